Background: an optimization exercise with open tools, aiming at small area, a short achievable clock period and few clock cycles. Do not read the settings as production practice. Function was checked by simulation only, so behaviour that the tests miss may differ from the original. The runs stand in the order in which they began. Some may have run side by side, so a run need not build on the results above it, and the first need not be the original design. The series may have gaps, and a smaller design here may also do less where the tests do not look.

**design/flow/run.sh**
```bash
#!/bin/bash
# synth_recipe.tcl (not shown) runs the flow's synth.tcl, then flattens the netlist and writes it again
# the make line also repeats each setting of config.mk as NAME=value (left out here)
make -C /OpenROAD-flow-scripts/flow DESIGN_CONFIG=/design/flow/config.mk WORK_HOME=/design/flow/orfs CLKGATE_MAP_FILE= SYNTH_SCRIPT=/design/flow/synth_recipe.tcl finish
```
**design/flow/config.mk**
```make
export PLATFORM = sky130hd
export DESIGN_NAME = rank_code_stream_decoder_unit
export DESIGN_NICKNAME = rank_code_stream_decoder_unit
export VERILOG_FILES = /design/flow/design.v
export SDC_FILE = /design/flow/constraint.sdc
export NUM_CORES = 4
export LEC_CHECK = 0
export CAP_MARGIN = 20
export CORE_MARGIN = 2
export CORE_UTILIZATION = 40
export SETUP_SLACK_MARGIN = 0.5
export SLEW_MARGIN = 20
```
**design/flow/constraint.sdc**
```tcl
create_clock -name core_clock -period 7.0 [get_ports {clk}]
set_input_delay 1.4000 -clock core_clock [delete_from_list [all_inputs] [get_ports {clk}]]
set_output_delay 1.4000 -clock core_clock [all_outputs]
set_load 0.01 [all_outputs]
```
**design/flow/design.v**
```verilog
package rcsd_pkg;
  localparam logic [7:0] UNKNOWN_SYMBOL = 8'd88;
  localparam logic [7:0] TERM_SYMBOL = 8'd0;
  typedef enum logic [1:0] {
    PH_COUNT,
    PH_WIDTH,
    PH_SYMS,
    PH_BITS
  } phase_t;
  typedef enum logic [1:0] {
    ST_IDLE,
    ST_BIT,
    ST_READ,
    ST_FLUSH
  } ctl_state_t;
  typedef struct packed {
    logic accept;   
    logic step;     
    logic take;     
    logic flush;    
  } ctl_cmd_t;
  typedef struct packed {
    logic phase_bits;   
    logic hdr_emit;     
    logic done;         
    logic bit_last;     
    logic byte_end;     
    logic eof_new;      
    logic p_valid;      
    logic o_free;       
  } dp_sts_t;
endpackage
module rcsd_ctrl
(
  input  logic     clk,
  input  logic     rst_n,
  input  logic     in_valid,
  output logic     in_ready,
  input  rcsd_pkg::dp_sts_t  sts,
  output rcsd_pkg::ctl_cmd_t cmd
);
  rcsd_pkg::ctl_state_t state_r;
  rcsd_pkg::ctl_state_t state_nxt;
  always_ff @(posedge clk) begin
    if (!rst_n) begin
      state_r <= rcsd_pkg::ST_IDLE;
    end else begin
      state_r <= state_nxt;
    end
  end
  always_comb begin
    state_nxt = state_r;
    unique case (state_r)
      rcsd_pkg::ST_IDLE: begin
        if (in_valid) begin
          if (sts.phase_bits) begin
            state_nxt = rcsd_pkg::ST_BIT;
          end else if (sts.hdr_emit) begin
            state_nxt = rcsd_pkg::ST_READ;
          end
        end
      end
      rcsd_pkg::ST_BIT: begin
        if (sts.done) begin
          state_nxt = rcsd_pkg::ST_READ;
        end else if (sts.bit_last) begin
          state_nxt = sts.p_valid ? rcsd_pkg::ST_FLUSH : rcsd_pkg::ST_IDLE;
        end
      end
      rcsd_pkg::ST_READ: begin
        if (!sts.p_valid || sts.o_free) begin
          state_nxt = (sts.eof_new || sts.byte_end) ? rcsd_pkg::ST_FLUSH : rcsd_pkg::ST_BIT;
        end
      end
      rcsd_pkg::ST_FLUSH: begin
        if (sts.o_free) begin
          state_nxt = rcsd_pkg::ST_IDLE;
        end
      end
      default: state_nxt = rcsd_pkg::ST_IDLE;
    endcase
  end
  always_comb begin
    in_ready   = 1'b0;
    cmd        = '0;
    unique case (state_r)
      rcsd_pkg::ST_IDLE: begin
        in_ready   = 1'b1;
        cmd.accept = in_valid;
      end
      rcsd_pkg::ST_BIT: begin
        cmd.step = 1'b1;
      end
      rcsd_pkg::ST_READ: begin
        cmd.take = !sts.p_valid || sts.o_free;
      end
      rcsd_pkg::ST_FLUSH: begin
        cmd.flush = sts.o_free;
      end
      default: begin
        in_ready = 1'b0;
      end
    endcase
  end
endmodule
module rcsd_datapath
#(
  parameter int MAX_SYMBOLS = 255,
  parameter int MAX_WIDTH   = 4
) (
  input  logic       clk,
  input  logic       rst_n,
  input  rcsd_pkg::ctl_cmd_t   cmd,
  output rcsd_pkg::dp_sts_t    sts,
  input  logic [7:0] in_stream_byte,
  input  logic       out_ready,
  output logic       out_valid,
  output logic [7:0] out_symbol,
  output logic       out_unknown_code,
  output logic       out_end_of_frame,
  output logic       out_last
);
  localparam int AW  = (MAX_SYMBOLS > 1) ? $clog2(MAX_SYMBOLS) : 1;
  localparam int LWW = $clog2(MAX_WIDTH + 1);
  localparam int CW  = MAX_WIDTH;
  localparam int OW  = (1 << MAX_WIDTH) - 1;
  localparam int RW  = OW + 1;
  localparam int KW  = (RW > 9) ? RW : 9;
  rcsd_pkg::phase_t           phase_r, phase_nxt;
  logic [7:0]       count_r, count_nxt;
  logic [LWW-1:0]   lw_r, lw_nxt;
  logic [7:0]       hi_r, hi_nxt;
  logic             stage_r, stage_nxt;
  logic [CW-1:0]    bc_r, bc_nxt;
  logic [CW-1:0]    la_r, la_nxt;
  logic [OW-1:0]    off_r, off_nxt;
  logic [7:0]       byte_r, byte_nxt;
  logic [2:0]       bidx_r, bidx_nxt;
  logic             byte_end_r, byte_end_nxt;
  logic             unk_r, unk_nxt;
  logic             term_r, term_nxt;
  logic [7:0]       mem [MAX_SYMBOLS];
  logic [7:0]       mem_q_r;
  logic             wr_en, rd_en;
  logic [AW-1:0]    wr_addr, rd_addr;
  logic             p_vld_r, p_vld_nxt;
  logic [7:0]       p_sym_r, p_sym_nxt;
  logic             p_unk_r, p_unk_nxt;
  logic             p_eof_r, p_eof_nxt;
  logic             o_vld_r, o_vld_nxt;
  logic [7:0]       o_sym_r, o_sym_nxt;
  logic             o_unk_r, o_unk_nxt;
  logic             o_eof_r, o_eof_nxt;
  logic             o_last_r, o_last_nxt;
  logic [7:0]       hi_inc;
  logic             hdr_final;
  logic [LWW-1:0]   lw_clip;
  logic             bit_c;
  logic [CW:0]      la_ext;
  logic [CW-1:0]    la_step;
  logic [OW-1:0]    off_step;
  logic [CW-1:0]    bc_inc;
  logic             len_end;
  logic             done_c;
  logic [CW-1:0]    la_use;
  logic [RW-1:0]    rank_c;
  logic [KW-1:0]    rank_k;
  logic             known_c;
  logic [7:0]       res_sym;
  logic             res_eof;
  logic             o_free;
  always_comb begin
    hi_inc    = hi_r + 8'd1;
    hdr_final = (hi_inc >= count_r) || (hi_inc == 8'd0);
    lw_clip   = (in_stream_byte > 8'(MAX_WIDTH)) ? LWW'(MAX_WIDTH)
                                                 : in_stream_byte[LWW-1:0];
  end
  always_comb begin
    bit_c  = byte_r[bidx_r];
    la_ext = {la_r, bit_c};
    bc_inc = bc_r + CW'(1);
    if (!stage_r) begin
      la_step  = la_ext[CW-1:0];
      off_step = off_r;
      len_end  = bc_inc >= CW'(lw_r);
      done_c   = len_end && (la_step == '0);
      la_use   = '0;
    end else begin
      la_step  = la_r;
      off_step = off_r | (OW'(bit_c) << bc_r);
      len_end  = 1'b0;
      done_c   = bc_inc >= la_r;
      la_use   = la_r;
    end
    rank_c  = ((RW'(1) << la_use) - RW'(1)) + RW'(off_step);
    rank_k  = KW'(rank_c);
    known_c = (rank_k < KW'(count_r)) && (rank_k < KW'(MAX_SYMBOLS));
  end
  always_comb begin
    res_sym = unk_r ? rcsd_pkg::UNKNOWN_SYMBOL : mem_q_r;
    res_eof = term_r || (!unk_r && (mem_q_r == rcsd_pkg::TERM_SYMBOL));
    o_free  = !o_vld_r || out_ready;
  end
  always_comb begin
    phase_nxt    = phase_r;
    count_nxt    = count_r;
    lw_nxt       = lw_r;
    hi_nxt       = hi_r;
    stage_nxt    = stage_r;
    bc_nxt       = bc_r;
    la_nxt       = la_r;
    off_nxt      = off_r;
    byte_nxt     = byte_r;
    bidx_nxt     = bidx_r;
    byte_end_nxt = byte_end_r;
    unk_nxt      = unk_r;
    term_nxt     = term_r;
    wr_en        = 1'b0;
    wr_addr      = hi_r[AW-1:0];
    rd_en        = 1'b0;
    rd_addr      = '0;
    p_vld_nxt    = p_vld_r;
    p_sym_nxt    = p_sym_r;
    p_unk_nxt    = p_unk_r;
    p_eof_nxt    = p_eof_r;
    o_vld_nxt    = o_vld_r && !out_ready;
    o_sym_nxt    = o_sym_r;
    o_unk_nxt    = o_unk_r;
    o_eof_nxt    = o_eof_r;
    o_last_nxt   = o_last_r;
    if (cmd.accept) begin
      unique case (phase_r)
        rcsd_pkg::PH_COUNT: begin
          count_nxt = in_stream_byte;
          hi_nxt    = 8'd0;
          if (in_stream_byte != 8'd0) begin
            phase_nxt = rcsd_pkg::PH_WIDTH;
          end
        end
        rcsd_pkg::PH_WIDTH: begin
          lw_nxt    = lw_clip;
          phase_nxt = rcsd_pkg::PH_SYMS;
        end
        rcsd_pkg::PH_SYMS: begin
          wr_en        = hi_r < 8'(MAX_SYMBOLS);
          hi_nxt       = hi_inc;
          byte_end_nxt = 1'b1;
          if (hdr_final) begin
            stage_nxt = 1'b0;
            bc_nxt    = '0;
            la_nxt    = '0;
            off_nxt   = '0;
            if (lw_r == '0) begin
              rd_en     = 1'b1;
              unk_nxt   = 1'b0;
              term_nxt  = 1'b1;
              phase_nxt = rcsd_pkg::PH_COUNT;
            end else begin
              phase_nxt = rcsd_pkg::PH_BITS;
            end
          end
        end
        rcsd_pkg::PH_BITS: begin
          byte_nxt     = in_stream_byte;
          bidx_nxt     = 3'd7;
          byte_end_nxt = 1'b0;
        end
        default: phase_nxt = rcsd_pkg::PH_COUNT;
      endcase
    end else if (cmd.step) begin
      bidx_nxt     = bidx_r - 3'd1;
      byte_end_nxt = (bidx_r == 3'd0);
      if (done_c) begin
        stage_nxt = 1'b0;
        bc_nxt    = '0;
        la_nxt    = '0;
        off_nxt   = '0;
        unk_nxt   = !known_c;
        term_nxt  = 1'b0;
        rd_en     = known_c;
        rd_addr   = rank_k[AW-1:0];
      end else if (!stage_r) begin
        la_nxt = la_step;
        if (len_end) begin
          bc_nxt    = '0;
          stage_nxt = 1'b1;
        end else begin
          bc_nxt = bc_inc;
        end
      end else begin
        off_nxt = off_step;
        bc_nxt  = bc_inc;
      end
    end else if (cmd.take) begin
      if (p_vld_r) begin
        o_vld_nxt  = 1'b1;
        o_sym_nxt  = p_sym_r;
        o_unk_nxt  = p_unk_r;
        o_eof_nxt  = p_eof_r;
        o_last_nxt = 1'b0;
      end
      p_vld_nxt = 1'b1;
      p_sym_nxt = res_sym;
      p_unk_nxt = unk_r;
      p_eof_nxt = res_eof;
      if (res_eof) begin
        phase_nxt = rcsd_pkg::PH_COUNT;
      end
    end else if (cmd.flush) begin
      o_vld_nxt  = 1'b1;
      o_sym_nxt  = p_sym_r;
      o_unk_nxt  = p_unk_r;
      o_eof_nxt  = p_eof_r;
      o_last_nxt = 1'b1;
      p_vld_nxt  = 1'b0;
    end
  end
  always_ff @(posedge clk) begin
    if (!rst_n) begin
      phase_r <= rcsd_pkg::PH_COUNT;
      count_r <= '0;
      lw_r    <= '0;
      hi_r    <= '0;
      stage_r <= 1'b0;
      bc_r    <= '0;
      la_r    <= '0;
      off_r   <= '0;
      p_vld_r <= 1'b0;
      o_vld_r <= 1'b0;
    end else begin
      phase_r <= phase_nxt;
      count_r <= count_nxt;
      lw_r    <= lw_nxt;
      hi_r    <= hi_nxt;
      stage_r <= stage_nxt;
      bc_r    <= bc_nxt;
      la_r    <= la_nxt;
      off_r   <= off_nxt;
      p_vld_r <= p_vld_nxt;
      o_vld_r <= o_vld_nxt;
    end
  end
  always_ff @(posedge clk) begin
    byte_r     <= byte_nxt;
    bidx_r     <= bidx_nxt;
    byte_end_r <= byte_end_nxt;
    unk_r      <= unk_nxt;
    term_r     <= term_nxt;
    p_sym_r    <= p_sym_nxt;
    p_unk_r    <= p_unk_nxt;
    p_eof_r    <= p_eof_nxt;
    o_sym_r    <= o_sym_nxt;
    o_unk_r    <= o_unk_nxt;
    o_eof_r    <= o_eof_nxt;
    o_last_r   <= o_last_nxt;
  end
  always_ff @(posedge clk) begin
    if (wr_en) begin
      mem[wr_addr] <= in_stream_byte;
    end
    if (rd_en) begin
      mem_q_r <= (wr_en && (wr_addr == rd_addr)) ? in_stream_byte : mem[rd_addr];
    end
  end
  always_comb begin
    sts.phase_bits = (phase_r == rcsd_pkg::PH_BITS);
    sts.hdr_emit   = (phase_r == rcsd_pkg::PH_SYMS) && hdr_final && (lw_r == '0);
    sts.done       = done_c;
    sts.bit_last   = (bidx_r == 3'd0);
    sts.byte_end   = byte_end_r;
    sts.eof_new    = res_eof;
    sts.p_valid    = p_vld_r;
    sts.o_free     = o_free;
  end
  assign out_valid        = o_vld_r;
  assign out_symbol       = o_sym_r;
  assign out_unknown_code = o_unk_r;
  assign out_end_of_frame = o_eof_r;
  assign out_last         = o_last_r;
endmodule
module rank_code_stream_decoder_unit
#(
  parameter int MAX_SYMBOLS = 255,
  parameter int MAX_WIDTH   = 4
) (
  input  logic       clk,
  input  logic       rst_n,
  input  logic       in_valid,
  output logic       in_ready,
  input  logic [7:0] in_stream_byte,
  output logic       out_valid,
  input  logic       out_ready,
  output logic [7:0] out_symbol,
  output logic       out_unknown_code,
  output logic       out_end_of_frame,
  output logic       out_last
);
  rcsd_pkg::ctl_cmd_t cmd;
  rcsd_pkg::dp_sts_t  sts;
  rcsd_ctrl u_ctrl (
    .clk      (clk),
    .rst_n    (rst_n),
    .in_valid (in_valid),
    .in_ready (in_ready),
    .sts      (sts),
    .cmd      (cmd)
  );
  rcsd_datapath #(
    .MAX_SYMBOLS (MAX_SYMBOLS),
    .MAX_WIDTH   (MAX_WIDTH)
  ) u_datapath (
    .clk              (clk),
    .rst_n            (rst_n),
    .cmd              (cmd),
    .sts              (sts),
    .in_stream_byte   (in_stream_byte),
    .out_ready        (out_ready),
    .out_valid        (out_valid),
    .out_symbol       (out_symbol),
    .out_unknown_code (out_unknown_code),
    .out_end_of_frame (out_end_of_frame),
    .out_last         (out_last)
  );
endmodule
```
==> impl_metrics.py, run 1 <==
metrics = {
    "critical_path": {
        "crit_buf_inv": 3,
        "slowest_delay_ps": 760,
        "cp_data_arrival_time_ps": 7150,
        "crit_fanout": 30,
        "crit_family": "compound AO/OA/AOI/OAI gates",
        "slowest_stage": "fa_1",
        "critPathKind": "reg2reg",
        "endpoint_kind": "register",
        "crit_chain": "mux4_2, mux2i_4, nor4_4, a21oi_1, ha_1, inv_1, ha_1, inv_1, fa_1, nor2_2, and4_1, a32oi_4, buf_12, o22ai_1, a311o_1, nor3_2, a21oi_1, and4_1, o32ai_1, o211a_1",
        "required_ps": 7740,
        "worstSetupStartpointType": "register",
        "reg2reg_slack_ps": 580,
    },
    "route": {
        "vias": 53280,
        "via_per_inst": 6.096,
        "drc": 0,
        "avgRoutedWirePerCell_um": 29.86,
        "wl_um": 260900,
        "first_pass_iters": 6,
        "drt_iter0_drc": 7360,
        "drtAntennaViolNets": 0,
    },
    "sta": {
        "clock.fmax_mhz": 155.9,
        "fin_worst_skew_ps": 42.66,
        "tns_ps": 0,
        "fin_crit_sh": 0.9165,
        "rsz0062_at_grt": "true",
        "hold_ws_ps": 419.3,
        "worst_pin_slew_ps": 1242,
        "slew_headroom": 0.1694,
        "drv_slew": 0,
        "hold_violations": 0,
        "setup_viol_count_final": 0,
        "finalCriticalPeriod_ps": 6415,
    },
    "placed_design": {
        "place.gp.congestion": 0.9589,
        "post-dp-hpwl_um": 158800,
        "portBuffers": 24,
    },
    "layout": {
        "multi_input_area_um2": 17920,
        "layout-drive-gt1-share": 0.09620,
        "regArea_um2": 63530,
        "layout.nets": 5945,
        "final_cell_mix": "edfxtp_1 (2083), nand2_1 (902), nor2_1 (450)",
        "final_common_cell": "edfxtp_1",
        "area_growth_pct": 13.51,
        "n_fill_cell": 17940,
        "final_util": 0.4556,
    },
    "grt": {
        "grt_usage": 0.2423,
        "antenna_found_initial": 7,
        "grt_max_degree": 180,
        "overflow": 0,
        "grt_pass1_vias": 50350,
        "grt_pass1_wl_um": 370000,
    },
    "synth": {
        "synth_edf_count": 2083,
        "synth_comb_area_leader": "simple AND/OR/NAND/NOR gates",
        "syn_avg_cell_area_um2": 14.40,
        "synth_xor_area_frac": 0.002519,
        "synth.distinct_cells": 82,
        "synth_fa_ha_area_frac": 0.009896,
        "synth_simple_gate_area_frac": 0.09822,
        "synthFlopType": "edfxtp_1",
        "ys_seq_elements": 2132,
        "synth_nets": 5838,
        "synthArstFlopShare": 0,
        "synth_mux_area_frac": 0.01139,
        "ys_warn_count": 2,
        "synth_compound_gate_area_share": 0.09086,
        "netlist_area_um2": 82940,
        "syn-instance-count": 5761,
        "seq_area_frac_synth": 0.7659,
    },
    "floorplan": {
        "rows": 167,
        "coreArea_um2": 206700,
        "die_w_um": 459.4,
        "initial_utilization": 0.4014,
        "die_area_um2": 211000,
        "pin_count": 25,
        "chipHeight_um": 459.4,
    },
    "cts": {
        "clk_path_buf_depth": 3,
        "cts_hold_buf": 0,
        "cts_tree": "done",
        "cts.htree.levels": 4,
        "numCtsBuffers": 209,
        "ctsRootBufferMaster": "clkbuf_16",
        "cts_sinks": 2132,
        "clkTransAtPathRegs_ps": 60,
        "insertion_delay_ps": 870,
    },
    "hold_path": {
        "hold_path_class": "reg2reg",
    },
    "run": {
        "max-cap-violations": 0,
    },
    "status": {
        "status": "no timing/DRC/antenna violations",
    },
}
## what timing repair did
action,in CTS,in global routing
endpoints found under the setup margin,16,16
gates cloned,0,1
gates resized for setup,4,16
pin swaps,0,4
setup buffers,0,11
## kinds of logic (layout without fill, tap and decap cells)
kind of cell / after synthesis / after routing
buffers and inverters: 430 / 697
other: 0 / 6
adders and majority gates: 65 / 65
DFF: 2132 / 2132
AOI/OAI and AO/OA: 1117 / 1117
muxes: 90 / 90
xor gates and xnor gates: 23 / 23
and+or+nand+nor: 1904 / 1905
## final timing paths
path	cells after the start	end	from
worst max-delay path	20	u_datapath.mem_q_r[1]	u_datapath.bidx_r[0]
worst max register to register	20	u_datapath.mem_q_r[1]	u_datapath.bidx_r[0]
worst min-delay path	0	u_datapath.o_sym_r[6]	u_datapath.p_sym_r[6]
worst min register to register	0	u_datapath.o_sym_r[6]	u_datapath.p_sym_r[6]
## Yosys cell counts, types with 10 or more instances
library cell / number / area share
edfxtp_1: 2083 / 0.75
nand2_1: 906 / 0.041
nor2_1: 455 / 0.021
o22ai_1: 423 / 0.032
nand3_1: 251 / 0.015
clkbuf_1: 205 / 0.0093
a21oi_1: 154 / 0.0093
a31oi_1: 147 / 0.011
buf_2: 87 / 0.0052
mux2i_1: 82 / 0.0099
inv_1: 73 / 0.0033
nor3_1: 73 / 0.0044
o221ai_1: 73 / 0.0077
nand4_1: 68 / 0.0051
ha_1: 64 / 0.0097
o21ai_0: 61 / 0.0037
buf_1: 52 / 0.0024
nor4_1: 50 / 0.0038
dfxtp_1: 49 / 0.012
a32oi_1: 37 / 0.0039
and3_1: 35 / 0.0026
a211oi_1: 30 / 0.0027
a311oi_1: 21 / 0.0022
nor2b_1: 16 / 0.0012
xnor2_1: 16 / 0.0017
a21o_1: 15 / 0.0014
a311o_1: 14 / 0.0017
o211ai_1: 13 / 0.0012
a2111oi_0: 11 / 0.0012
a22oi_1: 10 / 0.00091
o22a_1: 10 / 0.0011
## final cells by class
cell class	count	area share
antenna	6	0.0001595
clock buffer	265	0.05823
clock inverter	107	0.01084
inverter	77	0.003070
multi-input combinational	3200	0.1903
sequential	2132	0.6748
tap	2704	0.03593
timing repair buffer	248	0.02666
## flip-flops by register name, indices dropped and copies added, names as in the netlist, 2 cells and up
| signal | cells |
|---|---|
| u_datapath.mem_q_r | 8 |
| u_datapath.p_sym_r | 8 |
| u_datapath.o_sym_r | 8 |
| u_datapath.bidx_r | 3 |
| u_datapath.bc_r | 4 |
| u_datapath.phase_r | 2 |
| u_datapath.off_r | 15 |
| u_datapath.la_r | 4 |
| u_datapath.lw_r | 3 |
| u_datapath.byte_r | 8 |
| u_ctrl.state_r | 2 |
| u_datapath.count_r | 8 |
| u_datapath.hi_r | 8 |
| u_datapath.mem | 2040 |
## stage by stage
| stage | instances | cell area, um2 | worst slack [ps] |
|---|---|---|---|
| after floorplan | 5761 | 82940 | 1195 |
| after global placement | 8349 | 87410 | 126.1 |
| after detailed placement | 8349 | 87430 | 52.96 |
| after CTS | 8721 | 93960 | 505.6 |
| after global routing | 8733 | 94130 | 453.5 |
| final | 8739 | 94150 | 584.7 |
## layer usage
layer / up-vias / global-route usage / wire length [um]
met2: 3200 / 0.3634 / 116500
met4: 2 / 0.1038 / 11610
li1: 22510 / - / -
met5: - / 0 / 12
met1: 27030 / 0.3381 / 104200
met3: 541 / 0.05673 / 28570
Testbench counts, summed over its fixed seeds: cycles 102,410.
Power of run 1 is not shown: the default activity estimate is doubtful for this run.
==> inputs of run 2 (changes only) <==
==> design/flow/design.v (replaced) <==
package rcsd_pkg;
  localparam logic [7:0] UNKNOWN_SYMBOL = 8'd88;
  localparam logic [1:0] PH_COUNT = 2'd0;
  localparam logic [1:0] PH_WIDTH = 2'd1;
  localparam logic [1:0] PH_SYMS  = 2'd2;
  localparam logic [1:0] PH_BITS  = 2'd3;
endpackage
module rcsd_datapath (
  input  logic       clk,
  input  logic       shift,
  input  logic [7:0] wr_data,
  input  logic [7:0] rd_addr,
  output logic [7:0] rd_data
);
  logic [254:0][7:0] tbl;
  always_ff @(posedge clk) begin
    if (shift) begin
      tbl <= {tbl[253:0], wr_data};
    end
  end
  assign rd_data = tbl[rd_addr];
endmodule
module rank_code_stream_decoder_unit
#(
  parameter int MAX_SYMBOLS = 255,
  parameter int MAX_WIDTH   = 4
) (
  input  logic       clk,
  input  logic       rst_n,
  input  logic       in_valid,
  output logic       in_ready,
  input  logic [7:0] in_stream_byte,
  output logic       out_valid,
  input  logic       out_ready,
  output logic [7:0] out_symbol,
  output logic       out_unknown_code,
  output logic       out_end_of_frame,
  output logic       out_last
);
  logic [7:0]  fb [4];
  logic [2:0]  fn;
  logic        in_rdy_r;
  logic [1:0]  phase;
  logic [7:0]  cnt;         
  logic [2:0]  wid;         
  logic [7:0]  rem;         
  logic [2:0]  bp;          
  logic [3:0]  pw;          
  logic        l_v;
  logic [7:0]  l_addr;
  logic        l_known;
  logic        l_hdr;
  logic        o_v;
  logic [7:0]  o_sym;
  logic        o_unk;
  logic        o_eof;
  logic        o_last;
  logic        tbl_shift;
  logic [7:0]  tbl_q;
  rcsd_datapath u_table (
    .clk     (clk),
    .shift   (tbl_shift),
    .wr_data (fb[0]),
    .rd_addr (l_addr),
    .rd_data (tbl_q)
  );
  logic [35:0] win;
  logic [3:0]  len_raw;
  logic [3:0]  len_f;
  logic [6:0]  off_f;
  logic [7:0]  rank1;       
  logic [8:0]  diff;        
  logic        known_c;
  logic [4:0]  code_end;    
  logic        complete;
  logic        fit;         
  always_comb begin
    win     = {4'b0, fb[0], fb[1], fb[2], fb[3]};
    len_raw = win[6'd35 - 6'(pw) -: 4];
    unique case (wid)
      3'd1:    len_f = {3'b0, len_raw[0]};
      3'd2:    len_f = {2'b0, len_raw[1:0]};
      3'd3:    len_f = {1'b0, len_raw[2:0]};
      default: len_f = len_raw;
    endcase
    for (int k = 0; k < 7; k++) begin
      off_f[k] = win[6'd31 - 6'(pw) - 6'(k)];
    end
    for (int k = 0; k < 8; k++) begin
      rank1[k] = (len_f == 4'(k)) || ((len_f > 4'(k)) && (k < 7) && off_f[k > 6 ? 6 : k]);
    end
    diff     = {1'b0, cnt} - {1'b0, rank1};
    known_c  = !len_f[3] && !diff[8];
    code_end = 5'(pw) + 5'(len_f);
    complete = {2'b0, code_end} <= {1'b0, fn, 3'b0};
    fit      = code_end <= 5'd8;
  end
  logic        o_free;
  logic        l_move;
  logic        l_accept;
  logic        term;
  logic        issue;
  logic        hdr_go;
  logic        hdr_final;
  logic [1:0]  sh;
  logic        take;
  logic [2:0]  fn_mid;
  logic [2:0]  fn_nxt;
  logic [2:0]  wid_clip;
  always_comb begin
    o_free   = !o_v || out_ready;
    l_move   = l_v && o_free;
    l_accept = !l_v || o_free;
    term     = l_move && !l_hdr && l_known && (tbl_q == 8'd0);
    take     = in_valid && in_rdy_r;
    wid_clip = (fb[0] > 8'd4) ? 3'd4 : fb[0][2:0];
    hdr_final = (rem == 8'd1);
    hdr_go    = (phase != rcsd_pkg::PH_BITS) && (fn != 3'd0) &&
                !((phase == rcsd_pkg::PH_SYMS) && l_v);
    tbl_shift = hdr_go && (phase == rcsd_pkg::PH_SYMS);
    issue     = (phase == rcsd_pkg::PH_BITS) && complete && l_accept && !term;
    if (term)        sh = {1'b0, (bp != 3'd0)};
    else if (issue)  sh = code_end[4:3];
    else if (hdr_go) sh = 2'd1;
    else             sh = 2'd0;
    fn_mid = fn - 3'(sh);
    fn_nxt = fn_mid + 3'(take);
  end
  always_ff @(posedge clk) begin
    for (int j = 0; j < 4; j++) begin
      if (3'(j) + 3'(sh) < fn) begin
        fb[j] <= fb[(j + 32'(sh)) & 3];
      end else begin
        fb[j] <= in_stream_byte;
      end
    end
  end
  always_ff @(posedge clk) begin
    if (!rst_n) begin
      fn       <= 3'd0;
      in_rdy_r <= 1'b1;
    end else begin
      fn       <= fn_nxt;
      in_rdy_r <= (fn_nxt != 3'd4);
    end
  end
  always_ff @(posedge clk) begin
    if (!rst_n) begin
      phase <= rcsd_pkg::PH_COUNT;
    end else if (term) begin
      phase <= rcsd_pkg::PH_COUNT;
    end else if (hdr_go) begin
      unique case (phase)
        rcsd_pkg::PH_COUNT: if (fb[0] != 8'd0) phase <= rcsd_pkg::PH_WIDTH;
        rcsd_pkg::PH_WIDTH: phase <= rcsd_pkg::PH_SYMS;
        default:            if (hdr_final) phase <= (wid == 3'd0) ? rcsd_pkg::PH_COUNT
                                                                  : rcsd_pkg::PH_BITS;
      endcase
    end
  end
  always_ff @(posedge clk) begin
    if (hdr_go && phase == rcsd_pkg::PH_COUNT) begin
      cnt <= fb[0];
    end
    if (hdr_go && phase == rcsd_pkg::PH_WIDTH) begin
      wid <= wid_clip;
      rem <= cnt;
    end else if (tbl_shift) begin
      rem <= rem - 8'd1;
    end
    if (tbl_shift && hdr_final) begin
      bp <= 3'd0;
      pw <= {1'b0, wid};
    end else if (issue) begin
      bp <= code_end[2:0];
      pw <= {1'b0, code_end[2:0]} + {1'b0, wid};
    end
  end
  always_ff @(posedge clk) begin
    if (!rst_n) begin
      l_v <= 1'b0;
    end else if (tbl_shift && hdr_final && wid == 3'd0) begin
      l_v <= 1'b1;
    end else if (issue) begin
      l_v <= 1'b1;
    end else if (l_move) begin
      l_v <= 1'b0;
    end
  end
  always_ff @(posedge clk) begin
    if (tbl_shift && hdr_final && wid == 3'd0) begin
      l_addr  <= cnt - 8'd1;
      l_known <= 1'b1;
      l_hdr   <= 1'b1;
    end else if (issue) begin
      l_addr  <= diff[7:0];
      l_known <= known_c;
      l_hdr   <= 1'b0;
    end
  end
  always_ff @(posedge clk) begin
    if (!rst_n) begin
      o_v <= 1'b0;
    end else if (o_free) begin
      o_v <= l_v;
    end
  end
  always_ff @(posedge clk) begin
    if (l_move) begin
      o_sym  <= l_known ? tbl_q : rcsd_pkg::UNKNOWN_SYMBOL;
      o_unk  <= !l_known;
      o_eof  <= l_hdr || (l_known && (tbl_q == 8'd0));
      o_last <= l_hdr || (l_known && (tbl_q == 8'd0)) || (bp == 3'd0) || !fit;
    end
  end
  assign in_ready         = in_rdy_r;
  assign out_valid        = o_v;
  assign out_symbol       = o_sym;
  assign out_unknown_code = o_unk;
  assign out_end_of_frame = o_eof;
  assign out_last         = o_last;
endmodule
==> run 2 against run 1 <==
Against the previous run:
- maximum frequency increased by 2.5%
- setup slack improved by 150 ps
- utilization decreased by 0.17 points
- register-to-register slack improved by 150 ps
- first-iteration DRC count decreased by 33%
- hold slack got worse by 19 ps
- largest cell class unchanged
==> impl_metrics.py, run 2 <==
metrics = {
    "sta": {
        "fin_worst_skew_ps": 52.61,
        "setup_viol_count_final": 0,
        "hold_violations": 0,
        "drv_slew": 0,
        "clock.fmax_mhz": 159.7,
        "finalCriticalPeriod_ps": 6260,
        "tns_ps": 0,
        "slew_headroom": 0.2225,
        "worst_pin_slew_ps": 1163,
        "fin_crit_sh": 0.8943,
        "rsz0062_at_grt": "false",
    },
    "cts": {
        "clkTransAtPathRegs_ps": 60,
        "cts_sinks": 2127,
        "insertion_delay_ps": 850,
        "cts_tree": "done",
        "cts.htree.levels": 4,
        "clk_path_buf_depth": 3,
        "numCtsBuffers": 211,
        "ctsRootBufferMaster": "clkbuf_16",
    },
    "floorplan": {
        "pin_count": 25,
        "initial_utilization": 0.4017,
        "chipHeight_um": 467.8,
        "rows": 170,
        "die_area_um2": 218800,
        "die_w_um": 467.8,
        "coreArea_um2": 214200,
    },
    "placed_design": {
        "portBuffers": 24,
        "post-dp-hpwl_um": 119100,
        "place.gp.congestion": 0.8235,
    },
    "critical_path": {
        "worstSetupStartpointType": "register",
        "critPathKind": "reg2reg",
        "slowest_delay_ps": 500,
        "crit_fanout": 17,
        "reg2reg_slack_ps": 740,
        "critical_path.most_common_cell": "ha_1",
        "endpoint_kind": "register",
        "required_ps": 7580,
        "cp_data_arrival_time_ps": 6840,
        "slowest_stage": "mux4_2",
    },
    "status": {
        "status": "no timing/DRC/antenna violations",
    },
    "synth": {
        "syn-instance-count": 4261,
        "ys_seq_elements": 2127,
        "synth_commonest_cells": "edfxtp_1 (2113), mux4_2 (477), mux2i_1 (279)",
        "netlist_area_um2": 86040,
        "seq_area_frac_synth": 0.7407,
        "synth.distinct_cells": 81,
        "syn_avg_cell_area_um2": 20.19,
        "yosysMostFrequentCell": "edfxtp_1",
        "synth_area_leaders": "edfxtp_1 (74%), mux4_2 (12%), mux2i_1 (3.2%)",
        "synth_top_area_cell": "edfxtp_1",
        "synthFlopType": "edfxtp_1",
        "ys_warn_count": 4,
        "yosysTopAreaCellShare": 0.7375,
        "synth_edf_count": 2113,
        "synth_nets": 4323,
        "synthArstFlopShare": 0,
    },
    "layout": {
        "largest_register_ffs": 2040,
        "layout.nets": 4530,
        "final_common_cell": "edfxtp_1",
        "regMostFlops": "u_table.tbl",
        "layout-drive-gt1-share": 0.2327,
        "final_cell_mix": "edfxtp_1 (2113), mux4_2 (477), mux2i_1 (277)",
        "reg_top3": "u_table.tbl x2040, fb x32",
        "area_growth_pct": 12.99,
    },
    "route": {
        "wl_um": 191400,
        "via_per_inst": 5.730,
        "drc": 0,
        "avgRoutedWirePerCell_um": 25.60,
        "vias": 42830,
        "drtAntennaViolNets": 0,
        "first_pass_iters": 6,
        "drt_iter0_drc": 4896,
    },
    "grt": {
        "grt_max_degree": 208,
        "grt_use_met2": 0.2596,
        "gr-usage-met1": 0.2595,
        "overflow": 0,
        "grt_busiest_layer": "met2",
        "grtUsageMet3": 0.02824,
        "antenna_found_initial": 7,
        "grt_usage": 0.1717,
        "grt_pass1_vias": 43070,
        "grt_pass1_wl_um": 285600,
    },
    "run": {
        "max-cap-violations": 0,
    },
    "hold_path": {
        "hold_path_class": "reg2reg",
    },
}
-- run 2: worst max-delay path: cells and delay by family, from the launching register on --
family	cells	cell delay, ps
simple gates	3	520
buf+inv	4	540
mux	3	1330
flops	1	370
fa+ha+maj	5	1540
compound gates	10	1710
-- run 2: cells by family (layout without fill, tap and decap cells) --
| group | after synthesis | after routing | share of synthesized area |
|---|---|---|---|
| XOR/XNOR | 30 | 30 | 0.003054 |
| AO/OA/AOI/OAI | 497 | 497 | 0.04079 |
| AND/OR/NAND/NOR | 458 | 458 | 0.02615 |
| other | 0 | 1 | 0 |
| multiplexers | 804 | 804 | 0.1636 |
| flip-flops | 2127 | 2127 | 0.7407 |
| adder cells (fa/ha/maj) | 50 | 50 | 0.007620 |
| buffers and inverters | 295 | 671 | 0.01808 |
-- run 2: path summary, 6_finish.rpt --
| path | startpoint | cells past startpoint | to |
|---|---|---|---|
| max | pw[1] | 25 | fb[1][6] |
| min | u_table.tbl[486] | 0 | u_table.tbl[494] |
| max reg2reg | pw[1] | 25 | fb[1][6] |
| min reg2reg | u_table.tbl[486] | 0 | u_table.tbl[494] |
-- run 2: layout make-up --
class / instances / area, um2
clock buffers: 259 / 5460
fillers: 17920 / 117000
multi-input cells: 1839 / 20840
inverters: 41 / 157.7
clock inverters: 123 / 1072
flip-flops and latches: 2127 / 63730
diodes: 1 / 2.502
repair buffers: 248 / 2400
well taps: 2838 / 3551
-- run 2: repair_timing --
| item | CTS | global route |
|---|---|---|
| resized for setup | 5 | 15 |
| setup endpoints to repair | 58 | 66 |
| hold buffers | 0 | 0 |
| pin swaps | 0 | 2 |
| gates cloned | 0 | 1 |
| setup buffers | 0 | 8 |
-- run 2: per-layer routing --
| layer | share of wire | vias up |
|---|---|---|
| met4 | 0.021 | 0 |
| met3 | 0.064 | 274 |
| met1 | 0.45 | 22860 |
| met5 | 0 | - |
| li1 | - | 18210 |
| met2 | 0.46 | 1486 |
-- run 2: per-stage QoR --
stage	worst slack (ps)	area [um2]	utilization	std cells	hold WS, ps
final	739.7	97220	0.4539	7476	400.5
after detailed placement	185.2	90490	0.4225	7083	427.9
after CTS	523.8	97050	0.4531	7465	399.6
after floorplan	-25020	86070	-	4261	417.4
after global placement	278.2	90490	0.4225	7082	422.0
after global routing	459.7	97220	0.4539	7476	405.5
Testbench counts for the RTL of run 2, summed over its fixed seeds: cycles 22,941.
Power of run 2 is not shown: the default activity estimate is doubtful for this run.
==> inputs of run 3 (changes only) <==
--- a/design/flow/design.v
+++ b/design/flow/design.v
@@ -7,18 +7,18 @@
 endpackage
 module rcsd_datapath (
   input  logic       clk,
-  input  logic       shift,
+  input  logic       wr_en,
   input  logic [7:0] wr_data,
   input  logic [7:0] rd_addr,
   output logic [7:0] rd_data
 );
-  logic [254:0][7:0] tbl;
-  always_ff @(posedge clk) begin
-    if (shift) begin
-      tbl <= {tbl[253:0], wr_data};
-    end
-  end
-  assign rd_data = tbl[rd_addr];
+  logic [255:0][7:0] ring;
+  logic [255:0][7:0] rot;
+  always_ff @(posedge clk) begin
+    ring <= {ring[254:0], wr_en ? wr_data : ring[255]};
+  end
+  assign rot     = {ring[1:0], ring[255:2]};
+  assign rd_data = rot[rd_addr];
 endmodule
 module rank_code_stream_decoder_unit
 #(
@@ -44,6 +44,9 @@
   logic [7:0]  cnt;         
   logic [2:0]  wid;         
   logic [7:0]  rem;         
+  logic        sym_first;   
+  logic [7:0]  ac;          
+  logic [7:0]  sl;          
   logic [2:0]  bp;          
   logic [3:0]  pw;          
   logic        l_v;
@@ -59,7 +62,7 @@
   logic [7:0]  tbl_q;
   rcsd_datapath u_table (
     .clk     (clk),
-    .shift   (tbl_shift),
+    .wr_en   (tbl_shift),
     .wr_data (fb[0]),
     .rd_addr (l_addr),
     .rd_data (tbl_q)
@@ -70,6 +73,7 @@
   logic [6:0]  off_f;
   logic [7:0]  rank1;       
   logic [8:0]  diff;        
+  logic [7:0]  pos;         
   logic        known_c;
   logic [4:0]  code_end;    
   logic        complete;
@@ -91,6 +95,7 @@
     end
     diff     = {1'b0, cnt} - {1'b0, rank1};
     known_c  = !len_f[3] && !diff[8];
+    pos      = ac - rank1;
     code_end = 5'(pw) + 5'(len_f);
     complete = {2'b0, code_end} <= {1'b0, fn, 3'b0};
     fit      = code_end <= 5'd8;
@@ -116,7 +121,7 @@
     wid_clip = (fb[0] > 8'd4) ? 3'd4 : fb[0][2:0];
     hdr_final = (rem == 8'd1);
     hdr_go    = (phase != rcsd_pkg::PH_BITS) && (fn != 3'd0) &&
-                !((phase == rcsd_pkg::PH_SYMS) && l_v);
+                !((phase == rcsd_pkg::PH_SYMS) && (l_v || !(sym_first || sl == 8'd0)));
     tbl_shift = hdr_go && (phase == rcsd_pkg::PH_SYMS);
     issue     = (phase == rcsd_pkg::PH_BITS) && complete && l_accept && !term;
     if (term)        sh = {1'b0, (bp != 3'd0)};
@@ -163,10 +168,19 @@
       cnt <= fb[0];
     end
     if (hdr_go && phase == rcsd_pkg::PH_WIDTH) begin
-      wid <= wid_clip;
-      rem <= cnt;
+      wid       <= wid_clip;
+      rem       <= cnt;
+      sym_first <= 1'b1;
     end else if (tbl_shift) begin
-      rem <= rem - 8'd1;
+      rem       <= rem - 8'd1;
+      sym_first <= 1'b0;
+    end
+    if (tbl_shift && sym_first) begin
+      ac <= 8'd0;
+      sl <= 8'd0;
+    end else begin
+      ac <= ac + 8'd1;
+      sl <= sl + 8'(!tbl_shift);
     end
     if (tbl_shift && hdr_final) begin
       bp <= 3'd0;
@@ -189,13 +203,15 @@
   end
   always_ff @(posedge clk) begin
     if (tbl_shift && hdr_final && wid == 3'd0) begin
-      l_addr  <= cnt - 8'd1;
+      l_addr  <= sym_first ? 8'd254 : ac - 8'd1;
       l_known <= 1'b1;
       l_hdr   <= 1'b1;
     end else if (issue) begin
-      l_addr  <= diff[7:0];
+      l_addr  <= pos;
       l_known <= known_c;
       l_hdr   <= 1'b0;
+    end else begin
+      l_addr  <= l_addr + 8'd1;
     end
   end
   always_ff @(posedge clk) begin
--- a/design/flow/config.mk
+++ b/design/flow/config.mk
@@ -5,8 +5,9 @@
 export SDC_FILE = /design/flow/constraint.sdc
 export NUM_CORES = 4
 export LEC_CHECK = 0
+export ABC_CLOCK_PERIOD_IN_PS = 3000
 export CAP_MARGIN = 20
 export CORE_MARGIN = 2
 export CORE_UTILIZATION = 40
-export SETUP_SLACK_MARGIN = 0.5
+export SETUP_SLACK_MARGIN = 4.0
 export SLEW_MARGIN = 20
==> run 3 against run 2 <==
Against the previous run:
- still clean
- critical path depth rose by 2
- count of clock-buffer cells in the layout rose by 45
- hold slack got worse by 73 ps
- setup slack improved by 280 ps
- register-to-register slack improved by 280 ps
- final cell count fell by 3.2%
- utilization rose by 3.3 points
- clock skew fell by 9.1 ps
- wire length fell by 8.6%
- synthesized cell count rose by 5.7%
- critical endpoint is now fb[1][2]
- highest routed layer unchanged
==> impl_metrics.py, run 3 <==
metrics = {
    "layout": {
        "final_common_cell": "dfxtp_1",
        "regMostFlops": "u_table.ring",
        "layout.nets": 4934,
        "n_fill_cell": 14140,
        "reg_top3": "u_table.ring x2048, fb x32",
        "largest_register_ffs": 2048,
        "multi_input_area_um2": 22870,
        "layout-drive-gt1-share": 0.2851,
        "regArea_um2": 43760,
        "final_cell_mix": "dfxtp_1 (2080), mux4_2 (428), mux2i_1 (300)",
        "area_growth_pct": 20.71,
    },
    "cts": {
        "insertion_delay_ps": 840,
        "ctsRootBufferMaster": "clkbuf_16",
        "cts_tree": "done",
        "numCtsBuffers": 205,
        "clk_path_buf_depth": 3,
        "clkTransAtPathRegs_ps": 60,
        "cts_sinks": 2152,
        "cts.htree.levels": 4,
    },
    "critical_path": {
        "slowest_delay_ps": 590,
        "cp_data_arrival_time_ps": 6540,
        "crit_fanout": 30,
        "slowest_stage": "mux4_2",
        "endpoint_kind": "register",
        "worstSetupStartpointType": "register",
        "critPathKind": "reg2reg",
        "required_ps": 7560,
        "critical_path.most_common_cell": "ha_4",
    },
    "floorplan": {
        "die_w_um": 414.9,
        "pin_count": 25,
        "rows": 150,
        "chipHeight_um": 414.9,
        "initial_utilization": 0.4033,
        "die_area_um2": 172100,
        "coreArea_um2": 167400,
    },
    "route": {
        "wl_um": 174900,
        "avgRoutedWirePerCell_um": 24.16,
        "drtAntennaViolNets": 0,
        "drt_iter0_drc": 2985,
        "vias": 38270,
        "via_per_inst": 5.287,
        "first_pass_iters": 7,
        "drc": 0,
    },
    "grt": {
        "grt_max_degree": 51,
        "grt_usage": 0.1990,
        "grt_busiest_layer": "met2",
        "gr-usage-met1": 0.2746,
        "grt_pass1_wl_um": 258300,
        "grt_use_met2": 0.3168,
        "antenna_found_initial": 6,
        "overflow": 0,
        "grt_pass1_vias": 39320,
        "grtUsageMet3": 0.03841,
    },
    "synth": {
        "synth_edf_count": 65,
        "synth_top_area_cell": "dfxtp_1",
        "yosysMostFrequentCell": "dfxtp_1",
        "synth_area_leaders": "dfxtp_1 (62%), mux4_2 (14%), mux2i_1 (4.6%)",
        "synth_commonest_cells": "dfxtp_1 (2087), mux4_2 (428), mux2i_1 (311)",
        "ys_warn_count": 4,
        "synth.distinct_cells": 96,
        "ys_seq_elements": 2152,
        "yosysTopAreaCellShare": 0.6188,
        "synthArstFlopShare": 0,
        "syn_avg_cell_area_um2": 15.00,
        "synthFlopType": "dfxtp_1",
        "netlist_area_um2": 67520,
        "syn-instance-count": 4502,
        "seq_area_frac_synth": 0.6477,
        "synth_nets": 4574,
    },
    "placed_design": {
        "place.gp.congestion": 0.8568,
        "post-dp-hpwl_um": 107100,
        "portBuffers": 24,
    },
    "sta": {
        "clock.fmax_mhz": 167.3,
        "finalCriticalPeriod_ps": 5976,
        "rsz0062_at_grt": "true",
        "fin_crit_sh": 0.8538,
        "drv_slew": 0,
        "worst_pin_slew_ps": 976.9,
        "hold_violations": 0,
        "tns_ps": 0,
        "slew_headroom": 0.3480,
        "setup_viol_count_final": 0,
        "fin_worst_skew_ps": 43.55,
    },
    "run": {
        "max-cap-violations": 0,
    },
    "status": {
        "status": "no timing/DRC/antenna violations",
    },
    "hold_path": {
        "hold_path_class": "reg2reg",
    },
}
[run 3: cell count changes after synthesis, moves of 32 or more]
cell,delta
edfxtp_1,-2048
dfxtp_1,+2073
nand2_1,+69
nor2_1,+40
a21oi_1,+36
mux4_2,-49
mux2i_1,+32
a22oi_1,-52
[run 3: layout make-up]
class / count / area share
multi-input combinational: 2046 / 0.2805
inverter: 48 / 0.002794
antenna: 2 / 0.00006140
timing repair inverter: 1 / 0.0001075
clock inverter: 74 / 0.01153
clock buffer: 304 / 0.07433
tap: 2204 / 0.03383
timing repair buffer: 408 / 0.06000
sequential: 2152 / 0.5368
[run 3: worst max-delay path, delay by kind of cell (launching register included)]
kind            cells  cell delay [ps]
compound gates      6              780
flops               1              450
mux                 4             1540
buf+inv             6              900
fa+ha+maj           5             1270
simple gates        6              770
[run 3: repair_timing]
| action | 4_1_cts | 5_1_grt |
|---|---|---|
| gates cloned | 21 | 6 |
| pin swaps | 31 | 63 |
| resized for setup | 229 | 112 |
| hold buffers | 0 | 0 |
| setup endpoints to repair | 115 | 104 |
| setup buffers | 111 | 65 |
[run 3: logic make-up (layout without fill, tap and decap cells)]
kind of cell / count (synthesis) / in the layout / synth area share
AO/OA/AOI/OAI: 539 / 539 / 0.05672
AND/OR/NAND/NOR: 562 / 562 / 0.03839
other: 0 / 2 / 0
multiplexers: 834 / 834 / 0.2091
flip-flops: 2152 / 2152 / 0.6477
adder cells (fa/ha/maj): 60 / 60 / 0.01156
buffers and inverters: 304 / 835 / 0.02994
XOR/XNOR: 51 / 51 / 0.006615
[run 3: final timing paths]
| path | start | end | slack, ps | cells past startpoint |
|---|---|---|---|---|
| worst min-delay path | u_table.ring[1594] | u_table.ring[1602] | 330 | 0 |
| worst min register to register | u_table.ring[1594] | u_table.ring[1602] | 330 | 0 |
| worst max register to register | pw[0] | fb[1][2] | 1020 | 27 |
| worst max-delay path | pw[0] | fb[1][2] | 1020 | 27 |
[run 3: stage by stage]
stage	instances	hold slack, ps	util	setup WS (ps)	area [um2]
detailed placement	6656	327.3	0.4224	311.3	70720
CTS	7166	327.2	0.4802	963.0	80390
global route	7238	331.3	0.4869	837.8	81510
global placement	6656	324.5	0.4224	502.8	70720
floorplan	4502	322.9	-	147.4	67940
finish	7239	327.3	0.4869	1024	81510
[run 3: metal layers]
| layer | part of all wire | vias up | routed length, um |
|---|---|---|---|
| li1 | - | 17310 | - |
| met1 | 0.45 | 19540 | 78870 |
| met2 | 0.46 | 1125 | 80000 |
| met3 | 0.061 | 294 | 10660 |
| met4 | 0.031 | 0 | 5350 |
| met5 | 0 | - | 0 |
Testbench counts for the RTL of run 3, summed over its fixed seeds: cycles 22,941.
Power of run 3 is not shown: the default activity estimate is doubtful for this run.
==> inputs of run 4 (changes only) <==
==> design/flow/design.v (replaced) <==
package rcsd_pkg;
  localparam logic [7:0] UNKNOWN_SYMBOL = 8'd88;
  localparam logic [1:0] PH_COUNT = 2'd0;
  localparam logic [1:0] PH_WIDTH = 2'd1;
  localparam logic [1:0] PH_SYMS  = 2'd2;
  localparam logic [1:0] PH_BITS  = 2'd3;
endpackage
module rcsd_datapath (
  input  logic       clk,
  input  logic       wr_en,
  input  logic [7:0] wr_data,
  input  logic [7:0] rd_addr,
  output logic [7:0] rd_data
);
  logic [255:0][7:0] ring;
  logic [255:0][7:0] rot;
  always_ff @(posedge clk) begin
    ring <= {ring[254:0], wr_en ? wr_data : ring[255]};
  end
  assign rot     = {ring[0], ring[255:1]};
  assign rd_data = rot[rd_addr];
endmodule
module rank_code_stream_decoder_unit
#(
  parameter int MAX_SYMBOLS = 255,
  parameter int MAX_WIDTH   = 4
) (
  input  logic       clk,
  input  logic       rst_n,
  input  logic       in_valid,
  output logic       in_ready,
  input  logic [7:0] in_stream_byte,
  output logic       out_valid,
  input  logic       out_ready,
  output logic [7:0] out_symbol,
  output logic       out_unknown_code,
  output logic       out_end_of_frame,
  output logic       out_last
);
  logic [7:0]  fb [4];
  logic [2:0]  fn;
  logic        in_rdy_r;
  logic [1:0]  phase;
  logic [7:0]  cnt;         
  logic [2:0]  wid;         
  logic [7:0]  k1;          
  logic        sym_first;   
  logic [7:0]  ac;          
  logic [7:0]  sl;          
  logic [1:0]  zc;          
  logic [7:0]  z1;          
  logic [2:0]  bp;          
  logic [3:0]  pw;          
  logic        term_r;      
  logic        l_v;
  logic [7:0]  l_r1;        
  logic        l_known;
  logic        l_hdr;       
  logic        o_v;
  logic [7:0]  o_sym;
  logic        o_unk;
  logic        o_eof;
  logic        o_last;
  logic        s_v;
  logic [7:0]  s_sym;
  logic        s_unk;
  logic        s_eof;
  logic        s_last;
  logic        tbl_wr;
  logic [7:0]  tbl_q;
  rcsd_datapath u_table (
    .clk     (clk),
    .wr_en   (tbl_wr),
    .wr_data (fb[0]),
    .rd_addr (ac - l_r1),
    .rd_data (tbl_q)
  );
  logic [35:0] win;
  logic [3:0]  len_raw;
  logic [3:0]  len_f;
  logic [6:0]  off_f;
  logic [7:0]  rank1;       
  logic [8:0]  diff;        
  logic        known_c;
  logic        tpred;       
  logic [4:0]  code_end;    
  logic        complete;
  logic        fit;         
  always_comb begin
    win     = {4'b0, fb[0], fb[1], fb[2], fb[3]};
    len_raw = win[6'd35 - 6'(pw) -: 4];
    unique case (wid)
      3'd1:    len_f = {3'b0, len_raw[0]};
      3'd2:    len_f = {2'b0, len_raw[1:0]};
      3'd3:    len_f = {1'b0, len_raw[2:0]};
      default: len_f = len_raw;
    endcase
    for (int k = 0; k < 7; k++) begin
      off_f[k] = win[6'd31 - 6'(pw) - 6'(k)];
    end
    for (int k = 0; k < 8; k++) begin
      rank1[k] = (len_f == 4'(k)) || ((len_f > 4'(k)) && (k < 7) && off_f[k > 6 ? 6 : k]);
    end
    diff     = {1'b0, cnt} - {1'b0, rank1};
    known_c  = !len_f[3] && !diff[8];
    tpred    = (zc == 2'd1) && !len_f[3] && (rank1 == z1);
    code_end = 5'(pw) + 5'(len_f);
    complete = {2'b0, code_end} <= {1'b0, fn, 3'b0};
    fit      = code_end <= 5'd8;
  end
  logic        l_move;
  logic        l_free;
  logic        o_free;
  logic        term_l;
  logic        issue;
  logic        hdr_go;
  logic        hdr_final;
  logic        two_hdr;
  logic [2:0]  sh;
  logic        take;
  logic [2:0]  fn_nxt;
  logic [2:0]  clip0;
  logic [2:0]  clip1;
  logic [7:0]  res_sym;
  logic        res_unk;
  logic        res_eof;
  logic        res_last;
  always_comb begin
    take   = in_valid && in_rdy_r;
    o_free = !o_v || out_ready;
    l_move = l_v && !s_v;
    l_free = !l_v || !s_v;
    clip0  = (fb[0] > 8'd4) ? 3'd4 : fb[0][2:0];
    clip1  = (fb[1] > 8'd4) ? 3'd4 : fb[1][2:0];
    res_sym  = l_known ? tbl_q : rcsd_pkg::UNKNOWN_SYMBOL;
    res_unk  = !l_known;
    res_eof  = l_hdr || (l_known && (tbl_q == 8'd0));
    res_last = res_eof || (bp == 3'd0) || !fit;
    term_l   = l_move && !l_hdr && (zc == 2'd2) && l_known && (tbl_q == 8'd0);
    hdr_final = (k1 == cnt);
    two_hdr   = (phase == rcsd_pkg::PH_COUNT) && (fn >= 3'd2) && (fb[0] != 8'd0);
    hdr_go    = (phase != rcsd_pkg::PH_BITS) && (fn != 3'd0) &&
                !((phase == rcsd_pkg::PH_SYMS) && (l_v || !(sym_first || sl == 8'd0)));
    tbl_wr    = hdr_go && (phase == rcsd_pkg::PH_SYMS);
    issue     = (phase == rcsd_pkg::PH_BITS) && complete && !term_r &&
                ((zc == 2'd2) ? !l_v : l_free);
    if (term_r)                sh = {2'b0, (bp != 3'd0)};
    else if (issue && tpred)   sh = {1'b0, code_end[4:3]} + 3'(code_end[2:0] != 3'd0);
    else if (issue)            sh = {1'b0, code_end[4:3]};
    else if (hdr_go)           sh = two_hdr ? 3'd2 : 3'd1;
    else                       sh = 3'd0;
    fn_nxt = fn - sh + 3'(take);
  end
  always_ff @(posedge clk) begin
    for (int j = 0; j < 4; j++) begin
      if (3'(j) + sh < fn) begin
        fb[j] <= fb[(j + 32'(sh)) & 3];
      end else begin
        fb[j] <= in_stream_byte;
      end
    end
  end
  always_ff @(posedge clk) begin
    if (!rst_n) begin
      fn       <= 3'd0;
      in_rdy_r <= 1'b1;
    end else begin
      fn       <= fn_nxt;
      in_rdy_r <= (fn_nxt != 3'd4);
    end
  end
  always_ff @(posedge clk) begin
    if (!rst_n) begin
      phase  <= rcsd_pkg::PH_COUNT;
      term_r <= 1'b0;
    end else begin
      term_r <= term_l;
      if (term_r || (issue && tpred)) begin
        phase <= rcsd_pkg::PH_COUNT;
      end else if (hdr_go) begin
        unique case (phase)
          rcsd_pkg::PH_COUNT: if (fb[0] != 8'd0) phase <= two_hdr ? rcsd_pkg::PH_SYMS
                                                                  : rcsd_pkg::PH_WIDTH;
          rcsd_pkg::PH_WIDTH: phase <= rcsd_pkg::PH_SYMS;
          default:            if (hdr_final) phase <= (wid == 3'd0) ? rcsd_pkg::PH_COUNT
                                                                      : rcsd_pkg::PH_BITS;
        endcase
      end
    end
  end
  always_ff @(posedge clk) begin
    if (hdr_go && phase == rcsd_pkg::PH_COUNT) begin
      cnt <= fb[0];
    end
    if (hdr_go && (phase == rcsd_pkg::PH_WIDTH || two_hdr)) begin
      wid       <= two_hdr ? clip1 : clip0;
      k1        <= 8'd1;
      sym_first <= 1'b1;
      zc        <= 2'd0;
    end else if (tbl_wr) begin
      k1        <= k1 + 8'd1;
      sym_first <= 1'b0;
      if (fb[0] == 8'd0) begin
        if (zc == 2'd0) z1 <= k1;
        if (zc != 2'd2) zc <= zc + 2'd1;
      end
    end
    if (tbl_wr && sym_first) begin
      ac <= 8'd0;
      sl <= 8'd0;
    end else begin
      ac <= ac + 8'd1;
      sl <= sl + 8'(!tbl_wr);
    end
    if (tbl_wr && hdr_final) begin
      bp <= 3'd0;
      pw <= {1'b0, wid};
    end else if (issue) begin
      bp <= code_end[2:0];
      pw <= {1'b0, code_end[2:0]} + {1'b0, wid};
    end
  end
  always_ff @(posedge clk) begin
    if (!rst_n) begin
      l_v <= 1'b0;
    end else if ((tbl_wr && hdr_final && wid == 3'd0) || issue) begin
      l_v <= 1'b1;
    end else if (l_move) begin
      l_v <= 1'b0;
    end
  end
  always_ff @(posedge clk) begin
    if (tbl_wr && hdr_final && wid == 3'd0) begin
      l_r1    <= 8'd1;
      l_known <= 1'b1;
      l_hdr   <= 1'b1;
    end else if (issue) begin
      l_r1    <= rank1;
      l_known <= known_c;
      l_hdr   <= 1'b0;
    end
  end
  always_ff @(posedge clk) begin
    if (!rst_n) begin
      o_v <= 1'b0;
      s_v <= 1'b0;
    end else begin
      if (o_free) begin
        o_v <= s_v || l_move;
        s_v <= 1'b0;
      end else if (l_move) begin
        s_v <= 1'b1;
      end
    end
  end
  always_ff @(posedge clk) begin
    if (o_free) begin
      o_sym  <= s_v ? s_sym  : res_sym;
      o_unk  <= s_v ? s_unk  : res_unk;
      o_eof  <= s_v ? s_eof  : res_eof;
      o_last <= s_v ? s_last : res_last;
    end
    if (!s_v) begin
      s_sym  <= res_sym;
      s_unk  <= res_unk;
      s_eof  <= res_eof;
      s_last <= res_last;
    end
  end
  assign in_ready         = in_rdy_r;
  assign out_valid        = o_v;
  assign out_symbol       = o_sym;
  assign out_unknown_code = o_unk;
  assign out_end_of_frame = o_eof;
  assign out_last         = o_last;
endmodule
==> run 4 against run 3 <==
Against the previous run:
- synthesized cell count fell by 13%
- flip-flop and latch count is 23 higher
- clock skew about the same
- non-clock buffer count down 146
- via count is 14% lower
- maximum frequency fell by 13%
- first-iteration DRC count fell by 33%
- setup slack got worse by 920 ps
- largest cell class unchanged
- highest routed layer unchanged
==> impl_metrics.py, run 4 <==
metrics = {
    "status": {
        "status": "no timing/DRC/antenna violations",
    },
    "route": {
        "drc": 0,
        "wl_um": 131400,
        "first_pass_iters": 6,
        "vias": 33100,
        "via_per_inst": 5.074,
        "drtAntennaViolNets": 0,
        "avgRoutedWirePerCell_um": 20.14,
        "drt_iter0_drc": 1997,
    },
    "cts": {
        "cts.htree.levels": 4,
        "insertion_delay_ps": 810,
        "ctsRootBufferMaster": "clkbuf_16",
        "clkTransAtPathRegs_ps": 60,
        "clk_path_buf_depth": 3,
        "cts_sinks": 2175,
        "cts_tree": "done",
        "numCtsBuffers": 202,
    },
    "layout": {
        "layout-drive-gt1-share": 0.3481,
        "antenna_cells": 0,
        "reg_top3": "u_table.ring x2048, fb x32",
        "largest_register_ffs": 2048,
        "layout.nets": 4228,
        "final_common_cell": "dfxtp_1",
        "regMostFlops": "u_table.ring",
        "final_util": 0.4823,
        "design_area_um2": 80470,
        "n_fill_cell": 13770,
        "final_cell_mix": "dfxtp_1 (2108), mux4_2 (722), clkbuf_16 (228)",
        "area_growth_pct": 19.95,
    },
    "synth": {
        "synth_nets": 3983,
        "synthFlopType": "dfxtp_1",
        "ys_warn_count": 4,
        "synth_top_area_cell": "dfxtp_1",
        "yosysTopAreaCellShare": 0.6297,
        "synthArstFlopShare": 0,
        "synth_commonest_cells": "dfxtp_1 (2110), mux4_2 (722), clkbuf_1 (133)",
        "synth_area_leaders": "dfxtp_1 (63%), mux4_2 (24%), edfxtp_1 (2.9%)",
        "syn-instance-count": 3908,
        "netlist_area_um2": 67080,
        "seq_area_frac_synth": 0.6588,
        "synth.distinct_cells": 79,
        "ys_seq_elements": 2175,
        "yosysMostFrequentCell": "dfxtp_1",
        "syn_avg_cell_area_um2": 17.17,
        "synth_edf_count": 65,
    },
    "floorplan": {
        "chipHeight_um": 413.5,
        "rows": 150,
        "coreArea_um2": 166800,
        "die_w_um": 413.5,
        "die_area_um2": 171000,
        "pin_count": 25,
        "initial_utilization": 0.4021,
    },
    "sta": {
        "slew_headroom": 0.3339,
        "fin_crit_sh": 0.9855,
        "rsz0062_at_grt": "true",
        "fin_worst_skew_ps": 43.13,
        "hold_ws_ps": 322.5,
        "hold_violations": 0,
        "drv_slew": 0,
        "finalCriticalPeriod_ps": 6899,
        "clock.fmax_mhz": 145.0,
        "setup_viol_count_final": 0,
        "worst_pin_slew_ps": 995.5,
    },
    "placed_design": {
        "post-dp-hpwl_um": 74490,
        "portBuffers": 24,
        "place.gp.congestion": 0.8522,
        "placed_area_um2": 70810,
    },
    "critical_path": {
        "critPathKind": "reg2reg",
        "cp_data_arrival_time_ps": 7430,
        "slowest_stage": "fa_2",
        "slowest_delay_ps": 590,
        "crit_fanout": 7,
        "worstSetupStartpointType": "register",
        "endpoint_kind": "register",
        "required_ps": 7530,
    },
    "grt": {
        "grt_pass1_vias": 34990,
        "grt_max_degree": 72,
        "antenna_found_initial": 1,
        "grt_usage": 0.1513,
        "grt_pass1_wl_um": 203900,
        "overflow": 0,
    },
    "hold_path": {
        "hold_path_class": "reg2reg",
    },
    "run": {
        "max-cap-violations": 0,
    },
}
run 4: critical path: cells and delay by family (launching register included):
kind | cells | cell delay, ps
compound gates | 5 | 1020
xor+xnor | 1 | 130
flops | 1 | 390
mux | 4 | 1220
buf+inv | 7 | 700
fa+ha+maj | 5 | 1450
simple gates | 7 | 1760
run 4: area by class of cell:
cell class                      count  area [um2]  area share
Clock buffer                      290        5963     0.07411
Clock inverter                     81       983.4     0.01222
Inverter                           56       225.2    0.002799
Multi-Input combinational cell   1456       22780      0.2831
Sequential cell                  2175       44200      0.5493
Tap cell                         2204        2758     0.03427
Timing Repair Buffer              262        3557     0.04421
run 4: worst paths after layout:
kind | cells past startpoint | slack [ps] | start | to
worst min register to register | 0 | 320 | u_table.ring[1602] | u_table.ring[1610]
worst min-delay path | 0 | 320 | u_table.ring[1602] | u_table.ring[1610]
worst max-delay path | 29 | 100 | pw[1] | fb[3][6]
worst max register to register | 29 | 100 | pw[1] | fb[3][6]
run 4: stage by stage:
stage	setup slack [ps]	setup TNS [ps]	instances
6_report	101.3	0	6524
5_1_grt	-136.6	-2006	6524
4_1_cts	95.37	0	6465
3_5_place_dp	-31.33	-159.8	6041
3_3_place_gp	44.15	0	6039
2_1_floorplan	-932.8	-31740	3908
run 4: kinds of logic (layout without fill, tap and decap cells):
group           count (synthesis)  in the layout  share of synthesized area
flops                        2175           2175                     0.6588
mux                           856            856                     0.2639
simple gates                  286            286                    0.02072
buf+inv                       277            689                    0.01638
compound gates                200            200                    0.02124
fa+ha+maj                      64             64                    0.01240
xor+xnor                       50             50                   0.006640
run 4: routing by layer:
metal	up-vias	share of wire	GRT usage
met2	640	0.45	0.2291
li1	15150	-	-
met1	17090	0.47	0.2161
met3	224	0.041	0.02776
met4	0	0.030	0.05812
met5	-	0	0
run 4: repair_timing:
item,4_1_cts,5_1_grt
endpoints found under the setup margin,125,128
setup buffers,41,37
cloned,12,22
pin swaps,21,26
hold buffers,0,0
resized for setup,96,133
Testbench counts for the RTL of run 4, summed over its fixed seeds: cycles 22,735.
Power of run 4 is not shown: the default activity estimate is doubtful for this run.
==> inputs of run 5 (changes only) <==
==> design/flow/design.v (replaced) <==
package rcsd_pkg;
  localparam logic [7:0] UNKNOWN_SYMBOL = 8'd88;
  localparam logic [1:0] PH_COUNT = 2'd0;
  localparam logic [1:0] PH_WIDTH = 2'd1;
  localparam logic [1:0] PH_SYMS  = 2'd2;
  localparam logic [1:0] PH_BITS  = 2'd3;
endpackage
module rcsd_datapath (
  input  logic              clk,
  input  logic              wr_en,
  input  logic [7:0]        wr_data,
  input  logic [5:0]        rd_addr,
  output logic [3:0][7:0]   rd_quarter
);
  logic [255:0][7:0] ring;
  logic [255:0][7:0] rot;
  always_ff @(posedge clk) begin
    ring <= {ring[254:0], wr_en ? wr_data : ring[255]};
  end
  assign rot = {ring[1:0], ring[255:2]};
  always_comb begin
    for (int g = 0; g < 4; g++) begin
      rd_quarter[g] = rot[{g[1:0], rd_addr}];
    end
  end
endmodule
module rank_code_stream_decoder_unit
#(
  parameter int MAX_SYMBOLS = 255,
  parameter int MAX_WIDTH   = 4
) (
  input  logic       clk,
  input  logic       rst_n,
  input  logic       in_valid,
  output logic       in_ready,
  input  logic [7:0] in_stream_byte,
  output logic       out_valid,
  input  logic       out_ready,
  output logic [7:0] out_symbol,
  output logic       out_unknown_code,
  output logic       out_end_of_frame,
  output logic       out_last
);
  logic [7:0]  fb [4];
  logic [3:0]  fgt;
  logic        in_rdy_r;
  logic [1:0]  phase;
  logic [7:0]  cnt;         
  logic [2:0]  wid;         
  logic [7:0]  k1;          
  logic        sym_first;   
  logic [7:0]  ac;          
  logic [7:0]  sl;          
  logic [1:0]  zc;          
  logic [7:0]  z1;          
  logic [2:0]  bp;          
  logic [11:1] pw_oh;       
  logic        term_r;      
  logic        l1_v;
  logic [7:0]  l1_addr;
  logic        l1_known;
  logic        l1_hdr;      
  logic        l1_slow;     
  logic        l2_v;
  logic [3:0][7:0] l2_q;
  logic [1:0]  l2_hi;
  logic        l2_known;
  logic        l2_hdr;
  logic        l2_slow;
  logic        l2_lastp;
  logic        o_v;
  logic [7:0]  o_sym;
  logic        o_unk;
  logic        o_eof;
  logic        o_last;
  logic        s_v;
  logic [7:0]  s_sym;
  logic        s_unk;
  logic        s_eof;
  logic        s_last;
  logic        tbl_wr;
  logic [3:0][7:0] tbl_quarter;
  rcsd_datapath u_table (
    .clk        (clk),
    .wr_en      (tbl_wr),
    .wr_data    (fb[0]),
    .rd_addr    (l1_addr[5:0]),
    .rd_quarter (tbl_quarter)
  );
  logic [35:0] win;
  logic [3:0]  wmask;
  logic [3:0]  lp    [12];
  logic [3:0]  shp   [12];    
  logic [3:0]  ndp   [12];    
  logic [3:0]  len_f;
  logic [6:0]  off_f;
  logic [3:1]  shge;
  logic [3:1]  ndge;
  logic [3:0]  pw_bin;
  logic [2:0]  bp_nxt;
  logic [7:0]  rank1;       
  logic [8:0]  diff;        
  logic        known_c;
  logic        tpred;       
  logic        complete;
  always_comb begin
    win   = {4'b0, fb[0], fb[1], fb[2], fb[3]};
    unique case (wid)
      3'd1:    wmask = 4'b0001;
      3'd2:    wmask = 4'b0011;
      3'd3:    wmask = 4'b0111;
      default: wmask = 4'b1111;
    endcase
    lp[0]  = '0;
    shp[0] = '0;
    ndp[0] = '0;
    for (int p = 1; p < 12; p++) begin
      lp[p] = win[35 - p -: 4] & wmask;
      for (int m = 0; m < 4; m++) begin
        shp[p][m] = (5'(p) + 5'(lp[p])) >= 5'(8 * m);
        ndp[p][m] = (5'(p) + 5'(lp[p])) >= 5'(8 * m + 1);
      end
    end
    len_f = '0;
    off_f = '0;
    shge  = '0;
    ndge  = '0;
    pw_bin = '0;
    for (int p = 1; p < 12; p++) begin
      if (pw_oh[p]) begin
        len_f  = len_f | lp[p];
        shge   = shge | shp[p][3:1];
        ndge   = ndge | ndp[p][3:1];
        pw_bin = pw_bin | 4'(p);
        for (int k = 0; k < 7; k++) begin
          off_f[k] = off_f[k] | win[31 - p - k];
        end
      end
    end
    bp_nxt = pw_bin[2:0] + len_f[2:0];
    for (int k = 0; k < 8; k++) begin
      rank1[k] = (len_f == 4'(k)) || ((len_f > 4'(k)) && (k < 7) && off_f[k > 6 ? 6 : k]);
    end
    diff     = {1'b0, cnt} - {1'b0, rank1};
    known_c  = !len_f[3] && !diff[8];
    tpred    = (zc == 2'd1) && !len_f[3] && (rank1 == z1);
    complete = fgt[0] && (!ndge[1] || fgt[1]) && (!ndge[2] || fgt[2]) && (!ndge[3] || fgt[3]);
  end
  logic        slow;
  logic        l2_move;
  logic        l1_move;
  logic        l1_free;
  logic        o_free;
  logic        term_l;
  logic        content;
  logic        issue;
  logic        hb;          
  logic [7:0]  c_byte;
  logic [7:0]  w_byte;
  logic        have_c;
  logic        have_w;
  logic        cnt_go;      
  logic        wid_go;      
  logic        sym_go;      
  logic        hdr_final;
  logic        hdr_emit;    
  logic [1:0]  hdr_sh;
  logic [3:0]  sh_oh;
  logic        take;
  logic [3:0]  fgt_mid;
  logic [3:0]  fgt_nxt;
  logic [7:0]  tbl_q;
  logic [7:0]  res_sym;
  logic        res_unk;
  logic        res_eof;
  logic        res_last;
  always_comb begin
    slow    = (zc == 2'd2);
    take    = in_valid && in_rdy_r;
    o_free  = !o_v || out_ready;
    l2_move = l2_v && !s_v;
    l1_move = l1_v && (!l2_v || !s_v);
    l1_free = !l1_v || !l2_v || !s_v;
    tbl_q    = l2_q[l2_hi];
    res_sym  = l2_known ? tbl_q : rcsd_pkg::UNKNOWN_SYMBOL;
    res_unk  = !l2_known;
    res_eof  = l2_hdr || (l2_known && (tbl_q == 8'd0));
    res_last = res_eof || l2_lastp;
    term_l   = l2_move && l2_slow && !l2_hdr && l2_known && (tbl_q == 8'd0);
    hb     = term_r && (bp != 3'd0);
    c_byte = hb ? fb[1] : fb[0];
    w_byte = hb ? fb[2] : fb[1];
    have_c = hb ? fgt[1] : fgt[0];
    have_w = hb ? fgt[2] : fgt[1];
    cnt_go = (term_r || phase == rcsd_pkg::PH_COUNT) && have_c;
    wid_go = (cnt_go && (c_byte != 8'd0) && have_w) ||
             (!term_r && phase == rcsd_pkg::PH_WIDTH && fgt[0]);
    sym_go = !term_r && phase == rcsd_pkg::PH_SYMS && fgt[0] && !l1_v &&
             (sym_first || sl == 8'd0);
    hdr_final = (k1 == cnt);
    hdr_emit  = sym_go && hdr_final && (wid == 3'd0);
    tbl_wr    = sym_go;
    if (cnt_go) begin
      hdr_sh = 2'(hb) + ((c_byte != 8'd0 && have_w) ? 2'd2 : 2'd1);
    end else if (term_r) begin
      hdr_sh = 2'(hb);
    end else begin
      hdr_sh = 2'(wid_go || sym_go);
    end
    content = (phase == rcsd_pkg::PH_BITS) && !term_r;
    issue   = content && complete && (slow ? (!l1_v && !l2_v) : l1_free);
    if (content) begin
      sh_oh = !issue   ? 4'b0001 :
              shge[3]  ? 4'b1000 :
              shge[2]  ? 4'b0100 :
              shge[1]  ? 4'b0010 : 4'b0001;
    end else begin
      sh_oh = 4'b0001 << hdr_sh;
    end
    for (int k = 0; k < 4; k++) begin
      fgt_mid[k] = 1'b0;
      for (int s = 0; s < 4; s++) begin
        if (k + s < 4) fgt_mid[k] = fgt_mid[k] | (sh_oh[s] & fgt[(k + s) & 3]);
      end
    end
    fgt_nxt[0] = fgt_mid[0] | take;
    for (int k = 1; k < 4; k++) begin
      fgt_nxt[k] = fgt_mid[k] | (take & fgt_mid[k - 1]);
    end
  end
  always_ff @(posedge clk) begin
    for (int j = 0; j < 4; j++) begin
      logic [7:0] nb;
      nb = '0;
      for (int s = 0; s < 4; s++) begin
        if (sh_oh[s]) begin
          nb = nb | ((j + s < 4 && fgt[(j + s) & 3]) ? fb[(j + s) & 3] : in_stream_byte);
        end
      end
      fb[j] <= nb;
    end
  end
  always_ff @(posedge clk) begin
    if (!rst_n) begin
      fgt      <= 4'd0;
      in_rdy_r <= 1'b1;
    end else begin
      fgt      <= fgt_nxt;
      in_rdy_r <= !fgt_nxt[3];
    end
  end
  always_ff @(posedge clk) begin
    if (!rst_n) begin
      phase  <= rcsd_pkg::PH_COUNT;
      term_r <= 1'b0;
    end else begin
      term_r <= (issue && tpred && !slow) || term_l;
      if (cnt_go) begin
        phase <= (c_byte == 8'd0) ? rcsd_pkg::PH_COUNT :
                 have_w           ? rcsd_pkg::PH_SYMS : rcsd_pkg::PH_WIDTH;
      end else if (term_r) begin
        phase <= rcsd_pkg::PH_COUNT;
      end else if (wid_go) begin
        phase <= rcsd_pkg::PH_SYMS;
      end else if (sym_go && hdr_final) begin
        phase <= (wid == 3'd0) ? rcsd_pkg::PH_COUNT : rcsd_pkg::PH_BITS;
      end
    end
  end
  always_ff @(posedge clk) begin
    if (cnt_go) begin
      cnt <= c_byte;
    end
    if (wid_go) begin
      wid       <= (cnt_go ? w_byte : fb[0]) > 8'd4 ? 3'd4 : (cnt_go ? w_byte[2:0] : fb[0][2:0]);
      k1        <= 8'd1;
      sym_first <= 1'b1;
      zc        <= 2'd0;
    end else if (sym_go) begin
      k1        <= k1 + 8'd1;
      sym_first <= 1'b0;
      if (fb[0] == 8'd0) begin
        if (zc == 2'd0) z1 <= k1;
        if (zc != 2'd2) zc <= zc + 2'd1;
      end
    end
    if (sym_go && sym_first) begin
      ac <= 8'd0;
      sl <= 8'd0;
    end else begin
      ac <= ac + 8'd1;
      sl <= sl + 8'(!sym_go);
    end
    if (sym_go && hdr_final) begin
      bp    <= 3'd0;
      pw_oh <= 11'b1 << (wid - 3'd1);
    end else if (issue) begin
      bp    <= bp_nxt;
      pw_oh <= 11'b1 << ({1'b0, bp_nxt} + {1'b0, wid} - 4'd1);
    end
  end
  always_ff @(posedge clk) begin
    if (!rst_n) begin
      l1_v <= 1'b0;
    end else if (hdr_emit || issue) begin
      l1_v <= 1'b1;
    end else if (l1_move) begin
      l1_v <= 1'b0;
    end
  end
  always_ff @(posedge clk) begin
    if (hdr_emit) begin
      l1_addr  <= sym_first ? 8'd254 : ac - 8'd1;
      l1_known <= 1'b1;
      l1_hdr   <= 1'b1;
      l1_slow  <= 1'b0;
    end else if (issue) begin
      l1_addr  <= ac - rank1;
      l1_known <= known_c;
      l1_hdr   <= 1'b0;
      l1_slow  <= slow;
    end else begin
      l1_addr  <= l1_addr + 8'd1;
    end
  end
  always_ff @(posedge clk) begin
    if (!rst_n) begin
      l2_v <= 1'b0;
    end else if (l1_move) begin
      l2_v <= 1'b1;
    end else if (l2_move) begin
      l2_v <= 1'b0;
    end
  end
  always_ff @(posedge clk) begin
    if (l1_move) begin
      l2_q     <= tbl_quarter;
      l2_hi    <= l1_addr[7:6];
      l2_known <= l1_known;
      l2_hdr   <= l1_hdr;
      l2_slow  <= l1_slow;
      l2_lastp <= (bp == 3'd0) || ndge[1];
    end
  end
  always_ff @(posedge clk) begin
    if (!rst_n) begin
      o_v <= 1'b0;
      s_v <= 1'b0;
    end else begin
      if (o_free) begin
        o_v <= s_v || l2_move;
        s_v <= 1'b0;
      end else if (l2_move) begin
        s_v <= 1'b1;
      end
    end
  end
  always_ff @(posedge clk) begin
    if (o_free) begin
      o_sym  <= s_v ? s_sym  : res_sym;
      o_unk  <= s_v ? s_unk  : res_unk;
      o_eof  <= s_v ? s_eof  : res_eof;
      o_last <= s_v ? s_last : res_last;
    end
    if (!s_v) begin
      s_sym  <= res_sym;
      s_unk  <= res_unk;
      s_eof  <= res_eof;
      s_last <= res_last;
    end
  end
  assign in_ready         = in_rdy_r;
  assign out_valid        = o_v;
  assign out_symbol       = o_sym;
  assign out_unknown_code = o_unk;
  assign out_end_of_frame = o_eof;
  assign out_last         = o_last;
endmodule
==> run 5 against run 4 <==
Against the previous run:
- utilization decreased by 0.52 points
- via count increased by 1.8%
- wire length decreased by 0.75%
==> impl_metrics.py, run 5 <==
metrics = {
    "layout": {
        "largest_register_ffs": 2048,
        "final_cell_mix": "dfxtp_1 (2131), mux4_2 (680), clkbuf_16 (214)",
        "final_common_cell": "dfxtp_1",
        "antenna_cells": 0,
        "regMostFlops": "u_table.ring",
        "area_growth_pct": 18.31,
        "design_area_um2": 79770,
        "reg_top3": "u_table.ring x2048, fb x32, l2_q x32",
        "layout.nets": 4243,
        "layout-drive-gt1-share": 0.3230,
    },
    "sta": {
        "clock.fmax_mhz": 243.9,
        "setup_ws_ps": 2900,
        "tns_ps": 0,
        "fin_worst_skew_ps": 52.40,
        "rsz0062_at_grt": "true",
        "slew_headroom": 0.2689,
        "hold_ws_ps": 315.8,
        "hold_violations": 0,
        "finalCriticalPeriod_ps": 4100,
        "worst_pin_slew_ps": 1097,
        "setup_viol_count_final": 0,
        "fin_crit_sh": 0.5857,
        "drv_slew": 0,
    },
    "hold_path": {
        "min_path_cells": 0,
        "hold_path_class": "reg2reg",
        "min_to": "u_table.ring[1018]",
        "min_from": "u_table.ring[1010]",
    },
    "route": {
        "via_per_inst": 5.146,
        "vias": 33700,
        "wl_um": 130400,
        "drtAntennaViolNets": 0,
        "drc": 0,
        "drt_iter0_drc": 2145,
        "first_pass_iters": 7,
        "avgRoutedWirePerCell_um": 19.91,
    },
    "synth": {
        "yosysMostFrequentCell": "dfxtp_1",
        "netlist_area_um2": 67430,
        "ys_seq_elements": 2223,
        "synth.distinct_cells": 84,
        "synth_area_leaders": "dfxtp_1 (64%), mux4_2 (23%), edfxtp_1 (3.5%)",
        "synthArstFlopShare": 0,
        "yosysTopAreaCellShare": 0.6365,
        "syn-instance-count": 3995,
        "ys_warn_count": 10,
        "syn_avg_cell_area_um2": 16.88,
        "synthFlopType": "dfxtp_1",
        "synth_top_area_cell": "dfxtp_1",
        "seq_area_frac_synth": 0.6717,
        "synth_nets": 4063,
        "synth_edf_count": 79,
        "synth_commonest_cells": "dfxtp_1 (2144), mux4_2 (680), clkbuf_1 (177)",
    },
    "critical_path": {
        "cp_data_arrival_time_ps": 4790,
        "worstSetupStartpointType": "register",
        "critPathKind": "reg2reg",
        "r2r-end": "fb[1][7]",
        "reg2reg_depth": 20,
        "endpoint_kind": "register",
        "reg2reg_slack_ps": 2900,
        "required_ps": 7690,
        "crit_fanout": 8,
        "r2r-start": "wid[0]",
    },
    "cts": {
        "insertion_delay_ps": 820,
        "numCtsBuffers": 205,
        "cts_sinks": 2223,
        "clk_path_buf_depth": 3,
        "clkTransAtPathRegs_ps": 70,
        "cts_hold_buf": 0,
        "ctsRootBufferMaster": "clkbuf_16",
        "cts.htree.levels": 4,
        "cts_tree": "done",
    },
    "floorplan": {
        "initial_utilization": 0.4032,
        "die_w_um": 414.6,
        "die_area_um2": 171900,
        "chipHeight_um": 414.6,
        "coreArea_um2": 167200,
        "pin_count": 25,
        "rows": 150,
    },
    "grt": {
        "grt_pass1_wl_um": 208400,
        "overflow": 0,
        "grt_usage": 0.1513,
        "antenna_found_initial": 4,
        "grt_pass1_vias": 35840,
        "grt_max_degree": 104,
    },
    "run": {
        "max-cap-violations": 0,
    },
    "placed_design": {
        "placed_area_um2": 70140,
        "place_ws_ps": 2133,
        "post-dp-hpwl_um": 70960,
        "place.gp.congestion": 0.8937,
        "portBuffers": 24,
    },
    "status": {
        "status": "no timing/DRC/antenna violations",
    },
}
## run 5: critical path: stages (launching register included)
cell	delay, ps
edfxtp_1	470
inv_2	90
ha_4	200
or4b_4	590
buf_12	180
nand2_8	70
inv_8	40
ha_4	160
a311o_1	360
a21oi_2	230
a2111oi_4	50
nand4_1	130
a21oi_2	70
and2b_2	240
buf_6	120
buf_6	120
buf_6	120
a31oi_4	220
buf_6	150
o21ai_1	50
a221o_1	320
## run 5: cell families after synthesis
group	after synthesis	synth area share
flip-flops	2223	0.6717
multiplexers	733	0.2353
AND/OR/NAND/NOR	349	0.02618
AO/OA/AOI/OAI	286	0.03142
buffers and inverters	282	0.01607
XOR/XNOR	66	0.008573
adder cells (fa/ha/maj)	56	0.01073
## run 5: how the worst max path moves through the flow
stage | startpoint | cells after the start | slack [ps] | to
2_1_floorplan | pw_oh[7] | 14 | 3190 | pw_oh[1]
3_3_place_gp | wid[0] | 15 | 2180 | fb[1][6]
3_5_place_dp | wid[0] | 15 | 2130 | fb[1][1]
4_1_cts | wid[1] | 16 | 2930 | fb[2][1]
5_1_grt | wid[0] | 17 | 2720 | fb[2][1]
6_report | wid[0] | 20 | 2900 | fb[1][7]
## run 5: cell type report
cell class              instances  area, um2
inverters                      48      193.9
fillers                     13960      87450
clock buffers                 312       6198
clock inverters                64      725.7
multi-input cells            1493      22180
well taps                    2204       2758
flip-flops and latches       2223      45320
repair buffers                204       2387
## run 5: routing by layer
| layer | track usage | up-vias | routed length [um] |
|---|---|---|---|
| met5 | 0 | - | 19 |
| met4 | 0.05041 | 4 | 3348 |
| met3 | 0.03003 | 235 | 6293 |
| met2 | 0.2324 | 752 | 59240 |
| met1 | 0.2149 | 17330 | 61480 |
| li1 | - | 15370 | - |
## run 5: through the flow
step             util  cells
2_1_floorplan       -   3995
3_3_place_gp   0.4195   6029
3_5_place_dp   0.4195   6029
4_1_cts        0.4721   6512
5_1_grt        0.4770   6548
6_report       0.4770   6548
## run 5: what timing repair did
| item | 4_1_cts | 5_1_grt |
|---|---|---|
| resized for setup | 208 | 105 |
| hold endpoints to repair | 0 | 0 |
| setup buffers | 96 | 31 |
| setup endpoints to repair | 142 | 102 |
| pin swaps | 76 | 48 |
| gates cloned | 11 | 5 |
Testbench counts for the RTL of run 5, summed over its fixed seeds: cycles 22,743.
Power of run 5 is not shown: the default activity estimate is doubtful for this run.
==> inputs of run 6 (changes only) <==
--- a/design/flow/design.v
+++ b/design/flow/design.v
@@ -14,13 +14,20 @@
 );
   logic [255:0][7:0] ring;
   logic [255:0][7:0] rot;
+  logic [7:0]        sel_lo;
+  logic [7:0]        sel_hi;
   always_ff @(posedge clk) begin
     ring <= {ring[254:0], wr_en ? wr_data : ring[255]};
   end
   assign rot = {ring[1:0], ring[255:2]};
+  logic [63:0] sel;
   always_comb begin
+    sel = 64'b1 << rd_addr;
     for (int g = 0; g < 4; g++) begin
-      rd_quarter[g] = rot[{g[1:0], rd_addr}];
+      rd_quarter[g] = '0;
+      for (int i = 0; i < 64; i++) begin
+        rd_quarter[g] = rd_quarter[g] | (rot[g * 64 + i] & {8{sel[i]}});
+      end
     end
   end
 endmodule
==> run 6 against run 5 <==
Against the previous run:
- setup slack got worse by 420 ps
- critical endpoint is now fb[1][1]
- flip-flop and latch count unchanged
- via count increased by 32%
- synthesized cell count increased by 19%
- maximum frequency decreased by 9.4%
- utilization increased by 0.98 points
- wire length increased by 82%
- final cell count increased by 10%
- global-route usage increased by 13 points
- hold slack got worse by 20 ps
- critical path depth decreased by 3
- critical path type unchanged
- sequential share of layout area increased by 2.8 points
==> impl_metrics.py, run 6 <==
metrics = {
    "status": {
        "status": "no timing/DRC/antenna violations",
    },
    "hold_path": {
        "min_from": "u_table.ring[2015]",
        "min_to": "u_table.ring[2023]",
        "hold_path_class": "reg2reg",
        "min_path_cells": 0,
    },
    "critical_path": {
        "crit_chain": "buf_6, ha_4, or4b_4, nand2_4, inv_2, ha_4, and3b_2, nand2_1, o221a_2, or4_4, a311o_1, o41ai_4, nand3_4, buf_6, a21o_4, a21o_4, a221o_1",
        "slowest_delay_ps": 630,
        "crit_fanout": 7,
        "crit_buf_inv": 3,
        "slowest_stage": "or4b_4",
        "reg2reg_slack_ps": 2480,
        "startpoint": "wid[0]",
        "r2r-start": "wid[0]",
        "required_ps": 7660,
        "crit_family": "compound AO/OA/AOI/OAI gates",
        "worstSetupStartpointType": "register",
        "reg2reg_depth": 17,
        "endpoint_kind": "register",
        "critPathKind": "reg2reg",
        "cp_data_arrival_time_ps": 5190,
        "r2r-end": "fb[1][1]",
    },
    "layout": {
        "regArea_um2": 45320,
        "n_fill_cell": 13440,
        "area_growth_pct": 21.10,
        "reg_top3": "u_table.ring x2048, fb x32, l2_q x32",
        "layout.nets": 5065,
        "final_cell_mix": "dfxtp_1 (2133), a22oi_1 (476), a22o_1 (229)",
        "layout-drive-gt1-share": 0.1710,
        "regMostFlops": "u_table.ring",
        "final_common_cell": "dfxtp_1",
        "multi_input_area_um2": 17600,
        "largest_register_ffs": 2048,
    },
    "placed_design": {
        "post-dp-hpwl_um": 133500,
        "portBuffers": 24,
        "place.gp.congestion": 0.9102,
        "place_ws_ps": 1193,
    },
    "floorplan": {
        "chipHeight_um": 400.0,
        "pin_count": 25,
        "die_area_um2": 160000,
        "coreArea_um2": 156000,
        "initial_utilization": 0.4020,
        "die_w_um": 400.0,
        "rows": 145,
    },
    "grt": {
        "grt_usage": 0.2854,
        "grt_pass1_wl_um": 324300,
        "grt_max_degree": 39,
        "overflow": 0,
        "grt_pass1_vias": 43570,
        "antenna_found_initial": 10,
    },
    "sta": {
        "setup_ws_ps": 2476,
        "drv_slew": 0,
        "finalCriticalPeriod_ps": 4524,
        "fin_crit_sh": 0.6463,
        "slew_headroom": 0.3410,
        "clock.fmax_mhz": 221.0,
        "fin_worst_skew_ps": 78.67,
        "tns_ps": 0,
        "hold_violations": 0,
        "setup_viol_count_final": 0,
        "worst_pin_slew_ps": 988.6,
        "rsz0062_at_grt": "true",
    },
    "route": {
        "wl_um": 237800,
        "drtAntennaViolNets": 0,
        "avgRoutedWirePerCell_um": 32.97,
        "via_per_inst": 6.188,
        "drt_iter0_drc": 6391,
        "first_pass_iters": 12,
        "drc": 0,
        "vias": 44640,
    },
    "cts": {
        "clk_path_buf_depth": 3,
        "clkTransAtPathRegs_ps": 60,
        "ctsRootBufferMaster": "clkbuf_16",
        "cts.htree.levels": 4,
        "numCtsBuffers": 199,
        "cts_tree": "done",
        "cts_sinks": 2223,
        "insertion_delay_ps": 850,
        "cts_hold_buf": 0,
    },
    "synth": {
        "netlist_area_um2": 62720,
        "yosysMostFrequentCell": "dfxtp_1",
        "synth.distinct_cells": 81,
        "syn-instance-count": 4763,
        "ys_seq_elements": 2223,
        "yosysTopAreaCellShare": 0.6843,
        "syn_avg_cell_area_um2": 13.17,
        "synthFlopType": "dfxtp_1",
        "ys_warn_count": 10,
        "synth_commonest_cells": "dfxtp_1 (2144), a22oi_1 (477), a221oi_1 (233)",
        "synthArstFlopShare": 0,
        "synth_nets": 4835,
        "synth_edf_count": 79,
        "synth_area_leaders": "dfxtp_1 (68%), a22oi_1 (5.7%), edfxtp_1 (3.8%)",
        "synth_top_area_cell": "dfxtp_1",
        "seq_area_frac_synth": 0.7222,
    },
    "run": {
        "max-cap-violations": 0,
    },
}
-- run 6: worst max path at each step --
stage / cells after the start / endpoint
2_1_floorplan: 18 / fb[1][0]
3_3_place_gp: 14 / fb[1][0]
3_5_place_dp: 15 / fb[1][0]
4_1_cts: 18 / fb[2][7]
5_1_grt: 17 / fb[1][1]
6_report: 17 / fb[1][1]
-- run 6: worst reg2reg max path, stage by stage (launching register included) --
cell and delay (ps):
edfxtp_1 470, buf_6 160, ha_4 150, or4b_4 630
nand2_4 110, inv_2 40, ha_4 130, and3b_2 220
nand2_1 50, o221a_2 250, or4_4 410, a311o_1 340
o41ai_4 300, nand3_4 160, buf_6 160, a21o_4 240
a21o_4 260, a221o_1 310
-- run 6: repair_timing --
item / in CTS / in global routing
pin swaps: 45 / 55
gates cloned: 9 / 8
setup buffers: 117 / 52
setup endpoints to repair: 141 / 99
resized for setup: 256 / 121
-- run 6: area by class of cell --
type,instances,area share
Sequential cell,2223,0.5967
Multi-Input combinational cell,2188,0.2317
Clock buffer,290,0.07732
Timing Repair Buffer,309,0.04411
Tap cell,2058,0.03390
Clock inverter,71,0.01247
Inverter,72,0.003772
Antenna cell,3,0.00009884
-- run 6: logic make-up (layout without fill, tap and decap cells) --
kind of cell    after synthesis  in the layout  synth area share
xor+xnor                     61             61          0.008518
buf+inv                     355            742           0.02145
simple gates                721            722           0.05971
compound gates             1287           1289            0.1650
fa+ha+maj                    60             60           0.01233
other cells                   0              3                 0
flops                      2223           2223            0.7222
mux                          56             56           0.01089
-- run 6: stage by stage --
step           instances  utilization  area [um2]  hold WS [ps]
6_report            7214       0.4868       75960         295.4
5_1_grt             7211       0.4868       75950         312.7
4_1_cts             7151       0.4795       74820         301.7
3_5_place_dp        6664       0.4217       65800         335.5
3_3_place_gp        6663       0.4215       65770         332.2
2_1_floorplan       4763            -       62860         329.8
-- run 6: routing by layer --
metal  share of wire  global-route usage  vias up
met2            0.44              0.4443     3169
met4           0.057              0.1443        8
met3            0.11             0.06659      743
met5         0.00022            0.003935        -
met1            0.39              0.3713    22180
li1                -                   -    18540
Testbench counts for the RTL of run 6, summed over its fixed seeds: cycles 22,743.
Power of run 6 is not shown: the default activity estimate is doubtful for this run.
==> inputs of run 7 (changes only) <==
--- a/design/flow/design.v
+++ b/design/flow/design.v
@@ -48,12 +48,15 @@
   output logic       out_end_of_frame,
   output logic       out_last
 );
-  logic [7:0]  fb [4];
-  logic [3:0]  fgt;
+  logic [7:0]  ib;
+  logic        ib_v;
+  logic [7:0]  fb [5];
+  logic [4:0]  fgt;
   logic        in_rdy_r;
   logic [1:0]  phase;
   logic [7:0]  cnt;         
   logic [2:0]  wid;         
+  logic [3:0]  wmask;       
   logic [7:0]  k1;          
   logic        sym_first;   
   logic [7:0]  ac;          
@@ -94,17 +97,27 @@
     .rd_addr    (l1_addr[5:0]),
     .rd_quarter (tbl_quarter)
   );
+  function automatic logic ge_lut(input logic [3:0] v, input int t);
+    logic [15:0] m;
+    for (int i = 0; i < 16; i++) m[i] = (i >= t);
+    ge_lut = m[v];
+  endfunction
+  function automatic logic [2:0] mod8_lut(input logic [2:0] v, input int c);
+    logic [7:0][2:0] m;
+    for (int i = 0; i < 8; i++) m[i] = 3'((i + c) % 8);
+    mod8_lut = m[v];
+  endfunction
   logic [35:0] win;
-  logic [3:0]  wmask;
   logic [3:0]  lp    [12];
   logic [3:0]  shp   [12];    
   logic [3:0]  ndp   [12];    
+  logic [2:0]  bpp   [12];    
   logic [3:0]  len_f;
   logic [6:0]  off_f;
   logic [3:1]  shge;
   logic [3:1]  ndge;
-  logic [3:0]  pw_bin;
   logic [2:0]  bp_nxt;
+  logic [11:0] pw_nxt;
   logic [7:0]  rank1;       
   logic [8:0]  diff;        
   logic        known_c;
@@ -112,39 +125,35 @@
   logic        complete;
   always_comb begin
     win   = {4'b0, fb[0], fb[1], fb[2], fb[3]};
-    unique case (wid)
-      3'd1:    wmask = 4'b0001;
-      3'd2:    wmask = 4'b0011;
-      3'd3:    wmask = 4'b0111;
-      default: wmask = 4'b1111;
-    endcase
     lp[0]  = '0;
     shp[0] = '0;
     ndp[0] = '0;
+    bpp[0] = '0;
     for (int p = 1; p < 12; p++) begin
       lp[p] = win[35 - p -: 4] & wmask;
       for (int m = 0; m < 4; m++) begin
-        shp[p][m] = (5'(p) + 5'(lp[p])) >= 5'(8 * m);
-        ndp[p][m] = (5'(p) + 5'(lp[p])) >= 5'(8 * m + 1);
+        shp[p][m] = ge_lut(lp[p], 8 * m - p);
+        ndp[p][m] = ge_lut(lp[p], 8 * m + 1 - p);
       end
+      bpp[p] = mod8_lut(lp[p][2:0], p);
     end
-    len_f = '0;
-    off_f = '0;
-    shge  = '0;
-    ndge  = '0;
-    pw_bin = '0;
+    len_f  = '0;
+    off_f  = '0;
+    shge   = '0;
+    ndge   = '0;
+    bp_nxt = '0;
     for (int p = 1; p < 12; p++) begin
       if (pw_oh[p]) begin
         len_f  = len_f | lp[p];
         shge   = shge | shp[p][3:1];
         ndge   = ndge | ndp[p][3:1];
-        pw_bin = pw_bin | 4'(p);
+        bp_nxt = bp_nxt | bpp[p];
         for (int k = 0; k < 7; k++) begin
           off_f[k] = off_f[k] | win[31 - p - k];
         end
       end
     end
-    bp_nxt = pw_bin[2:0] + len_f[2:0];
+    pw_nxt = {4'b0, 8'b1 << bp_nxt} << wid;
     for (int k = 0; k < 8; k++) begin
       rank1[k] = (len_f == 4'(k)) || ((len_f > 4'(k)) && (k < 7) && off_f[k > 6 ? 6 : k]);
     end
@@ -174,8 +183,8 @@
   logic [1:0]  hdr_sh;
   logic [3:0]  sh_oh;
   logic        take;
-  logic [3:0]  fgt_mid;
-  logic [3:0]  fgt_nxt;
+  logic [4:0]  fgt_mid;
+  logic [4:0]  fgt_nxt;
   logic [7:0]  tbl_q;
   logic [7:0]  res_sym;
   logic        res_unk;
@@ -224,36 +233,41 @@
     end else begin
       sh_oh = 4'b0001 << hdr_sh;
     end
-    for (int k = 0; k < 4; k++) begin
+    for (int k = 0; k < 5; k++) begin
       fgt_mid[k] = 1'b0;
       for (int s = 0; s < 4; s++) begin
-        if (k + s < 4) fgt_mid[k] = fgt_mid[k] | (sh_oh[s] & fgt[(k + s) & 3]);
+        if (k + s < 5) fgt_mid[k] = fgt_mid[k] | (sh_oh[s] & fgt[(k + s) % 5]);
       end
     end
-    fgt_nxt[0] = fgt_mid[0] | take;
-    for (int k = 1; k < 4; k++) begin
-      fgt_nxt[k] = fgt_mid[k] | (take & fgt_mid[k - 1]);
+    fgt_nxt[0] = fgt_mid[0] | ib_v;
+    for (int k = 1; k < 5; k++) begin
+      fgt_nxt[k] = fgt_mid[k] | (ib_v & fgt_mid[k - 1]);
     end
   end
   always_ff @(posedge clk) begin
-    for (int j = 0; j < 4; j++) begin
+    for (int j = 0; j < 5; j++) begin
       logic [7:0] nb;
       nb = '0;
       for (int s = 0; s < 4; s++) begin
         if (sh_oh[s]) begin
-          nb = nb | ((j + s < 4 && fgt[(j + s) & 3]) ? fb[(j + s) & 3] : in_stream_byte);
+          nb = nb | ((j + s < 5 && fgt[(j + s) % 5]) ? fb[(j + s) % 5] : ib);
         end
       end
       fb[j] <= nb;
     end
   end
   always_ff @(posedge clk) begin
+    ib <= in_stream_byte;
+  end
+  always_ff @(posedge clk) begin
     if (!rst_n) begin
-      fgt      <= 4'd0;
+      ib_v     <= 1'b0;
+      fgt      <= 5'd0;
       in_rdy_r <= 1'b1;
     end else begin
+      ib_v     <= take;
       fgt      <= fgt_nxt;
-      in_rdy_r <= !fgt_nxt[3];
+      in_rdy_r <= !(fgt_nxt[4] || (take && fgt_nxt[3]));
     end
   end
   always_ff @(posedge clk) begin
@@ -280,6 +294,8 @@
     end
     if (wid_go) begin
       wid       <= (cnt_go ? w_byte : fb[0]) > 8'd4 ? 3'd4 : (cnt_go ? w_byte[2:0] : fb[0][2:0]);
+      wmask     <= (cnt_go ? w_byte : fb[0]) > 8'd3 ? 4'b1111 :
+                   4'((5'b1 << (cnt_go ? w_byte[1:0] : fb[0][1:0])) - 5'd1);
       k1        <= 8'd1;
       sym_first <= 1'b1;
       zc        <= 2'd0;
@@ -303,7 +319,7 @@
       pw_oh <= 11'b1 << (wid - 3'd1);
     end else if (issue) begin
       bp    <= bp_nxt;
-      pw_oh <= 11'b1 << ({1'b0, bp_nxt} + {1'b0, wid} - 4'd1);
+      pw_oh <= pw_nxt[11:1];
     end
   end
   always_ff @(posedge clk) begin
--- a/design/flow/config.mk
+++ b/design/flow/config.mk
@@ -5,9 +5,10 @@
 export SDC_FILE = /design/flow/constraint.sdc
 export NUM_CORES = 4
 export LEC_CHECK = 0
-export ABC_CLOCK_PERIOD_IN_PS = 3000
+export ABC_CLOCK_PERIOD_IN_PS = 2000
 export CAP_MARGIN = 20
 export CORE_MARGIN = 2
 export CORE_UTILIZATION = 40
+export CTS_BUF_LIST = sky130_fd_sc_hd__clkbuf_8
 export SETUP_SLACK_MARGIN = 4.0
 export SLEW_MARGIN = 20
==> run 7 against run 6 <==
Against the previous run:
- non-clock buffer count decreased by 4
- highest routed layer unchanged
- die area up 0.82%
- still clean on timing, DRC and antenna
- utilization down 0.24 points
- register-to-register slack gained 1200 ps
- design area decreased by 0.14%
==> impl_metrics.py, run 7 <==
metrics = {
    "status": {
        "status": "no timing/DRC/antenna violations",
    },
    "cts": {
        "cts_hold_buf": 0,
        "numCtsBuffers": 349,
        "ctsRootBufferMaster": "clkbuf_8",
        "cts_tree": "done",
        "clk_path_buf_depth": 4,
        "cts_sinks": 2245,
        "clkTransAtPathRegs_ps": 70,
        "cts.htree.levels": 5,
        "insertion_delay_ps": 1040,
    },
    "floorplan": {
        "rows": 145,
        "pin_count": 25,
        "initial_utilization": 0.4039,
        "die_area_um2": 161300,
        "coreArea_um2": 156600,
        "die_w_um": 401.6,
        "chipHeight_um": 401.6,
    },
    "critical_path": {
        "reg2reg_slack_ps": 3640,
        "slowest_stage": "dfxtp_4",
        "endpoint_kind": "register",
        "slowest_delay_ps": 440,
        "crit_chain": "a22oi_2, nand2_2, o41ai_4, nand4_1, nand3_2, ha_4, buf_4, buf_4, nor2b_4, o21ai_2, a21boi_2, o21ai_2, a21oi_2, or3_1, a21oi_2, o31ai_1",
        "required_ps": 7900,
        "critPathKind": "reg2reg",
        "crit_fanout": 23,
        "worstSetupStartpointType": "register",
        "cp_data_arrival_time_ps": 4250,
    },
    "synth": {
        "synth_area_leaders": "dfxtp_1 (68%), a22oi_1 (7.1%), edfxtp_1 (3.9%)",
        "yosysTopAreaCellShare": 0.6844,
        "netlist_area_um2": 63240,
        "yosysMostFrequentCell": "dfxtp_1",
        "ys_warn_count": 12,
        "synth_nets": 4884,
        "synthFlopType": "dfxtp_1",
        "seq_area_frac_synth": 0.7238,
        "syn-instance-count": 4828,
        "synthArstFlopShare": 0,
        "synth_top_area_cell": "dfxtp_1",
        "synth_commonest_cells": "dfxtp_1 (2162), a22oi_1 (602), clkbuf_1 (260)",
        "ys_seq_elements": 2245,
        "synth_edf_count": 83,
        "synth.distinct_cells": 72,
        "syn_avg_cell_area_um2": 13.10,
    },
    "sta": {
        "setup_viol_count_final": 0,
        "rsz0062_at_grt": "true",
        "fin_worst_skew_ps": 89.02,
        "clock.fmax_mhz": 297.8,
        "drv_slew": 0,
        "worst_pin_slew_ps": 1089,
        "finalCriticalPeriod_ps": 3357,
        "fin_crit_sh": 0.4796,
        "hold_violations": 0,
        "tns_ps": 0,
        "slew_headroom": 0.2740,
    },
    "route": {
        "first_pass_iters": 10,
        "wl_um": 237600,
        "avgRoutedWirePerCell_um": 31.67,
        "drt_iter0_drc": 7252,
        "drtAntennaViolNets": 0,
        "via_per_inst": 6.146,
        "vias": 46100,
        "drc": 0,
    },
    "grt": {
        "grt_pass1_wl_um": 328200,
        "grt_pass1_vias": 44910,
        "grt_max_degree": 39,
        "grt_usage": 0.2820,
        "overflow": 0,
        "antenna_found_initial": 11,
    },
    "layout": {
        "n_fill_cell": 13450,
        "multi_input_area_um2": 17580,
        "regArea_um2": 45840,
        "layout.nets": 5250,
        "area_growth_pct": 19.94,
        "layout-drive-gt1-share": 0.1987,
        "reg_top3": "u_table.ring x2048, fb x40, l2_q x32",
        "regMostFlops": "u_table.ring",
        "largest_register_ffs": 2048,
        "final_cell_mix": "dfxtp_1 (2139), a22oi_1 (591), clkbuf_8 (434)",
        "final_common_cell": "dfxtp_1",
    },
    "run": {
        "max-cap-violations": 0,
    },
    "placed_design": {
        "portBuffers": 24,
        "place.gp.congestion": 0.9149,
        "post-dp-hpwl_um": 132900,
    },
    "hold_path": {
        "hold_path_class": "reg2reg",
    },
}
## run 7: cell count changes after synthesis, moves of 20 or more
| cell | before | now |
|---|---|---|
| nand2_1 | 123 | 145 |
| nand3_1 | 91 | 125 |
| a22oi_1 | 477 | 602 |
| inv_1 | 71 | 41 |
| a221o_1 | 25 | 2 |
| mux2_2 | 18 | 59 |
| clkbuf_1 | 225 | 260 |
| mux2i_1 | 30 | 10 |
| a222oi_1 | 94 | 38 |
| a21oi_1 | 50 | 29 |
## run 7: final timing paths
| check | from | end | cells past startpoint |
|---|---|---|---|
| hold / removal | u_table.ring[1743] | u_table.ring[1751] | 0 |
| setup reg to reg | fb[0][0] | l1_addr[7] | 16 |
| hold reg to reg | u_table.ring[1743] | u_table.ring[1751] | 0 |
| setup / recovery | fb[0][0] | l1_addr[7] | 16 |
## run 7: cell families after synthesis
family,synth area share
adders and majority gates,0.008824
DFF,0.7238
xor gates and xnor gates,0.007617
AOI/OAI and AO/OA,0.1629
and+or+nand+nor,0.06195
buffers and inverters,0.01994
muxes,0.01494
## run 7: metal layers
layer	share of wire	track usage	vias to the layer above
met1	0.40	0.3797	22790
met4	0.055	0.1474	10
met5	0.00030	0	-
met3	0.11	0.06509	847
met2	0.43	0.4220	3444
li1	-	-	19020
## run 7: what timing repair did
| action | 4_1_cts | 5_1_grt |
|---|---|---|
| setup buffers | 136 | 51 |
| setup endpoints to repair | 142 | 109 |
| pin swaps | 92 | 77 |
| resized for setup | 166 | 155 |
| cloned | 4 | 1 |
## run 7: final cells by class
type                    instances  share of cell area
diodes                          5           0.0001650
clock buffers                 434             0.07875
clock inverters               162             0.01221
inverters                      42            0.002079
multi-input cells            2251              0.2318
flip-flops and latches       2245              0.6043
well taps                    2058             0.03395
repair buffers                305             0.03672
## run 7: metrics by stage
stage                     setup slack (ps)  hold WS [ps]  cells  area, um2  utilization
after global placement                3113         331.9   6706      66200       0.4228
after detailed placement              3051         335.5   6709      66270       0.4233
final                                 3643         299.8   7502      75850       0.4844
after CTS                             3780         289.5   7445      74770       0.4775
after global routing                  3482         289.7   7500      75840       0.4844
after floorplan                       3843         330.8   4828      63350            -
## run 7: worst max-delay path: cells and delay by family, from the launching register on
| family | cells | cell delay [ps] |
|---|---|---|
| AOI/OAI and AO/OA | 8 | 1410 |
| adders and majority gates | 1 | 150 |
| DFF | 1 | 440 |
| buffers and inverters | 2 | 190 |
| and+or+nand+nor | 5 | 1040 |
Testbench counts for the RTL of run 7, summed over its fixed seeds: cycles 22,751.
Power of run 7 is not shown: the default activity estimate is doubtful for this run.
==> inputs of run 8 (changes only) <==
--- a/design/flow/config.mk
+++ b/design/flow/config.mk
@@ -5,10 +5,9 @@
 export SDC_FILE = /design/flow/constraint.sdc
 export NUM_CORES = 4
 export LEC_CHECK = 0
-export ABC_CLOCK_PERIOD_IN_PS = 2000
+export ABC_CLOCK_PERIOD_IN_PS = 3000
 export CAP_MARGIN = 20
 export CORE_MARGIN = 2
 export CORE_UTILIZATION = 40
-export CTS_BUF_LIST = sky130_fd_sc_hd__clkbuf_8
 export SETUP_SLACK_MARGIN = 4.0
 export SLEW_MARGIN = 20
==> run 8 against run 7 <==
Against the previous run:
- setup slack worse by 84 ps
- wire length down 0.86%
- clock skew down 15 ps
- global-route usage down 0.22 points
- critical path depth unchanged
- final cell count down 2.9%
- utilization up 0.056 points
- flip-flop and latch count unchanged
- die area unchanged
- register-to-register slack worse by 80 ps
- highest routed layer unchanged
==> impl_metrics.py, run 8 <==
metrics = {
    "floorplan": {
        "die_w_um": 401.6,
        "chipHeight_um": 401.6,
        "coreArea_um2": 156600,
        "die_area_um2": 161300,
        "initial_utilization": 0.4039,
        "pin_count": 25,
        "rows": 145,
    },
    "sta": {
        "slew_headroom": 0.2898,
        "rsz0062_at_grt": "true",
        "clock.fmax_mhz": 290.6,
        "fin_crit_sh": 0.4916,
        "hold_violations": 0,
        "tns_ps": 0,
        "worst_pin_slew_ps": 1065,
        "finalCriticalPeriod_ps": 3441,
        "setup_viol_count_final": 0,
        "drv_slew": 0,
        "fin_worst_skew_ps": 73.70,
    },
    "critical_path": {
        "critPathKind": "reg2reg",
        "endpoint_kind": "register",
        "crit_fanout": 4,
        "required_ps": 7720,
        "cp_data_arrival_time_ps": 4160,
        "worstSetupStartpointType": "register",
    },
    "grt": {
        "grt_pass1_vias": 43570,
        "antenna_found_initial": 4,
        "grt_usage": 0.2798,
        "grt_max_degree": 39,
        "overflow": 0,
        "grt_pass1_wl_um": 324900,
    },
    "synth": {
        "synth_edf_count": 83,
        "synthFlopType": "dfxtp_1",
        "synth_area_leaders": "dfxtp_1 (68%), a22oi_1 (7.1%), edfxtp_1 (3.9%)",
        "synth_simple_gate_area_frac": 0.06195,
        "synth_comb_area_leader": "compound AO/OA/AOI/OAI gates",
        "netlist_area_um2": 63240,
        "synth.distinct_cells": 72,
        "synth_top_area_cell": "dfxtp_1",
        "syn_avg_cell_area_um2": 13.10,
        "synth_nets": 4884,
        "synth_fa_ha_area_frac": 0.008824,
        "ys_warn_count": 12,
        "synth_compound_gate_area_share": 0.1629,
        "synthArstFlopShare": 0,
        "seq_area_frac_synth": 0.7238,
        "yosysMostFrequentCell": "dfxtp_1",
        "ys_seq_elements": 2245,
        "synth_commonest_cells": "dfxtp_1 (2162), a22oi_1 (602), clkbuf_1 (260)",
        "yosysTopAreaCellShare": 0.6844,
        "syn-instance-count": 4828,
        "synth_xor_area_frac": 0.007617,
        "synth_mux_area_frac": 0.01494,
    },
    "placed_design": {
        "portBuffers": 24,
        "post-dp-hpwl_um": 132900,
        "place.gp.congestion": 0.9149,
    },
    "cts": {
        "cts_tree": "done",
        "ctsRootBufferMaster": "clkbuf_16",
        "cts_sinks": 2245,
        "insertion_delay_ps": 860,
        "clkTransAtPathRegs_ps": 70,
        "numCtsBuffers": 206,
        "clk_path_buf_depth": 3,
        "cts_hold_buf": 0,
        "cts.htree.levels": 4,
    },
    "route": {
        "vias": 45420,
        "drt_iter0_drc": 7430,
        "via_per_inst": 6.233,
        "drc": 0,
        "first_pass_iters": 8,
        "drtAntennaViolNets": 0,
        "wl_um": 235500,
        "avgRoutedWirePerCell_um": 32.32,
    },
    "layout": {
        "final_common_cell": "dfxtp_1",
        "area_growth_pct": 20.08,
        "layout-drive-gt1-share": 0.1713,
        "n_fill_cell": 13410,
        "reg_top3": "u_table.ring x2048, fb x40, l2_q x32",
        "final_cell_mix": "dfxtp_1 (2141), a22oi_1 (598), a22o_1 (246)",
        "regMostFlops": "u_table.ring",
        "layout.nets": 5102,
        "largest_register_ffs": 2048,
    },
    "run": {
        "max-cap-violations": 0,
    },
    "hold_path": {
        "hold_path_class": "reg2reg",
    },
    "status": {
        "status": "no timing/DRC/antenna violations",
    },
}
==> run 8: cell types whose count changed in the layout (fill, tap and decap cells not counted), sizes merged <==
cell and delta:
o311a +1, bufinv +5, a22o +1, clkinv +6
o221ai +1, dlygate4sd2 +11, clkdlybuf4s15 +1, clkinvlp -3
buf -21, inv -90, clkbuf -125, diode -3
==> run 8: cell families after synthesis <==
logic type	count (synthesis)
DFF	2245
and+or+nand+nor	780
AOI/OAI and AO/OA	1293
buffers and inverters	334
muxes	77
adders and majority gates	44
xor gates and xnor gates	55
==> run 8: area by class of cell <==
cell class,instances,area (um2),area share
clock buffer,308,6151,0.08100
inverter,42,157.7,0.002076
multi-input combinational,2254,17490,0.2303
antenna,2,5.005,0.00006591
timing repair buffer,297,2699,0.03554
sequential,2245,45830,0.6035
clock inverter,80,1028,0.01354
tap,2058,2575,0.03391
==> run 8: stage by stage <==
stage	hold WS (ps)	utilization	instances	worst slack [ps]	instance area [um2]
global placement	331.9	0.4228	6706	3113	66200
floorplan	330.8	-	4828	3843	63350
finish	307.6	0.4850	7286	3559	75930
global route	304.4	0.4850	7284	3390	75930
CTS	302.3	0.4793	7233	3781	75050
detailed placement	335.5	0.4233	6709	3051	66270
==> run 8: routing by layer <==
metal,part of all wire,track usage,wire [um]
met3,0.12,0.06648,27420
met5,0.00014,0,34
met2,0.43,0.4181,100600
met1,0.40,0.3827,95290
met4,0.052,0.1288,12130
==> run 8: final timing paths <==
check                          start                  to  slack [ps]  cells past startpoint
setup / recovery            pw_oh[6]          l1_addr[7]        3560                     16
hold / removal    u_table.ring[1743]  u_table.ring[1751]         310                      0
setup reg to reg            pw_oh[6]          l1_addr[7]        3560                     16
hold reg to reg   u_table.ring[1743]  u_table.ring[1751]         310                      0
==> run 8: what timing repair did <==
action,in CTS,in global routing
endpoints found under the setup margin,139,104
setup buffers,131,48
resized for setup,127,109
gates cloned,5,3
pin swaps,70,67
==> run 8: critical path, cell delays in order, from the launching register on <==
cell,delay (ps)
edfxtp_1,510
buf_4,190
buf_6,110
buf_6,110
buf_6,110
a222oi_1,370
nand3_1,260
o21ai_4,230
ha_1,250
nor2b_4,130
o21ai_2,150
a21boi_2,90
o21ai_2,190
a21oi_2,80
or3_1,360
a21oi_2,140
o31ai_1,80
Power of run 8 is not shown: the default activity estimate is doubtful for this run.
==> inputs of run 9 (changes only) <==
--- a/design/flow/config.mk
+++ b/design/flow/config.mk
@@ -5,9 +5,9 @@
 export SDC_FILE = /design/flow/constraint.sdc
 export NUM_CORES = 4
 export LEC_CHECK = 0
-export ABC_CLOCK_PERIOD_IN_PS = 3000
+export ABC_CLOCK_PERIOD_IN_PS = 1500
 export CAP_MARGIN = 20
 export CORE_MARGIN = 2
 export CORE_UTILIZATION = 40
-export SETUP_SLACK_MARGIN = 4.0
+export SETUP_SLACK_MARGIN = 4.6
 export SLEW_MARGIN = 20
==> run 9 against run 8 <==
Against the previous run:
- still clean on timing, DRC and antenna
- design area is 2.5% higher
- critical path depth down 1
- setup slack gained 120 ps
- hold slack improved by 15 ps
- register-to-register slack better by 120 ps
- utilization increased by 1.2 points
- wire length grew 3.3%
- sequential share of layout area fell by 1.5 points
- critical path type unchanged
==> impl_metrics.py, run 9 <==
metrics = {
    "synth": {
        "seq_area_frac_synth": 0.7238,
        "syn_avg_cell_area_um2": 13.10,
        "synth_area_leaders": "dfxtp_1 (68%), a22oi_1 (7.1%), edfxtp_1 (3.9%)",
        "synth_commonest_cells": "dfxtp_1 (2162), a22oi_1 (602), clkbuf_1 (260)",
        "netlist_area_um2": 63240,
        "yosysTopAreaCellShare": 0.6844,
        "ys_warn_count": 12,
        "yosysMostFrequentCell": "dfxtp_1",
        "synth.distinct_cells": 72,
        "synth_top_area_cell": "dfxtp_1",
        "synthArstFlopShare": 0,
        "ys_seq_elements": 2245,
        "synthFlopType": "dfxtp_1",
        "synth_nets": 4884,
        "synth_edf_count": 83,
        "syn-instance-count": 4828,
    },
    "placed_design": {
        "place.gp.congestion": 0.8760,
        "placed_area_um2": 66320,
        "portBuffers": 24,
        "post-dp-hpwl_um": 131500,
    },
    "route": {
        "via_per_inst": 6.263,
        "drt_iter0_drc": 7437,
        "drc": 0,
        "wl_um": 243300,
        "drtAntennaViolNets": 0,
        "first_pass_iters": 12,
        "vias": 46170,
        "avgRoutedWirePerCell_um": 33.00,
    },
    "layout": {
        "regMostFlops": "u_table.ring",
        "n_fill_cell": 13220,
        "largest_register_ffs": 2048,
        "final_common_cell": "dfxtp_1",
        "layout-drive-gt1-share": 0.2027,
        "area_growth_pct": 23.06,
        "design_area_um2": 77820,
        "reg_top3": "u_table.ring x2048, fb x40, l2_q x32",
        "layout.nets": 5191,
        "final_cell_mix": "dfxtp_1 (2137), a22oi_1 (591), a22o_1 (246), buf_4 (246), a221oi_1 (221)",
    },
    "floorplan": {
        "pin_count": 25,
        "coreArea_um2": 156600,
        "die_area_um2": 161300,
        "die_w_um": 401.6,
        "initial_utilization": 0.4039,
        "rows": 145,
        "chipHeight_um": 401.6,
    },
    "critical_path": {
        "r2r-end": "l1_addr[7]",
        "cp_data_arrival_time_ps": 4010,
        "r2r-start": "pw_oh[5]",
        "crit_buf_inv": 2,
        "slowest_stage": "o41ai_4",
        "reg2reg_slack_ps": 3670,
        "endpoint_kind": "register",
        "reg2reg_depth": 15,
        "crit_family": "compound AO/OA/AOI/OAI gates",
        "endpoint": "l1_addr[7]",
        "cp_num_cells": 15,
        "slowest_delay_ps": 470,
        "worstSetupStartpointType": "register",
        "critPathKind": "reg2reg",
        "critical_path.most_common_cell": "buf_4",
        "required_ps": 7690,
        "crit_chain": "buf_4, and2_2, o41ai_4, nand4_1, buf_4, o21ai_4, ha_4, nor2b_4, o21ai_2, a21boi_2, o21ai_1, a21oi_1, or3_1, a21oi_2, o31ai_1",
        "startpoint": "pw_oh[5]",
        "crit_fanout": 4,
    },
    "cts": {
        "numCtsBuffers": 202,
        "clkTransAtPathRegs_ps": 70,
        "ctsRootBufferMaster": "clkbuf_16",
        "clk_path_buf_depth": 3,
        "insertion_delay_ps": 870,
        "cts_sinks": 2245,
        "cts.htree.levels": 4,
        "cts_tree": "done",
    },
    "grt": {
        "grt_pass1_vias": 44380,
        "grt_max_degree": 39,
        "grt_usage": 0.2887,
        "grt_pass1_wl_um": 333100,
        "antenna_found_initial": 5,
        "overflow": 0,
    },
    "sta": {
        "finalCriticalPeriod_ps": 3326,
        "drv_slew": 0,
        "clock.fmax_mhz": 300.6,
        "tns_ps": 0,
        "hold_violations": 0,
        "rsz0062_at_grt": "true",
        "worst_pin_slew_ps": 1023,
        "fin_crit_sh": 0.4752,
        "fin_worst_skew_ps": 56.92,
        "setup_viol_count_final": 0,
        "slew_headroom": 0.3180,
    },
    "run": {
        "max-cap-violations": 0,
    },
    "status": {
        "status": "no timing/DRC/antenna violations",
    },
    "hold_path": {
        "hold_path_class": "reg2reg",
    },
}
[run 9: cell counts after synthesis]
No cell type changed its count.
[run 9: worst min-delay path by stage]
stage                             from            endpoint  slack [ps]  cells past startpoint
detailed placement   u_table.ring[705]   u_table.ring[713]         340                      0
finish               u_table.ring[214]   u_table.ring[222]         320                      0
CTS                  u_table.ring[214]   u_table.ring[222]         310                      0
global placement     u_table.ring[176]   u_table.ring[184]         330                      0
global route         u_table.ring[982]   u_table.ring[990]         330                      0
floorplan           u_table.ring[1000]  u_table.ring[1008]         330                      0
[run 9: worst register-to-register path, delay by kind of cell (launching register included)]
kind,cells,cell delay [ps]
flops,1,450
compound gates,8,1260
buf+inv,2,370
fa+ha+maj,1,220
simple gates,4,920
[run 9: kinds of logic after synthesis]
logic type	share of synthesized area
mux	0.01494
flops	0.7238
fa+ha+maj	0.008824
xor+xnor	0.007617
simple gates	0.06195
buf+inv	0.01994
compound gates	0.1629
[run 9: through the flow]
step           hold slack (ps)  worst slack (ps)  instances    util
2_1_floorplan            330.8              3825       4828       -
3_3_place_gp             332.0              3179       6699  0.4235
3_5_place_dp             335.5              3129       6700  0.4236
4_1_cts                  309.8              3807       7333  0.4925
5_1_grt                  325.1              3505       7369  0.4970
6_report                 322.4              3674       7371  0.4970
[run 9: layout make-up]
class / instances / area [um2] / share of cell area
timing repair buffer: 391 / 4054 / 0.05209
inverter: 42 / 157.7 / 0.002026
sequential: 2245 / 45840 / 0.5890
clock buffer: 295 / 5938 / 0.07631
multi-input combinational: 2253 / 18080 / 0.2324
tap: 2058 / 2575 / 0.03309
clock inverter: 83 / 1166 / 0.01499
antenna: 4 / 10.01 / 0.0001286
[run 9: timing repair]
action | CTS | global route
pin swaps | 135 | 63
hold buffers | 0 | 0
setup buffers | 243 | 32
gates cloned | 12 | 2
setup endpoints to repair | 177 | 136
resized for setup | 377 | 81
[run 9: per-layer routing]
layer / global-route usage / up-vias / routed length (um)
li1: - / 18880 / -
met3: 0.07497 / 807 / 29140
met5: 0 / - / 0
met2: 0.4312 / 3519 / 104900
met4: 0.1458 / 0 / 13200
met1: 0.3860 / 22960 / 95990
Power of run 9 is not shown: the default activity estimate is doubtful for this run.
==> inputs of run 10 (changes only) <==
--- a/design/flow/config.mk
+++ b/design/flow/config.mk
@@ -9,5 +9,7 @@
 export CAP_MARGIN = 20
 export CORE_MARGIN = 2
 export CORE_UTILIZATION = 40
+export CTS_CLUSTER_DIAMETER = 60
+export CTS_CLUSTER_SIZE = 24
 export SETUP_SLACK_MARGIN = 4.6
 export SLEW_MARGIN = 20
==> run 10 against run 9 <==
Against the previous run:
- utilization is 2.2 points lower
- still clean on timing, DRC and antenna
- critical path depth grew 1
- non-clock buffer count up 4
- register-to-register slack got worse by 70 ps
==> impl_metrics.py, run 10 <==
metrics = {
    "layout": {
        "reg_top3": "u_table.ring x2048, fb x40, l2_q x32",
        "largest_register_ffs": 2048,
        "final_cell_mix": "dfxtp_1 (2137), a22oi_1 (590), buf_4 (254)",
        "layout.nets": 5112,
        "design_area_um2": 74340,
        "regArea_um2": 45840,
        "regMostFlops": "u_table.ring",
        "multi_input_area_um2": 18030,
        "n_fill_cell": 13580,
        "area_growth_pct": 17.56,
        "layout-drive-gt1-share": 0.1785,
        "final_cells": 7199,
        "final_common_cell": "dfxtp_1",
    },
    "critical_path": {
        "critical_path.most_common_cell": "buf_4",
        "cp_data_arrival_time_ps": 4040,
        "crit_fanout": 7,
        "slowest_delay_ps": 510,
        "endpoint_kind": "register",
        "worstSetupStartpointType": "register",
        "required_ps": 7650,
        "crit_chain": "buf_4, a22o_4, o41ai_4, buf_4, nand4_1, buf_4, o21ai_4, ha_4, nor2b_4, o21ai_2, a21boi_2, o21ai_1, a21oi_1, or3_1, a21oi_2, o31ai_1",
        "critPathKind": "reg2reg",
        "slowest_stage": "edfxtp_1",
    },
    "synth": {
        "seq_area_frac_synth": 0.7238,
        "synth_area_leaders": "dfxtp_1 (68%), a22oi_1 (7.1%), edfxtp_1 (3.9%)",
        "yosysTopAreaCellShare": 0.6844,
        "ys_seq_elements": 2245,
        "synth.distinct_cells": 72,
        "synth_nets": 4884,
        "synth_edf_count": 83,
        "synth_commonest_cells": "dfxtp_1 (2162), a22oi_1 (602), clkbuf_1 (260)",
        "syn-instance-count": 4828,
        "synth_top_area_cell": "dfxtp_1",
        "netlist_area_um2": 63240,
        "synthArstFlopShare": 0,
        "syn_avg_cell_area_um2": 13.10,
        "synthFlopType": "dfxtp_1",
        "yosysMostFrequentCell": "dfxtp_1",
        "ys_warn_count": 12,
    },
    "route": {
        "via_per_inst": 6.295,
        "met1_length_um": 95470,
        "topRoutingLayerUsed": "met5",
        "wl_um": 237800,
        "first_pass_iters": 13,
        "wl_met2_um": 103100,
        "dr_wl_met3_um": 26910,
        "vias": 45320,
        "drt_iter0_drc": 7321,
        "drc": 0,
        "avgRoutedWirePerCell_um": 33.03,
        "drtAntennaViolNets": 0,
    },
    "sta": {
        "finalCriticalPeriod_ps": 3394,
        "clock.fmax_mhz": 294.6,
        "rsz0062_at_grt": "true",
        "fin_crit_sh": 0.4849,
        "slew_headroom": 0.3169,
        "drv_slew": 0,
        "setup_viol_count_final": 0,
        "hold_ws_ps": 311.5,
        "fin_worst_skew_ps": 70.09,
        "tns_ps": 0,
        "worst_pin_slew_ps": 1025,
        "hold_violations": 0,
    },
    "hold_path": {
        "hold_path_class": "reg2reg",
    },
    "placed_design": {
        "post-dp-hpwl_um": 131500,
        "placed_cells": 6700,
        "portBuffers": 24,
        "placed_area_um2": 66320,
        "place.gp.congestion": 0.8760,
    },
    "grt": {
        "overflow": 0,
        "antenna_found_initial": 7,
        "grt_pass1_vias": 43200,
        "grt_max_degree": 39,
        "grt_pass1_wl_um": 326800,
        "grt_usage": 0.2819,
    },
    "floorplan": {
        "die_area_um2": 161300,
        "die_w_um": 401.6,
        "coreArea_um2": 156600,
        "chipHeight_um": 401.6,
        "rows": 145,
        "pin_count": 25,
        "initial_utilization": 0.4039,
    },
    "cts": {
        "ctsRootBufferMaster": "clkbuf_16",
        "numCtsBuffers": 117,
        "cts.htree.levels": 3,
        "clkTransAtPathRegs_ps": 100,
        "cts_hold_buf": 0,
        "clk_path_buf_depth": 3,
        "cts_tree": "done",
        "insertion_delay_ps": 810,
        "cts_sinks": 2245,
    },
    "status": {
        "status": "no timing/DRC/antenna violations",
    },
    "run": {
        "max-cap-violations": 0,
    },
}
run 10: cell counts after synthesis:
No cell type changed its count.
run 10: per-layer routing:
metal,vias to the layer above,global-route usage
met4,2,0.1252
met3,703,0.05732
met5,-,0
met1,22690,0.3877
met2,3301,0.4281
li1,18620,-
run 10: worst paths after layout:
check             cells after the start                end  slack (ps)         startpoint
hold / removal                        0  u_table.ring[222]         310  u_table.ring[214]
hold reg to reg                       0  u_table.ring[222]         310  u_table.ring[214]
setup / recovery                     16         l1_addr[7]        3610           pw_oh[4]
setup reg to reg                     16         l1_addr[7]        3610           pw_oh[4]
run 10: timing repair:
action / CTS / global route
pin swaps: 105 / 87
resized for setup: 343 / 117
cloned: 15 / 2
endpoints found under the setup margin: 177 / 138
setup buffers: 233 / 45
run 10: final cells by class:
class,instances,share of cell area
Sequential cell,2245,0.6165
Multi-Input combinational cell,2255,0.2425
Timing Repair Buffer,395,0.05308
Clock buffer,162,0.04346
Tap cell,2058,0.03464
Clock inverter,37,0.007439
Inverter,42,0.002171
Antenna cell,5,0.0001683
run 10: cell families after synthesis:
family	synth area share
DFF	0.7238
AOI/OAI and AO/OA	0.1629
buffers and inverters	0.01994
and+or+nand+nor	0.06195
adders and majority gates	0.008824
muxes	0.01494
xor gates and xnor gates	0.007617
run 10: critical path: cells and delay by family (launching register included):
| kind | cells | cell delay (ps) |
|---|---|---|
| buffers and inverters | 3 | 600 |
| DFF | 1 | 510 |
| AOI/OAI and AO/OA | 9 | 1340 |
| adders and majority gates | 1 | 220 |
| and+or+nand+nor | 3 | 630 |
run 10: metrics by stage:
stage	util	setup slack, ps
after floorplan	-	3825
after global placement	0.4235	3179
after detailed placement	0.4236	3129
after CTS	0.4691	3815
after global routing	0.4748	3534
final	0.4748	3606
Power of run 10 is not shown: the default activity estimate is doubtful for this run.
==> inputs of run 11 (changes only) <==
--- a/design/flow/design.v
+++ b/design/flow/design.v
@@ -66,11 +66,18 @@
   logic [2:0]  bp;          
   logic [11:1] pw_oh;       
   logic        term_r;      
+  logic        a_v;
+  logic [7:0]  a_r1;        
+  logic        a_big;       
+  logic [7:0]  a_cnt;
+  logic        a_hdr;
+  logic        a_slow;
   logic        l1_v;
   logic [7:0]  l1_addr;
   logic        l1_known;
   logic        l1_hdr;      
   logic        l1_slow;     
+  logic        l1_lastp;
   logic        l2_v;
   logic [3:0][7:0] l2_q;
   logic [1:0]  l2_hi;
@@ -119,8 +126,6 @@
   logic [2:0]  bp_nxt;
   logic [11:0] pw_nxt;
   logic [7:0]  rank1;       
-  logic [8:0]  diff;        
-  logic        known_c;
   logic        tpred;       
   logic        complete;
   always_comb begin
@@ -157,15 +162,14 @@
     for (int k = 0; k < 8; k++) begin
       rank1[k] = (len_f == 4'(k)) || ((len_f > 4'(k)) && (k < 7) && off_f[k > 6 ? 6 : k]);
     end
-    diff     = {1'b0, cnt} - {1'b0, rank1};
-    known_c  = !len_f[3] && !diff[8];
     tpred    = (zc == 2'd1) && !len_f[3] && (rank1 == z1);
     complete = fgt[0] && (!ndge[1] || fgt[1]) && (!ndge[2] || fgt[2]) && (!ndge[3] || fgt[3]);
   end
   logic        slow;
   logic        l2_move;
   logic        l1_move;
-  logic        l1_free;
+  logic        a_move;
+  logic        a_free;
   logic        o_free;
   logic        term_l;
   logic        content;
@@ -196,7 +200,8 @@
     o_free  = !o_v || out_ready;
     l2_move = l2_v && !s_v;
     l1_move = l1_v && (!l2_v || !s_v);
-    l1_free = !l1_v || !l2_v || !s_v;
+    a_move  = a_v && (!l1_v || l1_move);
+    a_free  = !a_v || !l1_v || l1_move;
     tbl_q    = l2_q[l2_hi];
     res_sym  = l2_known ? tbl_q : rcsd_pkg::UNKNOWN_SYMBOL;
     res_unk  = !l2_known;
@@ -211,7 +216,7 @@
     cnt_go = (term_r || phase == rcsd_pkg::PH_COUNT) && have_c;
     wid_go = (cnt_go && (c_byte != 8'd0) && have_w) ||
              (!term_r && phase == rcsd_pkg::PH_WIDTH && fgt[0]);
-    sym_go = !term_r && phase == rcsd_pkg::PH_SYMS && fgt[0] && !l1_v &&
+    sym_go = !term_r && phase == rcsd_pkg::PH_SYMS && fgt[0] && !a_v && (!l1_v || l1_move) &&
              (sym_first || sl == 8'd0);
     hdr_final = (k1 == cnt);
     hdr_emit  = sym_go && hdr_final && (wid == 3'd0);
@@ -224,7 +229,7 @@
       hdr_sh = 2'(wid_go || sym_go);
     end
     content = (phase == rcsd_pkg::PH_BITS) && !term_r;
-    issue   = content && complete && (slow ? (!l1_v && !l2_v) : l1_free);
+    issue   = content && complete && (slow ? (!a_v && !l1_v && !l2_v) : a_free);
     if (content) begin
       sh_oh = !issue   ? 4'b0001 :
               shge[3]  ? 4'b1000 :
@@ -324,24 +329,38 @@
   end
   always_ff @(posedge clk) begin
     if (!rst_n) begin
-      l1_v <= 1'b0;
+      a_v <= 1'b0;
     end else if (hdr_emit || issue) begin
+      a_v <= 1'b1;
+    end else if (a_move) begin
+      a_v <= 1'b0;
+    end
+  end
+  always_ff @(posedge clk) begin
+    if (hdr_emit || issue) begin
+      a_r1   <= hdr_emit ? 8'd1 : rank1;
+      a_big  <= !hdr_emit && len_f[3];
+      a_cnt  <= cnt;
+      a_hdr  <= hdr_emit;
+      a_slow <= !hdr_emit && slow;
+    end
+  end
+  always_ff @(posedge clk) begin
+    if (!rst_n) begin
+      l1_v <= 1'b0;
+    end else if (a_move) begin
       l1_v <= 1'b1;
     end else if (l1_move) begin
       l1_v <= 1'b0;
     end
   end
   always_ff @(posedge clk) begin
-    if (hdr_emit) begin
-      l1_addr  <= sym_first ? 8'd254 : ac - 8'd1;
-      l1_known <= 1'b1;
-      l1_hdr   <= 1'b1;
-      l1_slow  <= 1'b0;
-    end else if (issue) begin
-      l1_addr  <= ac - rank1;
-      l1_known <= known_c;
-      l1_hdr   <= 1'b0;
-      l1_slow  <= slow;
+    if (a_move) begin
+      l1_addr  <= ac - a_r1;
+      l1_known <= !a_big && (a_r1 <= a_cnt);
+      l1_hdr   <= a_hdr;
+      l1_slow  <= a_slow;
+      l1_lastp <= (bp == 3'd0) || ndge[1];
     end else begin
       l1_addr  <= l1_addr + 8'd1;
     end
@@ -362,7 +381,7 @@
       l2_known <= l1_known;
       l2_hdr   <= l1_hdr;
       l2_slow  <= l1_slow;
-      l2_lastp <= (bp == 3'd0) || ndge[1];
+      l2_lastp <= l1_lastp;
     end
   end
   always_ff @(posedge clk) begin
--- a/design/flow/config.mk
+++ b/design/flow/config.mk
@@ -5,11 +5,11 @@
 export SDC_FILE = /design/flow/constraint.sdc
 export NUM_CORES = 4
 export LEC_CHECK = 0
-export ABC_CLOCK_PERIOD_IN_PS = 1500
+export ABC_CLOCK_PERIOD_IN_PS = 2000
 export CAP_MARGIN = 20
 export CORE_MARGIN = 2
 export CORE_UTILIZATION = 40
 export CTS_CLUSTER_DIAMETER = 60
 export CTS_CLUSTER_SIZE = 24
-export SETUP_SLACK_MARGIN = 4.6
+export SETUP_SLACK_MARGIN = 4.0
 export SLEW_MARGIN = 20
==> run 11 against run 10 <==
Against the previous run:
- final cell count is 0.54% lower
- clock skew is 20 ps lower
- flip-flop and latch count is 21 higher
- via count is 1.3% lower
- hold slack better by 11 ps
- setup slack better by 300 ps
- wire length is 0.85% lower
- maximum frequency is 9.5% higher
- utilization is 1.3 points lower
- first-iteration DRC count is 3.1% higher
- still clean on timing, DRC and antenna
- synthesized cell count is 0.89% higher
- area after synthesis is 1.0% higher
==> impl_metrics.py, run 11 <==
metrics = {
    "run": {
        "max-cap-violations": 0,
    },
    "critical_path": {
        "cp_data_arrival_time_ps": 3780,
        "crit_fanout": 16,
        "endpoint_kind": "register",
        "startpoint": "pw_oh[7]",
        "crit_chain": "inv_1, o22ai_1, a221oi_2, buf_4, a31oi_4, o32a_1, buf_12, o211ai_1, buf_4, a221o_1",
        "critPathKind": "reg2reg",
        "required_ps": 7680,
        "crit_family": "compound AO/OA/AOI/OAI gates",
        "crit_buf_inv": 4,
        "worstSetupStartpointType": "register",
        "critical_path.most_common_cell": "buf_4",
        "slowest_stage": "edfxtp_1",
        "r2r-start": "pw_oh[7]",
        "slowest_delay_ps": 800,
    },
    "route": {
        "wl_um": 235800,
        "first_pass_iters": 7,
        "via_per_inst": 6.248,
        "avgRoutedWirePerCell_um": 32.93,
        "drt_iter0_drc": 7551,
        "drtAntennaViolNets": 0,
        "drc": 0,
        "vias": 44740,
    },
    "layout": {
        "reg_top3": "u_table.ring x2048, fb x40, l2_q x32",
        "largest_register_ffs": 2048,
        "area_growth_pct": 14.70,
        "final_common_cell": "dfxtp_1",
        "layout-drive-gt1-share": 0.1288,
        "final_cell_mix": "dfxtp_1 (2138), a22oi_1 (603), a22o_1 (238)",
        "layout.nets": 5051,
        "regMostFlops": "u_table.ring",
    },
    "synth": {
        "synthFlopType": "dfxtp_1",
        "synth_simple_gate_area_frac": 0.06372,
        "synthArstFlopShare": 0,
        "synth_top_area_cell": "dfxtp_1",
        "ys_seq_elements": 2266,
        "synth.distinct_cells": 80,
        "ys_warn_count": 12,
        "syn-instance-count": 4871,
        "synth_compound_gate_area_share": 0.1621,
        "synth_comb_area_leader": "compound AO/OA/AOI/OAI gates",
        "synth_xor_area_frac": 0.006170,
        "netlist_area_um2": 63880,
        "synth_mux_area_frac": 0.01201,
        "synth_edf_count": 106,
        "seq_area_frac_synth": 0.7267,
        "syn_avg_cell_area_um2": 13.11,
        "synth_fa_ha_area_frac": 0.008736,
        "synth_area_leaders": "dfxtp_1 (68%), a22oi_1 (7.1%), edfxtp_1 (5.0%)",
        "yosysTopAreaCellShare": 0.6769,
        "synth_nets": 4927,
        "synth_commonest_cells": "dfxtp_1 (2160), a22oi_1 (603), a22o_1 (238)",
        "yosysMostFrequentCell": "dfxtp_1",
    },
    "sta": {
        "finalCriticalPeriod_ps": 3098,
        "hold_violations": 0,
        "setup_ws_ps": 3902,
        "slew_headroom": 0.2889,
        "fin_worst_skew_ps": 49.83,
        "drv_slew": 0,
        "worst_pin_slew_ps": 1067,
        "rsz0062_at_grt": "true",
        "fin_crit_sh": 0.4426,
        "setup_viol_count_final": 0,
        "clock.fmax_mhz": 322.8,
        "tns_ps": 0,
    },
    "cts": {
        "cts_hold_buf": 0,
        "numCtsBuffers": 131,
        "clkTransAtPathRegs_ps": 90,
        "ctsRootBufferMaster": "clkbuf_16",
        "insertion_delay_ps": 800,
        "cts.htree.levels": 4,
        "cts_tree": "done",
        "clk_path_buf_depth": 3,
        "cts_sinks": 2266,
    },
    "floorplan": {
        "initial_utilization": 0.4029,
        "pin_count": 25,
        "chipHeight_um": 403.6,
        "coreArea_um2": 158600,
        "die_area_um2": 162900,
        "die_w_um": 403.6,
        "rows": 146,
    },
    "status": {
        "status": "no timing/DRC/antenna violations",
    },
    "grt": {
        "grt_pass1_wl_um": 323800,
        "antenna_found_initial": 7,
        "grt_max_degree": 38,
        "overflow": 0,
        "grt_pass1_vias": 43560,
        "grt_usage": 0.2784,
    },
    "placed_design": {
        "place_ws_ps": 2964,
        "portBuffers": 24,
        "post-dp-hpwl_um": 134000,
        "place.gp.congestion": 0.8983,
    },
    "hold_path": {
        "min_from": "u_table.ring[845]",
        "hold_path_class": "reg2reg",
    },
}
run 11: cell types whose count changed after synthesis, sizes merged, moves of 22 or more:
cell,before,now
a222oi,38,12
buf,32,57
clkbuf,260,226
edfxtp,83,106
mux2,59,13
mux2i,10,44
nand3,125,148
nand4,170,146
nor4,25,47
o22ai,9,45
run 11: cell type report:
type / count / area, um2
multi-input cells: 2264 / 17140
repair inverters: 1 / 6.256
fillers: 13960 / 85290
inverters: 58 / 229.0
clock inverters: 57 / 738.2
clock buffers: 167 / 3601
repair buffers: 273 / 2476
flip-flops and latches: 2266 / 46480
well taps: 2072 / 2592
diodes: 2 / 5.005
run 11: metal layers:
| layer | vias to the layer above | share of wire | GRT usage |
|---|---|---|---|
| met2 | 3292 | 0.43 | 0.4152 |
| li1 | 18500 | - | - |
| met3 | 717 | 0.12 | 0.07750 |
| met5 | - | 0.00040 | 0 |
| met1 | 22220 | 0.40 | 0.3775 |
| met4 | 10 | 0.049 | 0.1208 |
run 11: path summary, 6_finish.rpt:
path              slack, ps           endpoint  cells past startpoint
setup reg to reg       3900           fb[3][3]                     10
hold / removal          320  u_table.ring[853]                      0
hold reg to reg         320  u_table.ring[853]                      0
setup / recovery       3900           fb[3][3]                     10
run 11: through the flow:
step	area, um2	hold slack [ps]	utilization	instances
floorplan	63910	330.8	-	4871
global placement	66740	332.3	0.4209	6767
detailed placement	66770	335.5	0.4211	6769
CTS	72310	322.2	0.4561	7103
global route	73270	316.0	0.4621	7158
finish	73270	322.8	0.4621	7160
run 11: cell families after synthesis:
logic type      after synthesis
compound gates             1311
xor+xnor                     45
flops                      2266
mux                          65
fa+ha+maj                    44
buf+inv                     341
simple gates                799
run 11: repair_timing:
item                                    CTS  global route
cloned                                    2             4
pin swaps                                50            58
setup buffers                           108            51
endpoints found under the setup margin  173           121
gates resized for setup                 105           112
Testbench counts for the RTL of run 11, summed over its fixed seeds: cycles 22,759.
Power of run 11 is not shown: the default activity estimate is doubtful for this run.
==> inputs of run 12 (changes only) <==
--- a/design/flow/config.mk
+++ b/design/flow/config.mk
@@ -9,7 +9,7 @@
 export CAP_MARGIN = 20
 export CORE_MARGIN = 2
 export CORE_UTILIZATION = 40
-export CTS_CLUSTER_DIAMETER = 60
-export CTS_CLUSTER_SIZE = 24
+export CTS_CLUSTER_DIAMETER = 80
+export CTS_CLUSTER_SIZE = 32
 export SETUP_SLACK_MARGIN = 4.0
 export SLEW_MARGIN = 20
==> run 12 against run 11 <==
Against the previous run:
- maximum frequency up 1.0%
- critical path type unchanged
- still clean on timing, DRC and antenna
- register-to-register slack better by 30 ps
- largest cell class unchanged
- hold slack better by 10 ps
- synthesized cell count unchanged
- highest routed layer unchanged
==> impl_metrics.py, run 12 <==
metrics = {
    "status": {
        "status": "no timing/DRC/antenna violations",
    },
    "layout": {
        "n_fill_cell": 14070,
        "reg_top3": "u_table.ring x2048, fb x40, l2_q x32",
        "multi_input_area_um2": 17150,
        "area_growth_pct": 12.62,
        "layout-drive-gt1-share": 0.1185,
        "regMostFlops": "u_table.ring",
        "final_common_cell": "dfxtp_1",
        "largest_register_ffs": 2048,
        "layout.nets": 5008,
        "final_cell_mix": "dfxtp_1 (2135), a22oi_1 (602), a22o_1 (238)",
        "regArea_um2": 46490,
    },
    "cts": {
        "ctsRootBufferMaster": "clkbuf_16",
        "insertion_delay_ps": 770,
        "cts_hold_buf": 0,
        "cts_tree": "done",
        "clkTransAtPathRegs_ps": 110,
        "cts.htree.levels": 3,
        "clk_path_buf_depth": 3,
        "numCtsBuffers": 91,
        "cts_sinks": 2266,
    },
    "placed_design": {
        "post-dp-hpwl_um": 134000,
        "portBuffers": 24,
        "place.gp.congestion": 0.8983,
    },
    "synth": {
        "yosysMostFrequentCell": "dfxtp_1",
        "yosysTopAreaCellShare": 0.6769,
        "seq_area_frac_synth": 0.7267,
        "syn_avg_cell_area_um2": 13.11,
        "syn-instance-count": 4871,
        "synth_area_leaders": "dfxtp_1 (68%), a22oi_1 (7.1%), edfxtp_1 (5.0%)",
        "synthArstFlopShare": 0,
        "synth_commonest_cells": "dfxtp_1 (2160), a22oi_1 (603), a22o_1 (238)",
        "ys_seq_elements": 2266,
        "synth_top_area_cell": "dfxtp_1",
        "synthFlopType": "dfxtp_1",
        "netlist_area_um2": 63880,
        "ys_warn_count": 12,
        "synth_edf_count": 106,
        "synth.distinct_cells": 80,
        "synth_nets": 4927,
    },
    "critical_path": {
        "slowest_delay_ps": 390,
        "endpoint_kind": "register",
        "reg2reg_depth": 14,
        "r2r-start": "bp[1]",
        "cp_data_arrival_time_ps": 3720,
        "crit_chain": "or3_4, and2_4, inv_8, o41ai_2, nand2b_1, ha_1, o21ai_1, a21o_1, buf_4, a21oi_4, o31ai_4, buf_12, or2_4, mux2_1",
        "crit_fanout": 11,
        "required_ps": 7660,
        "critPathKind": "reg2reg",
        "worstSetupStartpointType": "register",
        "r2r-end": "fb[4][0]",
        "slowest_stage": "or3_4",
        "reg2reg_slack_ps": 3930,
    },
    "sta": {
        "finalCriticalPeriod_ps": 3066,
        "tns_ps": 0,
        "worst_pin_slew_ps": 1059,
        "fin_crit_sh": 0.4381,
        "drv_slew": 0,
        "setup_viol_count_final": 0,
        "hold_violations": 0,
        "fin_worst_skew_ps": 38.10,
        "rsz0062_at_grt": "true",
        "clock.fmax_mhz": 326.1,
        "slew_headroom": 0.2940,
    },
    "floorplan": {
        "coreArea_um2": 158600,
        "chipHeight_um": 403.6,
        "rows": 146,
        "pin_count": 25,
        "initial_utilization": 0.4029,
        "die_w_um": 403.6,
        "die_area_um2": 162900,
    },
    "grt": {
        "antenna_found_initial": 7,
        "grt_pass1_vias": 42880,
        "grt_max_degree": 38,
        "grt_pass1_wl_um": 321800,
        "grt_usage": 0.2759,
        "overflow": 0,
    },
    "hold_path": {
        "hold_path_class": "reg2reg",
        "min_to": "u_table.ring[525]",
        "min_path_cells": 0,
        "min_from": "u_table.ring[517]",
    },
    "route": {
        "via_per_inst": 6.290,
        "vias": 44580,
        "avgRoutedWirePerCell_um": 33.06,
        "first_pass_iters": 7,
        "drt_iter0_drc": 7586,
        "drtAntennaViolNets": 0,
        "wl_um": 234300,
        "drc": 0,
    },
    "run": {
        "max-cap-violations": 0,
    },
}
run 12: cell counts after synthesis:
No cell type changed its count.
run 12: per-stage QoR:
stage	worst slack, ps	cells	instance area (um2)	utilization	hold slack (ps)
after floorplan	3964	4871	63910	-	330.8
after global placement	3017	6767	66740	0.4209	332.3
after detailed placement	2964	6769	66770	0.4211	335.5
after CTS	4005	7032	70940	0.4474	333.5
after global routing	3857	7086	71930	0.4537	341.4
final	3934	7088	71940	0.4537	333.2
run 12: area by class of cell:
type / count / share of cell area
repair buffers: 270 / 0.03454
multi-input cells: 2264 / 0.2385
flip-flops and latches: 2266 / 0.6463
clock buffers: 116 / 0.03383
repair inverters: 1 / 0.00008696
diodes: 2 / 0.00006957
well taps: 2072 / 0.03604
clock inverters: 39 / 0.007548
inverters: 58 / 0.003183
run 12: logic make-up after synthesis:
| logic type | share of synthesized area |
|---|---|
| xor gates and xnor gates | 0.006170 |
| AOI/OAI and AO/OA | 0.1621 |
| buffers and inverters | 0.02055 |
| adders and majority gates | 0.008736 |
| DFF | 0.7267 |
| and+or+nand+nor | 0.06372 |
| muxes | 0.01201 |
run 12: what timing repair did:
item,4_1_cts,5_1_grt
endpoints found under the hold margin,0,0
gates cloned,2,2
resized for setup,111,132
setup buffers,106,52
endpoints found under the setup margin,170,123
pin swaps,49,39
run 12: worst max-delay path, delay by kind of cell (launching register included):
| family | cells | cell delay [ps] |
|---|---|---|
| adders and majority gates | 1 | 270 |
| and+or+nand+nor | 4 | 1020 |
| DFF | 1 | 330 |
| buffers and inverters | 3 | 390 |
| AOI/OAI and AO/OA | 5 | 620 |
| muxes | 1 | 310 |
run 12: worst max-delay path by stage:
stage,start,endpoint,slack (ps),cells past startpoint
final,bp[1],fb[4][0],3930,14
after detailed placement,fb[0][6],fb[3][3],2960,7
after floorplan,bp[1],fgt[3],3960,16
after global placement,fb[0][6],fb[3][0],3020,7
after global routing,wmask[2],fgt[2],3860,13
after CTS,wmask[1],pw_oh[4],4000,12
run 12: routing by layer:
layer  share of wire  wire, um  up-vias  global-route usage
met2            0.43     99650     3271              0.4139
met4           0.053     12340        8              0.1138
met5         0.00023        54        -                   0
li1                -         -    18370                   -
met1            0.40     94410    22140              0.3801
met3            0.12     27900      791             0.06809
Power of run 12 is not shown: the default activity estimate is doubtful for this run.
==> inputs of run 13 (changes only) <==
--- a/design/flow/design.v
+++ b/design/flow/design.v
@@ -9,7 +9,8 @@
   input  logic              clk,
   input  logic              wr_en,
   input  logic [7:0]        wr_data,
-  input  logic [5:0]        rd_addr,
+  input  logic [7:0]        rd_lo,
+  input  logic [7:0]        rd_mid,
   output logic [3:0][7:0]   rd_quarter
 );
   logic [255:0][7:0] ring;
@@ -22,7 +23,7 @@
   assign rot = {ring[1:0], ring[255:2]};
   logic [63:0] sel;
   always_comb begin
-    sel = 64'b1 << rd_addr;
+    for (int i = 0; i < 64; i++) sel[i] = rd_mid[i / 8] && rd_lo[i % 8];
     for (int g = 0; g < 4; g++) begin
       rd_quarter[g] = '0;
       for (int i = 0; i < 64; i++) begin
@@ -61,9 +62,12 @@
   logic        sym_first;   
   logic [7:0]  ac;          
   logic [7:0]  sl;          
+  logic        sl_z;        
+  logic        fin;         
   logic [1:0]  zc;          
   logic [7:0]  z1;          
   logic [2:0]  bp;          
+  logic        bp_nz;       
   logic [11:1] pw_oh;       
   logic        term_r;      
   logic        a_v;
@@ -73,7 +77,9 @@
   logic        a_hdr;
   logic        a_slow;
   logic        l1_v;
-  logic [7:0]  l1_addr;
+  logic [7:0]  l1_lo;       
+  logic [7:0]  l1_mid;      
+  logic [1:0]  l1_hi;       
   logic        l1_known;
   logic        l1_hdr;      
   logic        l1_slow;     
@@ -101,7 +107,8 @@
     .clk        (clk),
     .wr_en      (tbl_wr),
     .wr_data    (fb[0]),
-    .rd_addr    (l1_addr[5:0]),
+    .rd_lo      (l1_lo),
+    .rd_mid     (l1_mid),
     .rd_quarter (tbl_quarter)
   );
   function automatic logic ge_lut(input logic [3:0] v, input int t);
@@ -184,7 +191,8 @@
   logic        sym_go;      
   logic        hdr_final;
   logic        hdr_emit;    
-  logic [1:0]  hdr_sh;
+  logic        two_hdr;     
+  logic [7:0]  pos;
   logic [3:0]  sh_oh;
   logic        take;
   logic [4:0]  fgt_mid;
@@ -202,32 +210,27 @@
     l1_move = l1_v && (!l2_v || !s_v);
     a_move  = a_v && (!l1_v || l1_move);
     a_free  = !a_v || !l1_v || l1_move;
+    pos     = ac - a_r1;
     tbl_q    = l2_q[l2_hi];
     res_sym  = l2_known ? tbl_q : rcsd_pkg::UNKNOWN_SYMBOL;
     res_unk  = !l2_known;
     res_eof  = l2_hdr || (l2_known && (tbl_q == 8'd0));
     res_last = res_eof || l2_lastp;
     term_l   = l2_move && l2_slow && !l2_hdr && l2_known && (tbl_q == 8'd0);
-    hb     = term_r && (bp != 3'd0);
+    hb     = term_r && bp_nz;
     c_byte = hb ? fb[1] : fb[0];
     w_byte = hb ? fb[2] : fb[1];
     have_c = hb ? fgt[1] : fgt[0];
     have_w = hb ? fgt[2] : fgt[1];
     cnt_go = (term_r || phase == rcsd_pkg::PH_COUNT) && have_c;
-    wid_go = (cnt_go && (c_byte != 8'd0) && have_w) ||
+    two_hdr = (c_byte != 8'd0) && have_w;
+    wid_go = (cnt_go && two_hdr) ||
              (!term_r && phase == rcsd_pkg::PH_WIDTH && fgt[0]);
     sym_go = !term_r && phase == rcsd_pkg::PH_SYMS && fgt[0] && !a_v && (!l1_v || l1_move) &&
-             (sym_first || sl == 8'd0);
-    hdr_final = (k1 == cnt);
+             (sym_first || sl_z);
+    hdr_final = fin;
     hdr_emit  = sym_go && hdr_final && (wid == 3'd0);
     tbl_wr    = sym_go;
-    if (cnt_go) begin
-      hdr_sh = 2'(hb) + ((c_byte != 8'd0 && have_w) ? 2'd2 : 2'd1);
-    end else if (term_r) begin
-      hdr_sh = 2'(hb);
-    end else begin
-      hdr_sh = 2'(wid_go || sym_go);
-    end
     content = (phase == rcsd_pkg::PH_BITS) && !term_r;
     issue   = content && complete && (slow ? (!a_v && !l1_v && !l2_v) : a_free);
     if (content) begin
@@ -235,8 +238,12 @@
               shge[3]  ? 4'b1000 :
               shge[2]  ? 4'b0100 :
               shge[1]  ? 4'b0010 : 4'b0001;
+    end else if (cnt_go) begin
+      sh_oh = hb ? (two_hdr ? 4'b1000 : 4'b0100) : (two_hdr ? 4'b0100 : 4'b0010);
+    end else if (term_r) begin
+      sh_oh = hb ? 4'b0010 : 4'b0001;
     end else begin
-      sh_oh = 4'b0001 << hdr_sh;
+      sh_oh = (wid_go || sym_go) ? 4'b0010 : 4'b0001;
     end
     for (int k = 0; k < 5; k++) begin
       fgt_mid[k] = 1'b0;
@@ -302,10 +309,12 @@
       wmask     <= (cnt_go ? w_byte : fb[0]) > 8'd3 ? 4'b1111 :
                    4'((5'b1 << (cnt_go ? w_byte[1:0] : fb[0][1:0])) - 5'd1);
       k1        <= 8'd1;
+      fin       <= ((cnt_go ? c_byte : cnt) == 8'd1);
       sym_first <= 1'b1;
       zc        <= 2'd0;
     end else if (sym_go) begin
       k1        <= k1 + 8'd1;
+      fin       <= (k1 + 8'd1 == cnt);
       sym_first <= 1'b0;
       if (fb[0] == 8'd0) begin
         if (zc == 2'd0) z1 <= k1;
@@ -313,17 +322,21 @@
       end
     end
     if (sym_go && sym_first) begin
-      ac <= 8'd0;
-      sl <= 8'd0;
+      ac   <= 8'd0;
+      sl   <= 8'd0;
+      sl_z <= 1'b1;
     end else begin
-      ac <= ac + 8'd1;
-      sl <= sl + 8'(!sym_go);
+      ac   <= ac + 8'd1;
+      sl   <= sl + 8'(!sym_go);
+      sl_z <= sym_go ? (sl == 8'd0) : (sl == 8'd255);
     end
     if (sym_go && hdr_final) begin
       bp    <= 3'd0;
+      bp_nz <= 1'b0;
       pw_oh <= 11'b1 << (wid - 3'd1);
     end else if (issue) begin
       bp    <= bp_nxt;
+      bp_nz <= (bp_nxt != 3'd0);
       pw_oh <= pw_nxt[11:1];
     end
   end
@@ -356,13 +369,19 @@
   end
   always_ff @(posedge clk) begin
     if (a_move) begin
-      l1_addr  <= ac - a_r1;
+      l1_lo    <= 8'b1 << pos[2:0];
+      l1_mid   <= 8'b1 << pos[5:3];
+      l1_hi    <= pos[7:6];
       l1_known <= !a_big && (a_r1 <= a_cnt);
       l1_hdr   <= a_hdr;
       l1_slow  <= a_slow;
       l1_lastp <= (bp == 3'd0) || ndge[1];
     end else begin
-      l1_addr  <= l1_addr + 8'd1;
+      l1_lo <= {l1_lo[6:0], l1_lo[7]};
+      if (l1_lo[7]) begin
+        l1_mid <= {l1_mid[6:0], l1_mid[7]};
+        if (l1_mid[7]) l1_hi <= l1_hi + 2'd1;
+      end
     end
   end
   always_ff @(posedge clk) begin
@@ -377,7 +396,7 @@
   always_ff @(posedge clk) begin
     if (l1_move) begin
       l2_q     <= tbl_quarter;
-      l2_hi    <= l1_addr[7:6];
+      l2_hi    <= l1_hi;
       l2_known <= l1_known;
       l2_hdr   <= l1_hdr;
       l2_slow  <= l1_slow;
--- a/design/flow/config.mk
+++ b/design/flow/config.mk
@@ -9,7 +9,7 @@
 export CAP_MARGIN = 20
 export CORE_MARGIN = 2
 export CORE_UTILIZATION = 40
-export CTS_CLUSTER_DIAMETER = 80
-export CTS_CLUSTER_SIZE = 32
+export CTS_CLUSTER_DIAMETER = 70
+export CTS_CLUSTER_SIZE = 28
 export SETUP_SLACK_MARGIN = 4.0
 export SLEW_MARGIN = 20
==> run 13 against run 12 <==
Against the previous run:
- final cell count down 1.9%
- area after synthesis is 1.2% higher
- sequential share of layout area is 0.88 points higher
- count of clock-buffer cells in the layout rose by 20
- die area is 1.1% higher
- flip-flop and latch count rose by 13
- global-route usage decreased by 0.77 points
- clock skew grew 15 ps
- utilization shrank 0.92 points
- setup slack improved by 25 ps
==> impl_metrics.py, run 13 <==
metrics = {
    "synth": {
        "synth_xor_area_frac": 0.006371,
        "syn_avg_cell_area_um2": 13.45,
        "synth_top_area_cell": "dfxtp_1",
        "yosysMostFrequentCell": "dfxtp_1",
        "ys_seq_elements": 2279,
        "synth_fa_ha_area_frac": 0.007668,
        "synth_compound_gate_area_share": 0.1762,
        "yosysTopAreaCellShare": 0.6723,
        "synthFlopType": "dfxtp_1",
        "synth.distinct_cells": 82,
        "ys_warn_count": 12,
        "seq_area_frac_synth": 0.7230,
        "netlist_area_um2": 64620,
        "synth_commonest_cells": "dfxtp_1 (2170), a22o_1 (542), a221oi_1 (527)",
        "synthArstFlopShare": 0,
        "syn-instance-count": 4804,
        "synth_comb_area_leader": "compound AO/OA/AOI/OAI gates",
        "synth_mux_area_frac": 0.009953,
        "synth_area_leaders": "dfxtp_1 (67%), a22o_1 (7.3%), a221oi_1 (7.1%)",
        "synth_edf_count": 109,
        "synth_nets": 4855,
        "synth_simple_gate_area_frac": 0.05240,
    },
    "layout": {
        "regMostFlops": "u_table.ring",
        "final_cell_mix": "dfxtp_1 (2158), a22o_1 (542), a221oi_1 (525)",
        "area_growth_pct": 10.45,
        "antenna_cells": 0,
        "layout.nets": 4782,
        "reg_top3": "u_table.ring x2048, fb x40, l2_q x32",
        "final_common_cell": "dfxtp_1",
        "design_area_um2": 71370,
        "largest_register_ffs": 2048,
        "layout-drive-gt1-share": 0.09345,
    },
    "route": {
        "wl_um": 229700,
        "drtAntennaViolNets": 0,
        "drc": 0,
        "topRoutingLayerUsed": "met5",
        "met1_length_um": 91650,
        "avgRoutedWirePerCell_um": 33.03,
        "wl_met2_um": 103100,
        "vias": 43280,
        "via_per_inst": 6.224,
        "dr_wl_met3_um": 22470,
        "drt_iter0_drc": 5839,
        "first_pass_iters": 7,
    },
    "floorplan": {
        "initial_utilization": 0.4024,
        "die_area_um2": 164800,
        "rows": 147,
        "pin_count": 25,
        "chipHeight_um": 405.9,
        "die_w_um": 405.9,
        "coreArea_um2": 160600,
    },
    "cts": {
        "cts_hold_buf": 0,
        "ctsRootBufferMaster": "clkbuf_16",
        "insertion_delay_ps": 790,
        "cts_sinks": 2279,
        "numCtsBuffers": 102,
        "clkTransAtPathRegs_ps": 110,
        "cts.htree.levels": 3,
        "clk_path_buf_depth": 3,
        "cts_tree": "done",
    },
    "sta": {
        "tns_ps": 0,
        "clock.fmax_mhz": 328.8,
        "hold_violations": 0,
        "fin_worst_skew_ps": 53.14,
        "rsz0062_at_grt": "true",
        "fin_crit_sh": 0.4345,
        "hold_ws_ps": 318.7,
        "setup_viol_count_final": 0,
        "slew_headroom": 0.3280,
        "worst_pin_slew_ps": 1008,
        "finalCriticalPeriod_ps": 3041,
        "drv_slew": 0,
    },
    "critical_path": {
        "endpoint_kind": "register",
        "critPathKind": "reg2reg",
        "cp_data_arrival_time_ps": 3550,
        "crit_fanout": 22,
        "required_ps": 7510,
        "worstSetupStartpointType": "register",
    },
    "run": {
        "max-cap-violations": 0,
    },
    "grt": {
        "antenna_found_initial": 2,
        "grt_max_degree": 45,
        "grt_pass1_vias": 41690,
        "overflow": 0,
        "grt_pass1_wl_um": 314700,
        "grt_usage": 0.2682,
    },
    "placed_design": {
        "place.gp.congestion": 0.8855,
        "portBuffers": 24,
        "post-dp-hpwl_um": 133200,
        "placed_area_um2": 66800,
    },
    "status": {
        "status": "no timing/DRC/antenna violations",
    },
    "hold_path": {
        "hold_path_class": "reg2reg",
    },
}
## run 13: cell types whose count changed after synthesis, sizes merged, moves of 31 or more
cell | previous run | this run
a221oi | 236 | 527
a22o | 238 | 542
a22oi | 603 | 18
and2 | 10 | 75
clkbuf | 226 | 303
nand3 | 148 | 47
nor2 | 145 | 106
nor3 | 48 | 17
nor4 | 47 | 12
or4 | 1 | 34
## run 13: critical path: stages, from the launching register on
cell and delay [ps]:
edfxtp_1 530, and2_2 490, buf_6 380, a22o_1 300, a221oi_1 340, nand4_1 150
or4_1 580
## run 13: kinds of logic after synthesis
logic type | after synthesis
xor gates and xnor gates | 47
muxes | 54
buffers and inverters | 404
and+or+nand+nor | 631
DFF | 2279
AOI/OAI and AO/OA | 1350
adders and majority gates | 39
## run 13: routing by layer
metal  up-vias  global-route usage
met2      2810              0.4239
met3       678             0.04896
li1      18000                   -
met4         4              0.1277
met5         -                   0
met1     21790              0.3554
## run 13: path summary, 6_finish.rpt
kind / startpoint / endpoint / slack (ps) / cells past startpoint
setup reg to reg: l1_mid[6] / l2_q[16] / 3960 / 6
hold reg to reg: u_table.ring[1959] / u_table.ring[1967] / 320 / 0
setup / recovery: l1_mid[6] / l2_q[16] / 3960 / 6
hold / removal: u_table.ring[1959] / u_table.ring[1967] / 320 / 0
## run 13: through the flow
step,worst slack (ps),util,cells
2_1_floorplan,4053,-,4804
3_3_place_gp,2942,0.4160,6707
3_5_place_dp,2881,0.4160,6707
4_1_cts,3992,0.4399,6914
5_1_grt,3847,0.4445,6954
6_report,3959,0.4445,6954
## run 13: final cells by class
class | count | area [um2]
sequential | 2279 | 46750
clock buffer | 136 | 2804
clock inverter | 31 | 474.2
timing repair buffer | 173 | 1677
tap | 2160 | 2703
inverter | 53 | 209.0
multi-input combinational | 2122 | 16750
fill | 14310 | 89200
## run 13: what timing repair did
item,4_1_cts,5_1_grt
setup buffers,40,33
gates resized for setup,103,102
endpoints found under the setup margin,171,89
pin swaps,2,21
cloned,0,7
Testbench counts for the RTL of run 13, summed over its fixed seeds: cycles 22,759.
Power of run 13 is not shown: the default activity estimate is doubtful for this run.
==> inputs of run 14 (changes only) <==
--- a/design/flow/config.mk
+++ b/design/flow/config.mk
@@ -8,7 +8,7 @@
 export ABC_CLOCK_PERIOD_IN_PS = 2000
 export CAP_MARGIN = 20
 export CORE_MARGIN = 2
-export CORE_UTILIZATION = 40
+export CORE_UTILIZATION = 55
 export CTS_CLUSTER_DIAMETER = 70
 export CTS_CLUSTER_SIZE = 28
 export SETUP_SLACK_MARGIN = 4.0
==> run 14 against run 13 <==
Against the previous run:
- flip-flop and latch count unchanged
- final cell count is 8.7% lower
- critical path depth unchanged
- area after synthesis unchanged
- design area is 0.84% lower
- setup slack worse by 60 ps
- sequential share of layout area up 0.56 points
- utilization is 16 points higher
- register-to-register slack lost 60 ps
- non-clock buffer count up 11
- maximum frequency decreased by 1.9%
- count of clock-buffer cells in the layout fell by 10
==> impl_metrics.py, run 14 <==
metrics = {
    "grt": {
        "antenna_found_initial": 5,
        "grt_pass1_vias": 40940,
        "grt_usage": 0.3663,
        "grt_max_degree": 45,
        "grt_pass1_wl_um": 313600,
        "overflow": 0,
    },
    "layout": {
        "layout.nets": 4796,
        "largest_register_ffs": 2048,
        "regMostFlops": "u_table.ring",
        "reg_top3": "u_table.ring x2048, fb x40, l2_q x32",
        "final_cells": 6348,
        "final_cell_mix": "dfxtp_1 (2156), a22o_1 (542), a221oi_1 (526)",
        "layout-drive-gt1-share": 0.09811,
        "area_growth_pct": 9.525,
        "final_common_cell": "dfxtp_1",
    },
    "route": {
        "drt_iter0_drc": 6110,
        "wl_um": 227600,
        "first_pass_iters": 10,
        "drc": 0,
        "vias": 43060,
        "via_per_inst": 6.783,
        "drtAntennaViolNets": 0,
        "avgRoutedWirePerCell_um": 35.86,
    },
    "synth": {
        "ys_seq_elements": 2279,
        "yosysMostFrequentCell": "dfxtp_1",
        "syn-instance-count": 4804,
        "yosysTopAreaCellShare": 0.6723,
        "seq_area_frac_synth": 0.7230,
        "synth.distinct_cells": 82,
        "syn_avg_cell_area_um2": 13.45,
        "ys_warn_count": 12,
        "synthArstFlopShare": 0,
        "synth_top_area_cell": "dfxtp_1",
        "netlist_area_um2": 64620,
        "synth_edf_count": 109,
        "synth_nets": 4855,
        "synth_area_leaders": "dfxtp_1 (67%), a22o_1 (7.3%), a221oi_1 (7.1%)",
        "synth_commonest_cells": "dfxtp_1 (2170), a22o_1 (542), a221oi_1 (527)",
        "synthFlopType": "dfxtp_1",
    },
    "placed_design": {
        "post-dp-hpwl_um": 127800,
        "portBuffers": 24,
        "placed_cells": 6067,
        "place_ws_ps": 3072,
        "place.gp.congestion": 0.8902,
    },
    "sta": {
        "fin_worst_skew_ps": 28.20,
        "worst_pin_slew_ps": 1134,
        "clock.fmax_mhz": 322.5,
        "setup_ws_ps": 3899,
        "rsz0062_at_grt": "true",
        "drv_slew": 0,
        "slew_headroom": 0.2443,
        "finalCriticalPeriod_ps": 3101,
        "setup_viol_count_final": 0,
        "tns_ps": 0,
        "fin_crit_sh": 0.4430,
        "hold_violations": 0,
    },
    "floorplan": {
        "rows": 125,
        "coreArea_um2": 116400,
        "chipHeight_um": 346.8,
        "die_area_um2": 120200,
        "initial_utilization": 0.5553,
        "die_w_um": 346.8,
        "pin_count": 25,
    },
    "run": {
        "max-cap-violations": 0,
    },
    "cts": {
        "ctsRootBufferMaster": "clkbuf_16",
        "clk_path_buf_depth": 3,
        "clkTransAtPathRegs_ps": 110,
        "cts_hold_buf": 0,
        "numCtsBuffers": 106,
        "insertion_delay_ps": 760,
        "cts.htree.levels": 3,
        "cts_sinks": 2279,
        "cts_tree": "done",
    },
    "critical_path": {
        "reg2reg_slack_ps": 3900,
        "crit_fanout": 22,
        "critPathKind": "reg2reg",
        "endpoint_kind": "register",
        "cp_data_arrival_time_ps": 3540,
        "worstSetupStartpointType": "register",
        "required_ps": 7440,
    },
    "hold_path": {
        "hold_path_class": "reg2reg",
    },
    "status": {
        "status": "no timing/DRC/antenna violations",
    },
}
## run 14: cell counts after synthesis
Identical to the previous run, type by type.
## run 14: cell type report
type | count | area, um2
antenna | 3 | 7.507
clock buffer | 126 | 2853
clock inverter | 58 | 710.7
fill | 9217 | 45590
inverter | 53 | 201.4
multi-input combinational | 2121 | 16700
sequential | 2279 | 46750
tap | 1524 | 1907
timing repair buffer | 184 | 1643
## run 14: worst max-delay path, stage by stage, from the launching register on
cell	delay, ps
edfxtp_1	570
and2_2	480
buf_6	370
a22o_1	250
a221oi_1	280
nand4_1	140
or4_1	650
## run 14: cells by family after synthesis
| family | after synthesis | synth area share |
|---|---|---|
| DFF | 2279 | 0.7230 |
| AOI/OAI and AO/OA | 1350 | 0.1762 |
| and+or+nand+nor | 631 | 0.05240 |
| buffers and inverters | 404 | 0.02440 |
| muxes | 54 | 0.009953 |
| xor gates and xnor gates | 47 | 0.006371 |
| adders and majority gates | 39 | 0.007668 |
## run 14: timing repair
item | in CTS | in global routing
pin swaps | 3 | 20
resized for setup | 99 | 54
gates cloned | 0 | 2
setup buffers | 35 | 57
setup endpoints to repair | 138 | 108
## run 14: stage by stage
step / utilization / area (um2) / hold slack (ps)
after floorplan: - / 64620 / 330.8
after global placement: 0.5673 / 66010 / 331.5
after detailed placement: 0.5673 / 66010 / 335.5
after CTS: 0.6024 / 70090 / 338.1
after global routing: 0.6082 / 70770 / 337.8
final: 0.6082 / 70770 / 333.1
## run 14: layer usage
layer	vias to the layer above	global-route usage	wire length, um
met2	2796	0.5541	98430
met4	6	0.1467	10820
li1	18020	-	-
met3	605	0.07131	23090
met5	-	0	39
met1	21640	0.5183	95260
## run 14: final timing paths
check	start	endpoint	cells after the start
setup reg to reg	l1_mid[4]	l2_q[20]	6
setup / recovery	l1_mid[4]	l2_q[20]	6
hold reg to reg	u_table.ring[1311]	u_table.ring[1319]	0
hold / removal	u_table.ring[1311]	u_table.ring[1319]	0
Power of run 14 is not shown: the default activity estimate is doubtful for this run.
==> inputs of run 15 (changes only) <==
--- a/design/flow/config.mk
+++ b/design/flow/config.mk
@@ -5,10 +5,10 @@
 export SDC_FILE = /design/flow/constraint.sdc
 export NUM_CORES = 4
 export LEC_CHECK = 0
-export ABC_CLOCK_PERIOD_IN_PS = 2000
+export ABC_AREA = 1
 export CAP_MARGIN = 20
 export CORE_MARGIN = 2
-export CORE_UTILIZATION = 55
+export CORE_UTILIZATION = 40
 export CTS_CLUSTER_DIAMETER = 70
 export CTS_CLUSTER_SIZE = 28
 export SETUP_SLACK_MARGIN = 4.0
==> run 15 against run 14 <==
Against the previous run:
- register-to-register slack better by 20 ps
- first-iteration DRC count is 13% higher
- synthesized cell count is 39% higher
- hold slack worse by 25 ps
- non-clock buffer count is 61 lower
- wire length is 5.6% higher
- via count is 15% higher
- utilization is 17 points lower
- global-route usage is 9.1 points lower
- sequential share of layout area is 2.3 points lower
- critical path depth is 1 higher
- clock skew is 39 ps higher
- critical path type unchanged
- critical endpoint is now l2_q[16]
==> impl_metrics.py, run 15 <==
metrics = {
    "placed_design": {
        "post-dp-hpwl_um": 144800,
        "placed_area_um2": 69240,
        "placed_cells": 8710,
        "place_ws_ps": 3607,
        "portBuffers": 24,
        "place.gp.congestion": 0.9167,
    },
    "run": {
        "max-cap-violations": 0,
    },
    "route": {
        "drtAntennaViolNets": 0,
        "vias": 49600,
        "wl_um": 240300,
        "first_pass_iters": 8,
        "avgRoutedWirePerCell_um": 26.91,
        "drc": 0,
        "drt_iter0_drc": 6878,
        "via_per_inst": 5.553,
    },
    "grt": {
        "grt_pass1_wl_um": 336200,
        "grt_usage": 0.2750,
        "overflow": 0,
        "grt_pass1_vias": 46640,
        "grt_max_degree": 39,
        "grt_busiest_layer": "met2",
        "gr-usage-met1": 0.3905,
        "grt_use_met2": 0.4113,
        "antenna_found_initial": 11,
        "grtUsageMet3": 0.05660,
    },
    "critical_path": {
        "cp_data_arrival_time_ps": 3480,
        "critPathKind": "reg2reg",
        "endpoint_kind": "register",
        "startpoint": "l1_mid[5]",
        "crit_fanout": 16,
        "required_ps": 7400,
        "worstSetupStartpointType": "register",
        "reg2reg_depth": 7,
        "r2r-start": "l1_mid[5]",
        "reg2reg_slack_ps": 3920,
        "endpoint": "l2_q[16]",
        "r2r-end": "l2_q[16]",
    },
    "synth": {
        "synthArstFlopShare": 0,
        "synth_commonest_cells": "nand2_1 (2448), dfxtp_1 (2170), nand4_1 (536)",
        "synth_area_leaders": "dfxtp_1 (65%), nand2_1 (14%), nand4_1 (5.0%)",
        "yosysTopAreaCellShare": 0.6501,
        "synth_top_area_cell": "dfxtp_1",
        "synth_nets": 6732,
        "synthFlopType": "dfxtp_1",
        "ys_seq_elements": 2279,
        "yosysMostFrequentCell": "nand2_1",
        "ys_warn_count": 12,
        "synth_edf_count": 109,
        "netlist_area_um2": 66820,
        "syn-instance-count": 6681,
        "synth.distinct_cells": 56,
        "seq_area_frac_synth": 0.6991,
        "syn_avg_cell_area_um2": 10.00,
    },
    "floorplan": {
        "die_w_um": 412.7,
        "coreArea_um2": 166500,
        "rows": 150,
        "initial_utilization": 0.4014,
        "pin_count": 25,
        "chipHeight_um": 412.7,
        "die_area_um2": 170300,
    },
    "sta": {
        "finalCriticalPeriod_ps": 3079,
        "setup_ws_ps": 3921,
        "fin_worst_skew_ps": 66.71,
        "clock.fmax_mhz": 324.8,
        "worst_pin_slew_ps": 1085,
        "fin_crit_sh": 0.4399,
        "setup_viol_count_final": 0,
        "hold_violations": 0,
        "slew_headroom": 0.2759,
        "tns_ps": 0,
        "rsz0062_at_grt": "true",
        "drv_slew": 0,
    },
    "layout": {
        "final_cells": 8931,
        "area_growth_pct": 9.742,
        "layout-drive-gt1-share": 0.06053,
        "n_fill_cell": 15770,
        "design_area_um2": 73330,
        "largest_register_ffs": 2048,
        "layout.nets": 6697,
        "final_cell_mix": "nand2_1 (2443), dfxtp_1 (2158), nand4_1 (536)",
        "final_common_cell": "nand2_1",
        "reg_top3": "u_table.ring x2048, fb x40, l2_q x32",
        "regMostFlops": "u_table.ring",
    },
    "cts": {
        "ctsRootBufferMaster": "clkbuf_16",
        "cts_tree": "done",
        "cts_hold_buf": 0,
        "clkTransAtPathRegs_ps": 110,
        "cts.htree.levels": 3,
        "numCtsBuffers": 108,
        "insertion_delay_ps": 810,
        "clk_path_buf_depth": 3,
        "cts_sinks": 2279,
    },
    "hold_path": {
        "hold_path_class": "reg2reg",
    },
    "status": {
        "status": "no timing/DRC/antenna violations",
    },
}
## run 15: worst min-delay path by stage
stage	from	endpoint	slack (ps)	depth (start not counted)
global route	u_table.ring[1529]	u_table.ring[1537]	310	0
detailed placement	u_table.ring[1119]	u_table.ring[1127]	330	0
finish	u_table.ring[1529]	u_table.ring[1537]	310	0
global placement	u_table.ring[198]	u_table.ring[206]	330	0
floorplan	u_table.ring[125]	u_table.ring[133]	330	0
CTS	u_table.ring[1529]	u_table.ring[1537]	300	0
## run 15: repair_timing
action / CTS / global route
resized for setup: 35 / 29
pin swaps: 1 / 3
setup endpoints to repair: 107 / 89
hold endpoints to repair: 0 / 0
setup buffers: 18 / 12
## run 15: per-layer routing
metal,share of wire,up-vias
met5,0.00020,-
met4,0.042,8
met3,0.11,561
met2,0.42,2876
met1,0.42,24270
li1,-,21880
## run 15: final cells by class
cell class                 instances  area [um2]  area share
clock buffer                     138        3013     0.04109
inverter                         296        1135     0.01548
tap                             2204        2758     0.03761
sequential                      2279       46730      0.6372
multi-input combinational       3838       17980      0.2451
timing repair buffer             123        1011     0.01379
clock inverter                    50       700.7    0.009555
antenna                            3       7.507   0.0001024
## run 15: logic make-up after synthesis
kind of cell,share of synthesized area
simple gates,0.2198
flops,0.6991
buf+inv,0.03327
compound gates,0.03732
fa+ha+maj,0.007415
xor+xnor,0.003146
## run 15: stage by stage
| stage | utilization | hold slack, ps |
|---|---|---|
| after floorplan | - | 326.9 |
| after global placement | 0.4159 | 327.9 |
| after detailed placement | 0.4159 | 334.9 |
| after CTS | 0.4395 | 301.8 |
| after global routing | 0.4405 | 312.8 |
| final | 0.4405 | 307.6 |
## run 15: critical path: stages, from the launching register on
cell	delay, ps
edfxtp_1	590
nand2_1	270
inv_2	400
buf_4	460
nand2_1	120
nand4_1	80
nor4_1	370
nand4_1	400
Power of run 15 is not shown: the default activity estimate is doubtful for this run.
==> inputs of run 16 (changes only) <==
--- a/design/flow/design.v
+++ b/design/flow/design.v
@@ -73,7 +73,6 @@
   logic        a_v;
   logic [7:0]  a_r1;        
   logic        a_big;       
-  logic [7:0]  a_cnt;
   logic        a_hdr;
   logic        a_slow;
   logic        l1_v;
@@ -86,7 +85,7 @@
   logic        l1_lastp;
   logic        l2_v;
   logic [3:0][7:0] l2_q;
-  logic [1:0]  l2_hi;
+  logic [3:0]  l2_hi;       
   logic        l2_known;
   logic        l2_hdr;
   logic        l2_slow;
@@ -198,6 +197,7 @@
   logic [4:0]  fgt_mid;
   logic [4:0]  fgt_nxt;
   logic [7:0]  tbl_q;
+  logic        tbl_z;       
   logic [7:0]  res_sym;
   logic        res_unk;
   logic        res_eof;
@@ -211,18 +211,23 @@
     a_move  = a_v && (!l1_v || l1_move);
     a_free  = !a_v || !l1_v || l1_move;
     pos     = ac - a_r1;
-    tbl_q    = l2_q[l2_hi];
+    tbl_q    = '0;
+    tbl_z    = 1'b0;
+    for (int g = 0; g < 4; g++) begin
+      tbl_q = tbl_q | (l2_q[g] & {8{l2_hi[g]}});
+      tbl_z = tbl_z | (l2_hi[g] && (l2_q[g] == 8'd0));
+    end
     res_sym  = l2_known ? tbl_q : rcsd_pkg::UNKNOWN_SYMBOL;
     res_unk  = !l2_known;
-    res_eof  = l2_hdr || (l2_known && (tbl_q == 8'd0));
+    res_eof  = l2_hdr || (l2_known && tbl_z);
     res_last = res_eof || l2_lastp;
-    term_l   = l2_move && l2_slow && !l2_hdr && l2_known && (tbl_q == 8'd0);
+    term_l   = l2_move && l2_slow && !l2_hdr && l2_known && tbl_z;
     hb     = term_r && bp_nz;
     c_byte = hb ? fb[1] : fb[0];
     w_byte = hb ? fb[2] : fb[1];
     have_c = hb ? fgt[1] : fgt[0];
     have_w = hb ? fgt[2] : fgt[1];
-    cnt_go = (term_r || phase == rcsd_pkg::PH_COUNT) && have_c;
+    cnt_go = (term_r || phase == rcsd_pkg::PH_COUNT) && have_c && (!a_v || a_move);
     two_hdr = (c_byte != 8'd0) && have_w;
     wid_go = (cnt_go && two_hdr) ||
              (!term_r && phase == rcsd_pkg::PH_WIDTH && fgt[0]);
@@ -353,7 +358,6 @@
     if (hdr_emit || issue) begin
       a_r1   <= hdr_emit ? 8'd1 : rank1;
       a_big  <= !hdr_emit && len_f[3];
-      a_cnt  <= cnt;
       a_hdr  <= hdr_emit;
       a_slow <= !hdr_emit && slow;
     end
@@ -372,7 +376,7 @@
       l1_lo    <= 8'b1 << pos[2:0];
       l1_mid   <= 8'b1 << pos[5:3];
       l1_hi    <= pos[7:6];
-      l1_known <= !a_big && (a_r1 <= a_cnt);
+      l1_known <= !a_big && (a_r1 <= cnt);
       l1_hdr   <= a_hdr;
       l1_slow  <= a_slow;
       l1_lastp <= (bp == 3'd0) || ndge[1];
@@ -396,7 +400,7 @@
   always_ff @(posedge clk) begin
     if (l1_move) begin
       l2_q     <= tbl_quarter;
-      l2_hi    <= l1_hi;
+      l2_hi    <= 4'b1 << l1_hi;
       l2_known <= l1_known;
       l2_hdr   <= l1_hdr;
       l2_slow  <= l1_slow;
--- a/design/flow/config.mk
+++ b/design/flow/config.mk
@@ -5,7 +5,7 @@
 export SDC_FILE = /design/flow/constraint.sdc
 export NUM_CORES = 4
 export LEC_CHECK = 0
-export ABC_AREA = 1
+export ABC_CLOCK_PERIOD_IN_PS = 2000
 export CAP_MARGIN = 20
 export CORE_MARGIN = 2
 export CORE_UTILIZATION = 40
==> run 16 against run 15 <==
Against the previous run:
- register-to-register slack gained 50 ps
- die area fell by 3.6%
- wire length is 4.4% lower
- design area down 3.0%
- hold slack better by 12 ps
- final cell count shrank 22%
- first-iteration DRC count down 3.3%
- synthesized cell count is 27% lower
- maximum frequency increased by 1.6%
- utilization rose by 0.37 points
==> impl_metrics.py, run 16 <==
metrics = {
    "status": {
        "status": "no timing/DRC/antenna violations",
    },
    "layout": {
        "layout.nets": 4821,
        "area_growth_pct": 10.52,
        "regMostFlops": "u_table.ring",
        "reg_top3": "u_table.ring x2048, fb x40, l2_q x32",
        "final_common_cell": "dfxtp_1",
        "largest_register_ffs": 2048,
        "final_cell_mix": "dfxtp_1 (2155), a22o_1 (541), a221oi_1 (531)",
        "layout-drive-gt1-share": 0.09269,
        "n_fill_cell": 14420,
    },
    "placed_design": {
        "portBuffers": 24,
        "place.gp.congestion": 0.8991,
        "place_ws_ps": 3275,
        "post-dp-hpwl_um": 129900,
    },
    "synth": {
        "seq_area_frac_synth": 0.7227,
        "synth_comb_area_leader": "compound AO/OA/AOI/OAI gates",
        "synthFlopType": "dfxtp_1",
        "yosysTopAreaCellShare": 0.6747,
        "synth_mux_area_frac": 0.007714,
        "netlist_area_um2": 64390,
        "ys_seq_elements": 2273,
        "synth_commonest_cells": "dfxtp_1 (2170), a22o_1 (541), a221oi_1 (531)",
        "syn_avg_cell_area_um2": 13.28,
        "synth_compound_gate_area_share": 0.1744,
        "synth_area_leaders": "dfxtp_1 (67%), a22o_1 (7.4%), a221oi_1 (7.2%)",
        "synth_edf_count": 103,
        "synth_fa_ha_area_frac": 0.007695,
        "synth_simple_gate_area_frac": 0.05592,
        "synth_top_area_cell": "dfxtp_1",
        "ys_warn_count": 12,
        "synth_xor_area_frac": 0.006529,
        "synth.distinct_cells": 77,
        "yosysMostFrequentCell": "dfxtp_1",
        "synthArstFlopShare": 0,
        "synth_nets": 4898,
        "syn-instance-count": 4847,
    },
    "sta": {
        "fin_worst_skew_ps": 60.33,
        "clock.fmax_mhz": 330.0,
        "tns_ps": 0,
        "finalCriticalPeriod_ps": 3030,
        "rsz0062_at_grt": "true",
        "fin_crit_sh": 0.4329,
        "slew_headroom": 0.2380,
        "drv_slew": 0,
        "hold_ws_ps": 319.2,
        "setup_viol_count_final": 0,
        "hold_violations": 0,
        "worst_pin_slew_ps": 1143,
        "setup_ws_ps": 3970,
    },
    "grt": {
        "grt_usage": 0.2687,
        "grt_max_degree": 41,
        "overflow": 0,
        "grt_pass1_wl_um": 314500,
        "grt_pass1_vias": 41480,
        "antenna_found_initial": 7,
    },
    "critical_path": {
        "crit_buf_inv": 1,
        "critPathKind": "reg2reg",
        "cp_data_arrival_time_ps": 3520,
        "crit_family": "simple AND/OR/NAND/NOR gates",
        "slowest_stage": "or4_1",
        "endpoint_kind": "register",
        "crit_chain": "and2_2, buf_4, a22o_1, a221oi_1, nand4_1, or4_1",
        "required_ps": 7490,
        "slowest_delay_ps": 690,
        "crit_fanout": 28,
        "worstSetupStartpointType": "register",
    },
    "route": {
        "avgRoutedWirePerCell_um": 32.79,
        "vias": 43460,
        "first_pass_iters": 9,
        "via_per_inst": 6.204,
        "drt_iter0_drc": 6654,
        "drc": 0,
        "wl_um": 229700,
        "drtAntennaViolNets": 0,
    },
    "cts": {
        "clkTransAtPathRegs_ps": 100,
        "cts_tree": "done",
        "numCtsBuffers": 107,
        "insertion_delay_ps": 790,
        "ctsRootBufferMaster": "clkbuf_16",
        "cts.htree.levels": 3,
        "cts_sinks": 2273,
        "clk_path_buf_depth": 3,
    },
    "floorplan": {
        "initial_utilization": 0.4019,
        "pin_count": 25,
        "die_w_um": 405.2,
        "rows": 147,
        "coreArea_um2": 160200,
        "die_area_um2": 164200,
        "chipHeight_um": 405.2,
    },
    "hold_path": {
        "hold_path_class": "reg2reg",
    },
    "run": {
        "max-cap-violations": 0,
    },
}
==> run 16: cell count changes after synthesis, sizes merged, moves of 82 or more <==
cell    before  now
o21ai      145   63
nand4      536  143
a22o        39  541
inv        294   54
nand2     2460  152
nor4       111   15
clkbuf     206  310
a221oi       7  531
==> run 16: repair_timing <==
item | in CTS | in global routing
gates cloned | 2 | 3
setup buffers | 33 | 37
setup endpoints to repair | 162 | 120
hold buffers | 0 | 0
pin swaps | 5 | 11
gates resized for setup | 102 | 61
==> run 16: cells by family (layout without fill, tap and decap cells) <==
logic type | after synthesis | count (layout)
and+or+nand+nor | 683 | 684
buffers and inverters | 414 | 407
AOI/OAI and AO/OA | 1341 | 1344
adders and majority gates | 39 | 39
xor gates and xnor gates | 48 | 48
muxes | 49 | 49
other | 0 | 1
DFF | 2273 | 2273
==> run 16: final cells by class <==
class	count	area, um2	area share
inverter	57	220.2	0.003095
clock buffer	136	2960	0.04160
sequential	2273	46580	0.6545
clock inverter	47	591.8	0.008316
multi-input combinational	2164	16600	0.2332
antenna	1	2.502	0.00003516
tap	2160	2703	0.03798
timing repair buffer	167	1511	0.02124
==> run 16: metrics by stage <==
step | util | instances | instance area (um2)
final | 0.4442 | 7005 | 71160
after detailed placement | 0.4157 | 6746 | 66590
after floorplan | - | 4847 | 64400
after global placement | 0.4157 | 6746 | 66590
after CTS | 0.4412 | 6964 | 70680
after global routing | 0.4442 | 7004 | 71160
==> run 16: metal layers <==
| layer | vias to the layer above | global-route usage | wire length (um) |
|---|---|---|---|
| met2 | 2979 | 0.4046 | 99210 |
| li1 | 18090 | - | - |
| met1 | 21730 | 0.3622 | 92380 |
| met4 | 6 | 0.1259 | 11640 |
| met5 | - | 0.001784 | 45 |
| met3 | 660 | 0.06664 | 26400 |
==> run 16: worst paths after layout <==
check | slack [ps] | cells past startpoint | from | endpoint
setup / recovery | 3970 | 6 | l1_mid[0] | l2_q[21]
hold / removal | 320 | 0 | u_table.ring[1888] | u_table.ring[1896]
setup reg to reg | 3970 | 6 | l1_mid[0] | l2_q[21]
hold reg to reg | 320 | 0 | u_table.ring[1888] | u_table.ring[1896]
Testbench counts for the RTL of run 16, summed over its fixed seeds: cycles 22,759.
Power of run 16 is not shown: the default activity estimate is doubtful for this run.
==> inputs of run 17 (changes only) <==
--- a/design/flow/config.mk
+++ b/design/flow/config.mk
@@ -11,5 +11,6 @@
 export CORE_UTILIZATION = 40
 export CTS_CLUSTER_DIAMETER = 70
 export CTS_CLUSTER_SIZE = 28
+export PLACE_DENSITY = 0.75
 export SETUP_SLACK_MARGIN = 4.0
 export SLEW_MARGIN = 20
==> run 17 against run 16 <==
Against the previous run:
- clock skew decreased by 24 ps
- synthesized cell count did not move
- hold slack gained 15 ps
- maximum frequency decreased by 0.92%
- utilization shrank 0.34 points
- global-route usage is 2.0 points lower
- setup slack worse by 28 ps
- sequential share of layout area is 0.49 points higher
- first-iteration DRC count increased by 17%
- count of clock-buffer cells in the layout down 20
- final cell count decreased by 0.66%
- wire length decreased by 7.1%
- critical path type unchanged
- critical endpoint is now l2_q[14]
==> impl_metrics.py, run 17 <==
metrics = {
    "sta": {
        "slew_headroom": 0.3105,
        "setup_viol_count_final": 0,
        "worst_pin_slew_ps": 1020,
        "tns_ps": 0,
        "hold_violations": 0,
        "rsz0062_at_grt": "true",
        "clock.fmax_mhz": 327.0,
        "drv_slew": 0,
        "fin_crit_sh": 0.4369,
        "fin_worst_skew_ps": 36.24,
        "finalCriticalPeriod_ps": 3058,
    },
    "layout": {
        "area_growth_pct": 9.675,
        "n_fill_cell": 14020,
        "regMostFlops": "u_table.ring",
        "design_area_um2": 70620,
        "layout.nets": 4802,
        "layout-drive-gt1-share": 0.08279,
        "regArea_um2": 46560,
        "final_cell_mix": "dfxtp_1 (2156), a22o_1 (541), a221oi_1 (529)",
        "reg_top3": "u_table.ring x2048, fb x40, l2_q x32",
        "multi_input_area_um2": 16600,
        "final_common_cell": "dfxtp_1",
        "final_cells": 6959,
        "largest_register_ffs": 2048,
    },
    "placed_design": {
        "place.gp.congestion": 0.9196,
        "post-dp-hpwl_um": 123600,
        "placed_area_um2": 66580,
        "placed_cells": 6745,
        "portBuffers": 24,
    },
    "synth": {
        "ys_warn_count": 12,
        "seq_area_frac_synth": 0.7227,
        "ys_seq_elements": 2273,
        "synth_top_area_cell": "dfxtp_1",
        "yosysMostFrequentCell": "dfxtp_1",
        "synth_area_leaders": "dfxtp_1 (67%), a22o_1 (7.4%), a221oi_1 (7.2%)",
        "netlist_area_um2": 64390,
        "yosysTopAreaCellShare": 0.6747,
        "synth_edf_count": 103,
        "synth_commonest_cells": "dfxtp_1 (2170), a22o_1 (541), a221oi_1 (531)",
        "syn_avg_cell_area_um2": 13.28,
        "syn-instance-count": 4847,
        "synthArstFlopShare": 0,
        "synthFlopType": "dfxtp_1",
        "synth.distinct_cells": 77,
        "synth_nets": 4898,
    },
    "route": {
        "drc": 0,
        "avgRoutedWirePerCell_um": 30.65,
        "wl_um": 213300,
        "first_pass_iters": 9,
        "drt_iter0_drc": 7806,
        "via_per_inst": 6.363,
        "drtAntennaViolNets": 0,
        "vias": 44280,
    },
    "critical_path": {
        "crit_chain": "and2_2, buf_6, a22o_1, a221oi_1, nand4_1, or4_1",
        "critPathKind": "reg2reg",
        "crit_fanout": 27,
        "cp_data_arrival_time_ps": 3510,
        "slowest_delay_ps": 670,
        "crit_buf_inv": 1,
        "crit_family": "simple AND/OR/NAND/NOR gates",
        "slowest_stage": "or4_1",
        "worstSetupStartpointType": "register",
        "endpoint_kind": "register",
        "required_ps": 7450,
    },
    "floorplan": {
        "rows": 147,
        "chipHeight_um": 405.2,
        "pin_count": 25,
        "die_area_um2": 164200,
        "coreArea_um2": 160200,
        "initial_utilization": 0.4019,
        "die_w_um": 405.2,
    },
    "run": {
        "max-cap-violations": 0,
    },
    "cts": {
        "insertion_delay_ps": 760,
        "clk_path_buf_depth": 3,
        "cts_tree": "done",
        "ctsRootBufferMaster": "clkbuf_16",
        "numCtsBuffers": 100,
        "cts_sinks": 2273,
        "clkTransAtPathRegs_ps": 100,
        "cts_hold_buf": 0,
        "cts.htree.levels": 3,
    },
    "hold_path": {
        "hold_path_class": "reg2reg",
    },
    "grt": {
        "grt_usage": 0.2487,
        "antenna_found_initial": 9,
        "grt_max_degree": 41,
        "grt_pass1_vias": 41750,
        "overflow": 0,
        "grt_pass1_wl_um": 298200,
    },
    "status": {
        "status": "no timing/DRC/antenna violations",
    },
}
==> run 17: path summary, 6_finish.rpt <==
| path | from | to | slack (ps) | depth (start not counted) |
|---|---|---|---|---|
| worst max-delay path | l1_mid[3] | l2_q[14] | 3940 | 6 |
| worst min-delay path | u_table.ring[295] | u_table.ring[303] | 330 | 0 |
| worst max register to register | l1_mid[3] | l2_q[14] | 3940 | 6 |
| worst min register to register | u_table.ring[295] | u_table.ring[303] | 330 | 0 |
==> run 17: cell families (layout without fill, tap and decap cells) <==
family	after synthesis	in the layout	share of synthesized area
compound gates	1341	1344	0.1744
other cells	0	4	0
mux	49	49	0.007714
flops	2273	2273	0.7227
simple gates	683	683	0.05592
xor+xnor	48	48	0.006529
fa+ha+maj	39	39	0.007695
buf+inv	414	359	0.02503
==> run 17: final cells by class <==
class                   count  area share
clock inverters            30    0.007034
inverters                  57    0.003118
repair buffers            156     0.01919
multi-input cells        2163      0.2351
well taps                2160     0.03827
diodes                      4   0.0001417
clock buffers             116     0.03776
flip-flops and latches   2273      0.6594
==> run 17: timing repair <==
| item | CTS | global route |
|---|---|---|
| setup buffers | 28 | 33 |
| resized for setup | 97 | 64 |
| gates cloned | 2 | 1 |
| setup endpoints to repair | 146 | 105 |
| pin swaps | 5 | 8 |
==> run 17: stage by stage <==
step	util	hold slack (ps)	worst slack (ps)
finish	0.4408	334.5	3942
global route	0.4408	342.2	3885
CTS	0.4381	326.9	3928
detailed placement	0.4156	336.2	3311
global placement	0.4156	331.9	3490
floorplan	-	330.8	4024
==> run 17: routing by layer <==
| metal | part of all wire | vias to the layer above | routed length [um] | global-route usage |
|---|---|---|---|---|
| met3 | 0.14 | 973 | 29780 | 0.07003 |
| met1 | 0.38 | 21540 | 80430 | 0.3300 |
| met5 | 0.00058 | - | 123 | 0 |
| met4 | 0.069 | 10 | 14770 | 0.1379 |
| li1 | - | 18010 | - | - |
| met2 | 0.41 | 3747 | 88180 | 0.3646 |
Power of run 17 is not shown: the default activity estimate is doubtful for this run.
==> inputs of run 18 (changes only) <==
--- a/design/flow/design.v
+++ b/design/flow/design.v
@@ -49,10 +49,8 @@
   output logic       out_end_of_frame,
   output logic       out_last
 );
-  logic [7:0]  ib;
-  logic        ib_v;
-  logic [7:0]  fb [5];
-  logic [4:0]  fgt;
+  logic [7:0]  fb [4];
+  logic [3:0]  fgt;
   logic        in_rdy_r;
   logic [1:0]  phase;
   logic [7:0]  cnt;         
@@ -194,8 +192,8 @@
   logic [7:0]  pos;
   logic [3:0]  sh_oh;
   logic        take;
-  logic [4:0]  fgt_mid;
-  logic [4:0]  fgt_nxt;
+  logic [3:0]  fgt_mid;
+  logic [3:0]  fgt_nxt;
   logic [7:0]  tbl_q;
   logic        tbl_z;       
   logic [7:0]  res_sym;
@@ -250,41 +248,36 @@
     end else begin
       sh_oh = (wid_go || sym_go) ? 4'b0010 : 4'b0001;
     end
-    for (int k = 0; k < 5; k++) begin
+    for (int k = 0; k < 4; k++) begin
       fgt_mid[k] = 1'b0;
       for (int s = 0; s < 4; s++) begin
-        if (k + s < 5) fgt_mid[k] = fgt_mid[k] | (sh_oh[s] & fgt[(k + s) % 5]);
+        if (k + s < 4) fgt_mid[k] = fgt_mid[k] | (sh_oh[s] & fgt[(k + s) % 4]);
       end
     end
-    fgt_nxt[0] = fgt_mid[0] | ib_v;
-    for (int k = 1; k < 5; k++) begin
-      fgt_nxt[k] = fgt_mid[k] | (ib_v & fgt_mid[k - 1]);
+    fgt_nxt[0] = fgt_mid[0] | take;
+    for (int k = 1; k < 4; k++) begin
+      fgt_nxt[k] = fgt_mid[k] | (take & fgt_mid[k - 1]);
     end
   end
   always_ff @(posedge clk) begin
-    for (int j = 0; j < 5; j++) begin
+    for (int j = 0; j < 4; j++) begin
       logic [7:0] nb;
       nb = '0;
       for (int s = 0; s < 4; s++) begin
         if (sh_oh[s]) begin
-          nb = nb | ((j + s < 5 && fgt[(j + s) % 5]) ? fb[(j + s) % 5] : ib);
+          nb = nb | ((j + s < 4 && fgt[(j + s) % 4]) ? fb[(j + s) % 4] : in_stream_byte);
         end
       end
       fb[j] <= nb;
     end
   end
   always_ff @(posedge clk) begin
-    ib <= in_stream_byte;
-  end
-  always_ff @(posedge clk) begin
     if (!rst_n) begin
-      ib_v     <= 1'b0;
-      fgt      <= 5'd0;
+      fgt      <= 4'd0;
       in_rdy_r <= 1'b1;
     end else begin
-      ib_v     <= take;
       fgt      <= fgt_nxt;
-      in_rdy_r <= !(fgt_nxt[4] || (take && fgt_nxt[3]));
+      in_rdy_r <= !fgt_nxt[3];
     end
   end
   always_ff @(posedge clk) begin
--- a/design/flow/config.mk
+++ b/design/flow/config.mk
@@ -11,6 +11,5 @@
 export CORE_UTILIZATION = 40
 export CTS_CLUSTER_DIAMETER = 70
 export CTS_CLUSTER_SIZE = 28
-export PLACE_DENSITY = 0.75
 export SETUP_SLACK_MARGIN = 4.0
 export SLEW_MARGIN = 20
==> run 18 against run 17 <==
Against the previous run:
- critical path depth up 1
- wire length up 8.6%
- maximum frequency down 2.8%
- sequential share of layout area down 0.77 points
- setup slack worse by 87 ps
- flip-flop and latch count down 18
- largest cell class unchanged
- highest routed layer unchanged
==> impl_metrics.py, run 18 <==
metrics = {
    "route": {
        "drtAntennaViolNets": 0,
        "first_pass_iters": 9,
        "vias": 43750,
        "via_per_inst": 6.359,
        "wl_um": 231600,
        "drc": 0,
        "avgRoutedWirePerCell_um": 33.66,
        "drt_iter0_drc": 6159,
    },
    "critical_path": {
        "reg2reg_depth": 7,
        "r2r-start": "l1_mid[6]",
        "worstSetupStartpointType": "register",
        "crit_buf_inv": 2,
        "r2r-end": "l2_q[14]",
        "crit_family": "simple AND/OR/NAND/NOR gates",
        "crit_chain": "clkbuf_2, and2_2, buf_6, a22o_1, a221oi_1, nand4_1, or4_1",
        "slowest_delay_ps": 680,
        "slowest_stage": "or4_1",
        "critPathKind": "reg2reg",
        "crit_fanout": 29,
        "endpoint_kind": "register",
        "reg2reg_slack_ps": 3860,
        "required_ps": 7460,
        "cp_data_arrival_time_ps": 3600,
    },
    "placed_design": {
        "post-dp-hpwl_um": 133700,
        "placed_cells": 6630,
        "place.gp.congestion": 0.8997,
        "portBuffers": 24,
        "place_ws_ps": 3088,
    },
    "synth": {
        "synth_area_leaders": "dfxtp_1 (67%), a22o_1 (7.5%), a221oi_1 (7.2%)",
        "synth_commonest_cells": "dfxtp_1 (2152), a22o_1 (550), a221oi_1 (527)",
        "synth.distinct_cells": 84,
        "synth_edf_count": 103,
        "syn_avg_cell_area_um2": 13.30,
        "synth_nets": 4859,
        "synth_top_area_cell": "dfxtp_1",
        "yosysTopAreaCellShare": 0.6737,
        "synthArstFlopShare": 0,
        "netlist_area_um2": 63950,
        "ys_warn_count": 12,
        "synthFlopType": "dfxtp_1",
        "yosysMostFrequentCell": "dfxtp_1",
        "seq_area_frac_synth": 0.7220,
        "syn-instance-count": 4808,
        "ys_seq_elements": 2255,
    },
    "cts": {
        "cts_tree": "done",
        "ctsRootBufferMaster": "clkbuf_16",
        "clkTransAtPathRegs_ps": 110,
        "numCtsBuffers": 107,
        "clk_path_buf_depth": 3,
        "insertion_delay_ps": 780,
        "cts_sinks": 2255,
        "cts.htree.levels": 3,
        "cts_hold_buf": 0,
    },
    "sta": {
        "hold_violations": 0,
        "finalCriticalPeriod_ps": 3145,
        "tns_ps": 0,
        "setup_viol_count_final": 0,
        "drv_slew": 0,
        "worst_pin_slew_ps": 979.1,
        "fin_crit_sh": 0.4493,
        "fin_worst_skew_ps": 36.12,
        "rsz0062_at_grt": "true",
        "setup_ws_ps": 3855,
        "slew_headroom": 0.3457,
        "clock.fmax_mhz": 318.0,
    },
    "floorplan": {
        "rows": 146,
        "initial_utilization": 0.4033,
        "chipHeight_um": 403.8,
        "die_w_um": 403.8,
        "coreArea_um2": 158600,
        "pin_count": 25,
        "die_area_um2": 163100,
    },
    "layout": {
        "layout-drive-gt1-share": 0.09573,
        "final_cells": 6879,
        "final_cell_mix": "dfxtp_1 (2138), a22o_1 (550), a221oi_1 (526)",
        "final_common_cell": "dfxtp_1",
        "layout.nets": 4787,
        "largest_register_ffs": 2048,
        "reg_top3": "u_table.ring x2048, fb x32, l2_q x32",
        "area_growth_pct": 10.88,
        "regMostFlops": "u_table.ring",
    },
    "grt": {
        "overflow": 0,
        "grt_pass1_wl_um": 320000,
        "grt_usage": 0.2746,
        "antenna_found_initial": 4,
        "grt_max_degree": 41,
        "grt_pass1_vias": 41970,
    },
    "hold_path": {
        "min_path_cells": 0,
        "min_to": "u_table.ring[1796]",
        "min_from": "u_table.ring[1788]",
        "hold_path_class": "reg2reg",
    },
    "status": {
        "status": "no timing/DRC/antenna violations",
    },
    "run": {
        "max-cap-violations": 0,
    },
}
## run 18: worst max-delay path by stage
stage | start | end | slack, ps | cells after the start
after floorplan | fb[0][5] | fb[2][0] | 4100 | 13
after global placement | wmask[2] | fb[1][0] | 3140 | 9
after detailed placement | wmask[2] | fb[1][4] | 3090 | 9
after CTS | l1_mid[6] | l2_q[14] | 3960 | 6
after global routing | l1_mid[6] | l2_q[14] | 3940 | 7
final | l1_mid[6] | l2_q[14] | 3860 | 7
## run 18: cell type report
type | count | area, um2
sequential | 2255 | 46210
fill | 14250 | 87650
multi-input combinational | 2139 | 16580
antenna | 2 | 5.005
tap | 2072 | 2592
clock buffer | 125 | 2839
inverter | 61 | 237.7
clock inverter | 53 | 874.6
timing repair buffer | 172 | 1565
## run 18: per-layer routing
| layer | global-route usage | share of wire |
|---|---|---|
| met1 | 0.3835 | 0.41 |
| met2 | 0.4129 | 0.43 |
| met3 | 0.06770 | 0.12 |
| met4 | 0.09728 | 0.042 |
| met5 | 0 | 0.000073 |
## run 18: logic make-up after synthesis
group,share of synthesized area
flip-flops,0.7220
AO/OA/AOI/OAI,0.1809
AND/OR/NAND/NOR,0.05468
buffers and inverters,0.02528
XOR/XNOR,0.006026
adder cells (fa/ha/maj),0.007748
multiplexers,0.003365
## run 18: stage by stage
step	utilization	hold slack (ps)	cell area, um2
final	0.4472	336.2	70910
after global routing	0.4472	345.9	70900
after CTS	0.4436	340.3	70330
after detailed placement	0.4168	335.6	66080
after global placement	0.4168	331.9	66080
after floorplan	-	330.8	63950
## run 18: what timing repair did
item | in CTS | in global routing
gates resized for setup | 115 | 88
setup buffers | 33 | 36
setup endpoints to repair | 147 | 89
pin swaps | 2 | 20
Testbench counts for the RTL of run 18, summed over its fixed seeds: cycles 22,751.
Power of run 18 is not shown: the default activity estimate is doubtful for this run.
==> inputs of run 19 (changes only) <==
--- a/design/flow/design.v
+++ b/design/flow/design.v
@@ -93,11 +93,6 @@
   logic        o_unk;
   logic        o_eof;
   logic        o_last;
-  logic        s_v;
-  logic [7:0]  s_sym;
-  logic        s_unk;
-  logic        s_eof;
-  logic        s_last;
   logic        tbl_wr;
   logic [3:0][7:0] tbl_quarter;
   rcsd_datapath u_table (
@@ -204,8 +199,8 @@
     slow    = (zc == 2'd2);
     take    = in_valid && in_rdy_r;
     o_free  = !o_v || out_ready;
-    l2_move = l2_v && !s_v;
-    l1_move = l1_v && (!l2_v || !s_v);
+    l2_move = l2_v && o_free;
+    l1_move = l1_v && (!l2_v || o_free);
     a_move  = a_v && (!l1_v || l1_move);
     a_free  = !a_v || !l1_v || l1_move;
     pos     = ac - a_r1;
@@ -403,28 +398,16 @@
   always_ff @(posedge clk) begin
     if (!rst_n) begin
       o_v <= 1'b0;
-      s_v <= 1'b0;
-    end else begin
-      if (o_free) begin
-        o_v <= s_v || l2_move;
-        s_v <= 1'b0;
-      end else if (l2_move) begin
-        s_v <= 1'b1;
-      end
+    end else if (o_free) begin
+      o_v <= l2_v;
     end
   end
   always_ff @(posedge clk) begin
     if (o_free) begin
-      o_sym  <= s_v ? s_sym  : res_sym;
-      o_unk  <= s_v ? s_unk  : res_unk;
-      o_eof  <= s_v ? s_eof  : res_eof;
-      o_last <= s_v ? s_last : res_last;
-    end
-    if (!s_v) begin
-      s_sym  <= res_sym;
-      s_unk  <= res_unk;
-      s_eof  <= res_eof;
-      s_last <= res_last;
+      o_sym  <= res_sym;
+      o_unk  <= res_unk;
+      o_eof  <= res_eof;
+      o_last <= res_last;
     end
   end
   assign in_ready         = in_rdy_r;
--- a/design/flow/config.mk
+++ b/design/flow/config.mk
@@ -11,5 +11,6 @@
 export CORE_UTILIZATION = 40
 export CTS_CLUSTER_DIAMETER = 70
 export CTS_CLUSTER_SIZE = 28
+export PLACE_DENSITY = 0.75
 export SETUP_SLACK_MARGIN = 4.0
 export SLEW_MARGIN = 20
==> run 19 against run 18 <==
Against the previous run:
- maximum frequency down 0.37%
- clock skew up 33 ps
- area after synthesis down 0.66%
- critical endpoint is now fb[0][3]
==> impl_metrics.py, run 19 <==
metrics = {
    "route": {
        "drc": 0,
        "vias": 44210,
        "avgRoutedWirePerCell_um": 31.73,
        "drt_iter0_drc": 7303,
        "wl_um": 216000,
        "drtAntennaViolNets": 0,
        "first_pass_iters": 7,
        "via_per_inst": 6.495,
    },
    "synth": {
        "syn_avg_cell_area_um2": 13.34,
        "yosysMostFrequentCell": "dfxtp_1",
        "seq_area_frac_synth": 0.7230,
        "yosysTopAreaCellShare": 0.6743,
        "synth_area_leaders": "dfxtp_1 (67%), a22o_1 (7.2%), a221oi_1 (7.0%)",
        "synthArstFlopShare": 0,
        "synth.distinct_cells": 79,
        "syn-instance-count": 4762,
        "synth_edf_count": 103,
        "synth_nets": 4813,
        "ys_warn_count": 12,
        "synth_top_area_cell": "dfxtp_1",
        "synthFlopType": "dfxtp_1",
        "netlist_area_um2": 63530,
        "synth_commonest_cells": "dfxtp_1 (2140), a22o_1 (525), a221oi_1 (511)",
        "ys_seq_elements": 2243,
    },
    "cts": {
        "cts.htree.levels": 3,
        "ctsRootBufferMaster": "clkbuf_16",
        "clk_path_buf_depth": 3,
        "cts_sinks": 2243,
        "clkTransAtPathRegs_ps": 100,
        "cts_hold_buf": 0,
        "cts_tree": "done",
        "insertion_delay_ps": 770,
        "numCtsBuffers": 96,
    },
    "layout": {
        "layout-drive-gt1-share": 0.08918,
        "design_area_um2": 69850,
        "final_cell_mix": "dfxtp_1 (2125), a22o_1 (524), a221oi_1 (511)",
        "regMostFlops": "u_table.ring",
        "largest_register_ffs": 2048,
        "reg_top3": "u_table.ring x2048, fb x32, l2_q x32",
        "final_common_cell": "dfxtp_1",
        "area_growth_pct": 9.947,
        "n_fill_cell": 13700,
        "final_cells": 6806,
        "layout.nets": 4745,
    },
    "grt": {
        "gr-usage-met1": 0.3340,
        "overflow": 0,
        "antenna_found_initial": 5,
        "grt_pass1_vias": 42490,
        "grt_max_degree": 41,
        "grt_pass1_wl_um": 301600,
        "grtUsageMet3": 0.07835,
        "grt_usage": 0.2553,
        "grt_use_met2": 0.3841,
        "grt_busiest_layer": "met2",
    },
    "sta": {
        "rsz0062_at_grt": "true",
        "finalCriticalPeriod_ps": 3157,
        "hold_ws_ps": 288.3,
        "worst_pin_slew_ps": 1047,
        "fin_worst_skew_ps": 68.83,
        "drv_slew": 0,
        "fin_crit_sh": 0.4510,
        "setup_viol_count_final": 0,
        "slew_headroom": 0.3022,
        "clock.fmax_mhz": 316.8,
        "hold_violations": 0,
        "tns_ps": 0,
    },
    "floorplan": {
        "initial_utilization": 0.4021,
        "die_w_um": 402.5,
        "coreArea_um2": 158000,
        "chipHeight_um": 402.5,
        "rows": 146,
        "die_area_um2": 162000,
        "pin_count": 25,
    },
    "critical_path": {
        "crit_fanout": 7,
        "cp_data_arrival_time_ps": 3760,
        "r2r-start": "wmask[2]",
        "worstSetupStartpointType": "register",
        "endpoint_kind": "register",
        "critPathKind": "reg2reg",
        "required_ps": 7600,
        "reg2reg_slack_ps": 3840,
        "reg2reg_depth": 10,
        "r2r-end": "fb[0][3]",
    },
    "hold_path": {
        "min_to": "u_table.ring[1649]",
        "min_path_cells": 0,
        "min_from": "u_table.ring[1641]",
        "hold_path_class": "reg2reg",
    },
    "run": {
        "max-cap-violations": 0,
    },
    "placed_design": {
        "placed_cells": 6588,
        "place.gp.congestion": 0.9196,
        "portBuffers": 24,
        "placed_area_um2": 65750,
        "post-dp-hpwl_um": 118500,
    },
    "status": {
        "status": "no timing/DRC/antenna violations",
    },
}
run 19: changes by cell type after synthesis, sizes merged, moves of 11 or more:
cell and change:
clkbuf +13, nor2 +21, a21boi +13, or3 +13
nand2 -36, a221oi -16, mux2i +21, buf -26
dfxtp -12, a222oi -11, o21ai -33, a22oi +35
a22o -25
run 19: timing repair:
action                                  CTS  global route
gates cloned                              5             0
endpoints found under the setup margin  151            87
setup buffers                            54            21
pin swaps                                12            24
gates resized for setup                  95            79
run 19: worst max path at each step:
| stage | startpoint | to | slack [ps] | cells past startpoint |
|---|---|---|---|---|
| CTS | pw_oh[10] | fb[0][3] | 3980 | 11 |
| detailed placement | out_ready | fb[1][2] | 2060 | 11 |
| finish | wmask[2] | fb[0][3] | 3840 | 10 |
| floorplan | out_ready | fb[0][1] | 3710 | 9 |
| global placement | out_ready | fb[1][0] | 2190 | 11 |
| global route | wmask[1] | fb[0][3] | 3740 | 11 |
run 19: final cells by class:
class | instances | area, um2 | area share
multi-input combinational | 2129 | 16650 | 0.2384
tap | 2072 | 2592 | 0.03711
inverter | 52 | 207.7 | 0.002973
clock inverter | 20 | 366.6 | 0.005248
timing repair inverter | 1 | 6.256 | 0.00008956
antenna | 2 | 5.005 | 0.00007165
clock buffer | 116 | 2509 | 0.03591
timing repair buffer | 171 | 1559 | 0.02232
sequential | 2243 | 45960 | 0.6579
run 19: worst max-delay path: stages (launching register included):
cell and delay [ps]:
edfxtp_1 530, a222oi_1 500, nor2b_1 150, a2111oi_4 410, a21oi_4 150, or3_4 470
o21ai_4 170, buf_12 160, buf_8 120, nor2_1 40, or3_1 340
run 19: cell families (layout without fill, tap and decap cells):
group,count (synthesis),after routing,synth area share
compound gates,1336,1338,0.1771
xor+xnor,45,45,0.006204
fa+ha+maj,39,39,0.007799
buf+inv,392,360,0.02346
flops,2243,2243,0.7230
mux,38,38,0.005987
other cells,0,2,0
simple gates,669,669,0.05642
run 19: stage by stage:
| step | setup WS (ps) | utilization |
|---|---|---|
| final | 3843 | 0.4421 |
| after global routing | 3739 | 0.4420 |
| after CTS | 3982 | 0.4393 |
| after detailed placement | 2060 | 0.4161 |
| after global placement | 2193 | 0.4161 |
| after floorplan | 3708 | - |
run 19: routing by layer:
metal	part of all wire	vias up
met3	0.14	966
li1	-	17820
met1	0.37	21580
met4	0.064	8
met2	0.42	3836
met5	0.00045	-
Testbench counts for the RTL of run 19, summed over its fixed seeds: cycles 22,751.
Power of run 19 is not shown: the default activity estimate is doubtful for this run.
==> inputs of run 20 (changes only) <==
==> design/flow/design.v: back to that of run 16 <==
--- a/design/flow/config.mk
+++ b/design/flow/config.mk
@@ -12,5 +12,5 @@
 export CTS_CLUSTER_DIAMETER = 70
 export CTS_CLUSTER_SIZE = 28
 export PLACE_DENSITY = 0.75
-export SETUP_SLACK_MARGIN = 4.0
+export SETUP_SLACK_MARGIN = 4.3
 export SLEW_MARGIN = 20
==> run 20 against run 19 <==
Against the previous run:
- still clean on timing, DRC and antenna
- final cell count grew 5.0%
- die area grew 1.3%
- count of clock-buffer cells in the layout grew 3
- maximum frequency grew 6.0%
- utilization grew 1.8 points
- design area grew 5.5%
- critical path depth grew 4
==> impl_metrics.py, run 20 <==
metrics = {
    "route": {
        "drtAntennaViolNets": 0,
        "vias": 47280,
        "drt_iter0_drc": 9114,
        "drc": 0,
        "avgRoutedWirePerCell_um": 32.89,
        "wl_um": 235000,
        "via_per_inst": 6.616,
        "first_pass_iters": 10,
    },
    "floorplan": {
        "die_w_um": 405.2,
        "coreArea_um2": 160200,
        "pin_count": 25,
        "rows": 147,
        "chipHeight_um": 405.2,
        "die_area_um2": 164200,
        "initial_utilization": 0.4019,
    },
    "grt": {
        "overflow": 0,
        "grt_max_degree": 41,
        "grt_pass1_vias": 43060,
        "grt_usage": 0.2551,
        "antenna_found_initial": 20,
        "grt_pass1_wl_um": 304300,
    },
    "hold_path": {
        "min_to": "u_table.ring[342]",
        "hold_path_class": "reg2reg",
        "min_from": "u_table.ring[334]",
        "min_path_cells": 0,
    },
    "layout": {
        "final_cell_mix": "dfxtp_1 (2153), a22o_1 (541), a221oi_1 (471)",
        "layout-drive-gt1-share": 0.1418,
        "area_growth_pct": 14.41,
        "reg_top3": "u_table.ring x2048, fb x40, l2_q x32",
        "regMostFlops": "u_table.ring",
        "n_fill_cell": 13560,
        "largest_register_ffs": 2048,
        "final_common_cell": "dfxtp_1",
        "layout.nets": 4986,
    },
    "status": {
        "status": "no timing/DRC/antenna violations",
    },
    "synth": {
        "synth.distinct_cells": 77,
        "synth_mux_area_frac": 0.007714,
        "synth_xor_area_frac": 0.006529,
        "synth_area_leaders": "dfxtp_1 (67%), a22o_1 (7.4%), a221oi_1 (7.2%)",
        "syn_avg_cell_area_um2": 13.28,
        "yosysTopAreaCellShare": 0.6747,
        "synthFlopType": "dfxtp_1",
        "ys_seq_elements": 2273,
        "synth_nets": 4898,
        "netlist_area_um2": 64390,
        "synth_commonest_cells": "dfxtp_1 (2170), a22o_1 (541), a221oi_1 (531)",
        "synth_simple_gate_area_frac": 0.05592,
        "yosysMostFrequentCell": "dfxtp_1",
        "synth_fa_ha_area_frac": 0.007695,
        "syn-instance-count": 4847,
        "synth_edf_count": 103,
        "synth_top_area_cell": "dfxtp_1",
        "synthArstFlopShare": 0,
        "synth_comb_area_leader": "compound AO/OA/AOI/OAI gates",
        "ys_warn_count": 12,
        "seq_area_frac_synth": 0.7227,
        "synth_compound_gate_area_share": 0.1744,
    },
    "critical_path": {
        "critPathKind": "reg2reg",
        "r2r-start": "wmask[1]",
        "required_ps": 7680,
        "cp_data_arrival_time_ps": 3650,
        "startpoint": "wmask[1]",
        "r2r-end": "fb[1][3]",
        "crit_fanout": 12,
        "reg2reg_slack_ps": 4020,
        "worstSetupStartpointType": "register",
        "endpoint_kind": "register",
        "reg2reg_depth": 14,
    },
    "sta": {
        "slew_headroom": 0.3652,
        "hold_violations": 0,
        "drv_slew": 0,
        "rsz0062_at_grt": "true",
        "fin_crit_sh": 0.4253,
        "fin_worst_skew_ps": 44.29,
        "clock.fmax_mhz": 335.9,
        "hold_ws_ps": 336.1,
        "tns_ps": 0,
        "finalCriticalPeriod_ps": 2977,
        "worst_pin_slew_ps": 951.7,
        "setup_viol_count_final": 0,
    },
    "cts": {
        "cts_sinks": 2273,
        "cts.htree.levels": 3,
        "numCtsBuffers": 94,
        "cts_tree": "done",
        "insertion_delay_ps": 780,
        "clk_path_buf_depth": 3,
        "ctsRootBufferMaster": "clkbuf_16",
        "clkTransAtPathRegs_ps": 110,
    },
    "run": {
        "max-cap-violations": 0,
    },
    "placed_design": {
        "place.gp.congestion": 0.9070,
        "post-dp-hpwl_um": 120700,
        "portBuffers": 24,
    },
}
run 20: layout make-up:
cell class	instances	area (um2)	share of cell area
flip-flops and latches	2273	46580	0.6323
clock inverters	13	165.2	0.002242
well taps	2160	2703	0.03668
inverters	57	221.5	0.003006
clock buffers	119	2520	0.03421
repair buffers	341	3973	0.05392
multi-input cells	2168	17470	0.2371
diodes	15	37.54	0.0005095
run 20: cells by family (layout without fill, tap and decap cells):
logic type | Yosys count | count (layout)
adders and majority gates | 39 | 39
other | 0 | 15
AOI/OAI and AO/OA | 1341 | 1347
muxes | 49 | 49
DFF | 2273 | 2273
xor gates and xnor gates | 48 | 48
and+or+nand+nor | 683 | 685
buffers and inverters | 414 | 530
run 20: how the worst max path moves through the flow:
stage	endpoint	slack (ps)	cells after the start
floorplan	pw_oh[10]	4220	12
global placement	sl[4]	3130	8
detailed placement	sl[6]	3110	8
CTS	l2_q[8]	4150	6
global route	fb[1][3]	3980	16
finish	fb[1][3]	4020	14
run 20: worst max-delay path, cell delays in order (launching register included):
cell and delay, ps:
edfxtp_1 400, buf_6 170, buf_4 160, a22oi_2 240
o22ai_1 120, a211o_1 320, o31ai_4 350, buf_4 190
nor3b_4 280, a22oi_2 110, buf_4 170, buf_4 140
o22ai_2 110, nor2_1 60, o21ai_0 80
run 20: timing repair:
action / 4_1_cts / 5_1_grt
setup buffers: 126 / 96
gates cloned: 8 / 23
resized for setup: 327 / 226
endpoints found under the setup margin: 195 / 138
pin swaps: 32 / 51
hold buffers: 0 / 0
run 20: layer usage:
| metal | share of wire | global-route usage | up-vias |
|---|---|---|---|
| li1 | - | - | 18420 |
| met1 | 0.36 | 0.3429 | 22780 |
| met2 | 0.40 | 0.3637 | 4756 |
| met4 | 0.075 | 0.1269 | 20 |
| met3 | 0.17 | 0.08759 | 1304 |
| met5 | 0.00074 | 0 | - |
run 20: metrics by stage:
| step | setup slack (ps) | utilization | instance area (um2) | std cells |
|---|---|---|---|---|
| 4_1_cts | 4148 | 0.4449 | 71270 | 7012 |
| 3_3_place_gp | 3126 | 0.4157 | 66600 | 6746 |
| 3_5_place_dp | 3105 | 0.4157 | 66600 | 6746 |
| 5_1_grt | 3980 | 0.4596 | 73630 | 7131 |
| 6_report | 4023 | 0.4599 | 73670 | 7146 |
| 2_1_floorplan | 4216 | - | 64410 | 4847 |
Testbench counts for the RTL of run 20, summed over its fixed seeds: cycles 22,759.
Power of run 20 is not shown: the default activity estimate is doubtful for this run.
==> inputs of run 21 (changes only) <==
--- a/design/flow/design.v
+++ b/design/flow/design.v
@@ -58,6 +58,8 @@
   logic [7:0]  cnt;         
   logic [2:0]  wid;         
   logic [3:0]  wmask;       
+  logic [3:0]  wmask_b;     
+  logic [3:0]  wmask_nxt;
   logic [7:0]  k1;          
   logic        sym_first;   
   logic [7:0]  ac;          
@@ -69,6 +71,7 @@
   logic [2:0]  bp;          
   logic        bp_nz;       
   logic [11:1] pw_oh;       
+  logic [11:1] pw_oh_b;     
   logic        term_r;      
   logic        a_v;
   logic [7:0]  a_r1;        
@@ -311,8 +314,6 @@
     end
     if (wid_go) begin
       wid       <= (cnt_go ? w_byte : fb[0]) > 8'd4 ? 3'd4 : (cnt_go ? w_byte[2:0] : fb[0][2:0]);
-      wmask     <= (cnt_go ? w_byte : fb[0]) > 8'd3 ? 4'b1111 :
-                   4'((5'b1 << (cnt_go ? w_byte[1:0] : fb[0][1:0])) - 5'd1);
       k1        <= 8'd1;
       fin       <= ((cnt_go ? c_byte : cnt) == 8'd1);
       sym_first <= 1'b1;
@@ -338,11 +339,27 @@
     if (sym_go && hdr_final) begin
       bp    <= 3'd0;
       bp_nz <= 1'b0;
-      pw_oh <= 11'b1 << (wid - 3'd1);
     end else if (issue) begin
       bp    <= bp_nxt;
       bp_nz <= (bp_nxt != 3'd0);
-      pw_oh <= pw_nxt[11:1];
+    end
+  end
+  always_comb begin
+    wmask_nxt = (cnt_go ? w_byte : fb[0]) > 8'd3 ? 4'b1111 :
+                4'((5'b1 << (cnt_go ? w_byte[1:0] : fb[0][1:0])) - 5'd1);
+  end
+  always_ff @(posedge clk) begin
+    wmask   <= wid_go ? wmask_nxt : wmask_b;
+    wmask_b <= wid_go ? wmask_nxt : wmask;
+    if (sym_go && hdr_final) begin
+      pw_oh   <= 11'b1 << (wid - 3'd1);
+      pw_oh_b <= 11'b1 << (wid - 3'd1);
+    end else if (issue) begin
+      pw_oh   <= pw_nxt[11:1];
+      pw_oh_b <= pw_nxt[11:1];
+    end else begin
+      pw_oh   <= pw_oh_b;
+      pw_oh_b <= pw_oh;
     end
   end
   always_ff @(posedge clk) begin
--- a/design/flow/config.mk
+++ b/design/flow/config.mk
@@ -12,5 +12,5 @@
 export CTS_CLUSTER_DIAMETER = 70
 export CTS_CLUSTER_SIZE = 28
 export PLACE_DENSITY = 0.75
-export SETUP_SLACK_MARGIN = 4.3
+export SETUP_SLACK_MARGIN = 4.0
 export SLEW_MARGIN = 20
==> run 21 against run 20 <==
Against the previous run:
- sequential share of layout area increased by 2.3 points
- flip-flop and latch count increased by 15
- count of clock-buffer cells in the layout decreased by 1
- area after synthesis increased by 1.1%
- wire length decreased by 6.6%
- die area increased by 1.1%
- global-route usage decreased by 0.54 points
- critical path depth decreased by 8
- via count decreased by 4.5%
- largest cell class unchanged
- highest routed layer unchanged
==> impl_metrics.py, run 21 <==
metrics = {
    "route": {
        "drtAntennaViolNets": 0,
        "vias": 45150,
        "first_pass_iters": 9,
        "wl_um": 219500,
        "via_per_inst": 6.423,
        "avgRoutedWirePerCell_um": 31.22,
        "drt_iter0_drc": 7570,
        "drc": 0,
    },
    "sta": {
        "fin_crit_sh": 0.4417,
        "drv_slew": 0,
        "slew_headroom": 0.2339,
        "worst_pin_slew_ps": 1135,
        "finalCriticalPeriod_ps": 3092,
        "setup_viol_count_final": 0,
        "hold_violations": 0,
        "fin_worst_skew_ps": 55.45,
        "tns_ps": 0,
        "clock.fmax_mhz": 323.4,
        "rsz0062_at_grt": "true",
    },
    "critical_path": {
        "crit_family": "simple AND/OR/NAND/NOR gates",
        "critPathKind": "reg2reg",
        "slowest_stage": "or4_1",
        "crit_chain": "and2_2, buf_4, a22o_1, a221oi_1, nand4_1, or4_1",
        "required_ps": 7430,
        "cp_data_arrival_time_ps": 3520,
        "reg2reg_slack_ps": 3910,
        "crit_fanout": 32,
        "crit_buf_inv": 1,
        "slowest_delay_ps": 690,
        "endpoint_kind": "register",
        "worstSetupStartpointType": "register",
    },
    "floorplan": {
        "die_area_um2": 166000,
        "initial_utilization": 0.4013,
        "die_w_um": 407.4,
        "pin_count": 25,
        "coreArea_um2": 162200,
        "chipHeight_um": 407.4,
        "rows": 148,
    },
    "synth": {
        "seq_area_frac_synth": 0.7171,
        "syn-instance-count": 4902,
        "synth_edf_count": 88,
        "synthArstFlopShare": 0,
        "yosysTopAreaCellShare": 0.6765,
        "syn_avg_cell_area_um2": 13.28,
        "synth_top_area_cell": "dfxtp_1",
        "synth.distinct_cells": 92,
        "netlist_area_um2": 65100,
        "ys_seq_elements": 2288,
        "synthFlopType": "dfxtp_1",
        "synth_nets": 4953,
        "yosysMostFrequentCell": "dfxtp_1",
        "synth_area_leaders": "dfxtp_1 (68%), a22o_1 (7.4%), a221oi_1 (7.1%)",
        "ys_warn_count": 12,
        "synth_commonest_cells": "dfxtp_1 (2200), a22o_1 (550), a221oi_1 (530)",
    },
    "placed_design": {
        "place.gp.congestion": 0.9303,
        "post-dp-hpwl_um": 126200,
        "portBuffers": 24,
    },
    "grt": {
        "grt_pass1_wl_um": 306600,
        "grt_max_degree": 41,
        "grt_pass1_vias": 43420,
        "grt_usage": 0.2498,
        "antenna_found_initial": 6,
        "overflow": 0,
    },
    "layout": {
        "largest_register_ffs": 2048,
        "area_growth_pct": 9.662,
        "layout-drive-gt1-share": 0.09505,
        "layout.nets": 4857,
        "regMostFlops": "u_table.ring",
        "final_common_cell": "dfxtp_1",
        "regArea_um2": 46750,
        "n_fill_cell": 14350,
        "reg_top3": "u_table.ring x2048, fb x40, l2_q x32",
        "multi_input_area_um2": 17210,
        "final_cell_mix": "dfxtp_1 (2172), a22o_1 (550), a221oi_1 (528)",
    },
    "cts": {
        "cts.htree.levels": 3,
        "clk_path_buf_depth": 3,
        "cts_hold_buf": 0,
        "ctsRootBufferMaster": "clkbuf_16",
        "insertion_delay_ps": 750,
        "clkTransAtPathRegs_ps": 110,
        "cts_tree": "done",
        "numCtsBuffers": 99,
        "cts_sinks": 2288,
    },
    "status": {
        "status": "no timing/DRC/antenna violations",
    },
    "hold_path": {
        "hold_path_class": "reg2reg",
    },
    "run": {
        "max-cap-violations": 0,
    },
}
[run 21: final cells by class]
type | count | area share
well taps | 2175 | 0.03812
inverters | 58 | 0.003102
clock buffers | 118 | 0.03686
flip-flops and latches | 2288 | 0.6548
multi-input cells | 2201 | 0.2411
clock inverters | 27 | 0.005784
repair buffers | 158 | 0.02007
diodes | 4 | 0.0001402
[run 21: worst paths after layout]
| kind | startpoint | cells past startpoint | end |
|---|---|---|---|
| setup / recovery | l1_mid[2] | 6 | l2_q[1] |
| hold reg to reg | u_table.ring[1093] | 0 | u_table.ring[1101] |
| hold / removal | u_table.ring[1093] | 0 | u_table.ring[1101] |
| setup reg to reg | l1_mid[2] | 6 | l2_q[1] |
[run 21: metrics by stage]
step                      utilization  hold slack, ps  setup slack (ps)  area (um2)  cells
after global routing           0.4400           344.8              3947       71380   7025
after floorplan                     -           330.8              4117       65100   4902
after global placement         0.4147           332.3              3157       67270   6813
final                          0.4401           333.3              3908       71390   7029
after CTS                      0.4363           341.9              3927       70780   6977
after detailed placement       0.4147           335.6              3075       67270   6813
[run 21: kinds of logic (layout without fill, tap and decap cells)]
family                     after synthesis  after routing  share of synthesized area
other                                    0              4                          0
AOI/OAI and AO/OA                     1362           1365                     0.1780
and+or+nand+nor                        706            707                    0.05831
adders and majority gates               39             39                   0.007611
buffers and inverters                  417            361                    0.02529
DFF                                   2288           2288                     0.7171
muxes                                   48             48                   0.007976
xor gates and xnor gates                42             42                   0.005651
[run 21: per-layer routing]
metal  wire, um  part of all wire  global-route usage  vias to the layer above
met1      82110              0.37              0.3297                    22020
li1           -                 -                   -                    18320
met5         21          0.000096                   0                        -
met4      14240             0.065              0.1319                        4
met2      91000              0.41              0.3674                     3901
met3      32080              0.15             0.07568                      914
[run 21: timing repair]
item / 4_1_cts / 5_1_grt
pin swaps: 8 / 15
gates cloned: 5 / 0
endpoints found under the setup margin: 170 / 108
resized for setup: 129 / 60
setup buffers: 14 / 48
[run 21: worst reg2reg max path, cell delays in order, from the launching register on]
cell	delay [ps]
edfxtp_1	560
and2_2	270
buf_4	380
a22o_1	500
a221oi_1	260
nand4_1	140
or4_1	690
Testbench counts for the RTL of run 21, summed over its fixed seeds: cycles 22,759.
Power of run 21 is not shown: the default activity estimate is doubtful for this run.
==> inputs of run 22 (changes only) <==
--- a/design/flow/design.v
+++ b/design/flow/design.v
@@ -49,10 +49,8 @@
   output logic       out_end_of_frame,
   output logic       out_last
 );
-  logic [7:0]  ib;
-  logic        ib_v;
-  logic [7:0]  fb [5];
-  logic [4:0]  fgt;
+  logic [7:0]  fb [4];
+  logic [3:0]  fgt;
   logic        in_rdy_r;
   logic [1:0]  phase;
   logic [7:0]  cnt;         
@@ -98,11 +96,6 @@
   logic        o_unk;
   logic        o_eof;
   logic        o_last;
-  logic        s_v;
-  logic [7:0]  s_sym;
-  logic        s_unk;
-  logic        s_eof;
-  logic        s_last;
   logic        tbl_wr;
   logic [3:0][7:0] tbl_quarter;
   rcsd_datapath u_table (
@@ -197,8 +190,8 @@
   logic [7:0]  pos;
   logic [3:0]  sh_oh;
   logic        take;
-  logic [4:0]  fgt_mid;
-  logic [4:0]  fgt_nxt;
+  logic [3:0]  fgt_mid;
+  logic [3:0]  fgt_nxt;
   logic [7:0]  tbl_q;
   logic        tbl_z;       
   logic [7:0]  res_sym;
@@ -209,8 +202,8 @@
     slow    = (zc == 2'd2);
     take    = in_valid && in_rdy_r;
     o_free  = !o_v || out_ready;
-    l2_move = l2_v && !s_v;
-    l1_move = l1_v && (!l2_v || !s_v);
+    l2_move = l2_v && o_free;
+    l1_move = l1_v && (!l2_v || o_free);
     a_move  = a_v && (!l1_v || l1_move);
     a_free  = !a_v || !l1_v || l1_move;
     pos     = ac - a_r1;
@@ -253,41 +246,36 @@
     end else begin
       sh_oh = (wid_go || sym_go) ? 4'b0010 : 4'b0001;
     end
-    for (int k = 0; k < 5; k++) begin
+    for (int k = 0; k < 4; k++) begin
       fgt_mid[k] = 1'b0;
       for (int s = 0; s < 4; s++) begin
-        if (k + s < 5) fgt_mid[k] = fgt_mid[k] | (sh_oh[s] & fgt[(k + s) % 5]);
+        if (k + s < 4) fgt_mid[k] = fgt_mid[k] | (sh_oh[s] & fgt[(k + s) % 4]);
       end
     end
-    fgt_nxt[0] = fgt_mid[0] | ib_v;
-    for (int k = 1; k < 5; k++) begin
-      fgt_nxt[k] = fgt_mid[k] | (ib_v & fgt_mid[k - 1]);
+    fgt_nxt[0] = fgt_mid[0] | take;
+    for (int k = 1; k < 4; k++) begin
+      fgt_nxt[k] = fgt_mid[k] | (take & fgt_mid[k - 1]);
     end
   end
   always_ff @(posedge clk) begin
-    for (int j = 0; j < 5; j++) begin
+    for (int j = 0; j < 4; j++) begin
       logic [7:0] nb;
       nb = '0;
       for (int s = 0; s < 4; s++) begin
         if (sh_oh[s]) begin
-          nb = nb | ((j + s < 5 && fgt[(j + s) % 5]) ? fb[(j + s) % 5] : ib);
+          nb = nb | ((j + s < 4 && fgt[(j + s) % 4]) ? fb[(j + s) % 4] : in_stream_byte);
         end
       end
       fb[j] <= nb;
     end
   end
   always_ff @(posedge clk) begin
-    ib <= in_stream_byte;
-  end
-  always_ff @(posedge clk) begin
     if (!rst_n) begin
-      ib_v     <= 1'b0;
-      fgt      <= 5'd0;
+      fgt      <= 4'd0;
       in_rdy_r <= 1'b1;
     end else begin
-      ib_v     <= take;
       fgt      <= fgt_nxt;
-      in_rdy_r <= !(fgt_nxt[4] || (take && fgt_nxt[3]));
+      in_rdy_r <= !fgt_nxt[3];
     end
   end
   always_ff @(posedge clk) begin
@@ -427,28 +415,16 @@
   always_ff @(posedge clk) begin
     if (!rst_n) begin
       o_v <= 1'b0;
-      s_v <= 1'b0;
-    end else begin
-      if (o_free) begin
-        o_v <= s_v || l2_move;
-        s_v <= 1'b0;
-      end else if (l2_move) begin
-        s_v <= 1'b1;
-      end
+    end else if (o_free) begin
+      o_v <= l2_v;
     end
   end
   always_ff @(posedge clk) begin
     if (o_free) begin
-      o_sym  <= s_v ? s_sym  : res_sym;
-      o_unk  <= s_v ? s_unk  : res_unk;
-      o_eof  <= s_v ? s_eof  : res_eof;
-      o_last <= s_v ? s_last : res_last;
-    end
-    if (!s_v) begin
-      s_sym  <= res_sym;
-      s_unk  <= res_unk;
-      s_eof  <= res_eof;
-      s_last <= res_last;
+      o_sym  <= res_sym;
+      o_unk  <= res_unk;
+      o_eof  <= res_eof;
+      o_last <= res_last;
     end
   end
   assign in_ready         = in_rdy_r;
==> run 22 against run 21 <==
Against the previous run:
- still clean on timing, DRC and antenna
- maximum frequency increased by 2.6%
- critical path type unchanged
- design area down 2.0%
- largest cell class unchanged
- hold slack lost 38 ps
- first-iteration DRC count up 6.2%
- register-to-register slack better by 80 ps
- critical path depth did not move
==> impl_metrics.py, run 22 <==
metrics = {
    "synth": {
        "yosysMostFrequentCell": "dfxtp_1",
        "syn_avg_cell_area_um2": 13.34,
        "ys_seq_elements": 2258,
        "synth_compound_gate_area_share": 0.1785,
        "synth_mux_area_frac": 0.007180,
        "synth_top_area_cell": "dfxtp_1",
        "netlist_area_um2": 63950,
        "synth.distinct_cells": 87,
        "synth_commonest_cells": "dfxtp_1 (2170), a22o_1 (539), a221oi_1 (521)",
        "synth_edf_count": 88,
        "synth_xor_area_frac": 0.006163,
        "synthFlopType": "dfxtp_1",
        "synth_simple_gate_area_frac": 0.05570,
        "synth_fa_ha_area_frac": 0.007747,
        "seq_area_frac_synth": 0.7206,
        "syn-instance-count": 4793,
        "synthArstFlopShare": 0,
        "ys_warn_count": 12,
        "synth_nets": 4844,
        "yosysTopAreaCellShare": 0.6793,
        "synth_comb_area_leader": "compound AO/OA/AOI/OAI gates",
        "synth_area_leaders": "dfxtp_1 (68%), a22o_1 (7.4%), a221oi_1 (7.1%)",
    },
    "placed_design": {
        "place_ws_ps": 2058,
        "place.gp.congestion": 0.9125,
        "portBuffers": 24,
        "post-dp-hpwl_um": 120000,
    },
    "grt": {
        "grt_usage": 0.2517,
        "overflow": 0,
        "antenna_found_initial": 2,
        "grt_max_degree": 41,
        "grt_pass1_vias": 42180,
        "grt_pass1_wl_um": 300400,
    },
    "route": {
        "drtAntennaViolNets": 0,
        "wl_um": 213800,
        "avgRoutedWirePerCell_um": 31.41,
        "drc": 0,
        "vias": 44010,
        "via_per_inst": 6.467,
        "first_pass_iters": 9,
        "drt_iter0_drc": 8043,
    },
    "critical_path": {
        "critPathKind": "reg2reg",
        "worstSetupStartpointType": "register",
        "required_ps": 7450,
        "slowest_stage": "or4_1",
        "crit_chain": "and2_2, buf_4, a22o_1, a221oi_1, nand4_1, or4_1",
        "endpoint_kind": "register",
        "cp_data_arrival_time_ps": 3470,
        "slowest_delay_ps": 650,
        "crit_fanout": 32,
    },
    "sta": {
        "fin_worst_skew_ps": 87.44,
        "slew_headroom": 0.3272,
        "fin_crit_sh": 0.4304,
        "tns_ps": 0,
        "hold_violations": 0,
        "hold_ws_ps": 295.2,
        "rsz0062_at_grt": "true",
        "clock.fmax_mhz": 332.0,
        "worst_pin_slew_ps": 1009,
        "setup_ws_ps": 3988,
        "finalCriticalPeriod_ps": 3012,
        "setup_viol_count_final": 0,
        "drv_slew": 0,
    },
    "floorplan": {
        "pin_count": 25,
        "die_w_um": 403.9,
        "die_area_um2": 163100,
        "chipHeight_um": 403.9,
        "rows": 146,
        "coreArea_um2": 158600,
        "initial_utilization": 0.4033,
    },
    "cts": {
        "clkTransAtPathRegs_ps": 100,
        "cts_tree": "done",
        "cts.htree.levels": 3,
        "numCtsBuffers": 99,
        "cts_sinks": 2258,
        "ctsRootBufferMaster": "clkbuf_16",
        "clk_path_buf_depth": 3,
        "cts_hold_buf": 0,
        "insertion_delay_ps": 790,
    },
    "layout": {
        "reg_top3": "u_table.ring x2048, fb x32, l2_q x32",
        "area_growth_pct": 9.346,
        "largest_register_ffs": 2048,
        "final_cell_mix": "dfxtp_1 (2147), a22o_1 (539), a221oi_1 (519)",
        "layout-drive-gt1-share": 0.09047,
        "regMostFlops": "u_table.ring",
        "layout.nets": 4742,
        "final_common_cell": "dfxtp_1",
        "n_fill_cell": 13920,
    },
    "status": {
        "status": "no timing/DRC/antenna violations",
    },
    "run": {
        "max-cap-violations": 0,
    },
    "hold_path": {
        "hold_path_class": "reg2reg",
    },
}
run 22: cell count changes in the layout (fill, tap and decap cells not counted), sizes merged, moves of 9 or more:
cell,before,now
and3,20,7
nand2,182,159
a22o,550,539
a222oi,40,22
a31oi,20,7
inv,68,58
dfxtp,2200,2170
a221oi,532,521
buf,131,112
o2111ai,11,2
a22oi,23,51
run 22: path summary, 6_finish.rpt:
| path | from | to | slack (ps) | cells after the start |
|---|---|---|---|---|
| hold / removal | u_table.ring[1626] | u_table.ring[1634] | 300 | 0 |
| setup reg to reg | l1_mid[3] | l2_q[10] | 3990 | 6 |
| hold reg to reg | u_table.ring[1626] | u_table.ring[1634] | 300 | 0 |
| setup / recovery | l1_mid[3] | l2_q[10] | 3990 | 6 |
run 22: layout make-up:
| type | instances | area (um2) | share of cell area |
|---|---|---|---|
| multi-input cells | 2143 | 16750 | 0.2396 |
| clock inverters | 22 | 384.1 | 0.005493 |
| inverters | 51 | 210.2 | 0.003006 |
| diodes | 2 | 5.005 | 0.00007157 |
| repair buffers | 137 | 1240 | 0.01773 |
| clock buffers | 119 | 2604 | 0.03723 |
| flip-flops and latches | 2258 | 46140 | 0.6597 |
| well taps | 2072 | 2592 | 0.03707 |
| repair inverters | 1 | 6.256 | 0.00008946 |
run 22: what timing repair did:
action,in CTS,in global routing
gates cloned,4,1
pin swaps,11,11
hold endpoints to repair,0,0
setup endpoints to repair,186,85
gates resized for setup,89,72
setup buffers,20,17
run 22: cell families (layout without fill, tap and decap cells):
kind of cell             count (synthesis)  count (layout)
XOR/XNOR                                45              45
flip-flops                            2258            2258
AO/OA/AOI/OAI                         1354            1357
multiplexers                            42              42
other                                    0               2
adder cells (fa/ha/maj)                 39              39
AND/OR/NAND/NOR                        660             660
buffers and inverters                  395             330
run 22: metrics by stage:
step | cells | instance area [um2] | utilization
CTS | 6784 | 69540 | 0.4385
finish | 6805 | 69930 | 0.4410
global route | 6803 | 69930 | 0.4410
detailed placement | 6619 | 66150 | 0.4172
floorplan | 4793 | 64040 | -
global placement | 6619 | 66150 | 0.4172
run 22: routing by layer:
metal,GRT usage,vias to the layer above,routed length (um)
li1,-,17830,-
met1,0.3370,21590,80470
met2,0.3743,3711,89640
met3,0.07236,877,30710
met4,0.1186,2,12950
met5,0,-,11
run 22: worst max-delay path, delay by kind of cell, from the launching register on:
| kind | cells | cell delay, ps |
|---|---|---|
| simple gates | 3 | 1070 |
| buf+inv | 1 | 410 |
| compound gates | 2 | 670 |
| flops | 1 | 560 |
Testbench counts for the RTL of run 22, summed over its fixed seeds: cycles 22,751.
Power of run 22 is not shown: the default activity estimate is doubtful for this run.
==> inputs of run 23 (changes only) <==
--- a/design/flow/design.v
+++ b/design/flow/design.v
@@ -79,6 +79,7 @@
   logic        l1_v;
   logic [7:0]  l1_lo;       
   logic [7:0]  l1_mid;      
+  logic [7:0]  l1_mid_b;    
   logic [1:0]  l1_hi;       
   logic        l1_known;
   logic        l1_hdr;      
@@ -87,6 +88,7 @@
   logic        l2_v;
   logic [3:0][7:0] l2_q;
   logic [3:0]  l2_hi;       
+  logic [3:0]  l2_hi_b;     
   logic        l2_known;
   logic        l2_hdr;
   logic        l2_slow;
@@ -379,7 +381,6 @@
   always_ff @(posedge clk) begin
     if (a_move) begin
       l1_lo    <= 8'b1 << pos[2:0];
-      l1_mid   <= 8'b1 << pos[5:3];
       l1_hi    <= pos[7:6];
       l1_known <= !a_big && (a_r1 <= cnt);
       l1_hdr   <= a_hdr;
@@ -387,11 +388,22 @@
       l1_lastp <= (bp == 3'd0) || ndge[1];
     end else begin
       l1_lo <= {l1_lo[6:0], l1_lo[7]};
-      if (l1_lo[7]) begin
-        l1_mid <= {l1_mid[6:0], l1_mid[7]};
-        if (l1_mid[7]) l1_hi <= l1_hi + 2'd1;
-      end
+      if (l1_lo[7] && l1_mid[7]) l1_hi <= l1_hi + 2'd1;
+    end
+  end
+  always_ff @(posedge clk) begin
+    if (a_move) begin
+      l1_mid   <= 8'b1 << pos[5:3];
+      l1_mid_b <= 8'b1 << pos[5:3];
+    end else if (l1_lo[7]) begin
+      l1_mid   <= {l1_mid_b[6:0], l1_mid_b[7]};
+      l1_mid_b <= {l1_mid[6:0], l1_mid[7]};
+    end else begin
+      l1_mid   <= l1_mid_b;
+      l1_mid_b <= l1_mid;
     end
+    l2_hi   <= l1_move ? 4'b1 << l1_hi : l2_hi_b;
+    l2_hi_b <= l1_move ? 4'b1 << l1_hi : l2_hi;
   end
   always_ff @(posedge clk) begin
     if (!rst_n) begin
@@ -405,7 +417,6 @@
   always_ff @(posedge clk) begin
     if (l1_move) begin
       l2_q     <= tbl_quarter;
-      l2_hi    <= 4'b1 << l1_hi;
       l2_known <= l1_known;
       l2_hdr   <= l1_hdr;
       l2_slow  <= l1_slow;
==> run 23 against run 22 <==
Against the previous run:
- synthesized cell count rose by 1.3%
- non-clock buffer count decreased by 6
- flip-flop and latch count is 12 higher
- die area rose by 0.58%
- critical path depth is the same
- wire length grew 1.2%
- register-to-register slack worse by 50 ps
- design area increased by 0.15%
- global-route usage is 0.11 points higher
- first-iteration DRC count is 5.4% lower
- maximum frequency shrank 1.5%
==> impl_metrics.py, run 23 <==
metrics = {
    "status": {
        "status": "no timing/DRC/antenna violations",
    },
    "layout": {
        "largest_register_ffs": 2048,
        "multi_input_area_um2": 16960,
        "n_fill_cell": 14110,
        "layout-drive-gt1-share": 0.08216,
        "reg_top3": "u_table.ring x2048, fb x32, l2_q x32",
        "final_cell_mix": "dfxtp_1 (2171), a22o_1 (505), a221oi_1 (490)",
        "area_growth_pct": 8.870,
        "regMostFlops": "u_table.ring",
        "layout.nets": 4794,
        "regArea_um2": 46260,
        "final_common_cell": "dfxtp_1",
    },
    "route": {
        "drc": 0,
        "wl_um": 216200,
        "dr_wl_met3_um": 30790,
        "wl_met2_um": 89920,
        "topRoutingLayerUsed": "met5",
        "first_pass_iters": 7,
        "met1_length_um": 82170,
        "avgRoutedWirePerCell_um": 31.19,
        "via_per_inst": 6.412,
        "vias": 44460,
        "drt_iter0_drc": 7607,
        "drtAntennaViolNets": 0,
    },
    "synth": {
        "ys_seq_elements": 2270,
        "synth_mux_area_frac": 0.009220,
        "ys_warn_count": 12,
        "synthFlopType": "dfxtp_1",
        "netlist_area_um2": 64330,
        "synth_xor_area_frac": 0.006399,
        "synth_nets": 4910,
        "yosysTopAreaCellShare": 0.6828,
        "synth_area_leaders": "dfxtp_1 (68%), a22o_1 (6.9%), a221oi_1 (6.7%)",
        "synth_compound_gate_area_share": 0.1793,
        "synth_commonest_cells": "dfxtp_1 (2194), a22o_1 (506), a221oi_1 (490)",
        "synth_comb_area_leader": "compound AO/OA/AOI/OAI gates",
        "synth_top_area_cell": "dfxtp_1",
        "seq_area_frac_synth": 0.7183,
        "synth.distinct_cells": 84,
        "syn_avg_cell_area_um2": 13.25,
        "synthArstFlopShare": 0,
        "synth_fa_ha_area_frac": 0.008481,
        "synth_edf_count": 76,
        "synth_simple_gate_area_frac": 0.05316,
        "yosysMostFrequentCell": "dfxtp_1",
        "syn-instance-count": 4855,
    },
    "cts": {
        "cts_sinks": 2270,
        "cts.htree.levels": 3,
        "insertion_delay_ps": 790,
        "numCtsBuffers": 94,
        "clkTransAtPathRegs_ps": 100,
        "clk_path_buf_depth": 3,
        "cts_hold_buf": 0,
        "cts_tree": "done",
        "ctsRootBufferMaster": "clkbuf_16",
    },
    "floorplan": {
        "coreArea_um2": 160200,
        "die_w_um": 405.0,
        "chipHeight_um": 405.0,
        "initial_utilization": 0.4015,
        "die_area_um2": 164000,
        "rows": 147,
        "pin_count": 25,
    },
    "hold_path": {
        "hold_path_class": "reg2reg",
        "min_from": "u_table.ring[804]",
    },
    "critical_path": {
        "cp_data_arrival_time_ps": 3530,
        "critPathKind": "reg2reg",
        "endpoint": "l2_q[29]",
        "endpoint_kind": "register",
        "r2r-end": "l2_q[29]",
        "crit_fanout": 24,
        "required_ps": 7470,
        "r2r-start": "l1_mid[3]",
        "startpoint": "l1_mid[3]",
        "reg2reg_depth": 6,
        "worstSetupStartpointType": "register",
        "reg2reg_slack_ps": 3940,
    },
    "placed_design": {
        "place.gp.congestion": 0.9199,
        "post-dp-hpwl_um": 123700,
        "portBuffers": 24,
    },
    "grt": {
        "antenna_found_initial": 4,
        "grt_pass1_wl_um": 301800,
        "grt_usage": 0.2528,
        "overflow": 0,
        "grt_pass1_vias": 42850,
        "grt_max_degree": 37,
    },
    "sta": {
        "fin_worst_skew_ps": 53.36,
        "hold_violations": 0,
        "drv_slew": 0,
        "clock.fmax_mhz": 326.9,
        "rsz0062_at_grt": "true",
        "setup_viol_count_final": 0,
        "finalCriticalPeriod_ps": 3059,
        "hold_ws_ps": 317.2,
        "tns_ps": 0,
        "fin_crit_sh": 0.4369,
        "slew_headroom": 0.2926,
        "worst_pin_slew_ps": 1047,
    },
    "run": {
        "max-cap-violations": 0,
    },
}
[run 23: cell count changes after synthesis, sizes merged, moves of 21 or more]
cell	delta
mux2i	+37
a22oi	+48
a22o	-33
mux2	-21
a221oi	-31
dfxtp	+24
nand2	-41
[run 23: logic make-up (layout without fill, tap and decap cells)]
group | after synthesis | count (layout)
buffers and inverters | 418 | 331
xor gates and xnor gates | 47 | 47
adders and majority gates | 43 | 43
and+or+nand+nor | 633 | 634
muxes | 58 | 58
other | 0 | 3
AOI/OAI and AO/OA | 1386 | 1388
DFF | 2270 | 2270
[run 23: cell type report]
type	instances	area share
antenna	3	0.0001072
clock buffer	110	0.03505
clock inverter	18	0.004127
inverter	71	0.003913
multi-input combinational	2170	0.2422
sequential	2270	0.6606
tap	2160	0.03859
timing repair buffer	131	0.01533
timing repair inverter	1	0.00007146
[run 23: per-stage QoR]
step	cells	utilization	setup WS (ps)	cell area [um2]
6_report	6934	0.4372	3941	70030
5_1_grt	6931	0.4371	3942	70020
4_1_cts	6915	0.4354	3887	69760
3_5_place_dp	6763	0.4161	2206	66660
3_3_place_gp	6763	0.4161	2287	66660
2_1_floorplan	4855	-	3802	64520
[run 23: worst min-delay path by stage]
| stage | endpoint | cells past startpoint | slack (ps) |
|---|---|---|---|
| global route | u_table.ring[812] | 0 | 340 |
| floorplan | u_table.ring[1002] | 0 | 330 |
| finish | u_table.ring[812] | 0 | 320 |
| CTS | u_table.ring[300] | 0 | 310 |
| global placement | u_table.ring[305] | 0 | 330 |
| detailed placement | u_table.ring[240] | 0 | 340 |
[run 23: what timing repair did]
action	in CTS	in global routing
pin swaps	6	8
cloned	2	2
setup buffers	22	14
endpoints found under the setup margin	186	104
resized for setup	80	51
[run 23: worst max-delay path, cell delays in order (launching register included)]
cell and delay [ps]:
dfxtp_1 430, and2_2 430, buf_4 430, a22o_1 320
a221oi_1 280, nand4_1 150, or4_1 710
[run 23: layer usage]
metal | up-vias | GRT usage
met1 | 21890 | 0.3359
met4 | 8 | 0.1290
met2 | 3702 | 0.3691
met5 | - | 0.001487
met3 | 880 | 0.07899
li1 | 17990 | -
Testbench counts for the RTL of run 23, summed over its fixed seeds: cycles 22,751.
Power of run 23 is not shown: the default activity estimate is doubtful for this run.
==> inputs of run 24 (changes only) <==
--- a/design/flow/config.mk
+++ b/design/flow/config.mk
@@ -11,6 +11,5 @@
 export CORE_UTILIZATION = 40
 export CTS_CLUSTER_DIAMETER = 70
 export CTS_CLUSTER_SIZE = 28
-export PLACE_DENSITY = 0.75
 export SETUP_SLACK_MARGIN = 4.0
 export SLEW_MARGIN = 20
==> run 24 against run 23 <==
Against the previous run:
- count of clock-buffer cells in the layout is 21 higher
- synthesized cell count did not move
- hold slack better by 10 ps
- utilization grew 0.37 points
- design area is 0.85% higher
- first-iteration DRC count fell by 15%
- setup slack better by 40 ps
- highest routed layer unchanged
==> impl_metrics.py, run 24 <==
metrics = {
    "status": {
        "status": "no timing/DRC/antenna violations",
    },
    "route": {
        "vias": 43310,
        "drt_iter0_drc": 6446,
        "drc": 0,
        "avgRoutedWirePerCell_um": 32.85,
        "first_pass_iters": 8,
        "via_per_inst": 6.211,
        "drtAntennaViolNets": 0,
        "wl_um": 229100,
    },
    "layout": {
        "final_cells": 6973,
        "design_area_um2": 70630,
        "final_cell_mix": "dfxtp_1 (2174), a22o_1 (505), a221oi_1 (490)",
        "final_common_cell": "dfxtp_1",
        "layout.nets": 4807,
        "layout-drive-gt1-share": 0.08894,
        "area_growth_pct": 9.797,
        "regMostFlops": "u_table.ring",
        "reg_top3": "u_table.ring x2048, fb x32, l2_q x32",
        "largest_register_ffs": 2048,
    },
    "sta": {
        "setup_ws_ps": 3981,
        "fin_crit_sh": 0.4313,
        "setup_viol_count_final": 0,
        "hold_violations": 0,
        "worst_pin_slew_ps": 1150,
        "drv_slew": 0,
        "slew_headroom": 0.2334,
        "tns_ps": 0,
        "clock.fmax_mhz": 331.2,
        "fin_worst_skew_ps": 64.01,
        "finalCriticalPeriod_ps": 3019,
        "rsz0062_at_grt": "false",
    },
    "critical_path": {
        "critPathKind": "reg2reg",
        "r2r-end": "l2_q[0]",
        "startpoint": "l1_lo[7]",
        "cp_data_arrival_time_ps": 3480,
        "endpoint_kind": "register",
        "reg2reg_depth": 6,
        "required_ps": 7460,
        "reg2reg_slack_ps": 3980,
        "r2r-start": "l1_lo[7]",
        "worstSetupStartpointType": "register",
        "crit_fanout": 20,
        "endpoint": "l2_q[0]",
    },
    "synth": {
        "yosysMostFrequentCell": "dfxtp_1",
        "synth_nets": 4910,
        "ys_warn_count": 12,
        "netlist_area_um2": 64330,
        "synth_edf_count": 76,
        "synth_commonest_cells": "dfxtp_1 (2194), a22o_1 (506), a221oi_1 (490)",
        "synth_area_leaders": "dfxtp_1 (68%), a22o_1 (6.9%), a221oi_1 (6.7%)",
        "synth_top_area_cell": "dfxtp_1",
        "syn-instance-count": 4855,
        "yosysTopAreaCellShare": 0.6828,
        "synth.distinct_cells": 84,
        "syn_avg_cell_area_um2": 13.25,
        "ys_seq_elements": 2270,
        "synthFlopType": "dfxtp_1",
        "synthArstFlopShare": 0,
        "seq_area_frac_synth": 0.7183,
    },
    "grt": {
        "grt_pass1_vias": 41890,
        "grt_max_degree": 37,
        "overflow": 0,
        "antenna_found_initial": 4,
        "grt_usage": 0.2707,
        "grt_pass1_wl_um": 317400,
    },
    "placed_design": {
        "place_ws_ps": 2156,
        "place.gp.congestion": 0.8861,
        "placed_area_um2": 66720,
        "post-dp-hpwl_um": 130200,
        "placed_cells": 6761,
        "portBuffers": 24,
    },
    "hold_path": {
        "hold_path_class": "reg2reg",
    },
    "cts": {
        "cts_hold_buf": 0,
        "cts_tree": "done",
        "ctsRootBufferMaster": "clkbuf_16",
        "insertion_delay_ps": 780,
        "numCtsBuffers": 102,
        "cts.htree.levels": 3,
        "cts_sinks": 2270,
        "clkTransAtPathRegs_ps": 100,
        "clk_path_buf_depth": 3,
    },
    "floorplan": {
        "coreArea_um2": 160200,
        "chipHeight_um": 405.0,
        "pin_count": 25,
        "initial_utilization": 0.4015,
        "die_w_um": 405.0,
        "rows": 147,
        "die_area_um2": 164000,
    },
    "run": {
        "max-cap-violations": 0,
    },
}
==> run 24: final cells by class <==
class                      count  area (um2)
antenna                        1       2.502
clock buffer                 131        2744
clock inverter                33       493.0
fill                       14470       89570
inverter                      71       274.0
multi-input combinational   2169       17020
sequential                  2270       46250
tap                         2160        2703
timing repair buffer         138        1145
==> run 24: worst min path at each step <==
stage / start / end / slack, ps / cells past startpoint
2_1_floorplan: u_table.ring[994] / u_table.ring[1002] / 330 / 0
3_3_place_gp: u_table.ring[1640] / u_table.ring[1648] / 330 / 0
3_5_place_dp: u_table.ring[168] / u_table.ring[176] / 340 / 0
4_1_cts: u_table.ring[1585] / u_table.ring[1593] / 320 / 0
5_1_grt: u_table.ring[367] / u_table.ring[375] / 330 / 0
6_report: u_table.ring[367] / u_table.ring[375] / 330 / 0
==> run 24: per-stage QoR <==
step	utilization	hold WS, ps
floorplan	-	330.8
global placement	0.4164	332.9
detailed placement	0.4165	335.5
CTS	0.4391	323.2
global route	0.4409	327.4
finish	0.4409	327.1
==> run 24: worst max-delay path: stages, from the launching register on <==
cell and delay (ps):
dfxtp_2 480, and2_4 420, buf_4 370, a22o_1 240
a221oi_1 220, nand4_1 150, or4_1 750
==> run 24: logic make-up (layout without fill, tap and decap cells) <==
| kind of cell | Yosys count | in the layout | synth area share |
|---|---|---|---|
| flops | 2270 | 2270 | 0.7183 |
| buf+inv | 418 | 373 | 0.02519 |
| xor+xnor | 47 | 47 | 0.006399 |
| fa+ha+maj | 43 | 43 | 0.008480 |
| other cells | 0 | 1 | 0 |
| compound gates | 1386 | 1388 | 0.1793 |
| mux | 58 | 58 | 0.009220 |
| simple gates | 633 | 633 | 0.05316 |
==> run 24: routing by layer <==
layer / global-route usage / share of wire / up-vias
met3: 0.05665 / 0.11 / 640
met2: 0.4116 / 0.43 / 2892
met5: 0 / 0.00012 / -
met1: 0.3739 / 0.41 / 21710
li1: - / - / 18060
met4: 0.1117 / 0.049 / 4
==> run 24: repair_timing <==
item | CTS | global route
endpoints found under the setup margin | 181 | 102
gates resized for setup | 87 | 46
pin swaps | 8 | 6
setup buffers | 22 | 23
gates cloned | 2 | 0
Power of run 24 is not shown: the default activity estimate is doubtful for this run.

-- static timing again, ports no longer ideal --
The flow's constraints put no driver on any port. The routed layouts listed below were extracted and timed again, unchanged, in two steps. Step 1 assumes that a clkbuf_16 drives the clock port and a buf_2 every other input. Step 2 adds t to the input delays and takes it off the output delays; t is the mean of the earliest and latest rising clock arrival at the registers after step 1. Input paths then give back, and output paths get back, about the clock's delay inside the block. Three values: ideal ports, drivers, drivers and shift; two values: the first two.
run	shift t [ns]	setup slack, ns	worst setup path at the end	clock arrival spread, ns	cell pins on the clock port's net
run 1	0.946	0.585 / 0.585 / 0.585	register to register	0.051 / 0.050	1
run 2	0.904	0.740 / 0.740 / 0.740	register to register	0.055 / 0.054	1
run 3	0.893	1.024 / 1.024 / 1.024	register to register	0.044 / 0.044	1
run 4	0.861	0.101 / 0.101 / 0.101	register to register	0.050 / 0.051	1
run 5	0.877	2.900 / 2.900 / 2.900	register to register	0.055 / 0.055	1
run 6	0.891	2.476 / 2.476 / 2.476	register to register	0.083 / 0.083	1
run 7	1.078	3.643 / 3.643 / 3.643	register to register	0.103 / 0.103	1
run 8	0.902	3.559 / 3.559 / 3.559	register to register	0.076 / 0.076	1
run 9	0.927	3.674 / 3.674 / 3.674	register to register	0.064 / 0.064	1
run 10	0.850	3.606 / 3.606 / 3.606	register to register	0.076 / 0.076	1
run 11	0.864	3.902 / 3.902 / 3.853	input to register	0.060 / 0.060	1
run 12	0.833	3.934 / 3.934 / 3.888	input to register	0.048 / 0.049	1
run 13	0.827	3.959 / 3.959 / 3.578	input to register	0.061 / 0.061	1
run 14	0.817	3.899 / 3.899 / 3.844	input to register	0.038 / 0.039	1
run 15	0.851	3.921 / 3.921 / 3.921	register to register	0.073 / 0.073	1
run 16	0.834	3.970 / 3.970 / 3.772	input to register	0.071 / 0.071	1
run 17	0.803	3.942 / 3.942 / 3.942	register to register	0.047 / 0.047	1
run 18	0.830	3.855 / 3.855 / 3.825	input to register	0.052 / 0.052	1
run 19	0.809	3.843 / 3.843 / 3.239	input to register	0.076 / 0.076	1
run 20	0.826	4.023 / 4.023 / 3.984	input to register	0.045 / 0.046	1
run 21	0.785	3.908 / 3.908 / 3.908	register to register	0.061 / 0.061	1
run 22	0.816	3.988 / 3.988 / 3.294	input to register	0.099 / 0.100	1
run 23	0.832	3.941 / 3.941 / 3.298	input to register	0.066 / 0.067	1
run 24	0.828	3.981 / 3.971 / 3.366	input to register	0.079 / 0.080	1
After both steps setup and hold are still met in every run listed. The setup slack of run 22, which loses most, moves by 0.000 ns with the drivers and by -0.694 ns with both steps.
